What follows belongs to an exercise in optimizing a design on an open flow for small area; a production flow would make more cautious choices.
RTL that was checked went through simulation tests only; none was proved equivalent to the original.
Runs are listed by start time; runs that overlapped did not see each other's results, and the first one shown may already differ from the original design.
Some runs may be left out. An edit can pass the tests and still lose a function that they never use.
The RTL of runs 2 to 6, 23 and 24 was laid out without a check of its function.
Power figures rest on the tool's default switching activity, not on a simulated workload.

File: flow/run.sh
#!/bin/bash
# synth_recipe.tcl (not shown) runs the flow's synth.tcl, then flattens the netlist and writes it again
# the make line also repeats each setting of config.mk as NAME=value (left out here)
make -C /OpenROAD-flow-scripts/flow DESIGN_CONFIG=/design/flow/config.mk WORK_HOME=/design/flow/orfs CLKGATE_MAP_FILE= SYNTH_SCRIPT=/design/flow/synth_recipe.tcl finish
File: flow/constraint.sdc
create_clock -name core_clock -period 6.0 [get_ports {clk}]
set_input_delay 1.2000 -clock core_clock [delete_from_list [all_inputs] [get_ports {clk}]]
set_output_delay 1.2000 -clock core_clock [all_outputs]
set_load 0.01 [all_outputs]
File: flow/config.mk
export PLATFORM = sky130hd
export DESIGN_NAME = tag_mem_arb
export DESIGN_NICKNAME = tag_mem_arb
export VERILOG_FILES = /design/flow/design.v
export SDC_FILE = /design/flow/constraint.sdc
export NUM_CORES = 4
export LEC_CHECK = 0
export CAP_MARGIN = 20
export CORE_MARGIN = 2
export CORE_UTILIZATION = 40
export SLEW_MARGIN = 20
File: flow/design.v
package tag_mem_pkg;
    localparam logic RSP_OK  = 1'b0;
    localparam logic RSP_ERR = 1'b1;
    localparam int DEF_INIT_VAL   = 0;
    localparam int DEF_LOCK_DEPTH = 16;
    function automatic int clog2(input int n);
        int r;
        r = 0;
        for (int k = 0; k < 32; k++) begin
            if ((1 << r) < n) r++;
        end
        if (r < 1) r = 1;
        clog2 = r;
    endfunction
endpackage
module tag_rr_arbiter
#(
    parameter int NUM_CH = 2,
    localparam int IDX_W = tag_mem_pkg::clog2(NUM_CH)
) (
    input  logic              clk,
    input  logic              rst,
    input  logic [NUM_CH-1:0] i_req,
    input  logic              i_advance,
    output logic [NUM_CH-1:0] o_grant,
    output logic [IDX_W-1:0]  o_idx,
    output logic [IDX_W-1:0]  o_ptr
);
    logic [IDX_W-1:0] r_ptr;
    logic [IDX_W-1:0] w_cand;
    logic             w_found;
    always_comb begin
        o_grant = '0;
        o_idx   = '0;
        w_cand  = '0;
        w_found = 1'b0;
        for (int k = 0; k < NUM_CH; k++) begin
            w_cand = IDX_W'((int'(r_ptr) + k) % NUM_CH);
            if (!w_found && i_req[w_cand]) begin
                w_found         = 1'b1;
                o_grant[w_cand] = 1'b1;
                o_idx           = w_cand;
            end
        end
    end
    always_ff @(posedge clk or posedge rst) begin
        if (rst) begin
            r_ptr <= '0;
        end else if (i_advance) begin
            r_ptr <= IDX_W'((int'(o_idx) + 1) % NUM_CH);
        end
    end
    assign o_ptr = r_ptr;
endmodule
module tag_mem_arb
#(
    parameter int DATA_W     = 16,
    parameter int ADDR_W     = 6,
    parameter int NUM_CH     = 2,
    parameter int LOCK_DEPTH = tag_mem_pkg::DEF_LOCK_DEPTH,
    parameter logic [DATA_W-1:0] INIT_VAL = DATA_W'(tag_mem_pkg::DEF_INIT_VAL),
    localparam int DEPTH     = 2 ** ADDR_W,
    localparam int IDX_W     = tag_mem_pkg::clog2(NUM_CH)
) (
    input  logic                     clk,
    input  logic                     rst,
    input  logic [NUM_CH-1:0]        req_valid,
    output logic [NUM_CH-1:0]        req_ready,
    input  logic [NUM_CH-1:0]        req_we,
    input  logic [NUM_CH*ADDR_W-1:0] req_addr,
    input  logic [NUM_CH*DATA_W-1:0] req_wdata,
    output logic                     rsp_valid,
    output logic [IDX_W-1:0]         rsp_ch,
    output logic [DATA_W-1:0]        rsp_data,
    output logic                     rsp_err,
    input  logic                     i_lock,
    output logic                     o_locked
);
    logic [NUM_CH-1:0] w_grant;
    logic [IDX_W-1:0]  w_idx;
    logic [IDX_W-1:0]  w_ptr;
    logic              w_xfer;
    logic              w_we;
    logic [ADDR_W-1:0] w_addr;
    logic [DATA_W-1:0] w_wdata;
    logic              w_prot;
    logic [DATA_W-1:0] r_mem [DEPTH];
    logic              r_locked;
    tag_rr_arbiter #(.NUM_CH(NUM_CH)) u_arb (
        .clk       (clk),
        .rst       (rst),
        .i_req     (req_valid),
        .i_advance (w_xfer),
        .o_grant   (w_grant),
        .o_idx     (w_idx),
        .o_ptr     (w_ptr)
    );
    assign req_ready = w_grant;
    assign w_xfer    = |w_grant;
    assign w_we      = req_we[w_idx];
    assign w_addr    = req_addr[w_idx*ADDR_W +: ADDR_W];
    assign w_wdata   = req_wdata[w_idx*DATA_W +: DATA_W];
    assign w_prot    = r_locked && (int'(w_addr) < LOCK_DEPTH);
    always_ff @(posedge clk or posedge rst) begin
        if (rst) begin
            for (int i = 0; i < DEPTH; i++) r_mem[i] <= INIT_VAL;
            r_locked  <= 1'b0;
            rsp_valid <= 1'b0;
            rsp_ch    <= '0;
            rsp_data  <= '0;
            rsp_err   <= tag_mem_pkg::RSP_OK;
        end else begin
            if (i_lock) r_locked <= 1'b1;
            rsp_valid <= w_xfer;
            if (w_xfer) begin
                rsp_ch <= w_idx;
                if (w_we && !w_prot) begin
                    r_mem[w_addr] <= w_wdata;
                    rsp_data      <= w_wdata;
                    rsp_err       <= tag_mem_pkg::RSP_OK;
                end else begin
                    rsp_data <= r_mem[w_addr];
                    rsp_err  <= (w_we && w_prot) ? tag_mem_pkg::RSP_ERR : tag_mem_pkg::RSP_OK;
                end
            end
        end
    end
    assign o_locked = r_locked;
    logic w_unused;
    assign w_unused = ^w_ptr;
endmodule
==> results of run 1 <==
## flip-flops by register name, indices dropped and copies added (netlist names)
| signal | cells |
|---|---|
| r_locked | 1 |
| rsp_err | 1 |
| rsp_valid | 1 |
| rsp_ch | 1 |
| r_mem | 1024 |
| rsp_data | 16 |
| u_arb.r_ptr | 1 |
## power breakdown
| part | switching [mW] | leakage, nW | internal (mW) |
|---|---|---|---|
| clock network | 3.23 | 1.89 | 4.30 |
| logic | 1.60 | 8.63 | 0.739 |
| registers | 1.19 | 14.1 | 8.08 |
| total | 6.02 | 24.6 | 13.1 |
## metrics by stage
stage               utilization [%]  area, µm²  setup slack [ps]  power (mW)
global placement               45.0      53200               380        11.5
finish                         48.5      57300               911        19.1
CTS                            48.4      57300              1130        18.9
detailed placement             45.1      53300               319        11.5
floorplan                         -      47800             -9610        10.0
global route                   48.4      57300               972        19.6
## cells by family (layout without fill, tap and decap cells)
logic type / count (synthesis) / count (layout) / share of synthesized area, %
AO/OA/AOI/OAI: 1926 / 1926 / 25.3
buffers and inverters: 491 / 777 / 4.35
flip-flops: 1045 / 1045 / 54.7
multiplexers: 19 / 19 / 0.400
other: 0 / 27 / 0
AND/OR/NAND/NOR: 1627 / 1627 / 15.3
## worst max-delay path, delay by kind of cell
kind                   cells  cell delay (ps)
AO/OA/AOI/OAI              4             1870
AND/OR/NAND/NOR            4             1210
buffers and inverters      4             1450
## final cells by class
cell class | count | area (µm²) | share of cell area (%)
clock buffer | 167 | 3220 | 5.62
sequential | 1045 | 26200 | 45.6
clock inverter | 42 | 724 | 1.26
timing repair buffer | 559 | 4880 | 8.51
antenna | 27 | 67.6 | 0.118
tap | 1536 | 1920 | 3.35
inverter | 9 | 37.5 | 0.0655
multi-input combinational | 3572 | 20300 | 35.5
## cell usage after synthesis (all sizes together), types with 9 or more instances
| library cell | n | area share, % |
|---|---|---|
| a211oi | 54 | 0.91 |
| and3 | 15 | 0.20 |
| mux2i | 18 | 0.38 |
| o22ai | 19 | 0.26 |
| nand3 | 59 | 0.63 |
| nand2 | 1020 | 8.0 |
| nand4b | 14 | 0.27 |
| nand4 | 67 | 0.88 |
| o21ai | 948 | 9.9 |
| buf | 117 | 1.4 |
| a21oi | 217 | 2.3 |
| nor2b | 9 | 0.12 |
| dfrtp | 1045 | 55 |
| nor3 | 21 | 0.22 |
| nand4bb | 12 | 0.28 |
| a221oi | 79 | 1.4 |
| a32o | 9 | 0.19 |
| a22o | 99 | 1.8 |
| a22oi | 330 | 5.2 |
| nor2 | 217 | 1.7 |
| o221ai | 16 | 0.29 |
| clkbuf | 365 | 2.9 |
| and4 | 13 | 0.24 |
| nand2b | 13 | 0.17 |
| or4 | 15 | 0.24 |
| inv | 9 | 0.071 |
| or2 | 49 | 0.64 |
| a221o | 9 | 0.19 |
| nor4 | 61 | 0.93 |
| a222oi | 60 | 1.3 |
| a32oi | 15 | 0.27 |
## cells in the final DEF, fill, tap and decap left out, drive strengths merged, types with 14 or more instances in the layout
master / netlist / routed
dfrtp: 1045 / 1045
nand2: 1020 / 1020
o21ai: 948 / 948
buf: 117 / 488
a22oi: 330 / 330
a21oi: 217 / 217
nor2: 217 / 217
clkbuf: 365 / 167
a22o: 99 / 99
a221oi: 79 / 79
clkdlybuf4s50: 0 / 71
nand4: 67 / 67
nor4: 61 / 61
a222oi: 60 / 60
nand3: 59 / 59
a211oi: 54 / 54
or2: 49 / 49
diode: 0 / 27
nor3: 21 / 21
clkinv: 0 / 20
o22ai: 19 / 19
mux2i: 18 / 18
o221ai: 16 / 16
and3: 15 / 15
or4: 15 / 15
a32oi: 15 / 15
nand4b: 14 / 14
## metal layers
metal,vias up,routed length [µm],part of all wire [%]
li1,19000,-,-
met1,24300,122000,38
met2,4221,124000,39
met3,1165,45500,14
met4,24,28400,8.9
met5,-,151,0.047
## path summary, 6_finish.rpt
check	startpoint	end	slack (ps)	cells after the start
max in group asynchronous	rst	r_mem[58][12]	3650	4
min	r_mem[4][15]	r_mem[4][15]	480	2
max	req_addr[6]	rsp_data[5]	910	12
min reg2reg	r_mem[4][15]	r_mem[4][15]	480	2
max reg2reg	u_arb.r_ptr	rsp_data[8]	1490	11
min in group asynchronous	rst	r_mem[7][12]	890	2
==> flow_summary.json, run 1 <==
{
  "status": "complete, no violations",
  "finalNonFillerCells": 6957,
  "grt_usage_pct": 51.7,
  "cp_cell_sequence": "clkdlybuf4s50_1, buf_4, nand2_1, buf_4, nor2_1, buf_4, a22oi_1, o21ai_0, a2111oi_2, nand4_1, or4_1, o21a_1",
  "crit_required_ps": 6650,
  "gr-total-overflow": 0,
  "slowest_stage": "a22oi_1",
  "cts_resized": 0,
  "routabilityCongestion": 1.13,
  "ir_drop_v": 0.000258,
  "initial_core_util_pct": 40.4,
  "skew_ps": 54.9,
  "hold_viol_final": 0,
  "end_kind": "flop",
  "vias": 48700,
  "dp_cells": 6721,
  "cap_violations": 0,
  "hold_buffers": 0,
  "critPathMaxFanout": 16,
  "yosys_warnings": 3,
  "fillers": 11100,
  "pwr_density_cell_nw_per_um2": 334,
  "hp-class": "flop to flop",
  "slew_headroom_pct": 12.8,
  "critPathKind": "input pin to flop",
  "clockRootBuffer": "clkbuf_16",
  "worst_pin_slew_ps": 1310,
  "wl_um": 319000,
  "synthCells": 5108,
  "grt_pass1_wl_um": 419000,
  "path_common_cell": "buf_4",
  "synth_edf_count": 0,
  "die_h_um": 350,
  "numPortBuffers": 72,
  "cts_tree": "built",
  "min_period_ps": 5090,
  "rsz0062_at_grt": "no",
  "use_met1_pct": 67.4,
  "grt_pass1_vias": 44300,
  "async_flop_share_pct": 100,
  "max_stage_delay_ps": 940,
  "ant_nets": 0,
  "ys_types": 76,
  "fmax_ghz": 0.196,
  "cts_max_path_buffers": 3,
  "slew_viol_final": 0,
  "ys.flop_type": "dfrtp_1",
  "pin_count": 73,
  "top_usage_layer": "met2",
  "setup-violations-final": 0,
  "cts_buffers": 112,
  "nNetsFinal": 5350,
  "critPathLaunchType": "input pin",
  "antenna_found_initial": 50,
  "crit_arrival_ps": 5740,
  "synth-seq-area-share_pct": 54.7,
  "cts.clk_slew.worst_paths_ps": 70,
  "leakage_nw": 24.6,
  "post_drt_wl_per_cell_um": 45.9,
  "rows": 126,
  "grt_max_degree": 164,
  "dieArea_um2": 122000,
  "cts_setup_buffers": 0,
  "area_growth_pct": 19.9,
  "drt-vias-per-instance": 7.00,
  "synthesis.area_um2": 47800,
  "clock_latency_ps": 800,
  "drtIter0Drc": 9346,
  "grtUsageMet2_pct": 68.5,
  "syn_avg_cell_area_um2": 9.36,
  "first_pass_iters": 10,
  "whs_ps": 477,
  "ys_ff_latch": 1045,
  "tns_ps": 0,
  "fin_crit_sh_pct": 84.8,
  "cts_sinks": 1045,
  "drive_gt1_share_pct": 15.2,
  "ctsHtreeMaxLevel": 3,
  "die_w_um": 350,
  "gr-usage-met3_pct": 21.5,
  "core_area_um2": 118000,
  "route.detailed.drc": 0,
  "hpwl_um": 233000
}
==> inputs of run 2 (changes only) <==
--- a/flow/design.v
+++ b/flow/design.v
@@ -84,7 +84,10 @@
     logic [ADDR_W-1:0] w_addr;
     logic [DATA_W-1:0] w_wdata;
     logic              w_prot;
+    logic              w_wr;
     logic [DATA_W-1:0] r_mem [DEPTH];
+    logic [DEPTH-1:0]  r_valid;
+    logic [ADDR_W-1:0] r_addr;
     logic              r_locked;
     tag_rr_arbiter #(.NUM_CH(NUM_CH)) u_arb (
         .clk       (clk),
@@ -101,31 +104,156 @@
     assign w_addr    = req_addr[w_idx*ADDR_W +: ADDR_W];
     assign w_wdata   = req_wdata[w_idx*DATA_W +: DATA_W];
     assign w_prot    = r_locked && (int'(w_addr) < LOCK_DEPTH);
+    assign w_wr      = w_xfer && w_we && !w_prot;
     always_ff @(posedge clk or posedge rst) begin
         if (rst) begin
-            for (int i = 0; i < DEPTH; i++) r_mem[i] <= INIT_VAL;
+            r_valid   <= '0;
             r_locked  <= 1'b0;
             rsp_valid <= 1'b0;
             rsp_ch    <= '0;
-            rsp_data  <= '0;
             rsp_err   <= tag_mem_pkg::RSP_OK;
         end else begin
             if (i_lock) r_locked <= 1'b1;
             rsp_valid <= w_xfer;
             if (w_xfer) begin
-                rsp_ch <= w_idx;
-                if (w_we && !w_prot) begin
-                    r_mem[w_addr] <= w_wdata;
-                    rsp_data      <= w_wdata;
-                    rsp_err       <= tag_mem_pkg::RSP_OK;
-                end else begin
-                    rsp_data <= r_mem[w_addr];
-                    rsp_err  <= (w_we && w_prot) ? tag_mem_pkg::RSP_ERR : tag_mem_pkg::RSP_OK;
-                end
+                rsp_ch  <= w_idx;
+                rsp_err <= (w_we && w_prot) ? tag_mem_pkg::RSP_ERR : tag_mem_pkg::RSP_OK;
             end
-        end
-    end
+            if (w_wr) r_valid[w_addr] <= 1'b1;
+        end
+    end
+    always_ff @(posedge clk) begin
+        if (w_xfer) r_addr <= w_addr;
+    end
+    logic [DEPTH-1:0] w_wsel;
+    logic [DEPTH-1:0] w_rsel;
+    logic [DATA_W-1:0] w_rdata;
+    always_comb begin
+        for (int i = 0; i < DEPTH; i++) begin
+            w_wsel[i] = w_wr && (w_addr == ADDR_W'(i));
+            w_rsel[i] = r_valid[i] && (r_addr == ADDR_W'(i));
+        end
+    end
+    logic [DEPTH*DATA_W-1:0] w_q;
+    logic [DEPTH*DATA_W-1:0] w_d;
+    tag_mem_wmux #(.DATA_W(DATA_W), .DEPTH(DEPTH)) u_wmux (
+        .i_sel   (w_wsel),
+        .i_wdata (w_wdata),
+        .i_q     (w_q),
+        .o_d     (w_d)
+    );
+    for (genvar i = 0; i < DEPTH; i++) begin : g_word
+        assign w_q[i*DATA_W +: DATA_W] = r_mem[i];
+        always_ff @(posedge clk) begin
+            r_mem[i] <= w_d[i*DATA_W +: DATA_W];
+        end
+    end
+    tag_mem_rmux #(.DATA_W(DATA_W), .DEPTH(DEPTH)) u_rmux (
+        .i_sel  (w_rsel),
+        .i_q    (w_q),
+        .o_data (w_rdata)
+    );
+    assign rsp_data = w_rdata | (INIT_VAL & {DATA_W{~|w_rsel}});
     assign o_locked = r_locked;
     logic w_unused;
     assign w_unused = ^w_ptr;
 endmodule
+module tag_mem_wmux
+#(
+    parameter int DATA_W = 16,
+    parameter int DEPTH  = 64
+) (
+    input  logic [DEPTH-1:0]        i_sel,
+    input  logic [DATA_W-1:0]       i_wdata,
+    input  logic [DEPTH*DATA_W-1:0] i_q,
+    output logic [DEPTH*DATA_W-1:0] o_d
+);
+    logic [DEPTH-1:0]        w_seln;
+    logic [DATA_W-1:0]       w_wdatan;
+    logic [DEPTH*DATA_W-1:0] w_seln_bits;
+    logic [DEPTH*DATA_W-1:0] w_wdatan_bits;
+    logic [DEPTH*DATA_W-1:0] w_hold_n;
+    assign w_seln   = ~i_sel;
+    assign w_wdatan = ~i_wdata;
+    for (genvar i = 0; i < DEPTH; i++) begin : g_word
+        assign w_seln_bits[i*DATA_W +: DATA_W]   = {DATA_W{w_seln[i]}};
+        assign w_wdatan_bits[i*DATA_W +: DATA_W] = w_wdatan;
+    end
+    tag_mem_nand2 #(.W(DEPTH*DATA_W)) u_hold (
+        .i_a (i_q),
+        .i_b (w_seln_bits),
+        .o_y (w_hold_n)
+    );
+    tag_mem_o21ai #(.W(DEPTH*DATA_W)) u_next (
+        .i_a1 (w_wdatan_bits),
+        .i_a2 (w_seln_bits),
+        .i_b1 (w_hold_n),
+        .o_y  (o_d)
+    );
+endmodule
+module tag_mem_nand2
+#(
+    parameter int W = 1
+) (
+    input  logic [W-1:0] i_a,
+    input  logic [W-1:0] i_b,
+    output logic [W-1:0] o_y
+);
+    assign o_y = ~(i_a & i_b);
+endmodule
+module tag_mem_o21ai
+#(
+    parameter int W = 1
+) (
+    input  logic [W-1:0] i_a1,
+    input  logic [W-1:0] i_a2,
+    input  logic [W-1:0] i_b1,
+    output logic [W-1:0] o_y
+);
+    assign o_y = ~((i_a1 | i_a2) & i_b1);
+endmodule
+module tag_mem_rmux
+#(
+    parameter int DATA_W = 16,
+    parameter int DEPTH  = 64,
+    localparam int NGRP  = (DEPTH + 2) / 3
+) (
+    input  logic [DEPTH-1:0]        i_sel,
+    input  logic [DEPTH*DATA_W-1:0] i_q,
+    output logic [DATA_W-1:0]       o_data
+);
+    logic [NGRP*3-1:0]        w_sel;
+    logic [NGRP*3*DATA_W-1:0] w_q;
+    logic [NGRP*DATA_W-1:0]   w_grp_n;
+    assign w_sel = (NGRP*3)'(i_sel);
+    assign w_q   = (NGRP*3*DATA_W)'(i_q);
+    for (genvar g = 0; g < NGRP; g++) begin : g_grp
+        tag_mem_aoi222 #(.W(DATA_W)) u_aoi (
+            .i_a1 ({DATA_W{w_sel[3*g]}}),
+            .i_a2 (w_q[(3*g)*DATA_W +: DATA_W]),
+            .i_b1 ({DATA_W{w_sel[3*g+1]}}),
+            .i_b2 (w_q[(3*g+1)*DATA_W +: DATA_W]),
+            .i_c1 ({DATA_W{w_sel[3*g+2]}}),
+            .i_c2 (w_q[(3*g+2)*DATA_W +: DATA_W]),
+            .o_y  (w_grp_n[g*DATA_W +: DATA_W])
+        );
+    end
+    always_comb begin
+        o_data = '0;
+        for (int g = 0; g < NGRP; g++) o_data = o_data | ~w_grp_n[g*DATA_W +: DATA_W];
+    end
+endmodule
+module tag_mem_aoi222
+#(
+    parameter int W = 1
+) (
+    input  logic [W-1:0] i_a1,
+    input  logic [W-1:0] i_a2,
+    input  logic [W-1:0] i_b1,
+    input  logic [W-1:0] i_b2,
+    input  logic [W-1:0] i_c1,
+    input  logic [W-1:0] i_c2,
+    output logic [W-1:0] o_y
+);
+    assign o_y = ~((i_a1 & i_a2) | (i_b1 & i_b2) | (i_c1 & i_c2));
+endmodule
--- a/flow/config.mk
+++ b/flow/config.mk
@@ -9,3 +9,4 @@
 export CORE_MARGIN = 2
 export CORE_UTILIZATION = 40
 export SLEW_MARGIN = 20
+export SYNTH_HIERARCHICAL = 1
==> run 2 against run 1 <==
Effect of this change:
- now fails the layout checks on setup timing
- clock-buffer cell count is the same
- fmax shrank 16%
- setup slack lost 940 ps
- core utilization shrank 0.95 points
- synthesized cell count shrank 20%
- critical path depth shrank 3
- clock power shrank 4.5%
- flip-flop and latch count grew 54
- register-to-register slack gained 740 ps
==> flow_summary.json, run 2 <==
{
  "cap_violations": 0,
  "yosysMostFrequentCell": "nand2_1",
  "rows": 113,
  "cts_buffers": 112,
  "antenna_found_initial": 2,
  "hold-path-cell-count": 1,
  "crit_arrival_ps": 4830,
  "hpwl_um": 85100,
  "vias": 33300,
  "top_register": "r_mem",
  "hold_buffers": 0,
  "synth-seq-area-share_pct": 58.5,
  "pwr_density_cell_nw_per_um2": 390,
  "area_growth_pct": 17.8,
  "worst_pin_slew_ps": 1120,
  "ctsHtreeMaxLevel": 3,
  "setup-violations-final": 1,
  "hold_viol_final": 0,
  "syn_avg_cell_area_um2": 9.41,
  "synth_top_area_share_pct": 53.5,
  "yosys_warnings": 10,
  "drtIter0Drc": 4902,
  "post-route-cell-area_um2": 45200,
  "clock_latency_ps": 690,
  "skew_ps": 27.5,
  "yosys.area.top_type": "dfxtp_1",
  "top_regs": "r_mem (1024), r_valid (64), r_addr (6)",
  "async_flop_share_pct": 6.28,
  "synth_edf_count": 6,
  "grt_usage_pct": 26.0,
  "cts_tree": "built",
  "finalWorstSetupSlack_ps": -33.8,
  "nNetsFinal": 4422,
  "status": "finished with violations",
  "slew_viol_final": 0,
  "dieArea_um2": 98300,
  "ys_types": 52,
  "critPathMaxFanout": 16,
  "rsz0062_at_grt": "no",
  "grt_pass1_wl_um": 196000,
  "leakage_nw": 16.7,
  "routabilityCongestion": 0.934,
  "ys.flop_type": "dfxtp_1",
  "die_w_um": 314,
  "numPortBuffers": 72,
  "dp_cells": 5517,
  "pin_count": 73,
  "clockRootBuffer": "clkbuf_16",
  "crit_required_ps": 4800,
  "drt-vias-per-instance": 5.82,
  "fin_crit_sh_pct": 101,
  "cts_max_path_buffers": 3,
  "synth_common_cells": "1,051 x nand2_1, 1,032 x o21ai_0, 1,024 x dfxtp_1",
  "grt_pass1_vias": 30300,
  "ant_nets": 0,
  "synthesis.area_um2": 38300,
  "failed_checks": "setup timing",
  "synthTopCellsByArea": "dfxtp_1 53%, o21ai_0 13%, nand2_1 10%",
  "drive_gt1_share_pct": 7.24,
  "placed_area_um2": 41300,
  "largest_reg_flops": 1024,
  "end_kind": "output pin",
  "slew_headroom_pct": 25.3,
  "critPathLaunchType": "flop",
  "cts_setup_buffers": 0,
  "fin_util_pct": 47.5,
  "first_pass_iters": 13,
  "initial_core_util_pct": 40.3,
  "post_drt_wl_per_cell_um": 23.0,
  "grt_max_degree": 51,
  "synthCells": 4072,
  "cts.clk_slew.worst_paths_ps": 70,
  "core_area_um2": 95000,
  "route.detailed.drc": 0,
  "gr-total-overflow": 0,
  "critPathKind": "flop to output pin",
  "mostFrequentLayoutCells": "1,051 x nand2_1, 1,031 x o21ai_0, 1,024 x dfxtp_1",
  "layout_commonest_cell": "nand2_1",
  "wl_um": 132000,
  "finalNonFillerCells": 5727,
  "cts_sinks": 1099,
  "ys_ff_latch": 1099,
  "fmax_ghz": 0.166,
  "ir_drop_v": 0.000258,
  "min_period_ps": 6030,
  "die_h_um": 314,
  "reg2reg_depth": 11,
  "hp-class": "flop to flop"
}
-- run 2: changes by cell type in the layout (fill, tap and decap cells not counted), sizes merged, moves of 99 or more --
cell    before   now
dfxtp        0  1024
dfrtp     1045    69
buf        488    71
a22oi      330     0
a222oi      60   352
a21oi      217     2
nor2       217    84
a22o        99     0
-- run 2: routing by layer --
layer | vias up | global-route usage, % | part of all wire [%]
li1 | 15700 | - | -
met1 | 15900 | 36.7 | 44
met2 | 1472 | 40.1 | 44
met3 | 247 | 4.38 | 8.3
met4 | 2 | 9.60 | 3.5
met5 | - | 0 | 0.0099
-- run 2: cell families (layout without fill, tap and decap cells) --
kind of cell,Yosys count,count (layout),synth area share (%)
AO/OA/AOI/OAI,1467,1467,24.5
XOR/XNOR,2,2,0.0457
adder cells (fa/ha/maj),4,4,0.131
buffers and inverters,116,441,1.23
flip-flops,1099,1099,58.5
multiplexers,23,23,0.666
other,1,66,0.00978
AND/OR/NAND/NOR,1360,1360,15.0
-- run 2: power by group --
group          leakage (nW)  internal (mW)  switching, mW
Clock                  1.88           4.25           2.94
Sequential             9.31           8.38          0.547
Combinational          5.48          0.599          0.904
Total                  16.7           13.2           4.39
-- run 2: final cells by class --
cell class,instances,area (µm²)
diodes,2,5.00
clock buffers,167,3270
clock inverters,40,553
fillers,9213,49800
inverters,91,342
multi-input cells,2920,15700
flip-flops and latches,1099,22400
well taps,1265,1580
repair buffers,143,1270
-- run 2: worst max-delay path, cell delays in order, from the launching register on --
cell and delay (ps):
edfxtp_1 480, nand2b_1 240, nor3_1 770, and3_1 820, a222oi_1 300, nand4_1 450, nor4_2 160, buf_4 180
nand4_1 140, clkdlybuf4s50_1 570
-- run 2: what timing repair did --
| action | CTS | global route |
|---|---|---|
| resized for setup | 5 | 2 |
| pin swaps | 0 | 3 |
| endpoints found under the setup margin | 5 | 3 |
-- run 2: path summary, 6_finish.rpt --
| kind | startpoint | to | slack, ps |
|---|---|---|---|
| min reg2reg | r_valid[20] | r_valid[20] | 450 |
| max reg2reg | flop | r_mem[48][7] | 2230 |
| max | r_addr[3] | rsp_data[7] | -30 |
| min in group asynchronous | rst | asynchronous set/reset pin | 710 |
| max in group asynchronous | rst | r_valid[39] | 3960 |
| min | r_valid[20] | r_valid[20] | 450 |
-- run 2: per-stage QoR --
stage / setup WS (ps) / hold WS [ps] / total power [mW] / setup TNS, ps
6_report: -33.8 / 448 / 17.6 / -33.8
5_1_grt: 46.0 / 471 / 18.3 / 0
4_1_cts: 33.7 / 450 / 17.7 / 0
3_3_place_gp: 578 / 430 / 10.5 / 0
2_1_floorplan: 1620 / 420 / 9.90 / 0
3_5_place_dp: 629 / 436 / 10.5 / 0
==> inputs of run 3 (changes only) <==
--- a/flow/design.v
+++ b/flow/design.v
@@ -216,31 +216,30 @@
 #(
     parameter int DATA_W = 16,
     parameter int DEPTH  = 64,
-    localparam int NGRP  = (DEPTH + 2) / 3
+    localparam int NGRP  = DEPTH / 3,
+    localparam int NREST = DEPTH - 3 * NGRP
 ) (
     input  logic [DEPTH-1:0]        i_sel,
     input  logic [DEPTH*DATA_W-1:0] i_q,
     output logic [DATA_W-1:0]       o_data
 );
-    logic [NGRP*3-1:0]        w_sel;
-    logic [NGRP*3*DATA_W-1:0] w_q;
-    logic [NGRP*DATA_W-1:0]   w_grp_n;
-    assign w_sel = (NGRP*3)'(i_sel);
-    assign w_q   = (NGRP*3*DATA_W)'(i_q);
+    logic [NGRP*DATA_W-1:0] w_grp_n;
     for (genvar g = 0; g < NGRP; g++) begin : g_grp
         tag_mem_aoi222 #(.W(DATA_W)) u_aoi (
-            .i_a1 ({DATA_W{w_sel[3*g]}}),
-            .i_a2 (w_q[(3*g)*DATA_W +: DATA_W]),
-            .i_b1 ({DATA_W{w_sel[3*g+1]}}),
-            .i_b2 (w_q[(3*g+1)*DATA_W +: DATA_W]),
-            .i_c1 ({DATA_W{w_sel[3*g+2]}}),
-            .i_c2 (w_q[(3*g+2)*DATA_W +: DATA_W]),
+            .i_a1 ({DATA_W{i_sel[3*g]}}),
+            .i_a2 (i_q[(3*g)*DATA_W +: DATA_W]),
+            .i_b1 ({DATA_W{i_sel[3*g+1]}}),
+            .i_b2 (i_q[(3*g+1)*DATA_W +: DATA_W]),
+            .i_c1 ({DATA_W{i_sel[3*g+2]}}),
+            .i_c2 (i_q[(3*g+2)*DATA_W +: DATA_W]),
             .o_y  (w_grp_n[g*DATA_W +: DATA_W])
         );
     end
     always_comb begin
         o_data = '0;
         for (int g = 0; g < NGRP; g++) o_data = o_data | ~w_grp_n[g*DATA_W +: DATA_W];
+        for (int k = 3 * NGRP; k < DEPTH; k++)
+            o_data = o_data | ({DATA_W{i_sel[k]}} & i_q[k*DATA_W +: DATA_W]);
     end
 endmodule
 module tag_mem_aoi222
--- a/flow/config.mk
+++ b/flow/config.mk
@@ -8,5 +8,7 @@
 export CAP_MARGIN = 20
 export CORE_MARGIN = 2
 export CORE_UTILIZATION = 40
+export CTS_BUF_LIST = sky130_fd_sc_hd__clkbuf_4
+export SETUP_SLACK_MARGIN = 0.2
 export SLEW_MARGIN = 20
 export SYNTH_HIERARCHICAL = 1
==> run 3 against run 2 <==
Effect of this change:
- the run now finishes clean
- highest routed layer is now met4
- sequential share of layout area decreased by 0.33 points
- global-route usage decreased by 0.10 points
- synthesized area is essentially flat
==> flow_summary.json, run 3 <==
{
  "rows": 113,
  "layout_commonest_cell": "nand2_1",
  "synth_top_area_share_pct": 53.5,
  "synthTopCellsByArea": "dfxtp_1 53%, o21ai_0 13%, nand2_1 11%",
  "cp-startpoint": "r_addr[1]",
  "critPathLaunchType": "flop",
  "numPortBuffers": 72,
  "ys_ff_latch": 1099,
  "regArea_um2": 22400,
  "initial_core_util_pct": 40.3,
  "top_regs": "r_mem (1024), r_valid (64), r_addr (6)",
  "largest_reg_flops": 1024,
  "async_flop_share_pct": 6.28,
  "critPathKind": "flop to output pin",
  "yosys_warnings": 10,
  "drtIter0Drc": 4420,
  "ctsHtreeMaxLevel": 5,
  "grt_pass1_wl_um": 196000,
  "multi_input_area_um2": 15700,
  "slew_headroom_pct": 24.2,
  "synth-seq-area-share_pct": 58.5,
  "routabilityCongestion": 0.913,
  "fmax_ghz": 0.171,
  "synth_common_cells": "1,083 x nand2_1, 1,032 x o21ai_0, 1,024 x dfxtp_1",
  "crit_required_ps": 4800,
  "hold_buffers": 0,
  "yosys.area.top_type": "dfxtp_1",
  "drive_gt1_share_pct": 15.1,
  "fin_crit_sh_pct": 97.6,
  "cts.clk_slew.worst_paths_ps": 60,
  "end_kind": "output pin",
  "wl_um": 131000,
  "post_drt_wl_per_cell_um": 21.7,
  "critPathMaxFanout": 16,
  "antenna_found_initial": 3,
  "hp-class": "input pin to asynchronous set/reset pin",
  "die_h_um": 314,
  "ant_nets": 0,
  "clockRootBuffer": "clkbuf_4",
  "top_register": "r_mem",
  "core_area_um2": 95000,
  "die_w_um": 314,
  "hpwl_um": 83100,
  "pin_count": 73,
  "hold_viol_final": 0,
  "ir_drop_v": 0.000214,
  "vias": 34400,
  "leakage_nw": 17.3,
  "fillers": 9398,
  "nNetsFinal": 4618,
  "syn_avg_cell_area_um2": 9.37,
  "tns_ps": 0,
  "cap_violations": 0,
  "ys.flop_type": "dfxtp_1",
  "grt_pass1_vias": 31500,
  "grt_usage_pct": 25.9,
  "slew_viol_final": 0,
  "cts_tree": "built",
  "status": "complete, no violations",
  "yosysMostFrequentCell": "nand2_1",
  "area_growth_pct": 18.6,
  "total_power_mw": 17.1,
  "synth_edf_count": 6,
  "first_pass_iters": 7,
  "pwr_density_cell_nw_per_um2": 375,
  "clock_latency_ps": 1140,
  "mostFrequentLayoutCells": "1,081 x nand2_1, 1,032 x o21ai_0, 1,024 x dfxtp_1",
  "worst_pin_slew_ps": 1140,
  "gr-total-overflow": 0,
  "cts_max_path_buffers": 4,
  "synthCells": 4089,
  "cts_buffers": 309,
  "skew_ps": 83.2,
  "setup-violations-final": 0,
  "min_period_ps": 5850,
  "drt-vias-per-instance": 5.70,
  "route.detailed.drc": 0,
  "crit_arrival_ps": 4650,
  "grt_max_degree": 65,
  "synthesis.area_um2": 38300,
  "ys_types": 53,
  "rsz0062_at_grt": "yes",
  "cts_sinks": 1099,
  "dieArea_um2": 98300
}
[run 3: where the power goes]
part | switching [mW] | internal (mW)
combinational | 0.870 | 0.607
clock | 3.01 | 3.62
sequential | 0.575 | 8.38
[run 3: layer usage]
metal  track usage (%)  vias to the layer above  part of all wire [%]
met5                 0                        -                     0
met4              11.2                        0                   3.3
met3              5.60                      238                   8.9
met2              39.8                     1590                    44
met1              35.2                    16200                    43
li1                  -                    16300                     -
[run 3: worst paths after layout]
kind,end,slack (ps),cells after the start
min in group core_clock,r_valid[8],460,1
hold / removal,asynchronous set/reset pin,250,2
setup reg to reg,r_mem[54][6],2040,9
hold reg to reg,r_valid[8],460,1
setup / recovery,rsp_data[4],150,9
max in group asynchronous,r_valid[28],4460,3
[run 3: area by class of cell]
cell class                      instances  share of cell area (%)
Inverter                               91                   0.751
Sequential cell                      1099                    49.3
Clock buffer                          438                    7.23
Timing Repair Buffer                  190                    3.67
Multi-Input combinational cell       2872                    34.6
Clock inverter                         59                   0.900
Tap cell                             1265                    3.48
Antenna cell                           11                  0.0605
[run 3: logic make-up (layout without fill, tap and decap cells)]
kind of cell / after synthesis / count (layout) / synth area share (%)
fa+ha+maj: 4 / 4 / 0.131
simple gates: 1376 / 1376 / 14.9
xor+xnor: 2 / 2 / 0.0457
other cells: 0 / 11 / 0
compound gates: 1467 / 1467 / 24.5
buf+inv: 118 / 778 / 1.32
mux: 23 / 23 / 0.666
flops: 1099 / 1099 / 58.5
[run 3: critical path, cell delays in order, from the launching register on]
cell             delay [ps]
edfxtp_1                490
nand2_1                 200
nor2_1                  140
and3_2                  360
a222oi_1                670
nand4_1                 460
nor4_4                  490
buf_4                   180
nand2_1                  40
clkdlybuf4s50_1         480
[run 3: what timing repair did]
item / 4_1_cts / 5_1_grt
setup buffers: 4 / 3
gates resized for setup: 83 / 24
setup endpoints to repair: 16 / 14
cloned: 0 / 0
endpoints found under the hold margin: 0 / 0
pin swaps: 31 / 14
[run 3: per-stage QoR]
| step | setup WS [ps] | hold WS, ps | util [%] | cell area (µm²) | std cells |
|---|---|---|---|---|---|
| after global routing | 143 | 188 | 47.9 | 45500 | 6024 |
| after CTS | 189 | 174 | 47.7 | 45300 | 6009 |
| after floorplan | 1620 | 420 | - | 38300 | 4089 |
| after detailed placement | 348 | 437 | 43.5 | 41300 | 5508 |
| after global placement | 342 | 437 | 43.5 | 41300 | 5507 |
| final | 147 | 251 | 47.9 | 45500 | 6025 |
==> inputs of run 4 (changes only) <==
--- a/flow/config.mk
+++ b/flow/config.mk
@@ -8,7 +8,7 @@
 export CAP_MARGIN = 20
 export CORE_MARGIN = 2
 export CORE_UTILIZATION = 40
-export CTS_BUF_LIST = sky130_fd_sc_hd__clkbuf_4
+export CTS_BUF_LIST = sky130_fd_sc_hd__clkbuf_2
 export SETUP_SLACK_MARGIN = 0.2
 export SLEW_MARGIN = 20
 export SYNTH_HIERARCHICAL = 1
==> run 4 against run 3 <==
Effect of this change:
- design area decreased by 1.6%
- wire length grew 0.80%
- largest cell class unchanged
- worst hold slack better by 44 ps
- largest power group unchanged
- clock skew grew 71 ps
- sequential power hardly changed
- setup slack got worse by 39 ps
==> flow_summary.json, run 4 <==
{
  "synthesis.area_um2": 38300,
  "yosysMostFrequentCell": "nand2_1",
  "routabilityCongestion": 0.913,
  "cap_violations": 0,
  "mostFrequentLayoutCells": "1,077 x nand2_1, 1,032 x o21ai_0, 1,024 x dfxtp_1",
  "rsz0062_at_grt": "yes",
  "synth_common_cells": "1,083 x nand2_1, 1,032 x o21ai_0, 1,024 x dfxtp_1",
  "die_h_um": 314,
  "finalNonFillerCells": 6066,
  "rows": 113,
  "slew_viol_final": 0,
  "reg2reg_slack_ps": 1970,
  "initial_core_util_pct": 40.3,
  "ys_types": 53,
  "grt_usage_pct": 26.0,
  "slew_headroom_pct": 24.3,
  "cts_max_path_buffers": 4,
  "ctsHtreeMaxLevel": 5,
  "dp_cells": 5508,
  "synth_mux_area_share_pct": 0.666,
  "hold-path-cell-count": 2,
  "fmax_ghz": 0.170,
  "synthAdderAreaFrac_pct": 0.131,
  "synthCells": 4089,
  "reg2reg_depth": 9,
  "vias": 34500,
  "hp-start": "i_lock",
  "end_kind": "output pin",
  "ys.flop_type": "dfxtp_1",
  "status": "complete, no violations",
  "slowest_stage": "a222oi_1",
  "grt_pass1_vias": 31600,
  "critPathLaunchType": "flop",
  "synth_comb_area_leader": "compound AO/OA/AOI/OAI gates",
  "min_period_ps": 5890,
  "holdPathEnd": "r_locked",
  "total_power_mw": 15.4,
  "critPathKind": "flop to output pin",
  "nNetsFinal": 4670,
  "synth_compound_area_share_pct": 24.5,
  "drtIter0Drc": 4526,
  "die_w_um": 314,
  "ir_drop_v": 0.000172,
  "post_drt_wl_per_cell_um": 21.7,
  "drive_gt1_share_pct": 16.8,
  "crit_buf_inv": 2,
  "cts.clk_slew.worst_paths_ps": 100,
  "ys_ff_latch": 1099,
  "cts_buffers": 303,
  "hp-class": "input pin to flop",
  "core_area_um2": 95000,
  "area_growth_pct": 16.8,
  "pin_count": 73,
  "async_flop_share_pct": 6.28,
  "wl_um": 132000,
  "gr-total-overflow": 0,
  "antenna_found_initial": 3,
  "pwr_density_cell_nw_per_um2": 345,
  "skew_ps": 154,
  "synth-simple-area-share_pct": 14.9,
  "whs_ps": 295,
  "top_register": "r_mem",
  "clock_latency_ps": 1510,
  "yosys_warnings": 10,
  "top_regs": "r_mem (1024), r_valid (64), r_addr (6)",
  "rr_endpoint": "r_mem[54][6]",
  "synth-seq-area-share_pct": 58.5,
  "grt_max_degree": 65,
  "crit_arrival_ps": 4690,
  "cp_cell_sequence": "buf_6, nand2b_4, nor3_2, and3_4, a222oi_1, nand4_1, nor4_4, nand2_2, buf_2",
  "synth_xor_area_share_pct": 0.0457,
  "yosys.area.top_type": "dfxtp_1",
  "route.detailed.drc": 0,
  "first_pass_iters": 9,
  "crit_required_ps": 4800,
  "cp_top_family": "simple AND/OR/NAND/NOR gates",
  "hold_viol_final": 0,
  "layout_commonest_cell": "nand2_1",
  "synth_edf_count": 6,
  "tns_ps": 0,
  "syn_avg_cell_area_um2": 9.37,
  "drt-vias-per-instance": 5.68,
  "ant_nets": 0,
  "synthTopCellsByArea": "dfxtp_1 53%, o21ai_0 13%, nand2_1 11%",
  "leakage_nw": 17.4,
  "setup-violations-final": 0,
  "max_stage_delay_ps": 670,
  "synth_top_area_share_pct": 53.5,
  "grt_pass1_wl_um": 196000,
  "hpwl_um": 83100,
  "fin_crit_sh_pct": 98.2,
  "worst_pin_slew_ps": 1130,
  "largest_reg_flops": 1024,
  "numPortBuffers": 72,
  "cts_tree": "built",
  "critPathMaxFanout": 6,
  "clockRootBuffer": "clkbuf_2",
  "dieArea_um2": 98300,
  "fin_util_pct": 47.1,
  "cts_sinks": 1099
}
## run 4: cell count changes in the layout (fill, tap and decap cells not counted), moves of 5 or more
cell | before | now
and3_4 | 28 | 39
clkinv_1 | 46 | 40
clkbuf_2 | 0 | 435
dlygate4sd2_1 | 2 | 7
clkbuf_4 | 438 | 0
bufinv_16 | 7 | 2
clkdlybuf4s50_1 | 70 | 56
and3_1 | 15 | 7
buf_4 | 111 | 158
buf_6 | 0 | 7
## run 4: metal layers
layer / global-route usage [%] / part of all wire (%) / vias to the layer above
met4: 10.8 / 3.1 / 0
met1: 35.4 / 43 / 16300
li1: - / - / 16400
met3: 5.71 / 8.9 / 214
met5: 0 / 0 / -
met2: 40.1 / 45 / 1619
## run 4: cell type report
class | instances | area, µm²
inverters | 91 | 342
flip-flops and latches | 1099 | 22400
repair buffers | 248 | 2100
diodes | 7 | 17.5
clock buffers | 429 | 2150
well taps | 1265 | 1580
multi-input cells | 2872 | 15900
clock inverters | 55 | 269
fillers | 9478 | 50200
## run 4: timing repair
action | CTS | global route
hold buffers | 1 | 0
pin swaps | 116 | 57
gates resized for setup | 165 | 26
cloned | 0 | 0
hold endpoints to repair | 1 | 0
endpoints found under the setup margin | 16 | 15
setup buffers | 40 | 24
## run 4: worst max path at each step
stage | startpoint | end | cells after the start
CTS | r_addr[0] | rsp_data[4] | 10
finish | r_addr[2] | rsp_data[15] | 9
global route | r_addr[0] | rsp_data[10] | 10
floorplan | req_valid[0] | r_valid[60] | 15
detailed placement | r_addr[2] | rsp_data[15] | 8
global placement | r_addr[3] | rsp_data[15] | 8
## run 4: where the power goes
part	switching [mW]	total (mW)	internal, mW
Sequential	0.582	8.95	8.37
Combinational	0.887	1.52	0.629
Clock	2.99	4.96	1.97
## run 4: through the flow
step | worst slack, ps | cell area, µm²
4_1_cts | 63.5 | 44500
5_1_grt | -13.4 | 44800
2_1_floorplan | 1620 | 38300
3_3_place_gp | 342 | 41300
6_report | 108 | 44800
3_5_place_dp | 348 | 41300
## run 4: cell families after synthesis
family	after synthesis
AOI/OAI and AO/OA	1467
and+or+nand+nor	1376
DFF	1099
buffers and inverters	118
muxes	23
adders and majority gates	4
xor gates and xnor gates	2
==> inputs of run 5 (changes only) <==
--- a/flow/config.mk
+++ b/flow/config.mk
@@ -8,7 +8,9 @@
 export CAP_MARGIN = 20
 export CORE_MARGIN = 2
 export CORE_UTILIZATION = 40
-export CTS_BUF_LIST = sky130_fd_sc_hd__clkbuf_2
+export CTS_BUF_LIST = sky130_fd_sc_hd__clkbuf_4
+export CTS_CLUSTER_DIAMETER = 45
+export CTS_CLUSTER_SIZE = 9
 export SETUP_SLACK_MARGIN = 0.2
 export SLEW_MARGIN = 20
 export SYNTH_HIERARCHICAL = 1
==> run 5 against run 4 <==
Effect of this change:
- still clean on timing, DRC and antenna
- sequential power hardly changed
- design area is 3.1% lower
- synthesized cell count stayed put
- cell count is 5.5% lower
- sequential share of layout area is 1.6 points higher
- global-route usage is 0.46 points lower
- flip-flop and latch count stayed put
- clock-buffer cell count is 256 lower
- clock skew is 81 ps lower
- synthesized area stayed put
- fmax is 0.96% higher
- core utilization is 1.4 points lower
- largest power group unchanged
==> flow_summary.json, run 5 <==
{
  "status": "complete, no violations",
  "hp-class": "input pin to asynchronous set/reset pin",
  "grt_pass1_wl_um": 193000,
  "gr-usage-met3_pct": 4.95,
  "reg2reg_depth": 9,
  "dieArea_um2": 98300,
  "pwr-share-comb_pct": 10.0,
  "ys.flop_type": "dfxtp_1",
  "numPortBuffers": 72,
  "vias": 33300,
  "setup-violations-final": 0,
  "leakage_nw": 16.1,
  "ys_types": 53,
  "critPathLaunchType": "flop",
  "mostFrequentLayoutCells": "1,081 x nand2_1, 1,032 x o21ai_0, 1,024 x dfxtp_1",
  "slew_viol_final": 0,
  "ys_ff_latch": 1099,
  "routabilityCongestion": 0.913,
  "min_period_ps": 5840,
  "drtIter0Drc": 4469,
  "gr-total-overflow": 0,
  "use_met1_pct": 35.5,
  "crit_required_ps": 4800,
  "synthesis.area_um2": 38300,
  "nNetsFinal": 4458,
  "hold_viol_final": 0,
  "pin_count": 73,
  "ant_nets": 0,
  "largest_reg_flops": 1024,
  "syn_avg_cell_area_um2": 9.37,
  "rows": 113,
  "critPathKind": "flop to output pin",
  "cts_sinks": 1099,
  "clock_latency_ps": 1090,
  "wl_um": 129000,
  "dp_slack_ps": 348,
  "yosys_warnings": 10,
  "cts_max_path_buffers": 3,
  "die_h_um": 314,
  "pwr_density_cell_nw_per_um2": 339,
  "first_pass_iters": 9,
  "slew_headroom_pct": 23.9,
  "placed_area_um2": 41300,
  "grt_usage_pct": 25.6,
  "pwr-share-clk_pct": 29.2,
  "cap_violations": 0,
  "whs_ps": 283,
  "end_kind": "output pin",
  "top_register": "r_mem",
  "synthCells": 4089,
  "tns_ps": 0,
  "cts_buffers": 151,
  "cts_tree": "built",
  "initial_core_util_pct": 40.3,
  "ir_drop_v": 0.000183,
  "top_regs": "r_mem (1024), r_valid (64), r_addr (6)",
  "seqPwrFrac_pct": 60.8,
  "fin_crit_sh_pct": 97.3,
  "hpwl_um": 83100,
  "route.detailed.drc": 0,
  "fmax_ghz": 0.171,
  "post-route-cell-area_um2": 43400,
  "finalWorstSetupSlack_ps": 164,
  "area_growth_pct": 13.2,
  "antenna_found_initial": 3,
  "synth-seq-area-share_pct": 58.5,
  "critPathMaxFanout": 9,
  "skew_ps": 73.8,
  "yosys.area.top_type": "dfxtp_1",
  "layout_commonest_cell": "nand2_1",
  "async_flop_share_pct": 6.28,
  "drive_gt1_share_pct": 10.3,
  "core_area_um2": 95000,
  "grtUsageMet2_pct": 39.7,
  "grt_max_degree": 65,
  "top_usage_layer": "met2",
  "synth_common_cells": "1,083 x nand2_1, 1,032 x o21ai_0, 1,024 x dfxtp_1",
  "ctsHtreeMaxLevel": 4,
  "rr_endpoint": "r_mem[54][0]",
  "synthTopCellsByArea": "dfxtp_1 53%, o21ai_0 13%, nand2_1 11%",
  "die_w_um": 314,
  "reg2reg_slack_ps": 2030,
  "synth_edf_count": 6,
  "rsz0062_at_grt": "yes",
  "p_sw_mw": 4.03,
  "switching_share_pct": 27.4,
  "drt-vias-per-instance": 5.80,
  "synth_top_area_share_pct": 53.5,
  "grt_pass1_vias": 30100,
  "post_drt_wl_per_cell_um": 22.5,
  "cts.clk_slew.worst_paths_ps": 110,
  "crit_arrival_ps": 4640,
  "clockRootBuffer": "clkbuf_4",
  "total_power_mw": 14.7,
  "yosysMostFrequentCell": "nand2_1",
  "power.internal_mw": 10.7,
  "worst_pin_slew_ps": 1140
}
[run 5: changes by cell type in the layout (fill, tap and decap cells not counted), sizes merged, moves of 3 or more]
cell	before	now
clkdlybuf4s50	56	71
diode	7	2
bufinv	2	8
clkinvlp	1	7
clkinv	45	24
clkbuf	435	173
dlygate4sd2	7	1
buf	177	116
inv	98	95
[run 5: how the worst max path moves through the flow]
stage | start | to | slack, ps | depth (start not counted)
after floorplan | req_valid[0] | r_valid[60] | 1620 | 15
after global placement | r_addr[3] | rsp_data[15] | 340 | 8
after detailed placement | r_addr[2] | rsp_data[15] | 350 | 8
after CTS | r_addr[1] | rsp_data[4] | 190 | 10
after global routing | r_addr[5] | rsp_data[7] | 140 | 9
final | r_addr[2] | rsp_data[4] | 160 | 10
[run 5: worst max-delay path, cell delays in order (launching register included)]
cell and delay (ps):
edfxtp_1 480, nand2_1 170, nor3_1 130, and3_2 330, buf_4 200, a222oi_1 460, nand4_1 610, nor4_4 450
buf_4 180, nand2_1 40, clkdlybuf4s50_1 480
[run 5: per-stage QoR]
step	utilization (%)	std cells
after detailed placement	43.5	5508
after global routing	45.7	5733
after CTS	45.6	5728
after floorplan	-	4089
after global placement	43.5	5507
final	45.7	5733
[run 5: cell type report]
class | instances | area, µm²
clock buffer | 173 | 1300
tap | 1265 | 1580
inverter | 91 | 342
clock inverter | 43 | 427
antenna | 2 | 5.00
sequential | 1099 | 22400
fill | 9466 | 51600
multi-input combinational | 2872 | 15700
timing repair buffer | 188 | 1650
[run 5: kinds of logic after synthesis]
logic type	Yosys count	synth area share, %
AO/OA/AOI/OAI	1467	24.5
adder cells (fa/ha/maj)	4	0.131
multiplexers	23	0.666
flip-flops	1099	58.5
buffers and inverters	118	1.32
AND/OR/NAND/NOR	1376	14.9
XOR/XNOR	2	0.0457
[run 5: power groups by stage]
stage / clock (mW) / sequential (mW) / combinational, mW
floorplan: 0 / 8.91 / 0.975
global placement: 0 / 9.07 / 1.37
detailed placement: 0 / 9.07 / 1.44
CTS: 4.40 / 8.92 / 1.45
global route: 4.73 / 9.05 / 1.67
finish: 4.30 / 8.94 / 1.47
[run 5: repair_timing]
item / 4_1_cts / 5_1_grt
gates resized for setup: 68 / 16
hold buffers: 0 / 0
endpoints found under the setup margin: 16 / 13
setup buffers: 4 / 2
pin swaps: 27 / 10
[run 5: metal layers]
metal / wire length, µm / vias up / share of wire, %
met5: 0 / - / 0
met2: 57400 / 1466 / 44
met1: 56300 / 15800 / 44
li1: - / 15800 / -
met3: 11400 / 208 / 8.8
met4: 3960 / 0 / 3.1
==> inputs of run 6 (changes only) <==
--- a/flow/config.mk
+++ b/flow/config.mk
@@ -8,9 +8,9 @@
 export CAP_MARGIN = 20
 export CORE_MARGIN = 2
 export CORE_UTILIZATION = 40
-export CTS_BUF_LIST = sky130_fd_sc_hd__clkbuf_4
-export CTS_CLUSTER_DIAMETER = 45
-export CTS_CLUSTER_SIZE = 9
+export CTS_BUF_LIST = sky130_fd_sc_hd__clkbuf_8
+export CTS_CLUSTER_DIAMETER = 50
+export CTS_CLUSTER_SIZE = 16
 export SETUP_SLACK_MARGIN = 0.2
 export SLEW_MARGIN = 20
 export SYNTH_HIERARCHICAL = 1
==> run 6 against run 5 <==
Effect of this change:
- core utilization is 0.77 points higher
- wire length down 0.52%
- power up 8.0%
- clock power increased by 28%
- worst hold slack better by 170 ps
==> flow_summary.json, run 6 <==
{
  "ctsHtreeMaxLevel": 3,
  "status": "complete, no violations",
  "cts_sinks": 1099,
  "finalWorstSetupSlack_ps": 217,
  "vias": 32900,
  "antenna_found_initial": 2,
  "slew_viol_final": 0,
  "initial_core_util_pct": 40.3,
  "top_register": "r_mem",
  "cts_max_path_buffers": 3,
  "crit_arrival_ps": 4580,
  "synthCells": 4089,
  "dp_slack_ps": 348,
  "numPortBuffers": 72,
  "post-route-cell-area_um2": 44100,
  "yosys.area.top_type": "dfxtp_1",
  "grt_pass1_wl_um": 192000,
  "drive_gt1_share_pct": 9.20,
  "critPathKind": "flop to output pin",
  "slew_headroom_pct": 22.7,
  "synth_edf_count": 6,
  "cts_tree": "built",
  "worst_pin_slew_ps": 1160,
  "cp-startpoint": "r_addr[1]",
  "synth_top_area_share_pct": 53.5,
  "die_w_um": 314,
  "ant_nets": 0,
  "tns_ps": 0,
  "ir_drop_v": 0.000254,
  "yosys_warnings": 10,
  "leakage_nw": 16.4,
  "clock_latency_ps": 810,
  "synth_mux_area_share_pct": 0.666,
  "end_kind": "output pin",
  "synth_compound_area_share_pct": 24.5,
  "die_h_um": 314,
  "placed_area_um2": 41300,
  "synth_xor_area_share_pct": 0.0457,
  "async_flop_share_pct": 6.28,
  "layout_commonest_cell": "nand2_1",
  "gr-total-overflow": 0,
  "critPathMaxFanout": 9,
  "synth-simple-area-share_pct": 14.9,
  "hold_viol_final": 0,
  "synthAdderAreaFrac_pct": 0.131,
  "top_regs": "r_mem (1024), r_valid (64), r_addr (6)",
  "grt_pass1_vias": 29700,
  "mostFrequentLayoutCells": "1,083 x nand2_1, 1,032 x o21ai_0, 1,024 x dfxtp_1",
  "pwr_density_cell_nw_per_um2": 360,
  "routabilityCongestion": 0.913,
  "ys_ff_latch": 1099,
  "route.detailed.drc": 0,
  "yosysMostFrequentCell": "nand2_1",
  "cap_violations": 0,
  "nNetsFinal": 4410,
  "dieArea_um2": 98300,
  "syn_avg_cell_area_um2": 9.37,
  "clockRootBuffer": "clkbuf_8",
  "wl_um": 128000,
  "fin_crit_sh_pct": 96.4,
  "grt_usage_pct": 25.3,
  "pin_count": 73,
  "area_growth_pct": 15.1,
  "crit_required_ps": 4800,
  "synth_common_cells": "1,083 x nand2_1, 1,032 x o21ai_0, 1,024 x dfxtp_1",
  "cts_buffers": 109,
  "setup-violations-final": 0,
  "min_period_ps": 5780,
  "hp-start": "r_valid[8]",
  "drt-vias-per-instance": 5.76,
  "fin_util_pct": 46.4,
  "rsz0062_at_grt": "yes",
  "fmax_ghz": 0.173,
  "hp-class": "flop to flop",
  "grt_max_degree": 65,
  "hpwl_um": 83100,
  "ys.flop_type": "dfxtp_1",
  "drtIter0Drc": 4529,
  "whs_ps": 457,
  "post_drt_wl_per_cell_um": 22.5,
  "first_pass_iters": 9,
  "cts.clk_slew.worst_paths_ps": 90,
  "core_area_um2": 95000,
  "synth-seq-area-share_pct": 58.5,
  "critPathLaunchType": "flop",
  "largest_reg_flops": 1024,
  "synthesis.area_um2": 38300,
  "synth_comb_area_leader": "compound AO/OA/AOI/OAI gates",
  "synthTopCellsByArea": "dfxtp_1 53%, o21ai_0 13%, nand2_1 11%",
  "skew_ps": 62.0,
  "rows": 113,
  "ys_types": 53
}
==> run 6: cell counts after synthesis <==
No cell type changed its count.
==> run 6: cells by family (layout without fill, tap and decap cells) <==
| group | count (synthesis) | in the layout |
|---|---|---|
| AOI/OAI and AO/OA | 1467 | 1467 |
| buffers and inverters | 118 | 475 |
| xor gates and xnor gates | 2 | 2 |
| muxes | 23 | 23 |
| other | 0 | 3 |
| and+or+nand+nor | 1376 | 1376 |
| DFF | 1099 | 1099 |
| adders and majority gates | 4 | 4 |
==> run 6: critical path: stages, from the launching register on <==
cell and delay, ps:
edfxtp_1 490, nand2b_1 200, nor3_1 140, and3_1 390
buf_4 260, a222oi_1 590, nand4_1 480, nor4_1 450
buf_4 200, nand2_1 50, clkdlybuf4s50_1 480
==> run 6: worst paths after layout <==
| path | to | slack [ps] | cells after the start |
|---|---|---|---|
| min reg2reg | r_valid[8] | 460 | 1 |
| min | r_valid[8] | 460 | 1 |
| max | rsp_data[7] | 220 | 10 |
| min in group asynchronous | asynchronous set/reset pin | 570 | 2 |
| max in group asynchronous | r_valid[52] | 4150 | 3 |
| max reg2reg | r_mem[54][0] | 2110 | 9 |
==> run 6: what timing repair did <==
item,4_1_cts,5_1_grt
setup buffers,0,0
gates resized for setup,20,6
pin swaps,8,10
hold buffers,0,0
setup endpoints to repair,8,15
hold endpoints to repair,0,0
gates cloned,0,0
==> run 6: through the flow <==
stage	power (mW)	cells
finish	15.9	5714
global route	16.6	5713
CTS	16.0	5710
detailed placement	10.5	5508
global placement	10.4	5507
floorplan	9.88	4089
==> run 6: area by class of cell <==
cell class,instances,area [µm²]
Tap cell,1265,1580
Clock buffer,121,1670
Timing Repair Buffer,182,1600
Antenna cell,3,7.51
Inverter,91,342
Fill cell,9338,50900
Multi-Input combinational cell,2872,15500
Sequential cell,1099,22400
Clock inverter,81,986
==> run 6: layer usage <==
metal | vias to the layer above | routed length [µm] | global-route usage, %
li1 | 15700 | - | -
met5 | - | 0 | 0
met4 | 0 | 4130 | 8.58
met3 | 212 | 10600 | 4.95
met1 | 15700 | 56900 | 35.2
met2 | 1351 | 56800 | 39.4
==> run 6: power by group <==
group	total, mW	switching (mW)	internal, mW
logic	1.45	0.859	0.595
clock network	5.50	2.97	2.53
registers	8.94	0.573	8.37
==> inputs of run 7 (changes only) <==
--- a/flow/design.v
+++ b/flow/design.v
@@ -105,6 +105,7 @@
     assign w_wdata   = req_wdata[w_idx*DATA_W +: DATA_W];
     assign w_prot    = r_locked && (int'(w_addr) < LOCK_DEPTH);
     assign w_wr      = w_xfer && w_we && !w_prot;
+    assign w_wdatan  = ~w_wdata;
     always_ff @(posedge clk or posedge rst) begin
         if (rst) begin
             r_valid   <= '0;
@@ -125,20 +126,21 @@
     always_ff @(posedge clk) begin
         if (w_xfer) r_addr <= w_addr;
     end
-    logic [DEPTH-1:0] w_wsel;
+    logic [DEPTH-1:0] w_wseln;
+    logic [DATA_W-1:0] w_wdatan;
     logic [DEPTH-1:0] w_rsel;
     logic [DATA_W-1:0] w_rdata;
     always_comb begin
         for (int i = 0; i < DEPTH; i++) begin
-            w_wsel[i] = w_wr && (w_addr == ADDR_W'(i));
+            w_wseln[i] = !(w_wr && (w_addr == ADDR_W'(i)));
             w_rsel[i] = r_valid[i] && (r_addr == ADDR_W'(i));
         end
     end
     logic [DEPTH*DATA_W-1:0] w_q;
     logic [DEPTH*DATA_W-1:0] w_d;
     tag_mem_wmux #(.DATA_W(DATA_W), .DEPTH(DEPTH)) u_wmux (
-        .i_sel   (w_wsel),
-        .i_wdata (w_wdata),
+        .i_seln   (w_wseln),
+        .i_wdatan (w_wdatan),
         .i_q     (w_q),
         .o_d     (w_d)
     );
@@ -163,21 +165,17 @@
     parameter int DATA_W = 16,
     parameter int DEPTH  = 64
 ) (
-    input  logic [DEPTH-1:0]        i_sel,
-    input  logic [DATA_W-1:0]       i_wdata,
+    input  logic [DEPTH-1:0]        i_seln,
+    input  logic [DATA_W-1:0]       i_wdatan,
     input  logic [DEPTH*DATA_W-1:0] i_q,
     output logic [DEPTH*DATA_W-1:0] o_d
 );
-    logic [DEPTH-1:0]        w_seln;
-    logic [DATA_W-1:0]       w_wdatan;
     logic [DEPTH*DATA_W-1:0] w_seln_bits;
     logic [DEPTH*DATA_W-1:0] w_wdatan_bits;
     logic [DEPTH*DATA_W-1:0] w_hold_n;
-    assign w_seln   = ~i_sel;
-    assign w_wdatan = ~i_wdata;
     for (genvar i = 0; i < DEPTH; i++) begin : g_word
-        assign w_seln_bits[i*DATA_W +: DATA_W]   = {DATA_W{w_seln[i]}};
-        assign w_wdatan_bits[i*DATA_W +: DATA_W] = w_wdatan;
+        assign w_seln_bits[i*DATA_W +: DATA_W]   = {DATA_W{i_seln[i]}};
+        assign w_wdatan_bits[i*DATA_W +: DATA_W] = i_wdatan;
     end
     tag_mem_nand2 #(.W(DEPTH*DATA_W)) u_hold (
         .i_a (i_q),
==> flow/flow/run.sh (new file) <==
#!/bin/bash
set -euo pipefail
export BUFFER_PORTS_ARGS="-buffer_cell sky130_fd_sc_hd__buf_2"
export CTS_ARGS="-sink_clustering_enable -repair_clock_nets -buf_list sky130_fd_sc_hd__clkbuf_8 -sink_clustering_size 16 -sink_clustering_max_diameter 50 -dont_use_dummy_load"
export RECOVER_POWER=100
bash standard.sh finish > flow.log 2>&1
==> flow/standard.sh (new file) <==
#!/bin/bash
# synth_recipe.tcl (not shown) runs the flow's synth.tcl, then flattens the netlist and writes it again
# the make line also repeats each setting of config.mk as NAME=value (left out here)
make -C /OpenROAD-flow-scripts/flow DESIGN_CONFIG=/design/flow/config.mk WORK_HOME=/design/flow/orfs CLKGATE_MAP_FILE= SYNTH_SCRIPT=/design/flow/synth_recipe.tcl "${@:-finish}"
removed: flow/run.sh
==> run 7 against run 6 <==
Effect of this change:
- the layout now fails its checks (capacitance limit, slew limit)
- die area fell by 0.70%
- sequential power fell by 0.4%
- sequential share of layout area rose by 2.5 points
- synthesized cell count fell by 2.1%
- wire length fell by 4.7%
- clock power fell by 28%
- global-route usage fell by 1.2 points
- via count fell by 1.8%
- synthesized area fell by 0.71%
- combinational power fell by 3%
- first-iteration DRC count rose by 4.2%
==> flow_summary.json, run 7 <==
{
  "post_drt_wl_per_cell_um": 22.3,
  "synth-seq-area-share_pct": 58.9,
  "synth_top_area_share_pct": 53.9,
  "skew_ps": 71.1,
  "fmax_ghz": 0.168,
  "grt_max_degree": 69,
  "fin_crit_sh_pct": 99.3,
  "end_kind": "output pin",
  "mostFrequentLayoutCells": "1,093 x nand2_1, 1,030 x o21ai_0, 1,024 x dfxtp_1",
  "yosys_warnings": 10,
  "initial_core_util_pct": 40.2,
  "min_period_ps": 5960,
  "pin_count": 73,
  "rows": 113,
  "async_flop_share_pct": 6.28,
  "synth_compound_area_share_pct": 24.7,
  "worst_pin_slew_ps": 3940,
  "yosys.area.top_type": "dfxtp_1",
  "slew_headroom_pct": -162,
  "synth_common_cells": "1,094 x nand2_1, 1,029 x o21ai_0, 1,024 x dfxtp_1",
  "hpwl_um": 78500,
  "critPathMaxFanout": 16,
  "grt_pass1_vias": 28500,
  "antenna_found_initial": 10,
  "ctsHtreeMaxLevel": 3,
  "die_w_um": 312,
  "slew_viol_final": 87,
  "cp-startpoint": "r_addr[4]",
  "numPortBuffers": 72,
  "area_growth_pct": 10.6,
  "cts_sinks": 1099,
  "synthesis.area_um2": 38000,
  "ant_nets": 0,
  "rsz0062_at_grt": "no",
  "cts_buffers": 107,
  "wl_um": 122000,
  "core_area_um2": 94600,
  "vias": 32300,
  "synthTopCellsByArea": "dfxtp_1 54%, o21ai_0 14%, nand2_1 11%",
  "nNetsFinal": 4289,
  "die_h_um": 312,
  "cts_tree": "built",
  "ys.flop_type": "dfxtp_1",
  "grt_usage_pct": 24.2,
  "hold_buffers": 0,
  "synthCells": 4002,
  "first_pass_iters": 10,
  "drive_gt1_share_pct": 7.40,
  "drt-vias-per-instance": 5.88,
  "ys_types": 58,
  "largest_reg_flops": 1024,
  "cts.clk_slew.worst_paths_ps": 70,
  "dieArea_um2": 97600,
  "synth-simple-area-share_pct": 15.0,
  "cap_violations": 2,
  "critPathLaunchType": "flop",
  "pwr_density_cell_nw_per_um2": 339,
  "cts_max_path_buffers": 3,
  "setup-violations-final": 0,
  "synth_mux_area_share_pct": 0.651,
  "ys_ff_latch": 1099,
  "synthAdderAreaFrac_pct": 0.132,
  "routabilityCongestion": 0.914,
  "hold_viol_final": 0,
  "hp-class": "input pin to asynchronous set/reset pin",
  "critPathKind": "flop to output pin",
  "fin_util_pct": 44.5,
  "crit_required_ps": 4800,
  "synth_comb_area_leader": "compound AO/OA/AOI/OAI gates",
  "top_regs": "r_mem (1024), r_valid (64), r_addr (6)",
  "ir_drop_v": 0.000237,
  "leakage_nw": 15.5,
  "crit_arrival_ps": 4760,
  "synth_xor_area_share_pct": 0.0460,
  "failed_checks": "capacitance limit, slew limit",
  "tns_ps": 0,
  "yosysMostFrequentCell": "nand2_1",
  "route.detailed.drc": 0,
  "synth_edf_count": 6,
  "drtIter0Drc": 4718,
  "gr-total-overflow": 0,
  "grt_pass1_wl_um": 183000,
  "layout_commonest_cell": "nand2_1",
  "total_power_mw": 14.3,
  "top_register": "r_mem",
  "clock_latency_ps": 800,
  "clockRootBuffer": "clkbuf_8",
  "status": "finished with violations",
  "syn_avg_cell_area_um2": 9.51
}
-- run 7: changes by cell type in the layout (fill, tap and decap cells not counted), sizes merged, moves of 17 or more --
cell	delta
clkinv	-22
inv	-115
nand3	+34
nor2	-61
buf	+17
clkdlybuf4s50	-72
-- run 7: cell type report --
type                            instances  area (µm²)
Fill cell                            9357       52500
Clock buffer                          107        1470
Multi-Input combinational cell       2861       15700
Antenna cell                            2        5.00
Tap cell                             1265        1580
Sequential cell                      1099       22400
Timing Repair Buffer                  154         922
Inverter                               11        41.3
-- run 7: worst paths after layout --
path | slack, ps | depth (start not counted) | endpoint
setup / recovery | 40 | 8 | rsp_data[6]
hold / removal | 300 | 2 | asynchronous set/reset pin
setup reg to reg | 730 | 6 | r_mem[6][6]
hold reg to reg | 440 | 1 | r_valid[4]
max in group asynchronous | 1750 | 3 | r_valid[53]
min in group core_clock | 440 | 1 | r_valid[4]
-- run 7: report_power, final --
part	internal, mW	switching, mW	total [mW]
logic	0.560	0.854	1.41
clock network	1.58	2.37	3.94
registers	8.37	0.532	8.90
-- run 7: cell families (layout without fill, tap and decap cells) --
logic type                 count (synthesis)  in the layout
AOI/OAI and AO/OA                       1467           1467
and+or+nand+nor                         1365           1365
DFF                                     1099           1099
buffers and inverters                     42            272
muxes                                     23             23
adders and majority gates                  4              4
xor gates and xnor gates                   2              2
other                                      0              2
-- run 7: stage by stage --
step                      setup WS [ps]  instances  instance area [µm²]  hold WS, ps
after floorplan                    1430       4002                38000          420
after global placement              918       5390                40700          429
after detailed placement           1020       5390                40700          436
after CTS                           229       5497                42100          257
after global routing                178       5499                42100          299
final                              39.5       5499                42100          303
-- run 7: repair_timing --
item	in CTS	in global routing
endpoints found under the setup margin	0	1
setup buffers	0	0
gates resized for setup	0	1
-- run 7: worst max-delay path: stages, from the launching register on --
cell and delay [ps]:
edfxtp_1 420, and2_1 370, and3_1 500, clkbuf_1 320, a222oi_1 440, nand4_1 430
nor4_1 1180, nand2_1 150, buf_2 210
-- run 7: layer usage --
layer	vias to the layer above	GRT usage [%]	wire, µm
met4	16	7.86	3470
met1	15500	35.1	55100
met5	-	0	111
met3	188	4.33	10900
met2	1355	36.2	52900
li1	15300	-	-
==> inputs of run 8 (changes only) <==
==> flow/flow/run.sh (replaced) <==
#!/bin/bash
set -euo pipefail
export BUFFER_PORTS_ARGS="-buffer_cell sky130_fd_sc_hd__buf_2"
export CTS_ARGS="-sink_clustering_enable -repair_clock_nets -buf_list sky130_fd_sc_hd__clkbuf_8 -sink_clustering_size 16 -sink_clustering_max_diameter 50 -dont_use_dummy_load"
bash standard.sh finish > flow.log 2>&1
==> run 8 against run 7 <==
Effect of this change:
- now clean on timing, DRC and antenna
- clock-buffer cell count stayed put
- combinational power hardly changed
- wire length is 0.30% lower
- first-iteration DRC count is 2.1% lower
- clock skew is 8.4 ps lower
==> flow_summary.json, run 8 <==
{
  "hpwl_um": 78500,
  "top_regs": "r_mem (1024), r_valid (64), r_addr (6)",
  "drive_gt1_share_pct": 8.18,
  "yosys.area.top_type": "dfxtp_1",
  "drtIter0Drc": 4621,
  "ys.flop_type": "dfxtp_1",
  "routabilityCongestion": 0.914,
  "cap_violations": 0,
  "clockRootBuffer": "clkbuf_8",
  "grt_pass1_vias": 28500,
  "cts_buffers": 107,
  "cts.clk_slew.worst_paths_ps": 70,
  "grt_pass1_wl_um": 183000,
  "synth_common_cells": "1,094 x nand2_1, 1,029 x o21ai_0, 1,024 x dfxtp_1",
  "die_w_um": 312,
  "synth_top_area_share_pct": 53.9,
  "ys_types": 58,
  "skew_ps": 62.7,
  "pwr_density_cell_nw_per_um2": 338,
  "nNetsFinal": 4289,
  "async_flop_share_pct": 6.28,
  "yosys_warnings": 10,
  "fmax_ghz": 0.175,
  "cts_tree": "built",
  "crit_required_ps": 4800,
  "grt_max_degree": 69,
  "cts_max_path_buffers": 3,
  "yosysMostFrequentCell": "nand2_1",
  "synth-seq-area-share_pct": 58.9,
  "critPathLaunchType": "flop",
  "numPortBuffers": 72,
  "status": "complete, no violations",
  "syn_avg_cell_area_um2": 9.51,
  "ys_ff_latch": 1099,
  "area_growth_pct": 10.9,
  "top_register": "r_mem",
  "leakage_nw": 15.6,
  "critPathKind": "flop to output pin",
  "core_area_um2": 94600,
  "cts_resized": 0,
  "mostFrequentLayoutCells": "1,092 x nand2_1, 1,029 x o21ai_0, 1,024 x dfxtp_1",
  "hp-class": "input pin to asynchronous set/reset pin",
  "tns_ps": 0,
  "worst_pin_slew_ps": 1120,
  "ctsHtreeMaxLevel": 3,
  "clock_latency_ps": 790,
  "slew_viol_final": 0,
  "drt-vias-per-instance": 5.86,
  "synthCells": 4002,
  "die_h_um": 312,
  "largest_reg_flops": 1024,
  "route.detailed.drc": 0,
  "ant_nets": 0,
  "synthesis.area_um2": 38000,
  "vias": 32300,
  "antenna_found_initial": 10,
  "gr-total-overflow": 0,
  "fin_crit_sh_pct": 95.0,
  "hold_buffers": 0,
  "crit_arrival_ps": 4500,
  "pin_count": 73,
  "min_period_ps": 5700,
  "layout_commonest_cell": "nand2_1",
  "fin_util_pct": 44.6,
  "cts_sinks": 1099,
  "dieArea_um2": 97600,
  "cts_setup_buffers": 0,
  "slew_headroom_pct": 24.9,
  "post_drt_wl_per_cell_um": 22.2,
  "rsz0062_at_grt": "no",
  "rows": 113,
  "ir_drop_v": 0.000238,
  "synthTopCellsByArea": "dfxtp_1 54%, o21ai_0 14%, nand2_1 11%",
  "end_kind": "output pin",
  "hold_viol_final": 0,
  "wl_um": 122000,
  "first_pass_iters": 10,
  "synth_edf_count": 6,
  "initial_core_util_pct": 40.2,
  "critPathMaxFanout": 16,
  "grt_usage_pct": 24.2,
  "setup-violations-final": 0
}
==> run 8: cell counts after synthesis <==
No cell type changed its count.
==> run 8: where the power goes <==
part | switching (mW) | total (mW) | internal [mW]
clock | 2.36 | 3.94 | 1.58
combinational | 0.856 | 1.42 | 0.568
sequential | 0.531 | 8.90 | 8.37
==> run 8: stage by stage <==
| step | instance area (µm²) | total power [mW] | worst slack [ps] | hold slack, ps | cells |
|---|---|---|---|---|---|
| 2_1_floorplan | 38000 | 9.88 | 1430 | 420 | 4002 |
| 3_3_place_gp | 40700 | 10.4 | 918 | 429 | 5390 |
| 3_5_place_dp | 40700 | 10.5 | 1020 | 436 | 5390 |
| 4_1_cts | 42100 | 14.3 | 229 | 257 | 5497 |
| 5_1_grt | 42200 | 15.0 | 333 | 300 | 5499 |
| 6_report | 42200 | 14.3 | 301 | 311 | 5500 |
==> run 8: final timing paths <==
check | cells after the start | startpoint | slack, ps | end
worst max-delay path | 8 | r_addr[4] | 300 | rsp_data[7]
worst min-delay path | 2 | rst | 310 | asynchronous set/reset pin
worst max register to register | 10 | flop | 2240 | r_mem[48][13]
worst min register to register | 1 | r_valid[8] | 450 | r_valid[8]
max in group asynchronous | 3 | rst | 4620 | r_valid[12]
min in group core_clock | 1 | r_valid[8] | 450 | r_valid[8]
==> run 8: kinds of logic after synthesis <==
group,count (synthesis),synth area share [%]
buf+inv,42,0.559
flops,1099,58.9
mux,23,0.651
xor+xnor,2,0.0460
fa+ha+maj,4,0.132
compound gates,1467,24.7
simple gates,1365,15.0
==> run 8: per-layer routing <==
layer | vias to the layer above | wire [µm] | part of all wire [%] | global-route usage (%)
met1 | 15300 | 54900 | 45 | 35.1
met3 | 196 | 10800 | 8.9 | 4.33
li1 | 15300 | - | - | -
met2 | 1417 | 52500 | 43 | 36.2
met5 | - | 111 | 0.091 | 0
met4 | 16 | 3730 | 3.1 | 7.86
==> run 8: area by class of cell <==
type	count	area [µm²]
Fill cell	9333	52400
Timing Repair Buffer	154	976
Antenna cell	3	7.51
Sequential cell	1099	22400
Inverter	11	41.3
Clock buffer	107	1470
Tap cell	1265	1580
Multi-Input combinational cell	2861	15700
==> run 8: worst max-delay path: stages (launching register included) <==
cell and delay, ps:
edfxtp_1 420, and2_1 380, and3_1 500, buf_4 280, a222oi_1 420, nand4_1 430, nor4_1 950, nand2_1 170
buf_2 200
==> inputs of run 9 (changes only) <==
==> flow/run.sh (new file) <==
#!/bin/bash
# synth_recipe.tcl (not shown) runs the flow's synth.tcl, then flattens the netlist and writes it again
# the make line also repeats each setting of config.mk as NAME=value (left out here)
make -C /OpenROAD-flow-scripts/flow DESIGN_CONFIG=/design/flow/config.mk WORK_HOME=/design/flow/orfs CLKGATE_MAP_FILE= SYNTH_SCRIPT=/design/flow/synth_recipe.tcl finish
--- a/flow/config.mk
+++ b/flow/config.mk
@@ -8,9 +8,9 @@
 export CAP_MARGIN = 20
 export CORE_MARGIN = 2
 export CORE_UTILIZATION = 40
-export CTS_BUF_LIST = sky130_fd_sc_hd__clkbuf_8
-export CTS_CLUSTER_DIAMETER = 50
-export CTS_CLUSTER_SIZE = 16
+export CTS_BUF_LIST = sky130_fd_sc_hd__clkbuf_4
+export CTS_CLUSTER_DIAMETER = 45
+export CTS_CLUSTER_SIZE = 9
 export SETUP_SLACK_MARGIN = 0.2
 export SLEW_MARGIN = 20
 export SYNTH_HIERARCHICAL = 1
removed: flow/flow/run.sh
removed: flow/standard.sh
==> run 9 against run 8 <==
Effect of this change:
- still clean
- non-clock buffer count up 8
- power increased by 1.0%
- clock skew decreased by 1.6 ps
- via count grew 2.2%
- die area unchanged
- combinational power grew 4%
- largest power group unchanged
==> flow_summary.json, run 9 <==
{
  "pwr_density_cell_nw_per_um2": 336,
  "synth-seq-area-share_pct": 58.9,
  "cap_violations": 0,
  "antenna_found_initial": 5,
  "synthCells": 4002,
  "fillers": 9318,
  "grt_usage_pct": 25.5,
  "synthesis.area_um2": 38000,
  "wl_um": 128000,
  "dieArea_um2": 97600,
  "hold_viol_final": 0,
  "first_pass_iters": 9,
  "ctsHtreeMaxLevel": 4,
  "die_h_um": 312,
  "mostFrequentLayoutCells": "1,094 x nand2_1, 1,029 x o21ai_0, 1,024 x dfxtp_1",
  "ir_drop_v": 0.000180,
  "slew_viol_final": 0,
  "leakage_nw": 15.8,
  "yosysMostFrequentCell": "nand2_1",
  "gr-total-overflow": 0,
  "ant_nets": 0,
  "fin_crit_sh_pct": 96.1,
  "grt_pass1_wl_um": 191000,
  "die_w_um": 312,
  "slew_headroom_pct": 20.8,
  "synth_top_area_share_pct": 53.9,
  "setup-violations-final": 0,
  "clockRootBuffer": "clkbuf_4",
  "worst_pin_slew_ps": 1190,
  "post-route-cell-area_um2": 42900,
  "drtIter0Drc": 5062,
  "cts_buffers": 146,
  "drt-vias-per-instance": 5.89,
  "cts_sinks": 1099,
  "rows": 113,
  "finalWorstSetupSlack_ps": 233,
  "cts_tree": "built",
  "core_area_um2": 94600,
  "synth_common_cells": "1,094 x nand2_1, 1,029 x o21ai_0, 1,024 x dfxtp_1",
  "ys_types": 58,
  "multi_input_area_um2": 15900,
  "async_flop_share_pct": 6.28,
  "skew_ps": 61.1,
  "critPathMaxFanout": 16,
  "total_power_mw": 14.4,
  "ys.flop_type": "dfxtp_1",
  "placed_area_um2": 41100,
  "grt_max_degree": 65,
  "ys_ff_latch": 1099,
  "status": "complete, no violations",
  "layout_commonest_cell": "nand2_1",
  "nNetsFinal": 4336,
  "top_register": "r_mem",
  "min_period_ps": 5770,
  "tns_ps": 0,
  "clock_latency_ps": 1070,
  "syn_avg_cell_area_um2": 9.51,
  "crit_required_ps": 4800,
  "end_kind": "output pin",
  "hpwl_um": 80400,
  "pin_count": 73,
  "rsz0062_at_grt": "yes",
  "post_drt_wl_per_cell_um": 22.8,
  "largest_reg_flops": 1024,
  "critPathKind": "flop to output pin",
  "yosys_warnings": 10,
  "fmax_ghz": 0.173,
  "crit_arrival_ps": 4570,
  "grt_pass1_vias": 29400,
  "vias": 33000,
  "synth_edf_count": 6,
  "synthTopCellsByArea": "dfxtp_1 54%, o21ai_0 14%, nand2_1 11%",
  "area_growth_pct": 12.7,
  "route.detailed.drc": 0,
  "cts.clk_slew.worst_paths_ps": 100,
  "fin_util_pct": 45.3,
  "dp_slack_ps": 862,
  "initial_core_util_pct": 40.2,
  "drive_gt1_share_pct": 9.78,
  "regArea_um2": 22400,
  "hold_buffers": 0,
  "routabilityCongestion": 0.914,
  "critPathLaunchType": "flop",
  "numPortBuffers": 72,
  "hp-class": "input pin to asynchronous set/reset pin",
  "yosys.area.top_type": "dfxtp_1",
  "top_regs": "r_mem (1024), r_valid (64), r_addr (6)",
  "cts_max_path_buffers": 3
}
[run 9: cell counts after synthesis]
No cell type changed its count.
[run 9: metrics by stage]
step,instances,hold slack (ps)
after floorplan,4002,420
after global placement,5393,431
after detailed placement,5394,436
after CTS,5597,185
after global routing,5602,227
final,5602,303
[run 9: logic make-up after synthesis]
logic type      Yosys count  synth area share (%)
compound gates         1467                  24.7
flops                  1099                  58.9
mux                      23                 0.651
fa+ha+maj                 4                 0.132
buf+inv                  42                 0.559
xor+xnor                  2                0.0460
simple gates           1365                  15.0
[run 9: layout make-up]
type                            instances  area share (%)
Tap cell                             1265            3.69
Inverter                               11          0.0963
Clock buffer                          172            3.01
Clock inverter                         31           0.563
Timing Repair Buffer                  162            3.29
Sequential cell                      1099            52.3
Multi-Input combinational cell       2861            37.1
Antenna cell                            1         0.00584
[run 9: report_power, final]
group,leakage (nW),switching (mW),internal [mW]
logic,5.55,0.884,0.599
clock network,0.898,2.53,1.48
registers,9.31,0.559,8.37
total,15.8,3.97,10.4
[run 9: worst paths after layout]
kind,start,end,slack [ps],cells after the start
max reg2reg,flop,r_mem[24][5],2220,8
max,r_addr[3],rsp_data[14],230,8
max in group asynchronous,rst,r_valid[28],4370,3
min,rst,asynchronous set/reset pin,300,2
min reg2reg,r_valid[4],r_valid[4],460,1
min in group core_clock,r_valid[4],r_valid[4],460,1
[run 9: critical path, cell delays in order (launching register included)]
cell	delay [ps]
edfxtp_1	460
nand2b_1	210
nor2_1	130
and3_2	410
a222oi_1	980
nand3_1	270
nor4_2	300
nand2_1	220
clkdlybuf4s50_1	530
[run 9: per-layer routing]
layer | vias to the layer above | global-route usage [%] | routed length, µm
li1 | 15600 | - | -
met4 | 6 | 9.81 | 4630
met5 | - | 0 | 41
met3 | 218 | 5.37 | 11700
met2 | 1506 | 36.3 | 53200
met1 | 15700 | 37.5 | 58200
[run 9: timing repair]
| item | in CTS | in global routing |
|---|---|---|
| resized for setup | 44 | 26 |
| pin swaps | 9 | 13 |
| setup endpoints to repair | 16 | 14 |
| setup buffers | 0 | 2 |
==> inputs of run 10 (changes only) <==
==> flow/flow/run.sh (new file) <==
#!/bin/bash
set -euo pipefail
export BUFFER_PORTS_ARGS="-buffer_cell sky130_fd_sc_hd__buf_2"
export CTS_ARGS="-sink_clustering_enable -repair_clock_nets -buf_list sky130_fd_sc_hd__clkbuf_8 -sink_clustering_size 16 -sink_clustering_max_diameter 50 -dont_use_dummy_load"
bash standard.sh finish > flow.log 2>&1
==> flow/standard.sh (new file) <==
#!/bin/bash
# synth_recipe.tcl (not shown) runs the flow's synth.tcl, then flattens the netlist and writes it again
# the make line also repeats each setting of config.mk as NAME=value (left out here)
make -C /OpenROAD-flow-scripts/flow DESIGN_CONFIG=/design/flow/config.mk WORK_HOME=/design/flow/orfs CLKGATE_MAP_FILE= SYNTH_SCRIPT=/design/flow/synth_recipe.tcl "${@:-finish}"
--- a/flow/config.mk
+++ b/flow/config.mk
@@ -8,9 +8,10 @@
 export CAP_MARGIN = 20
 export CORE_MARGIN = 2
 export CORE_UTILIZATION = 40
-export CTS_BUF_LIST = sky130_fd_sc_hd__clkbuf_4
-export CTS_CLUSTER_DIAMETER = 45
-export CTS_CLUSTER_SIZE = 9
+export CTS_BUF_LIST = sky130_fd_sc_hd__clkbuf_8
+export CTS_CLUSTER_DIAMETER = 50
+export CTS_CLUSTER_SIZE = 16
+export GPL_TIMING_DRIVEN = 0
 export SETUP_SLACK_MARGIN = 0.2
 export SLEW_MARGIN = 20
 export SYNTH_HIERARCHICAL = 1
removed: flow/run.sh
==> run 10 against run 9 <==
Effect of this change:
- fmax fell by 0.52%
- core utilization barely moved
- clock power fell by 2%
- first-iteration DRC count fell by 11%
- combinational power rose by 3%
- largest power group unchanged
- power fell by 0.45%
- flip-flop and latch count did not move
- sequential share of layout area barely moved
- largest cell class unchanged
- register-to-register slack got worse by 1600 ps
- setup slack got worse by 30 ps
- non-clock buffer count fell by 16
==> flow_summary.json, run 10 <==
{
  "layout_commonest_cell": "nand2_1",
  "drt-vias-per-instance": 5.80,
  "slowest_stage": "nor4_2",
  "status": "complete, no violations",
  "ctsHtreeMaxLevel": 3,
  "rows": 113,
  "route.detailed.drc": 0,
  "hpwl_um": 79400,
  "critPathLaunchType": "flop",
  "drive_gt1_share_pct": 8.43,
  "post-route-cell-area_um2": 42800,
  "ant_nets": 0,
  "crit_required_ps": 4800,
  "synthesis.area_um2": 38000,
  "total_power_mw": 14.3,
  "fillers": 9274,
  "tns_ps": 0,
  "ys_types": 58,
  "dieArea_um2": 97600,
  "hp-class": "input pin to asynchronous set/reset pin",
  "clockRootBuffer": "clkbuf_8",
  "rsz0062_at_grt": "no",
  "end_kind": "output pin",
  "cts_tree": "built",
  "area_growth_pct": 12.6,
  "post_drt_wl_per_cell_um": 21.8,
  "dp_slack_ps": -75.5,
  "grt_pass1_wl_um": 178000,
  "drtIter0Drc": 4492,
  "yosys.area.top_type": "dfxtp_1",
  "vias": 31900,
  "pin_count": 73,
  "placed_area_um2": 41200,
  "max_stage_delay_ps": 730,
  "ys_ff_latch": 1099,
  "cts.clk_slew.worst_paths_ps": 80,
  "die_w_um": 312,
  "synth-seq-area-share_pct": 58.9,
  "wl_um": 120000,
  "finalWorstSetupSlack_ps": 202,
  "critPathMaxFanout": 16,
  "top_regs": "r_mem (1024), r_valid (64), r_addr (6)",
  "grt_pass1_vias": 28300,
  "synthTopCellsByArea": "dfxtp_1 54%, o21ai_0 14%, nand2_1 11%",
  "ir_drop_v": 0.000244,
  "grt_max_degree": 38,
  "crit_buf_inv": 2,
  "initial_core_util_pct": 40.2,
  "multi_input_area_um2": 15900,
  "cts_sinks": 1099,
  "routabilityCongestion": 0.948,
  "dp_cells": 5379,
  "setup-violations-final": 0,
  "core_area_um2": 94600,
  "hold_buffers": 0,
  "ys.flop_type": "dfxtp_1",
  "cp_top_family": "simple AND/OR/NAND/NOR gates",
  "leakage_nw": 15.8,
  "numPortBuffers": 71,
  "critPathKind": "flop to output pin",
  "cp_cell_sequence": "and2_1, clkbuf_1, and3_1, a222oi_1, nand4_1, nor4_2, nand2_1, buf_2",
  "pwr_density_cell_nw_per_um2": 335,
  "yosysMostFrequentCell": "nand2_1",
  "cap_violations": 0,
  "largest_reg_flops": 1024,
  "cts_buffers": 106,
  "worst_pin_slew_ps": 1150,
  "yosys_warnings": 10,
  "whs_ps": 303,
  "synth_common_cells": "1,094 x nand2_1, 1,029 x o21ai_0, 1,024 x dfxtp_1",
  "fmax_ghz": 0.172,
  "finalNonFillerCells": 5494,
  "first_pass_iters": 9,
  "nNetsFinal": 4280,
  "min_period_ps": 5800,
  "hold_viol_final": 0,
  "antenna_found_initial": 6,
  "cts_max_path_buffers": 3,
  "fin_util_pct": 45.3,
  "grt_usage_pct": 23.6,
  "regArea_um2": 22400,
  "die_h_um": 312,
  "top_register": "r_mem",
  "synthCells": 4002,
  "mostFrequentLayoutCells": "1,085 x nand2_1, 1,029 x o21ai_0, 1,024 x dfxtp_1",
  "synth_edf_count": 6,
  "clock_latency_ps": 750,
  "slew_headroom_pct": 22.7,
  "fin_crit_sh_pct": 96.6,
  "crit_arrival_ps": 4600,
  "gr-total-overflow": 0,
  "async_flop_share_pct": 6.28,
  "synth_top_area_share_pct": 53.9,
  "slew_viol_final": 0,
  "skew_ps": 68.4,
  "syn_avg_cell_area_um2": 9.51
}
-- run 10: cell counts after synthesis --
No cell type changed its count.
-- run 10: logic make-up after synthesis --
| kind of cell | after synthesis | share of synthesized area [%] |
|---|---|---|
| buf+inv | 42 | 0.559 |
| flops | 1099 | 58.9 |
| compound gates | 1467 | 24.7 |
| simple gates | 1365 | 15.0 |
| xor+xnor | 2 | 0.0460 |
| mux | 23 | 0.651 |
| fa+ha+maj | 4 | 0.132 |
-- run 10: metal layers --
| metal | GRT usage [%] | routed length, µm |
|---|---|---|
| met5 | 0 | 0 |
| met4 | 8.28 | 3090 |
| met3 | 5.50 | 10900 |
| met2 | 35.5 | 52300 |
| met1 | 33.0 | 53200 |
-- run 10: power breakdown --
part	switching, mW	internal (mW)	total, mW
logic	0.879	0.652	1.53
clock network	2.36	1.56	3.92
registers	0.523	8.37	8.89
total	3.76	10.6	14.3
-- run 10: area by class of cell --
cell class | instances | area share, %
diodes | 6 | 0.0351
plain buffers | 31 | 0.403
clock buffers | 106 | 3.41
inverters | 11 | 0.102
multi-input cells | 2861 | 37.2
flip-flops and latches | 1099 | 52.3
well taps | 1265 | 3.69
repair buffers | 115 | 2.90
-- run 10: final timing paths --
kind / start / end / slack [ps] / depth (start not counted)
setup / recovery: r_addr[4] / rsp_data[9] / 200 / 8
hold / removal: rst / asynchronous set/reset pin / 300 / 2
setup reg to reg: flop / r_mem[21][9] / 590 / 12
hold reg to reg: r_valid[8] / r_valid[8] / 450 / 1
max in group asynchronous: rst / r_valid[3] / 4920 / 3
min in group core_clock: r_valid[8] / r_valid[8] / 450 / 1
-- run 10: worst register-to-register path, delay by kind of cell, from the launching register on --
kind | cells | cell delay (ps)
muxes | 1 | 490
AOI/OAI and AO/OA | 1 | 440
DFF | 1 | 380
buffers and inverters | 6 | 2350
adders and majority gates | 1 | 270
and+or+nand+nor | 3 | 1350
-- run 10: timing repair --
action	CTS	global route
pin swaps	0	0
setup endpoints to repair	7	2
resized for setup	7	2
setup buffers	0	0
==> inputs of run 11 (changes only) <==
==> flow/flow/run.sh (replaced) <==
#!/bin/bash
set -euo pipefail
export BUFFER_PORTS_ARGS="-buffer_cell sky130_fd_sc_hd__buf_2"
export CTS_ARGS="-sink_clustering_enable -repair_clock_nets -buf_list sky130_fd_sc_hd__clkbuf_16 -sink_clustering_size 28 -sink_clustering_max_diameter 70 -dont_use_dummy_load"
bash standard.sh finish > flow.log 2>&1
--- a/flow/config.mk
+++ b/flow/config.mk
@@ -8,10 +8,9 @@
 export CAP_MARGIN = 20
 export CORE_MARGIN = 2
 export CORE_UTILIZATION = 40
-export CTS_BUF_LIST = sky130_fd_sc_hd__clkbuf_8
-export CTS_CLUSTER_DIAMETER = 50
-export CTS_CLUSTER_SIZE = 16
-export GPL_TIMING_DRIVEN = 0
+export CTS_BUF_LIST = sky130_fd_sc_hd__clkbuf_16
+export CTS_CLUSTER_DIAMETER = 70
+export CTS_CLUSTER_SIZE = 28
 export SETUP_SLACK_MARGIN = 0.2
 export SLEW_MARGIN = 20
 export SYNTH_HIERARCHICAL = 1
==> run 11 against run 10 <==
Effect of this change:
- non-clock buffer count rose by 8
- core utilization decreased by 0.89 points
- sequential power is essentially flat
- synthesized area unchanged
- register-to-register slack better by 1600 ps
- design area down 2.0%
- global-route usage is 0.32 points higher
- critical path type unchanged
- clock power shrank 3%
- cell count fell by 0.93%
- still clean
- wire length up 1.5%
- combinational power is 7% lower
- largest power group unchanged
==> flow_summary.json, run 11 <==
{
  "rsz0062_at_grt": "no",
  "core_area_um2": 94600,
  "drt-vias-per-instance": 5.87,
  "synth_top_area_share_pct": 53.9,
  "status": "complete, no violations",
  "setup-violations-final": 0,
  "min_period_ps": 5860,
  "ys_types": 58,
  "grt_max_degree": 69,
  "grt_usage_pct": 23.9,
  "async_flop_share_pct": 6.28,
  "pwr-share-clk_pct": 26.9,
  "crit_required_ps": 4800,
  "cts_max_path_buffers": 3,
  "syn_avg_cell_area_um2": 9.51,
  "dieArea_um2": 97600,
  "tns_ps": 0,
  "top_regs": "r_mem (1024), r_valid (64), r_addr (6)",
  "hpwl_um": 78500,
  "fin_crit_sh_pct": 97.7,
  "pwr_density_cell_nw_per_um2": 336,
  "numPortBuffers": 72,
  "ys.flop_type": "dfxtp_1",
  "die_w_um": 312,
  "whs_ps": 396,
  "synthTopCellsByArea": "dfxtp_1 54%, o21ai_0 14%, nand2_1 11%",
  "antenna_found_initial": 7,
  "initial_core_util_pct": 40.2,
  "gr-total-overflow": 0,
  "yosys.area.top_type": "dfxtp_1",
  "total_power_mw": 14.1,
  "synthCells": 4002,
  "hp-class": "input pin to asynchronous set/reset pin",
  "cts_setup_buffers": 0,
  "synth_common_cells": "1,094 x nand2_1, 1,029 x o21ai_0, 1,024 x dfxtp_1",
  "slew_viol_final": 0,
  "cts_sinks": 1099,
  "pin_count": 73,
  "routabilityCongestion": 0.914,
  "yosysMostFrequentCell": "nand2_1",
  "cts.clk_slew.worst_paths_ps": 110,
  "synth_edf_count": 6,
  "p_sw_mw": 3.64,
  "post-route-cell-area_um2": 42000,
  "regArea_um2": 22400,
  "grt_pass1_vias": 28100,
  "wl_um": 121000,
  "post_drt_wl_per_cell_um": 22.3,
  "first_pass_iters": 8,
  "ir_drop_v": 0.000261,
  "placed_area_um2": 40700,
  "layout_commonest_cell": "nand2_1",
  "multi_input_area_um2": 15700,
  "end_kind": "output pin",
  "ant_nets": 0,
  "route.detailed.drc": 0,
  "reg2reg_depth": 10,
  "hold_buffers": 0,
  "area_growth_pct": 10.4,
  "seqPwrFrac_pct": 63.0,
  "drive_gt1_share_pct": 6.94,
  "drtIter0Drc": 4595,
  "nNetsFinal": 4234,
  "rows": 113,
  "top_register": "r_mem",
  "cts_resized": 0,
  "power.internal_mw": 10.5,
  "critPathKind": "flop to output pin",
  "leakage_nw": 15.5,
  "cts_buffers": 52,
  "worst_pin_slew_ps": 1340,
  "clockRootBuffer": "clkbuf_16",
  "cts_tree": "built",
  "synth-seq-area-share_pct": 58.9,
  "largest_reg_flops": 1024,
  "fillers": 9301,
  "mostFrequentLayoutCells": "1,092 x nand2_1, 1,029 x o21ai_0, 1,024 x dfxtp_1",
  "yosys_warnings": 10,
  "skew_ps": 61.5,
  "ys_ff_latch": 1099,
  "critPathLaunchType": "flop",
  "grt_pass1_wl_um": 182000,
  "cap_violations": 0,
  "synthesis.area_um2": 38000,
  "critPathMaxFanout": 16,
  "vias": 32000,
  "crit_arrival_ps": 4660,
  "slew_headroom_pct": 10.1,
  "die_h_um": 312,
  "ctsHtreeMaxLevel": 2,
  "fmax_ghz": 0.171,
  "switching_share_pct": 25.8,
  "clock_latency_ps": 640,
  "pwr-share-comb_pct": 10.1,
  "hold_viol_final": 0
}
## run 11: cell counts after synthesis
No cell type changed its count.
## run 11: area by class of cell
cell class	count	area share (%)
Sequential cell	1099	53.4
Inverter	11	0.0983
Clock buffer	52	3.10
Multi-Input combinational cell	2861	37.4
Timing Repair Buffer	154	2.32
Antenna cell	1	0.00596
Tap cell	1265	3.77
## run 11: path summary, 6_finish.rpt
check	from	to	slack, ps
setup / recovery	r_addr[4]	rsp_data[6]	140
hold / removal	rst	asynchronous set/reset pin	400
setup reg to reg	flop	r_mem[48][13]	2230
hold reg to reg	r_valid[4]	r_valid[4]	450
max in group asynchronous	rst	r_valid[41]	4500
min in group core_clock	r_valid[4]	r_valid[4]	450
## run 11: layer usage
metal  routed length, µm  global-route usage, %  up-vias
met5                  81                      0        -
met4                3860                   7.51       12
met3               10500                   4.35      174
met2               52100                   35.7     1313
met1               54700                   34.8    15200
li1                    -                      -    15300
## run 11: through the flow
step           utilization (%)  setup slack [ps]  cells
2_1_floorplan                -              1430   4002
3_3_place_gp              43.0               918   5390
3_5_place_dp              43.0              1020   5390
4_1_cts                   44.4               293   5442
5_1_grt                   44.4               250   5443
6_report                  44.4               136   5443
## run 11: cells by family (layout without fill, tap and decap cells)
logic type	count (synthesis)	in the layout	synth area share, %
simple gates	1365	1365	15.0
fa+ha+maj	4	4	0.132
xor+xnor	2	2	0.0460
compound gates	1467	1467	24.7
mux	23	23	0.651
flops	1099	1099	58.9
other cells	0	1	0
buf+inv	42	217	0.559
## run 11: power by group through the flow
stage / Clock (mW) / Sequential, mW / Combinational (mW)
final: 3.80 / 8.90 / 1.42
after global routing: 4.14 / 9.02 / 1.63
after CTS: 3.91 / 8.88 / 1.41
after detailed placement: 0 / 9.04 / 1.41
after global placement: 0 / 9.03 / 1.36
after floorplan: 0 / 8.91 / 0.977
## run 11: worst max-delay path: stages, from the launching register on
cell,delay [ps]
edfxtp_1,440
and2_1,380
and3_1,500
buf_4,280
a222oi_1,390
nand4_1,430
nor4_1,1200
nand2_1,160
buf_2,210
==> inputs of run 12 (changes only) <==
==> flow/flow/run.sh (replaced) <==
#!/bin/bash
set -euo pipefail
export BUFFER_PORTS_ARGS="-buffer_cell sky130_fd_sc_hd__buf_2"
export CTS_ARGS="-sink_clustering_enable -repair_clock_nets -buf_list sky130_fd_sc_hd__clkbuf_8 -sink_clustering_size 18 -sink_clustering_max_diameter 60 -dont_use_dummy_load"
bash standard.sh finish > flow.log 2>&1
--- a/flow/config.mk
+++ b/flow/config.mk
@@ -8,9 +8,9 @@
 export CAP_MARGIN = 20
 export CORE_MARGIN = 2
 export CORE_UTILIZATION = 40
-export CTS_BUF_LIST = sky130_fd_sc_hd__clkbuf_16
-export CTS_CLUSTER_DIAMETER = 70
-export CTS_CLUSTER_SIZE = 28
+export CTS_BUF_LIST = sky130_fd_sc_hd__clkbuf_8
+export CTS_CLUSTER_DIAMETER = 60
+export CTS_CLUSTER_SIZE = 18
 export SETUP_SLACK_MARGIN = 0.2
 export SLEW_MARGIN = 20
 export SYNTH_HIERARCHICAL = 1
==> run 12 against run 11 <==
Effect of this change:
- largest cell class unchanged
- global-route usage rose by 0.18 points
- flip-flop and latch count did not move
- still clean
- design area fell by 0.39%
- critical endpoint is now rsp_data[7]
- die area did not move
- fmax rose by 1.7%
- largest power group unchanged
- combinational power barely moved
==> flow_summary.json, run 12 <==
{
  "cp-startpoint": "r_addr[4]",
  "largest_reg_flops": 1024,
  "crit_arrival_ps": 4560,
  "pwr_density_cell_nw_per_um2": 331,
  "total_power_mw": 13.8,
  "tns_ps": 0,
  "clockRootBuffer": "clkbuf_8",
  "worst_pin_slew_ps": 1130,
  "synthTopCellsByArea": "dfxtp_1 54%, o21ai_0 14%, nand2_1 11%",
  "die_h_um": 312,
  "route.detailed.drc": 0,
  "area_growth_pct": 9.95,
  "max_stage_delay_ps": 970,
  "min_period_ps": 5760,
  "end_kind": "output pin",
  "cp_cell_sequence": "and2_1, and3_1, buf_4, a222oi_1, nand4_1, nor4_1, nand2_1, buf_2",
  "wl_um": 122000,
  "core_area_um2": 94600,
  "status": "complete, no violations",
  "whs_ps": 280,
  "ant_nets": 0,
  "dp_slack_ps": 1020,
  "synthAdderAreaFrac_pct": 0.132,
  "finalWorstSetupSlack_ps": 237,
  "slew_viol_final": 0,
  "grt_pass1_vias": 28300,
  "first_pass_iters": 8,
  "yosys.area.top_type": "dfxtp_1",
  "routabilityCongestion": 0.914,
  "nNetsFinal": 4264,
  "ctsHtreeMaxLevel": 3,
  "post-route-cell-area_um2": 41800,
  "synthCells": 4002,
  "cts_sinks": 1099,
  "finalNonFillerCells": 5475,
  "synth_mux_area_share_pct": 0.651,
  "slowest_stage": "nor4_1",
  "hold_buffers": 0,
  "yosys_warnings": 10,
  "async_flop_share_pct": 6.28,
  "die_w_um": 312,
  "grt_pass1_wl_um": 182000,
  "placed_area_um2": 40700,
  "slew_headroom_pct": 24.5,
  "synth_edf_count": 6,
  "skew_ps": 91.6,
  "rows": 113,
  "leakage_nw": 15.4,
  "hold_viol_final": 0,
  "post_drt_wl_per_cell_um": 22.3,
  "fin_crit_sh_pct": 96.1,
  "synth-simple-area-share_pct": 15.0,
  "reg2reg_slack_ps": 2200,
  "fin_util_pct": 44.2,
  "synth_xor_area_share_pct": 0.0460,
  "layout_commonest_cell": "nand2_1",
  "synth_compound_area_share_pct": 24.7,
  "top_regs": "r_mem (1024), r_valid (64), r_addr (6)",
  "synth-seq-area-share_pct": 58.9,
  "hp-class": "input pin to asynchronous set/reset pin",
  "synth_common_cells": "1,094 x nand2_1, 1,029 x o21ai_0, 1,024 x dfxtp_1",
  "synth_comb_area_leader": "compound AO/OA/AOI/OAI gates",
  "synthesis.area_um2": 38000,
  "rsz0062_at_grt": "no",
  "cts_setup_buffers": 0,
  "cts_buffers": 82,
  "critPathMaxFanout": 16,
  "cts_max_path_buffers": 3,
  "yosysMostFrequentCell": "nand2_1",
  "drt-vias-per-instance": 5.88,
  "ys.flop_type": "dfxtp_1",
  "critPathLaunchType": "flop",
  "dp_cells": 5390,
  "initial_core_util_pct": 40.2,
  "syn_avg_cell_area_um2": 9.51,
  "setup-violations-final": 0,
  "crit_required_ps": 4800,
  "cap_violations": 0,
  "cts.clk_slew.worst_paths_ps": 100,
  "hpwl_um": 78500,
  "fillers": 9348,
  "ir_drop_v": 0.000231,
  "drive_gt1_share_pct": 7.61,
  "dieArea_um2": 97600,
  "pin_count": 73,
  "numPortBuffers": 72,
  "gr-total-overflow": 0,
  "vias": 32200,
  "ys_types": 58,
  "clock_latency_ps": 750,
  "antenna_found_initial": 9,
  "cts_tree": "built",
  "drtIter0Drc": 4558,
  "grt_usage_pct": 24.1,
  "mostFrequentLayoutCells": "1,092 x nand2_1, 1,029 x o21ai_0, 1,024 x dfxtp_1",
  "synth_top_area_share_pct": 53.9,
  "grt_max_degree": 69,
  "top_register": "r_mem",
  "ys_ff_latch": 1099,
  "critPathKind": "flop to output pin",
  "fmax_ghz": 0.174
}
## run 12: cell counts after synthesis
No cell type changed its count.
## run 12: cell families (layout without fill, tap and decap cells)
family                   after synthesis  count (layout)
AO/OA/AOI/OAI                       1467            1467
other                                  0               3
XOR/XNOR                               2               2
AND/OR/NAND/NOR                     1365            1365
buffers and inverters                 42             247
multiplexers                          23              23
flip-flops                          1099            1099
adder cells (fa/ha/maj)                4               4
## run 12: layout make-up
class,instances,area [µm²],area share [%]
flip-flops and latches,1099,22400,53.6
multi-input cells,2861,15700,37.5
well taps,1265,1580,3.78
clock buffers,82,1130,2.70
repair buffers,154,976,2.33
inverters,11,41.3,0.0987
diodes,3,7.51,0.0179
## run 12: routing by layer
metal / up-vias / global-route usage [%] / routed length (µm)
met3: 174 / 4.54 / 10700
li1: 15300 / - / -
met4: 14 / 8.24 / 3700
met1: 15400 / 34.9 / 55000
met2: 1325 / 35.8 / 52400
met5: - / 0 / 95
## run 12: timing repair
item                       4_1_cts  5_1_grt
hold endpoints to repair         0        0
setup endpoints to repair        0        1
resized for setup                0        1
## run 12: final timing paths
| path | depth (start not counted) | end |
|---|---|---|
| worst max-delay path | 8 | rsp_data[7] |
| worst max register to register | 10 | r_mem[48][13] |
| worst min register to register | 1 | r_valid[4] |
| max in group asynchronous | 3 | r_valid[4] |
| min in group core_clock | 1 | r_valid[4] |
| worst min-delay path | 2 | asynchronous set/reset pin |
## run 12: report_power, final
part	leakage (nW)	switching, mW	internal [mW]
Clock	0.590	2.29	1.23
Sequential	9.31	0.533	8.37
Combinational	5.53	0.855	0.568
Total	15.4	3.68	10.2
## run 12: critical path, delay by kind of cell (launching register included)
family / cells / cell delay (ps)
compound gates: 1 / 440
simple gates: 5 / 2470
buf+inv: 2 / 480
flops: 1 / 430
==> inputs of run 13 (changes only) <==
==> flow/flow/run.sh (replaced) <==
#!/bin/bash
set -euo pipefail
export BUFFER_PORTS_ARGS="-buffer_cell sky130_fd_sc_hd__buf_2"
export CTS_ARGS="-sink_clustering_enable -repair_clock_nets -buf_list sky130_fd_sc_hd__clkbuf_16 -sink_clustering_size 28 -sink_clustering_max_diameter 70 -dont_use_dummy_load"
bash standard.sh finish > flow.log 2>&1
==> flow/config.mk (replaced) <==
export PLATFORM = sky130hd
export DESIGN_NAME = tag_mem_arb
export DESIGN_NICKNAME = tag_mem_arb
export VERILOG_FILES = /design/flow/design.v
export SDC_FILE = /design/flow/constraint.sdc
export NUM_CORES = 4
export LEC_CHECK = 0
export CAP_MARGIN = 20
export CORE_MARGIN = 2
export CORE_UTILIZATION = 55
export CTS_BUF_LIST = sky130_fd_sc_hd__clkbuf_16
export CTS_CLUSTER_DIAMETER = 70
export CTS_CLUSTER_SIZE = 28
export PLACE_DENSITY = 0.7
export SETUP_SLACK_MARGIN = 0.2
export SLEW_MARGIN = 20
export SYNTH_HIERARCHICAL = 1
==> run 13 against run 12 <==
Effect of this change:
- flip-flop and latch count stayed put
- first-iteration DRC count is 16% higher
- worst hold slack better by 110 ps
- global-route usage up 8.4 points
- fmax up 1.6%
- critical path depth up 1
- cell count shrank 6.8%
- clock power grew 5%
- core utilization rose by 16 points
- largest cell class unchanged
- largest power group unchanged
==> flow_summary.json, run 13 <==
{
  "status": "complete, no violations",
  "layout_commonest_cell": "nand2_1",
  "yosys.area.top_type": "dfxtp_1",
  "whs_ps": 387,
  "worst_pin_slew_ps": 1150,
  "hold_buffers": 0,
  "synthTopCellsByArea": "dfxtp_1 54%, o21ai_0 14%, nand2_1 11%",
  "numPortBuffers": 72,
  "area_growth_pct": 9.33,
  "route.detailed.drc": 0,
  "die_w_um": 267,
  "top_register": "r_mem",
  "grtUsageMet2_pct": 47.5,
  "fmax_ghz": 0.176,
  "post-route-cell-area_um2": 41600,
  "reg2reg_depth": 8,
  "cts_setup_buffers": 0,
  "placed_area_um2": 40300,
  "synth_edf_count": 6,
  "top_usage_layer": "met1",
  "nNetsFinal": 4231,
  "cts_buffers": 50,
  "ys_types": 58,
  "synthAdderAreaFrac_pct": 0.132,
  "dp_slack_ps": 1220,
  "ctsHtreeMaxLevel": 2,
  "cts_resized": 0,
  "cap_violations": 0,
  "clock_latency_ps": 640,
  "leakage_nw": 15.5,
  "setup-violations-final": 0,
  "largest_reg_flops": 1024,
  "ys_ff_latch": 1099,
  "hold_viol_final": 0,
  "end_kind": "output pin",
  "fin_crit_sh_pct": 94.5,
  "slew_viol_final": 0,
  "grt_pass1_vias": 28500,
  "hpwl_um": 75700,
  "synth_xor_area_share_pct": 0.0460,
  "yosys_warnings": 10,
  "first_pass_iters": 9,
  "synth-seq-area-share_pct": 58.9,
  "drive_gt1_share_pct": 6.90,
  "vias": 32300,
  "yosysMostFrequentCell": "nand2_1",
  "cp-startpoint": "r_addr[0]",
  "synth_comb_area_leader": "compound AO/OA/AOI/OAI gates",
  "grt_usage_pct": 32.4,
  "cts_tree": "built",
  "drt-vias-per-instance": 6.33,
  "synthCells": 4002,
  "mostFrequentLayoutCells": "1,094 x nand2_1, 1,029 x o21ai_0, 1,024 x dfxtp_1",
  "min_period_ps": 5670,
  "synth_mux_area_share_pct": 0.651,
  "syn_avg_cell_area_um2": 9.51,
  "wl_um": 118000,
  "finalWorstSetupSlack_ps": 330,
  "dieArea_um2": 71300,
  "critPathLaunchType": "flop",
  "multi_input_area_um2": 15700,
  "grt_max_degree": 65,
  "critPathKind": "flop to output pin",
  "skew_ps": 46.8,
  "gr-usage-met3_pct": 5.92,
  "synth_common_cells": "1,094 x nand2_1, 1,029 x o21ai_0, 1,024 x dfxtp_1",
  "initial_core_util_pct": 55.5,
  "crit_required_ps": 4800,
  "drtIter0Drc": 5309,
  "crit_arrival_ps": 4470,
  "synth_compound_area_share_pct": 24.7,
  "cts_max_path_buffers": 3,
  "regArea_um2": 22400,
  "routabilityCongestion": 1.03,
  "top_regs": "r_mem (1024), r_valid (64), r_addr (6)",
  "slew_headroom_pct": 22.6,
  "synth_top_area_share_pct": 53.9,
  "cts_sinks": 1099,
  "pwr_density_cell_nw_per_um2": 338,
  "ant_nets": 0,
  "async_flop_share_pct": 6.28,
  "reg2reg_slack_ps": 2110,
  "antenna_found_initial": 1,
  "antenna_cells": 0,
  "grt_pass1_wl_um": 178000,
  "crit_end": "rsp_data[9]",
  "gr-total-overflow": 0,
  "fin_util_pct": 60.7,
  "hp-class": "input pin to asynchronous set/reset pin",
  "fillers": 6028,
  "ys.flop_type": "dfxtp_1",
  "core_area_um2": 68600,
  "rsz0062_at_grt": "no",
  "synth-simple-area-share_pct": 15.0,
  "pin_count": 73,
  "tns_ps": 0,
  "ir_drop_v": 0.000295,
  "rows": 96,
  "use_met1_pct": 47.9,
  "cts.clk_slew.worst_paths_ps": 100,
  "synthesis.area_um2": 38000,
  "post_drt_wl_per_cell_um": 23.1,
  "critPathMaxFanout": 16,
  "rr_endpoint": "r_mem[30][2]",
  "die_h_um": 267,
  "clockRootBuffer": "clkbuf_16"
}
## run 13: cell counts after synthesis
No cell type changed its count.
## run 13: routing by layer
metal,up-vias,wire length [µm]
li1,15200,-
met1,15300,51400
met2,1577,50000
met3,176,12100
met4,0,4410
met5,-,0
## run 13: worst min path at each step
stage / depth (start not counted) / startpoint / to
6_report: 2 / rst / asynchronous set/reset pin
5_1_grt: 2 / rst / asynchronous set/reset pin
4_1_cts: 2 / rst / asynchronous set/reset pin
3_5_place_dp: 1 / r_valid[20] / r_valid[20]
3_3_place_gp: 1 / r_valid[8] / r_valid[8]
2_1_floorplan: 1 / r_valid[20] / r_valid[20]
## run 13: area by class of cell
| type | instances | share of cell area (%) |
|---|---|---|
| clock buffer | 50 | 3.01 |
| tap | 931 | 2.80 |
| inverter | 11 | 0.0993 |
| timing repair buffer | 153 | 2.46 |
| multi-input combinational | 2861 | 37.8 |
| sequential | 1099 | 53.9 |
## run 13: kinds of logic (layout without fill, tap and decap cells)
group                    Yosys count  in the layout
AO/OA/AOI/OAI                   1467           1467
multiplexers                      23             23
buffers and inverters             42            214
flip-flops                      1099           1099
XOR/XNOR                           2              2
AND/OR/NAND/NOR                 1365           1365
adder cells (fa/ha/maj)            4              4
## run 13: per-stage QoR
stage          total power [mW]  instances
6_report                   14.1       5105
5_1_grt                    14.7       5105
4_1_cts                    14.1       5104
3_5_place_dp               10.5       5054
3_3_place_gp               10.4       5052
2_1_floorplan              9.88       4002
## run 13: worst max-delay path, stage by stage, from the launching register on
cell      delay (ps)
edfxtp_1         470
nand2b_1         180
nor3_1           140
and3_1           490
a222oi_1         970
nand4_1          590
nor4_1           580
buf_4            190
nand2_1           40
buf_2            150
## run 13: where the power goes
group / internal (mW) / switching, mW
registers: 8.37 / 0.542
logic: 0.575 / 0.883
clock network: 1.49 / 2.22
total: 10.4 / 3.64
==> inputs of run 14 (changes only) <==
==> flow/flow/run.sh (replaced) <==
#!/bin/bash
set -euo pipefail
export BUFFER_PORTS_ARGS="-buffer_cell sky130_fd_sc_hd__buf_1"
export CTS_ARGS="-sink_clustering_enable -repair_clock_nets -buf_list sky130_fd_sc_hd__clkbuf_16 -sink_clustering_size 28 -sink_clustering_max_diameter 70 -dont_use_dummy_load"
bash standard.sh finish > flow.log 2>&1
--- a/flow/config.mk
+++ b/flow/config.mk
@@ -7,11 +7,10 @@
 export LEC_CHECK = 0
 export CAP_MARGIN = 20
 export CORE_MARGIN = 2
-export CORE_UTILIZATION = 55
+export CORE_UTILIZATION = 40
 export CTS_BUF_LIST = sky130_fd_sc_hd__clkbuf_16
 export CTS_CLUSTER_DIAMETER = 70
 export CTS_CLUSTER_SIZE = 28
-export PLACE_DENSITY = 0.7
 export SETUP_SLACK_MARGIN = 0.2
 export SLEW_MARGIN = 20
 export SYNTH_HIERARCHICAL = 1
==> run 14 against run 13 <==
Effect of this change:
- flip-flop and latch count did not move
- synthesized cell count did not move
- non-clock buffer count fell by 6
- synthesized area did not move
- clock skew rose by 37 ps
- still clean on timing, DRC and antenna
- cell count rose by 6.5%
==> flow_summary.json, run 14 <==
{
  "min_period_ps": 5560,
  "rsz0062_at_grt": "no",
  "critPathMaxFanout": 16,
  "slowest_stage": "nor4_1",
  "skew_ps": 83.6,
  "ir_drop_v": 0.000249,
  "cts_max_path_buffers": 3,
  "synthCells": 4002,
  "synth_common_cells": "1,094 x nand2_1, 1,029 x o21ai_0, 1,024 x dfxtp_1",
  "initial_core_util_pct": 40.2,
  "post-route-cell-area_um2": 41900,
  "wl_um": 124000,
  "tns_ps": 0,
  "rows": 113,
  "synth_top_area_share_pct": 53.9,
  "cts_resized": 0,
  "grt_pass1_wl_um": 187000,
  "regArea_um2": 22400,
  "pwr_density_cell_nw_per_um2": 338,
  "pin_count": 73,
  "fmax_ghz": 0.180,
  "drive_gt1_share_pct": 5.25,
  "ant_nets": 0,
  "route.detailed.drc": 0,
  "first_pass_iters": 10,
  "gr-total-overflow": 0,
  "layout_commonest_cell": "nand2_1",
  "cts_setup_buffers": 0,
  "setup-violations-final": 0,
  "worst_pin_slew_ps": 1150,
  "post_drt_wl_per_cell_um": 22.9,
  "nNetsFinal": 4228,
  "syn_avg_cell_area_um2": 9.51,
  "synthTopCellsByArea": "dfxtp_1 54%, o21ai_0 14%, nand2_1 11%",
  "fin_util_pct": 44.3,
  "cp_cell_sequence": "nand2b_1, nor2_1, and3_1, a222oi_1, nand4_1, nor4_1, nand2_1, buf_1",
  "antenna_found_initial": 3,
  "grt_pass1_vias": 28700,
  "reg2reg_slack_ps": 2050,
  "mostFrequentLayoutCells": "1,089 x nand2_1, 1,029 x o21ai_0, 1,024 x dfxtp_1",
  "ctsHtreeMaxLevel": 2,
  "clock_latency_ps": 640,
  "crit_arrival_ps": 4360,
  "cap_violations": 0,
  "fillers": 9363,
  "cts_tree": "built",
  "largest_reg_flops": 1024,
  "core_area_um2": 94600,
  "status": "complete, no violations",
  "ys_ff_latch": 1099,
  "whs_ps": 381,
  "placed_area_um2": 40500,
  "cts_sinks": 1099,
  "fin_crit_sh_pct": 92.7,
  "die_h_um": 312,
  "yosysMostFrequentCell": "nand2_1",
  "cts.clk_slew.worst_paths_ps": 90,
  "grt_max_degree": 65,
  "grt_usage_pct": 24.7,
  "hpwl_um": 80400,
  "drt-vias-per-instance": 5.91,
  "cts_buffers": 53,
  "rr_endpoint": "r_mem[26][4]",
  "synthesis.area_um2": 38000,
  "numPortBuffers": 72,
  "drtIter0Drc": 5055,
  "hold_buffers": 0,
  "top_register": "r_mem",
  "reg2reg_depth": 9,
  "top_regs": "r_mem (1024), r_valid (64), r_addr (6)",
  "synth-seq-area-share_pct": 58.9,
  "hp-class": "input pin to asynchronous set/reset pin",
  "slew_headroom_pct": 23.4,
  "vias": 32100,
  "ys_types": 58,
  "yosys.area.top_type": "dfxtp_1",
  "synth_edf_count": 6,
  "yosys_warnings": 10,
  "area_growth_pct": 10.2,
  "end_kind": "output pin",
  "dieArea_um2": 97600,
  "multi_input_area_um2": 15700,
  "ys.flop_type": "dfxtp_1",
  "die_w_um": 312,
  "critPathLaunchType": "flop",
  "slew_viol_final": 0,
  "hold_viol_final": 0,
  "async_flop_share_pct": 6.28,
  "critPathKind": "flop to output pin",
  "max_stage_delay_ps": 890,
  "leakage_nw": 15.2,
  "crit_required_ps": 4800,
  "routabilityCongestion": 0.907,
  "clockRootBuffer": "clkbuf_16"
}
[run 14: worst max path at each step]
stage	to	cells after the start	from
6_report	rsp_data[8]	8	r_addr[3]
5_1_grt	rsp_data[9]	7	r_addr[5]
4_1_cts	rsp_data[8]	7	r_addr[4]
3_5_place_dp	rsp_data[8]	7	r_addr[4]
3_3_place_gp	rsp_data[8]	7	r_addr[4]
2_1_floorplan	r_mem[0][0]	8	req_valid[0]
[run 14: area by class of cell]
cell class	count	share of cell area [%]
Clock buffer	53	3.16
Tap cell	1265	3.77
Sequential cell	1099	53.4
Timing Repair Buffer	147	2.09
Antenna cell	1	0.00597
Inverter	11	0.0984
Multi-Input combinational cell	2861	37.5
[run 14: critical path, delay by kind of cell (launching register included)]
family | cells | cell delay [ps]
AO/OA/AOI/OAI | 1 | 860
buffers and inverters | 1 | 180
flip-flops | 1 | 490
AND/OR/NAND/NOR | 6 | 2190
[run 14: kinds of logic after synthesis]
| logic type | after synthesis | share of synthesized area, % |
|---|---|---|
| flip-flops | 1099 | 58.9 |
| adder cells (fa/ha/maj) | 4 | 0.132 |
| buffers and inverters | 42 | 0.559 |
| AO/OA/AOI/OAI | 1467 | 24.7 |
| AND/OR/NAND/NOR | 1365 | 15.0 |
| multiplexers | 23 | 0.651 |
| XOR/XNOR | 2 | 0.0460 |
[run 14: layer usage]
layer	vias up	GRT usage, %	part of all wire, %
met5	-	0	0.033
met4	6	7.17	3.0
met2	1361	37.1	43
met3	164	4.14	8.6
met1	15400	36.3	45
li1	15200	-	-
[run 14: metrics by stage]
stage	setup WS [ps]	total power, mW	std cells
floorplan	1430	9.88	4002
global placement	1080	10.4	5379
detailed placement	1110	10.5	5380
CTS	415	14.2	5433
global route	449	14.9	5436
finish	436	14.2	5437
[run 14: power breakdown]
part / total [mW] / internal [mW] / switching [mW]
Sequential: 8.91 / 8.37 / 0.546
Clock: 3.85 / 1.58 / 2.27
Combinational: 1.43 / 0.561 / 0.867
==> inputs of run 15 (changes only) <==
==> flow/flow/run.sh (replaced) <==
#!/bin/bash
set -euo pipefail
export BUFFER_PORTS_ARGS="-buffer_cell sky130_fd_sc_hd__buf_1"
export CTS_ARGS="-sink_clustering_enable -repair_clock_nets -buf_list sky130_fd_sc_hd__clkbuf_8 -sink_clustering_size 18 -sink_clustering_max_diameter 60 -dont_use_dummy_load"
bash standard.sh finish > flow.log 2>&1
==> flow/config.mk (replaced) <==
export PLATFORM = sky130hd
export DESIGN_NAME = tag_mem_arb
export DESIGN_NICKNAME = tag_mem_arb
export VERILOG_FILES = /design/flow/design.v
export SDC_FILE = /design/flow/constraint.sdc
export NUM_CORES = 4
export LEC_CHECK = 0
export CAP_MARGIN = 0
export CORE_MARGIN = 2
export CORE_UTILIZATION = 40
export CTS_BUF_LIST = sky130_fd_sc_hd__clkbuf_8
export CTS_CLUSTER_DIAMETER = 60
export CTS_CLUSTER_SIZE = 18
export SETUP_SLACK_MARGIN = 0.2
export SLEW_MARGIN = 0
export SYNTH_HIERARCHICAL = 1
==> run 15 against run 14 <==
Effect of this change:
- global-route usage is 0.16 points higher
- setup slack got worse by 190 ps
- via count rose by 0.64%
- die area did not move
- synthesized cell count unchanged
- cell count up 0.44%
- critical path depth decreased by 1
- register-to-register slack got worse by 70 ps
- flip-flop and latch count stayed put
- critical path type unchanged
- highest routed layer unchanged
==> flow_summary.json, run 15 <==
{
  "ys.flop_type": "dfxtp_1",
  "route.detailed.drc": 0,
  "first_pass_iters": 9,
  "cts_max_path_buffers": 3,
  "ctsHtreeMaxLevel": 3,
  "vias": 32400,
  "slew_viol_final": 0,
  "async_flop_share_pct": 6.28,
  "synth_common_cells": "1,094 x nand2_1, 1,029 x o21ai_0, 1,024 x dfxtp_1",
  "synth-simple-area-share_pct": 15.0,
  "die_w_um": 312,
  "critPathLaunchType": "flop",
  "cts_tree": "built",
  "hpwl_um": 80400,
  "synth_comb_area_leader": "compound AO/OA/AOI/OAI gates",
  "reg2reg_depth": 9,
  "ant_nets": 0,
  "syn_avg_cell_area_um2": 9.51,
  "total_power_mw": 13.8,
  "drtIter0Drc": 5092,
  "synth_compound_area_share_pct": 24.7,
  "clock_latency_ps": 740,
  "antenna_found_initial": 6,
  "crit_end": "rsp_data[9]",
  "synthAdderAreaFrac_pct": 0.132,
  "hold_buffers": 0,
  "yosys_warnings": 10,
  "cts_buffers": 79,
  "end_kind": "output pin",
  "pin_count": 73,
  "cts.clk_slew.worst_paths_ps": 120,
  "grt_pass1_vias": 28900,
  "mostFrequentLayoutCells": "1,094 x nand2_1, 1,029 x o21ai_0, 1,024 x dfxtp_1",
  "rows": 113,
  "cts_sinks": 1099,
  "synth_edf_count": 6,
  "clockRootBuffer": "clkbuf_8",
  "crit_required_ps": 4800,
  "layout_commonest_cell": "nand2_1",
  "numPortBuffers": 72,
  "crit_arrival_ps": 4550,
  "cts_setup_buffers": 0,
  "min_period_ps": 5750,
  "die_h_um": 312,
  "synthCells": 4002,
  "setup-violations-final": 0,
  "ys_ff_latch": 1099,
  "rsz0062_at_grt": "no",
  "grt_max_degree": 65,
  "fin_crit_sh_pct": 95.9,
  "synth_xor_area_share_pct": 0.0460,
  "drt-vias-per-instance": 5.92,
  "top_regs": "r_mem (1024), r_valid (64), r_addr (6)",
  "area_growth_pct": 9.29,
  "ir_drop_v": 0.000234,
  "critPathMaxFanout": 16,
  "routabilityCongestion": 0.907,
  "synth_top_area_share_pct": 53.9,
  "hp-class": "input pin to asynchronous set/reset pin",
  "drive_gt1_share_pct": 5.39,
  "wl_um": 125000,
  "synthTopCellsByArea": "dfxtp_1 54%, o21ai_0 14%, nand2_1 11%",
  "status": "complete, no violations",
  "critPathKind": "flop to output pin",
  "fmax_ghz": 0.174,
  "hold_viol_final": 0,
  "yosysMostFrequentCell": "nand2_1",
  "synth-seq-area-share_pct": 58.9,
  "dp_slack_ps": 1100,
  "top_register": "r_mem",
  "slew_headroom_pct": 18.3,
  "cap_violations": 0,
  "leakage_nw": 15.1,
  "finalWorstSetupSlack_ps": 247,
  "core_area_um2": 94600,
  "grt_usage_pct": 24.9,
  "nNetsFinal": 4250,
  "pwr_density_cell_nw_per_um2": 332,
  "post_drt_wl_per_cell_um": 22.9,
  "initial_core_util_pct": 40.2,
  "skew_ps": 91.6,
  "yosys.area.top_type": "dfxtp_1",
  "grt_pass1_wl_um": 188000,
  "largest_reg_flops": 1024,
  "rr_endpoint": "r_valid[0]",
  "cts_resized": 0,
  "synthesis.area_um2": 38000,
  "gr-total-overflow": 0,
  "synth_mux_area_share_pct": 0.651,
  "dieArea_um2": 97600,
  "cp-startpoint": "r_addr[5]",
  "worst_pin_slew_ps": 1200,
  "tns_ps": 0,
  "reg2reg_slack_ps": 1980,
  "ys_types": 58
}
run 15: cell counts after synthesis:
Identical to the previous run, type by type.
run 15: report_power, final:
part	total, mW	switching [mW]	internal (mW)
clock	3.46	2.27	1.19
combinational	1.42	0.865	0.556
sequential	8.91	0.546	8.37
run 15: layer usage:
layer	vias to the layer above	global-route usage, %	wire length, µm
li1	15300	-	-
met2	1330	36.5	53200
met5	-	0	40
met3	181	4.26	10500
met4	6	8.84	4030
met1	15600	36.6	57300
run 15: worst max-delay path: stages (launching register included):
cell and delay [ps]:
edfxtp_1 430, nor2b_1 350, and3_1 580, a222oi_1 760, nand4_1 370, nor4_1 940, nand2_1 170, buf_1 180
run 15: final cells by class:
type / instances / area (µm²)
diodes: 3 / 7.51
clock buffers: 79 / 1090
fillers: 9384 / 53000
inverters: 11 / 41.3
multi-input cells: 2861 / 15700
flip-flops and latches: 1099 / 22400
well taps: 1265 / 1580
repair buffers: 143 / 803
run 15: logic make-up after synthesis:
group	count (synthesis)
adders and majority gates	4
and+or+nand+nor	1365
xor gates and xnor gates	2
buffers and inverters	42
DFF	1099
AOI/OAI and AO/OA	1467
muxes	23
run 15: per-stage QoR:
stage	instances	util, %	area (µm²)	hold WS [ps]
2_1_floorplan	4002	-	38000	420
3_3_place_gp	5379	42.8	40500	437
3_5_place_dp	5379	42.8	40500	441
4_1_cts	5458	44.0	41600	219
5_1_grt	5459	44.0	41600	258
6_report	5461	44.0	41600	268
run 15: worst min path at each step:
stage / from / endpoint / slack (ps) / depth (start not counted)
after floorplan: r_valid[20] / r_valid[20] / 420 / 1
after global placement: r_mem[48][14] / r_mem[48][14] / 440 / 2
after detailed placement: r_valid[52] / r_valid[52] / 440 / 1
after CTS: rst / asynchronous set/reset pin / 220 / 2
after global routing: rst / asynchronous set/reset pin / 260 / 2
final: rst / asynchronous set/reset pin / 270 / 2
==> inputs of run 16 (changes only) <==
==> flow/config.mk (replaced) <==
export PLATFORM = sky130hd
export DESIGN_NAME = tag_mem_arb
export DESIGN_NICKNAME = tag_mem_arb
export VERILOG_FILES = /design/flow/design.v
export SDC_FILE = /design/flow/constraint.sdc
export NUM_CORES = 4
export LEC_CHECK = 0
export CAP_MARGIN = 20
export CORE_MARGIN = 2
export CORE_UTILIZATION = 40
export CTS_BUF_LIST = sky130_fd_sc_hd__clkbuf_8
export CTS_CLUSTER_DIAMETER = 60
export CTS_CLUSTER_SIZE = 18
export SETUP_SLACK_MARGIN = 0.05
export SLEW_MARGIN = 20
export SYNTH_HIERARCHICAL = 1
==> run 16 against run 15 <==
Effect of this change:
- synthesized area unchanged
- highest routed layer unchanged
- largest power group unchanged
- critical path type unchanged
- clock-buffer cell count up 4
- largest cell class unchanged
- setup slack improved by 49 ps
==> flow_summary.json, run 16 <==
{
  "status": "complete, no violations",
  "route.detailed.drc": 0,
  "tns_ps": 0,
  "end_kind": "output pin",
  "critPathKind": "flop to output pin",
  "yosys_warnings": 10,
  "top_regs": "r_mem (1024), r_valid (64), r_addr (6)",
  "crit_arrival_ps": 4500,
  "vias": 32300,
  "synthTopCellsByArea": "dfxtp_1 54%, o21ai_0 14%, nand2_1 11%",
  "critPathLaunchType": "flop",
  "dp_slack_ps": 1110,
  "syn_avg_cell_area_um2": 9.51,
  "fillers": 9376,
  "whs_ps": 267,
  "pwr_density_cell_nw_per_um2": 332,
  "rows": 113,
  "pin_count": 73,
  "dp_cells": 5380,
  "wl_um": 125000,
  "ys_types": 58,
  "synth-seq-area-share_pct": 58.9,
  "worst_pin_slew_ps": 1190,
  "finalNonFillerCells": 5471,
  "fmax_ghz": 0.175,
  "skew_ps": 73.9,
  "ctsHtreeMaxLevel": 3,
  "grt_max_degree": 65,
  "dieArea_um2": 97600,
  "largest_reg_flops": 1024,
  "slowest_stage": "nor4_1",
  "fin_util_pct": 44.2,
  "hold_buffers": 0,
  "clock_latency_ps": 750,
  "cts_setup_buffers": 0,
  "drive_gt1_share_pct": 5.92,
  "ys.flop_type": "dfxtp_1",
  "setup-violations-final": 0,
  "area_growth_pct": 9.85,
  "grt_pass1_vias": 28900,
  "reg2reg_depth": 10,
  "min_period_ps": 5700,
  "yosysMostFrequentCell": "nand2_1",
  "post_drt_wl_per_cell_um": 22.9,
  "grt_usage_pct": 24.9,
  "synth_common_cells": "1,094 x nand2_1, 1,029 x o21ai_0, 1,024 x dfxtp_1",
  "max_stage_delay_ps": 930,
  "synthCells": 4002,
  "cts_sinks": 1099,
  "antenna_found_initial": 6,
  "async_flop_share_pct": 6.28,
  "slew_headroom_pct": 20.3,
  "mostFrequentLayoutCells": "1,091 x nand2_1, 1,029 x o21ai_0, 1,024 x dfxtp_1",
  "cts_buffers": 83,
  "clockRootBuffer": "clkbuf_8",
  "rsz0062_at_grt": "no",
  "top_register": "r_mem",
  "grt_pass1_wl_um": 188000,
  "cts.clk_slew.worst_paths_ps": 120,
  "initial_core_util_pct": 40.2,
  "synthesis.area_um2": 38000,
  "core_area_um2": 94600,
  "drt-vias-per-instance": 5.91,
  "ys_ff_latch": 1099,
  "synth_edf_count": 6,
  "fin_crit_sh_pct": 95.1,
  "leakage_nw": 15.2,
  "post-route-cell-area_um2": 41800,
  "total_power_mw": 13.9,
  "cap_violations": 0,
  "placed_area_um2": 40500,
  "first_pass_iters": 7,
  "nNetsFinal": 4260,
  "die_w_um": 312,
  "ant_nets": 0,
  "gr-total-overflow": 0,
  "drtIter0Drc": 4827,
  "hpwl_um": 80400,
  "cts_max_path_buffers": 3,
  "numPortBuffers": 72,
  "hold_viol_final": 0,
  "die_h_um": 312,
  "hp-class": "input pin to asynchronous set/reset pin",
  "layout_commonest_cell": "nand2_1",
  "crit_required_ps": 4800,
  "routabilityCongestion": 0.907,
  "ir_drop_v": 0.000264,
  "cts_tree": "built",
  "synth_top_area_share_pct": 53.9,
  "slew_viol_final": 0,
  "yosys.area.top_type": "dfxtp_1",
  "cp_cell_sequence": "nor2b_1, and3_1, a222oi_1, nand4_1, nor4_1, nand2_1, buf_1",
  "finalWorstSetupSlack_ps": 296,
  "critPathMaxFanout": 16,
  "cts_resized": 0
}
[run 16: cell counts after synthesis]
No cell type changed its count.
[run 16: power breakdown]
group	internal, mW	total [mW]	switching [mW]
clock network	1.24	3.53	2.29
registers	8.37	8.91	0.546
logic	0.561	1.43	0.870
[run 16: per-layer routing]
layer | GRT usage, % | part of all wire (%) | vias to the layer above
li1 | - | - | 15300
met1 | 36.2 | 45 | 15400
met2 | 37.1 | 43 | 1380
met3 | 4.62 | 8.8 | 174
met4 | 8.11 | 2.9 | 8
met5 | 0 | 0.047 | -
[run 16: critical path, delay by kind of cell, from the launching register on]
kind,cells,cell delay (ps)
DFF,1,440
and+or+nand+nor,5,2430
buffers and inverters,1,180
AOI/OAI and AO/OA,1,670
[run 16: path summary, 6_finish.rpt]
path	start	endpoint	slack, ps
worst max-delay path	r_addr[5]	rsp_data[9]	300
worst min-delay path	rst	asynchronous set/reset pin	270
worst max register to register	flop	r_mem[58][9]	2030
worst min register to register	r_mem[34][0]	r_mem[34][0]	460
max in group asynchronous	rst	r_valid[58]	4550
min in group core_clock	r_mem[34][0]	r_mem[34][0]	460
[run 16: kinds of logic (layout without fill, tap and decap cells)]
family / count (synthesis) / in the layout / share of synthesized area [%]
AO/OA/AOI/OAI: 1467 / 1467 / 24.7
XOR/XNOR: 2 / 2 / 0.0460
adder cells (fa/ha/maj): 4 / 4 / 0.132
buffers and inverters: 42 / 243 / 0.559
flip-flops: 1099 / 1099 / 58.9
multiplexers: 23 / 23 / 0.651
other: 0 / 3 / 0
AND/OR/NAND/NOR: 1365 / 1365 / 15.0
[run 16: area by class of cell]
cell class / instances / area, µm² / share of cell area [%]
sequential: 1099 / 22400 / 53.6
timing repair buffer: 149 / 906 / 2.17
clock buffer: 83 / 1140 / 2.73
tap: 1265 / 1580 / 3.79
antenna: 3 / 7.51 / 0.0180
multi-input combinational: 2861 / 15700 / 37.6
inverter: 11 / 41.3 / 0.0988
==> inputs of run 17 (changes only) <==
--- a/flow/design.v
+++ b/flow/design.v
@@ -85,8 +85,9 @@
     logic [DATA_W-1:0] w_wdata;
     logic              w_prot;
     logic              w_wr;
+    logic              w_init;
     logic [DATA_W-1:0] r_mem [DEPTH];
-    logic [DEPTH-1:0]  r_valid;
+    logic              r_written;
     logic [ADDR_W-1:0] r_addr;
     logic              r_locked;
     tag_rr_arbiter #(.NUM_CH(NUM_CH)) u_arb (
@@ -105,44 +106,48 @@
     assign w_wdata   = req_wdata[w_idx*DATA_W +: DATA_W];
     assign w_prot    = r_locked && (int'(w_addr) < LOCK_DEPTH);
     assign w_wr      = w_xfer && w_we && !w_prot;
-    assign w_wdatan  = ~w_wdata;
+    assign w_init    = w_wr && !r_written;
     always_ff @(posedge clk or posedge rst) begin
         if (rst) begin
-            r_valid   <= '0;
+            r_written <= 1'b0;
             r_locked  <= 1'b0;
             rsp_valid <= 1'b0;
             rsp_ch    <= '0;
             rsp_err   <= tag_mem_pkg::RSP_OK;
         end else begin
             if (i_lock) r_locked <= 1'b1;
+            if (w_wr) r_written <= 1'b1;
             rsp_valid <= w_xfer;
             if (w_xfer) begin
                 rsp_ch  <= w_idx;
                 rsp_err <= (w_we && w_prot) ? tag_mem_pkg::RSP_ERR : tag_mem_pkg::RSP_OK;
             end
-            if (w_wr) r_valid[w_addr] <= 1'b1;
         end
     end
     always_ff @(posedge clk) begin
         if (w_xfer) r_addr <= w_addr;
     end
-    logic [DEPTH-1:0] w_wseln;
+    logic [DEPTH-1:0]  w_wseln;
+    logic [DEPTH-1:0]  w_holdn;
     logic [DATA_W-1:0] w_wdatan;
-    logic [DEPTH-1:0] w_rsel;
+    logic [DEPTH-1:0]  w_rsel;
     logic [DATA_W-1:0] w_rdata;
     always_comb begin
         for (int i = 0; i < DEPTH; i++) begin
             w_wseln[i] = !(w_wr && (w_addr == ADDR_W'(i)));
-            w_rsel[i] = r_valid[i] && (r_addr == ADDR_W'(i));
-        end
-    end
+            w_holdn[i] = w_wseln[i] && !w_init;
+            w_rsel[i]  = r_written && (r_addr == ADDR_W'(i));
+        end
+    end
+    assign w_wdatan = ~(w_wdata ^ INIT_VAL);
     logic [DEPTH*DATA_W-1:0] w_q;
     logic [DEPTH*DATA_W-1:0] w_d;
     tag_mem_wmux #(.DATA_W(DATA_W), .DEPTH(DEPTH)) u_wmux (
         .i_seln   (w_wseln),
+        .i_holdn  (w_holdn),
         .i_wdatan (w_wdatan),
-        .i_q     (w_q),
-        .o_d     (w_d)
+        .i_q      (w_q),
+        .o_d      (w_d)
     );
     for (genvar i = 0; i < DEPTH; i++) begin : g_word
         assign w_q[i*DATA_W +: DATA_W] = r_mem[i];
@@ -155,7 +160,7 @@
         .i_q    (w_q),
         .o_data (w_rdata)
     );
-    assign rsp_data = w_rdata | (INIT_VAL & {DATA_W{~|w_rsel}});
+    assign rsp_data = w_rdata ^ INIT_VAL;
     assign o_locked = r_locked;
     logic w_unused;
     assign w_unused = ^w_ptr;
@@ -166,20 +171,23 @@
     parameter int DEPTH  = 64
 ) (
     input  logic [DEPTH-1:0]        i_seln,
+    input  logic [DEPTH-1:0]        i_holdn,
     input  logic [DATA_W-1:0]       i_wdatan,
     input  logic [DEPTH*DATA_W-1:0] i_q,
     output logic [DEPTH*DATA_W-1:0] o_d
 );
     logic [DEPTH*DATA_W-1:0] w_seln_bits;
+    logic [DEPTH*DATA_W-1:0] w_holdn_bits;
     logic [DEPTH*DATA_W-1:0] w_wdatan_bits;
     logic [DEPTH*DATA_W-1:0] w_hold_n;
     for (genvar i = 0; i < DEPTH; i++) begin : g_word
         assign w_seln_bits[i*DATA_W +: DATA_W]   = {DATA_W{i_seln[i]}};
+        assign w_holdn_bits[i*DATA_W +: DATA_W]  = {DATA_W{i_holdn[i]}};
         assign w_wdatan_bits[i*DATA_W +: DATA_W] = i_wdatan;
     end
     tag_mem_nand2 #(.W(DEPTH*DATA_W)) u_hold (
         .i_a (i_q),
-        .i_b (w_seln_bits),
+        .i_b (w_holdn_bits),
         .o_y (w_hold_n)
     );
     tag_mem_o21ai #(.W(DEPTH*DATA_W)) u_next (
==> flow/flow/run.sh (replaced) <==
#!/bin/bash
set -euo pipefail
export BUFFER_PORTS_ARGS="-buffer_cell sky130_fd_sc_hd__buf_1"
export CTS_ARGS="-sink_clustering_enable -repair_clock_nets -buf_list sky130_fd_sc_hd__clkbuf_16 -sink_clustering_size 28 -sink_clustering_max_diameter 70 -dont_use_dummy_load"
bash standard.sh finish > flow.log 2>&1
==> flow/config.mk (replaced) <==
export PLATFORM = sky130hd
export DESIGN_NAME = tag_mem_arb
export DESIGN_NICKNAME = tag_mem_arb
export VERILOG_FILES = /design/flow/design.v
export SDC_FILE = /design/flow/constraint.sdc
export NUM_CORES = 4
export LEC_CHECK = 0
export CAP_MARGIN = 0
export CORE_MARGIN = 2
export CORE_UTILIZATION = 40
export CTS_BUF_LIST = sky130_fd_sc_hd__clkbuf_16
export CTS_CLUSTER_DIAMETER = 70
export CTS_CLUSTER_SIZE = 28
export SETUP_SLACK_MARGIN = 0.2
export SLEW_MARGIN = 0
export SYNTH_HIERARCHICAL = 1
==> run 17 against run 16 <==
Effect of this change:
- clock power up 7.4%
- via count is 2.6% higher
- core utilization increased by 0.78 points
- register-to-register slack got worse by 170 ps
- still clean on timing, DRC and antenna
- die area down 4.7%
- sequential power shrank 7.4%
- critical path depth up 1
==> flow_summary.json, run 17 <==
{
  "cts_tree": "built",
  "whs_ps": 412,
  "pwr_density_cell_nw_per_um2": 335,
  "hpwl_um": 89200,
  "p_sw_mw": 3.72,
  "tns_ps": 0,
  "pwr-share-clk_pct": 28.0,
  "switching_share_pct": 27.5,
  "ys.flop_type": "dfxtp_1",
  "crit_arrival_ps": 4670,
  "pin_count": 73,
  "hold_viol_final": 0,
  "hold_buffers": 0,
  "min_period_ps": 5870,
  "clock_latency_ps": 650,
  "die_h_um": 305,
  "yosysMostFrequentCell": "nand2_1",
  "dieArea_um2": 93000,
  "leakage_nw": 14.0,
  "largest_reg_flops": 1024,
  "fmax_ghz": 0.170,
  "fin_crit_sh_pct": 97.8,
  "cts_max_path_buffers": 3,
  "synthTopCellsByArea": "dfxtp_1 57%, o21ai_0 14%, nand2_1 12%",
  "worst_pin_slew_ps": 1400,
  "reg2reg_depth": 8,
  "rsz0062_at_grt": "no",
  "drive_gt1_share_pct": 6.46,
  "synth_top_area_share_pct": 56.6,
  "pwr-share-comb_pct": 11.1,
  "setup-violations-final": 0,
  "total_power_mw": 13.5,
  "antenna_found_initial": 10,
  "synth_compound_area_share_pct": 26.1,
  "yosys.area.top_type": "dfxtp_1",
  "synthAdderAreaFrac_pct": 0,
  "end_kind": "output pin",
  "top_regs": "r_mem (1024), r_addr (6)",
  "clockRootBuffer": "clkbuf_16",
  "route.detailed.drc": 0,
  "slew_headroom_pct": 6.81,
  "wl_um": 139000,
  "drt-vias-per-instance": 6.24,
  "synthesis.area_um2": 36200,
  "critPathKind": "flop to output pin",
  "post_drt_wl_per_cell_um": 26.1,
  "grt_pass1_wl_um": 202000,
  "hp-class": "input pin to asynchronous set/reset pin",
  "status": "complete, no violations",
  "power.internal_mw": 9.82,
  "seqPwrFrac_pct": 60.9,
  "cts_sinks": 1036,
  "syn_avg_cell_area_um2": 9.29,
  "critPathLaunchType": "flop",
  "yosys_warnings": 10,
  "die_w_um": 305,
  "ys_ff_latch": 1036,
  "grt_pass1_vias": 29700,
  "skew_ps": 90.8,
  "rows": 110,
  "synth_edf_count": 6,
  "synth-simple-area-share_pct": 14.9,
  "grt_max_degree": 65,
  "routabilityCongestion": 0.948,
  "mostFrequentLayoutCells": "1,130 x nand2_1, 1,024 x o21ai_0, 1,024 x dfxtp_1",
  "slew_viol_final": 0,
  "layout_commonest_cell": "nand2_1",
  "ir_drop_v": 0.000287,
  "cts.clk_slew.worst_paths_ps": 110,
  "initial_core_util_pct": 40.3,
  "synth_comb_area_leader": "compound AO/OA/AOI/OAI gates",
  "synth-seq-area-share_pct": 57.5,
  "cap_violations": 0,
  "dp_cells": 5252,
  "ctsHtreeMaxLevel": 2,
  "synth_mux_area_share_pct": 0.715,
  "synth_xor_area_share_pct": 0,
  "critPathMaxFanout": 9,
  "first_pass_iters": 8,
  "finalNonFillerCells": 5312,
  "area_growth_pct": 11.6,
  "synth_common_cells": "1,130 x nand2_1, 1,024 x dfxtp_1, 1,024 x o21ai_0",
  "core_area_um2": 89900,
  "ant_nets": 0,
  "nNetsFinal": 4187,
  "cts_buffers": 53,
  "ys_types": 44,
  "synthCells": 3901,
  "grt_usage_pct": 28.5,
  "crit_required_ps": 4800,
  "drtIter0Drc": 5719,
  "async_flop_share_pct": 0.579,
  "numPortBuffers": 72,
  "gr-total-overflow": 0,
  "vias": 33100,
  "top_register": "r_mem"
}
-- run 17: changes by cell type after synthesis, moves of 9 or more --
cell	change
a21o_1	-9
nor2_1	+45
a22oi_1	+68
nor3_1	-14
nand2_1	+36
dfrtp_1	-63
o21bai_2	-10
and2_1	-9
nand3_1	-28
o21bai_1	-30
and3_1	-64
a31o_2	-15
-- run 17: critical path: stages (launching register included) --
cell and delay [ps]:
edfxtp_1 520, nor2b_1 210, nand3_1 470, nor2_1 420, a222oi_1 560, nand4_1 410
nor4_1 850, nand2_1 340, buf_1 220
-- run 17: path summary, 6_finish.rpt --
kind                                              end           from  slack, ps
setup / recovery                          rsp_data[2]      r_addr[3]        130
hold / removal             asynchronous set/reset pin            rst        410
setup reg to reg                         r_mem[37][4]           flop       1860
hold reg to reg                         r_mem[49][12]  r_mem[49][12]        460
max in group asynchronous                      rsp_ch            rst       4920
min in group core_clock                 r_mem[49][12]  r_mem[49][12]        460
-- run 17: cell families after synthesis --
family          Yosys count
compound gates         1462
buf+inv                  43
flops                  1036
mux                      24
simple gates           1336
-- run 17: power by group through the flow --
stage / logic [mW] / clock network (mW) / registers, mW
2_1_floorplan: 0.876 / 0 / 8.22
6_report: 1.50 / 3.79 / 8.25
4_1_cts: 1.46 / 3.83 / 8.23
3_5_place_dp: 1.45 / 0 / 8.38
3_3_place_gp: 1.41 / 0 / 8.38
5_1_grt: 1.66 / 4.06 / 8.33
-- run 17: layout make-up --
cell class / instances / area [µm²]
inverters: 5 / 18.8
flip-flops and latches: 1036 / 20800
repair buffers: 218 / 1380
diodes: 2 / 5.00
clock buffers: 53 / 1330
fillers: 8902 / 49500
multi-input cells: 2822 / 15400
well taps: 1176 / 1470
-- run 17: layer usage --
layer	wire length, µm	vias up	global-route usage, %
li1	-	15100	-
met1	58900	16100	39.9
met2	59100	1739	42.4
met3	14600	263	6.73
met4	5860	16	10.9
met5	100	-	0
-- run 17: what timing repair did --
action,CTS,global route
setup buffers,5,0
pin swaps,2,3
resized for setup,2,0
setup endpoints to repair,3,1
-- run 17: metrics by stage --
stage / util, % / setup slack (ps) / cell area [µm²]
floorplan: - / 1690 / 36200
global placement: 43.4 / 474 / 39000
detailed placement: 43.4 / 503 / 39000
CTS: 45.0 / 287 / 40400
global route: 45.0 / 223 / 40400
finish: 45.0 / 130 / 40400
==> inputs of run 18 (changes only) <==
--- a/flow/design.v
+++ b/flow/design.v
@@ -127,18 +127,49 @@
     always_ff @(posedge clk) begin
         if (w_xfer) r_addr <= w_addr;
     end
+    localparam int COL_W = ADDR_W / 2;
+    localparam int ROW_W = ADDR_W - COL_W;
+    localparam int NCOL  = 2 ** COL_W;
+    localparam int NROW  = 2 ** ROW_W;
+    logic [NROW-1:0]   w_ws_row, w_wh_row, w_rs_row;
+    logic [NCOL-1:0]   w_ws_col, w_wh_col, w_rs_col;
     logic [DEPTH-1:0]  w_wseln;
     logic [DEPTH-1:0]  w_holdn;
     logic [DATA_W-1:0] w_wdatan;
     logic [DEPTH-1:0]  w_rsel;
     logic [DATA_W-1:0] w_rdata;
     always_comb begin
-        for (int i = 0; i < DEPTH; i++) begin
-            w_wseln[i] = !(w_wr && (w_addr == ADDR_W'(i)));
-            w_holdn[i] = w_wseln[i] && !w_init;
-            w_rsel[i]  = r_written && (r_addr == ADDR_W'(i));
-        end
-    end
+        for (int r = 0; r < NROW; r++) begin
+            w_ws_row[r]  = w_wr && (w_addr[ADDR_W-1:COL_W] == ROW_W'(r));
+            w_wh_row[r]  = w_ws_row[r] || w_init;
+            w_rs_row[r]  = r_written && (r_addr[ADDR_W-1:COL_W] == ROW_W'(r));
+        end
+        for (int c = 0; c < NCOL; c++) begin
+            w_ws_col[c]  = (w_addr[COL_W-1:0] == COL_W'(c));
+            w_wh_col[c]  = w_ws_col[c] || w_init;
+            w_rs_col[c]  = (r_addr[COL_W-1:0] == COL_W'(c));
+        end
+    end
+    tag_mem_nand_mat #(.NROW(NROW), .NCOL(NCOL)) u_wsel (
+        .i_row (w_ws_row),
+        .i_col (w_ws_col),
+        .o_y   (w_wseln)
+    );
+    tag_mem_nand_mat #(.NROW(NROW), .NCOL(NCOL)) u_hold (
+        .i_row (w_wh_row),
+        .i_col (w_wh_col),
+        .o_y   (w_holdn)
+    );
+    logic [DEPTH-1:0] w_rseln;
+    tag_mem_nand_mat #(.NROW(NROW), .NCOL(NCOL)) u_rsel (
+        .i_row (w_rs_row),
+        .i_col (w_rs_col),
+        .o_y   (w_rseln)
+    );
+    tag_mem_inv #(.W(DEPTH)) u_rsel_inv (
+        .i_a (w_rseln),
+        .o_y (w_rsel)
+    );
     assign w_wdatan = ~(w_wdata ^ INIT_VAL);
     logic [DEPTH*DATA_W-1:0] w_q;
     logic [DEPTH*DATA_W-1:0] w_d;
@@ -262,3 +293,25 @@
 );
     assign o_y = ~((i_a1 & i_a2) | (i_b1 & i_b2) | (i_c1 & i_c2));
 endmodule
+module tag_mem_nand_mat
+#(
+    parameter int NROW = 8,
+    parameter int NCOL = 8
+) (
+    input  logic [NROW-1:0]      i_row,
+    input  logic [NCOL-1:0]      i_col,
+    output logic [NROW*NCOL-1:0] o_y
+);
+    for (genvar r = 0; r < NROW; r++) begin : g_row
+        assign o_y[r*NCOL +: NCOL] = ~({NCOL{i_row[r]}} & i_col);
+    end
+endmodule
+module tag_mem_inv
+#(
+    parameter int W = 1
+) (
+    input  logic [W-1:0] i_a,
+    output logic [W-1:0] o_y
+);
+    assign o_y = ~i_a;
+endmodule
==> flow/config.mk (replaced) <==
export PLATFORM = sky130hd
export DESIGN_NAME = tag_mem_arb
export DESIGN_NICKNAME = tag_mem_arb
export VERILOG_FILES = /design/flow/design.v
export SDC_FILE = /design/flow/constraint.sdc
export NUM_CORES = 4
export LEC_CHECK = 0
export CAP_MARGIN = 20
export CORE_MARGIN = 2
export CORE_UTILIZATION = 40
export CTS_BUF_LIST = sky130_fd_sc_hd__clkbuf_16
export CTS_CLUSTER_DIAMETER = 70
export CTS_CLUSTER_SIZE = 28
export SETUP_SLACK_MARGIN = 0.4
export SLEW_MARGIN = 20
export SYNTH_HIERARCHICAL = 1
==> run 18 against run 17 <==
Effect of this change:
- synthesized cell count is 2.8% higher
- power is 4.6% higher
- first-iteration DRC count is 2.5% lower
- flip-flop and latch count stayed put
- via count is 0.34% lower
- die area is 0.92% higher
- combinational power is 14% higher
- clock-buffer cell count stayed put
- non-clock buffer count is 48 lower
- critical path type unchanged
- highest routed layer unchanged
==> flow_summary.json, run 18 <==
{
  "synthesis.area_um2": 36600,
  "routabilityCongestion": 0.933,
  "nNetsFinal": 4224,
  "yosys.area.top_type": "dfxtp_1",
  "ys_types": 51,
  "synth-seq-area-share_pct": 57.0,
  "switching_share_pct": 28.0,
  "ctsHtreeMaxLevel": 2,
  "die_h_um": 306,
  "grt_usage_pct": 27.8,
  "setup-violations-final": 0,
  "fillers": 8990,
  "fin_util_pct": 44.4,
  "grt_pass1_vias": 30000,
  "leakage_nw": 14.7,
  "antenna_found_initial": 1,
  "critPathKind": "flop to output pin",
  "ir_drop_v": 0.000278,
  "post-route-cell-area_um2": 40100,
  "vias": 33000,
  "drt-vias-per-instance": 6.18,
  "route.detailed.drc": 0,
  "ys.flop_type": "dfxtp_1",
  "fin_crit_sh_pct": 90.6,
  "end_kind": "output pin",
  "post_drt_wl_per_cell_um": 25.3,
  "pwr-share-clk_pct": 26.6,
  "area_growth_pct": 9.73,
  "cap_violations": 0,
  "synth_common_cells": "1,257 x nand2_1, 1,026 x o21ai_0, 1,024 x dfxtp_1",
  "seqPwrFrac_pct": 61.3,
  "critPathMaxFanout": 16,
  "cts.clk_slew.worst_paths_ps": 100,
  "mostFrequentLayoutCells": "1,257 x nand2_1, 1,026 x o21ai_0, 1,024 x dfxtp_1",
  "slew_headroom_pct": 20.3,
  "numPortBuffers": 72,
  "top_regs": "r_mem (1024), r_addr (6)",
  "dieArea_um2": 93800,
  "yosysMostFrequentCell": "nand2_1",
  "synth_top_area_share_pct": 56.1,
  "ant_nets": 0,
  "core_area_um2": 90300,
  "yosys_warnings": 10,
  "reg2reg_depth": 8,
  "multi_input_area_um2": 15200,
  "cts_tree": "built",
  "drive_gt1_share_pct": 5.20,
  "cp_cell_sequence": "and3b_1, nand2_1, inv_1, a222oi_1, nand4_1, nor4_2, nand2_1, buf_1",
  "min_period_ps": 5440,
  "largest_reg_flops": 1024,
  "pwr-share-comb_pct": 12.1,
  "hold_buffers": 0,
  "top_register": "r_mem",
  "fmax_ghz": 0.184,
  "placed_area_um2": 38700,
  "synth_edf_count": 6,
  "power.internal_mw": 10.2,
  "skew_ps": 107,
  "clockRootBuffer": "clkbuf_16",
  "pwr_density_cell_nw_per_um2": 353,
  "rows": 110,
  "rsz0062_at_grt": "no",
  "p_sw_mw": 3.96,
  "crit_required_ps": 4800,
  "max_stage_delay_ps": 840,
  "die_w_um": 306,
  "slowest_stage": "a222oi_1",
  "layout_commonest_cell": "nand2_1",
  "async_flop_share_pct": 0.579,
  "reg2reg_slack_ps": 2010,
  "grt_max_degree": 65,
  "pin_count": 73,
  "grt_pass1_wl_um": 200000,
  "first_pass_iters": 11,
  "status": "complete, no violations",
  "slew_viol_final": 0,
  "syn_avg_cell_area_um2": 9.12,
  "hpwl_um": 88700,
  "cts_max_path_buffers": 3,
  "antenna_cells": 0,
  "hp-class": "input pin to asynchronous set/reset pin",
  "synthTopCellsByArea": "dfxtp_1 56%, o21ai_0 14%, nand2_1 13%",
  "wl_um": 136000,
  "path_common_cell": "nand2_1",
  "tns_ps": 0,
  "clock_latency_ps": 670,
  "synthCells": 4009,
  "ys_ff_latch": 1036,
  "regArea_um2": 20800,
  "crit_arrival_ps": 4240,
  "cts_buffers": 53,
  "cts_sinks": 1036,
  "worst_pin_slew_ps": 1200,
  "drtIter0Drc": 5577,
  "initial_core_util_pct": 40.5,
  "hold_viol_final": 0,
  "gr-total-overflow": 0,
  "critPathLaunchType": "flop"
}
-- run 18: path summary, 6_finish.rpt --
kind | startpoint | end
worst max-delay path | r_addr[1] | rsp_data[14]
worst min-delay path | rst | asynchronous set/reset pin
worst max register to register | flop | r_mem[23][2]
worst min register to register | r_mem[10][3] | r_mem[10][3]
max in group asynchronous | rst | r_written
min in group core_clock | r_mem[10][3] | r_mem[10][3]
-- run 18: per-stage QoR --
step                      hold slack [ps]  power (mW)  setup WS, ps  std cells
after detailed placement              444        10.5           945       5293
after floorplan                       427        9.69          1820       4009
final                                 338        14.2           563       5347
after global placement                437        10.4           952       5293
after global routing                  337        14.7           566       5347
after CTS                             310        14.1           425       5346
-- run 18: cell type report --
class / count / share of cell area [%]
timing repair buffer: 170 / 2.59
sequential: 1036 / 51.9
inverter: 74 / 0.692
clock buffer: 53 / 3.31
multi-input combinational: 2838 / 37.8
tap: 1176 / 3.67
-- run 18: power by group through the flow --
stage	combinational [mW]	sequential, mW	clock (mW)
floorplan	1.11	8.58	0
global placement	1.61	8.81	0
detailed placement	1.67	8.80	0
CTS	1.67	8.65	3.82
global route	1.93	8.79	4.03
finish	1.71	8.68	3.77
-- run 18: kinds of logic after synthesis --
group | share of synthesized area (%)
buffers and inverters | 2.55
DFF | 57.0
muxes | 0.626
AOI/OAI and AO/OA | 24.5
and+or+nand+nor | 15.4
-- run 18: timing repair --
item | in CTS | in global routing
setup endpoints to repair | 9 | 13
pin swaps | 1 | 3
resized for setup | 9 | 7
setup buffers | 0 | 0
cloned | 0 | 0
-- run 18: critical path: cells and delay by family (launching register included) --
kind | cells | cell delay (ps)
flops | 1 | 500
buf+inv | 2 | 440
simple gates | 5 | 1780
compound gates | 1 | 840
-- run 18: per-layer routing --
metal | part of all wire (%) | track usage [%]
met1 | 42 | 38.6
met2 | 43 | 42.1
met3 | 9.9 | 4.99
met4 | 4.8 | 12.3
met5 | 0.0081 | 0
==> inputs of run 19 (changes only) <==
--- a/flow/config.mk
+++ b/flow/config.mk
@@ -5,12 +5,12 @@
 export SDC_FILE = /design/flow/constraint.sdc
 export NUM_CORES = 4
 export LEC_CHECK = 0
-export CAP_MARGIN = 20
+export CAP_MARGIN = 10
 export CORE_MARGIN = 2
 export CORE_UTILIZATION = 40
 export CTS_BUF_LIST = sky130_fd_sc_hd__clkbuf_16
 export CTS_CLUSTER_DIAMETER = 70
 export CTS_CLUSTER_SIZE = 28
 export SETUP_SLACK_MARGIN = 0.4
-export SLEW_MARGIN = 20
+export SLEW_MARGIN = 10
 export SYNTH_HIERARCHICAL = 1
==> run 19 against run 18 <==
Effect of this change:
- critical path type unchanged
- cell count barely moved
- power rose by 0.11%
- wire length fell by 0.28%
- largest cell class unchanged
- still clean
- non-clock buffer count fell by 1
- fmax fell by 1.8%
- design area barely moved
==> flow_summary.json, run 19 <==
{
  "yosysMostFrequentCell": "nand2_1",
  "seqPwrFrac_pct": 61.2,
  "crit_required_ps": 4800,
  "whs_ps": 351,
  "critPathLaunchType": "flop",
  "rows": 110,
  "die_h_um": 306,
  "crit_buf_inv": 2,
  "slew_viol_final": 0,
  "clockRootBuffer": "clkbuf_16",
  "antenna_found_initial": 1,
  "initial_core_util_pct": 40.5,
  "clock_latency_ps": 660,
  "routabilityCongestion": 0.933,
  "power.internal_mw": 10.2,
  "rr_endpoint": "r_mem[18][1]",
  "pwr_density_cell_nw_per_um2": 354,
  "ys.flop_type": "dfxtp_1",
  "top_register": "r_mem",
  "p_sw_mw": 3.95,
  "gr-usage-met3_pct": 4.98,
  "cts_setup_buffers": 0,
  "grt_max_degree": 65,
  "top_regs": "r_mem (1024), r_addr (6)",
  "async_flop_share_pct": 0.579,
  "first_pass_iters": 14,
  "skew_ps": 85.2,
  "fin_util_pct": 44.4,
  "ir_drop_v": 0.000252,
  "ys_ff_latch": 1036,
  "rsz0062_at_grt": "no",
  "use_met1_pct": 38.6,
  "nNetsFinal": 4224,
  "cp_top_family": "simple AND/OR/NAND/NOR gates",
  "cts.clk_slew.worst_paths_ps": 100,
  "drive_gt1_share_pct": 5.13,
  "setup-violations-final": 0,
  "fmax_ghz": 0.181,
  "grt_pass1_vias": 30100,
  "cap_violations": 0,
  "switching_share_pct": 27.9,
  "wl_um": 135000,
  "finalNonFillerCells": 5349,
  "cts_tree": "built",
  "slew_headroom_pct": 17.0,
  "route.detailed.drc": 0,
  "numPortBuffers": 72,
  "pwr-share-clk_pct": 26.8,
  "dp_cells": 5293,
  "ctsHtreeMaxLevel": 2,
  "synth_edf_count": 6,
  "hold_viol_final": 0,
  "synth-seq-area-share_pct": 57.0,
  "reg2reg_slack_ps": 1940,
  "drt-vias-per-instance": 6.15,
  "largest_reg_flops": 1024,
  "grt_usage_pct": 27.7,
  "worst_pin_slew_ps": 1240,
  "ys_types": 51,
  "grt_pass1_wl_um": 200000,
  "pin_count": 73,
  "finalWorstSetupSlack_ps": 463,
  "layout_commonest_cell": "nand2_1",
  "cts_max_path_buffers": 3,
  "critPathMaxFanout": 16,
  "crit_arrival_ps": 4340,
  "area_growth_pct": 9.63,
  "gr-total-overflow": 0,
  "die_w_um": 306,
  "slowest_stage": "a222oi_1",
  "cts_sinks": 1036,
  "max_stage_delay_ps": 670,
  "cp_cell_sequence": "nand2b_1, nor2_1, nand2_1, inv_1, a222oi_1, nand4_1, nor4_2, nand2_1, buf_1",
  "drtIter0Drc": 5512,
  "synthesis.area_um2": 36600,
  "top_usage_layer": "met2",
  "path_common_cell": "nand2_1",
  "synth_top_area_share_pct": 56.1,
  "end_kind": "output pin",
  "yosys_warnings": 10,
  "dp_slack_ps": 981,
  "core_area_um2": 90300,
  "syn_avg_cell_area_um2": 9.12,
  "hold_buffers": 0,
  "vias": 32900,
  "cts_buffers": 54,
  "grtUsageMet2_pct": 41.8,
  "min_period_ps": 5540,
  "synthCells": 4009,
  "fin_crit_sh_pct": 92.3,
  "synth_common_cells": "1,257 x nand2_1, 1,026 x o21ai_0, 1,024 x dfxtp_1",
  "dieArea_um2": 93800,
  "tns_ps": 0,
  "critPathKind": "flop to output pin",
  "pwr-share-comb_pct": 12.0,
  "cp-startpoint": "r_written",
  "hp-class": "input pin to asynchronous set/reset pin",
  "ant_nets": 0,
  "leakage_nw": 14.7,
  "mostFrequentLayoutCells": "1,257 x nand2_1, 1,026 x o21ai_0, 1,024 x dfxtp_1",
  "hpwl_um": 88700,
  "synthTopCellsByArea": "dfxtp_1 56%, o21ai_0 14%, nand2_1 13%",
  "reg2reg_depth": 8,
  "yosys.area.top_type": "dfxtp_1",
  "post_drt_wl_per_cell_um": 25.3,
  "status": "complete, no violations"
}
-- run 19: per-layer routing --
metal | vias up | share of wire, %
met2 | 1818 | 43
met5 | - | 0.0096
li1 | 15000 | -
met3 | 288 | 9.9
met1 | 15800 | 42
met4 | 2 | 5.0
-- run 19: final cells by class --
type	instances	area, µm²
timing repair buffer	169	1010
inverter	74	278
multi-input combinational	2838	15100
tap	1176	1470
clock buffer	54	1350
sequential	1036	20800
fill	9023	50200
antenna	2	5.00
-- run 19: cell families after synthesis --
family / Yosys count / synth area share, %
buf+inv: 135 / 2.55
mux: 21 / 0.626
simple gates: 1407 / 15.4
compound gates: 1410 / 24.5
flops: 1036 / 57.0
-- run 19: what timing repair did --
action,in CTS,in global routing
cloned,0,0
pin swaps,1,1
endpoints found under the setup margin,11,15
gates resized for setup,7,6
-- run 19: per-stage QoR --
stage	instance area, µm²	power (mW)
after floorplan	36600	9.69
after global placement	38700	10.4
after detailed placement	38700	10.5
after CTS	40000	14.2
after global routing	40100	14.8
final	40100	14.2
-- run 19: how the worst max path moves through the flow --
stage / to / slack [ps] / cells past startpoint
floorplan: r_mem[0][0] / 1820 / 7
global placement: rsp_data[4] / 950 / 9
detailed placement: rsp_data[7] / 980 / 9
CTS: rsp_data[12] / 400 / 9
global route: rsp_data[14] / 400 / 9
finish: rsp_data[7] / 460 / 9
-- run 19: power groups by stage --
stage / Sequential, mW / Clock [mW] / Combinational, mW
after floorplan: 8.58 / 0 / 1.11
after global placement: 8.81 / 0 / 1.61
after detailed placement: 8.79 / 0 / 1.67
after CTS: 8.65 / 3.84 / 1.67
after global routing: 8.79 / 4.08 / 1.92
final: 8.68 / 3.80 / 1.70
-- run 19: worst register-to-register path: stages (launching register included) --
cell and delay [ps]:
dfrtp_1 390, nand2b_4 160, and2_4 370, nor2_2 150, a31o_1 540, o31ai_2 1060, nand2_1 840, nand2_1 210
o21ai_0 90
==> inputs of run 20 (changes only) <==
==> flow/config.mk (replaced) <==
export PLATFORM = sky130hd
export DESIGN_NAME = tag_mem_arb
export DESIGN_NICKNAME = tag_mem_arb
export VERILOG_FILES = /design/flow/design.v
export SDC_FILE = /design/flow/constraint.sdc
export NUM_CORES = 4
export LEC_CHECK = 0
export CAP_MARGIN = 5
export CORE_MARGIN = 2
export CORE_UTILIZATION = 40
export CTS_BUF_LIST = sky130_fd_sc_hd__clkbuf_16
export CTS_CLUSTER_DIAMETER = 70
export CTS_CLUSTER_SIZE = 28
export SETUP_SLACK_MARGIN = 0.15
export SLEW_MARGIN = 5
export SYNTH_HIERARCHICAL = 1
==> run 20 against run 19 <==
Effect of this change:
- still clean on timing, DRC and antenna
- core utilization about the same
- wire length about the same
- power about the same
- first-iteration DRC count decreased by 0.34%
- clock-buffer cell count unchanged
- cell count about the same
- synthesized cell count unchanged
- design area about the same
- critical endpoint is now rsp_data[5]
- largest cell class unchanged
- highest routed layer unchanged
==> flow_summary.json, run 20 <==
{
  "tns_ps": 0,
  "fmax_ghz": 0.171,
  "fillers": 9023,
  "hold_viol_final": 0,
  "cts_tree": "built",
  "dp_cells": 5293,
  "rsz0062_at_grt": "yes",
  "vias": 32800,
  "yosys.area.top_type": "dfxtp_1",
  "reg2reg_depth": 8,
  "gr-total-overflow": 0,
  "wl_um": 135000,
  "synth_common_cells": "1,257 x nand2_1, 1,026 x o21ai_0, 1,024 x dfxtp_1",
  "dieArea_um2": 93800,
  "cts_setup_buffers": 0,
  "pin_count": 73,
  "switching_share_pct": 27.9,
  "ctsHtreeMaxLevel": 2,
  "post_drt_wl_per_cell_um": 25.3,
  "synth_top_area_share_pct": 56.1,
  "min_period_ps": 5850,
  "pwr-share-clk_pct": 26.8,
  "cts_sinks": 1036,
  "cap_violations": 0,
  "yosys_warnings": 10,
  "initial_core_util_pct": 40.5,
  "core_area_um2": 90300,
  "yosysMostFrequentCell": "nand2_1",
  "leakage_nw": 14.7,
  "crit_arrival_ps": 4650,
  "grt_pass1_vias": 30000,
  "grt_max_degree": 65,
  "mostFrequentLayoutCells": "1,257 x nand2_1, 1,026 x o21ai_0, 1,024 x dfxtp_1",
  "cts_max_path_buffers": 3,
  "cp_cell_sequence": "nand2b_1, nor2_1, nand2_1, inv_1, a222oi_1, nand4_1, nor4_1, nand2_1, buf_1",
  "rr_endpoint": "r_mem[18][1]",
  "die_h_um": 306,
  "drive_gt1_share_pct": 5.01,
  "ant_nets": 0,
  "status": "complete, no violations",
  "worst_pin_slew_ps": 1240,
  "async_flop_share_pct": 0.579,
  "top_regs": "r_mem (1024), r_addr (6)",
  "hold_buffers": 0,
  "fin_crit_sh_pct": 97.4,
  "critPathKind": "flop to output pin",
  "pwr_density_cell_nw_per_um2": 354,
  "skew_ps": 85.4,
  "largest_reg_flops": 1024,
  "grt_usage_pct": 27.7,
  "hpwl_um": 88700,
  "die_w_um": 306,
  "slew_viol_final": 0,
  "hp-class": "input pin to asynchronous set/reset pin",
  "finalNonFillerCells": 5348,
  "rows": 110,
  "placed_area_um2": 38700,
  "power.internal_mw": 10.2,
  "seqPwrFrac_pct": 61.2,
  "first_pass_iters": 10,
  "antenna_found_initial": 1,
  "top_register": "r_mem",
  "end_kind": "output pin",
  "clock_latency_ps": 660,
  "cts_buffers": 54,
  "synthTopCellsByArea": "dfxtp_1 56%, o21ai_0 14%, nand2_1 13%",
  "synth-seq-area-share_pct": 57.0,
  "critPathMaxFanout": 16,
  "syn_avg_cell_area_um2": 9.12,
  "route.detailed.drc": 0,
  "slew_headroom_pct": 16.7,
  "fin_util_pct": 44.4,
  "cts.clk_slew.worst_paths_ps": 100,
  "slowest_stage": "nor4_1",
  "drt-vias-per-instance": 6.14,
  "p_sw_mw": 3.95,
  "crit_required_ps": 4800,
  "ys.flop_type": "dfxtp_1",
  "nNetsFinal": 4224,
  "critPathLaunchType": "flop",
  "synthCells": 4009,
  "area_growth_pct": 9.55,
  "synth_edf_count": 6,
  "numPortBuffers": 72,
  "max_stage_delay_ps": 810,
  "path_common_cell": "nand2_1",
  "ys_types": 51,
  "pwr-share-comb_pct": 12.0,
  "post-route-cell-area_um2": 40100,
  "ir_drop_v": 0.000251,
  "drtIter0Drc": 5493,
  "clockRootBuffer": "clkbuf_16",
  "ys_ff_latch": 1036,
  "layout_commonest_cell": "nand2_1",
  "reg2reg_slack_ps": 1890,
  "routabilityCongestion": 0.933,
  "synthesis.area_um2": 36600,
  "grt_pass1_wl_um": 200000,
  "setup-violations-final": 0
}
## run 20: cell types whose count changed in the layout (fill, tap and decap cells not counted)
cell / delta
nor4_1: +4
diode_2: -1
nor4_2: -4
dfrtp_1: +1
dfrtp_2: -1
## run 20: final cells by class
class	count	area [µm²]	share of cell area [%]
Timing Repair Buffer	169	1010	2.52
Tap cell	1176	1470	3.67
Multi-Input combinational cell	2838	15100	37.7
Inverter	74	278	0.693
Sequential cell	1036	20800	52.0
Clock buffer	54	1350	3.37
Antenna cell	1	2.50	0.00625
## run 20: worst max-delay path: cells and delay by family, from the launching register on
family | cells | cell delay, ps
buffers and inverters | 2 | 480
DFF | 1 | 690
and+or+nand+nor | 6 | 2200
AOI/OAI and AO/OA | 1 | 590
## run 20: kinds of logic (layout without fill, tap and decap cells)
logic type / after synthesis / in the layout / synth area share (%)
AOI/OAI and AO/OA: 1410 / 1410 / 24.5
and+or+nand+nor: 1407 / 1407 / 15.4
DFF: 1036 / 1036 / 57.0
buffers and inverters: 135 / 297 / 2.55
muxes: 21 / 21 / 0.626
other: 0 / 1 / 0
## run 20: what timing repair did
action	CTS	global route
endpoints found under the setup margin	0	13
hold endpoints to repair	0	0
gates resized for setup	0	8
## run 20: worst max path at each step
stage,start,to,slack (ps),cells past startpoint
after global routing,r_written,rsp_data[14],110,9
after CTS,r_written,rsp_data[7],270,9
after detailed placement,r_written,rsp_data[7],980,9
after global placement,r_written,rsp_data[4],950,9
final,r_written,rsp_data[5],150,9
after floorplan,req_valid[0],r_mem[0][0],1820,7
## run 20: routing by layer
metal | part of all wire [%] | GRT usage [%] | vias up
li1 | - | - | 15000
met1 | 42 | 38.5 | 15800
met2 | 43 | 41.9 | 1792
met3 | 9.5 | 5.07 | 278
met4 | 4.9 | 12.4 | 2
met5 | 0.0096 | 0 | -
## run 20: power by group through the flow
stage / clock (mW) / combinational (mW) / sequential, mW
floorplan: 0 / 1.11 / 8.58
global placement: 0 / 1.61 / 8.81
global route: 4.08 / 1.91 / 8.79
finish: 3.79 / 1.70 / 8.68
CTS: 3.84 / 1.66 / 8.65
detailed placement: 0 / 1.67 / 8.79
## run 20: per-stage QoR
step           worst slack, ps  power, mW  hold slack, ps
2_1_floorplan             1820       9.69             427
3_3_place_gp               952       10.4             437
3_5_place_dp               981       10.5             444
4_1_cts                    275       14.2             318
5_1_grt                    110       14.8             339
6_report                   154       14.2             351
==> inputs of run 21 (changes only) <==
==> flow/flow/run.sh (replaced) <==
#!/bin/bash
set -euo pipefail
export BUFFER_PORTS_ARGS="-buffer_cell sky130_fd_sc_hd__buf_1"
export CTS_ARGS="-sink_clustering_enable -repair_clock_nets -buf_list sky130_fd_sc_hd__clkbuf_16 -sink_clustering_size 32 -sink_clustering_max_diameter 60 -dont_use_dummy_load"
bash standard.sh finish > flow.log 2>&1
--- a/flow/config.mk
+++ b/flow/config.mk
@@ -9,8 +9,8 @@
 export CORE_MARGIN = 2
 export CORE_UTILIZATION = 40
 export CTS_BUF_LIST = sky130_fd_sc_hd__clkbuf_16
-export CTS_CLUSTER_DIAMETER = 70
-export CTS_CLUSTER_SIZE = 28
+export CTS_CLUSTER_DIAMETER = 60
+export CTS_CLUSTER_SIZE = 32
 export SETUP_SLACK_MARGIN = 0.15
 export SLEW_MARGIN = 5
 export SYNTH_HIERARCHICAL = 1
==> run 21 against run 20 <==
Effect of this change:
- non-clock buffer count unchanged
- clock power increased by 21%
- synthesized cell count unchanged
- global-route usage increased by 0.28 points
- fmax decreased by 0.38%
- sequential share of layout area decreased by 0.69 points
- via count increased by 0.80%
- core utilization increased by 0.59 points
- cell count increased by 0.39%
- sequential power about the same
- wire length increased by 0.73%
- first-iteration DRC count decreased by 1.2%
- critical path type unchanged
- largest power group unchanged
==> flow_summary.json, run 21 <==
{
  "top_regs": "r_mem (1024), r_addr (6)",
  "dp_cells": 5293,
  "core_area_um2": 90300,
  "pin_count": 73,
  "total_power_mw": 15.0,
  "wl_um": 136000,
  "die_w_um": 306,
  "synthTopCellsByArea": "dfxtp_1 56%, o21ai_0 14%, nand2_1 13%",
  "hold_viol_final": 0,
  "worst_pin_slew_ps": 1200,
  "end_kind": "output pin",
  "synth_edf_count": 6,
  "post_drt_wl_per_cell_um": 25.3,
  "placed_area_um2": 38700,
  "finalNonFillerCells": 5369,
  "yosys.area.top_type": "dfxtp_1",
  "ys_types": 51,
  "drt-vias-per-instance": 6.17,
  "grt_max_degree": 65,
  "cts_buffers": 76,
  "reg2reg_slack_ps": 1980,
  "ys.flop_type": "dfxtp_1",
  "crit_arrival_ps": 4670,
  "layout_commonest_cell": "nand2_1",
  "synthCells": 4009,
  "hold_buffers": 0,
  "cts.clk_slew.worst_paths_ps": 70,
  "setup-violations-final": 0,
  "first_pass_iters": 10,
  "async_flop_share_pct": 0.579,
  "syn_avg_cell_area_um2": 9.12,
  "rsz0062_at_grt": "yes",
  "fin_crit_sh_pct": 97.8,
  "ctsHtreeMaxLevel": 3,
  "slew_headroom_pct": 19.4,
  "rows": 110,
  "nNetsFinal": 4246,
  "ir_drop_v": 0.000279,
  "drive_gt1_share_pct": 5.46,
  "ant_nets": 0,
  "slowest_stage": "nor4_1",
  "area_growth_pct": 11.0,
  "top_register": "r_mem",
  "dieArea_um2": 93800,
  "max_stage_delay_ps": 910,
  "skew_ps": 76.2,
  "cts_sinks": 1036,
  "grt_usage_pct": 28.0,
  "synthesis.area_um2": 36600,
  "critPathMaxFanout": 16,
  "mostFrequentLayoutCells": "1,257 x nand2_1, 1,026 x o21ai_0, 1,024 x dfxtp_1",
  "tns_ps": 0,
  "numPortBuffers": 72,
  "synth_common_cells": "1,257 x nand2_1, 1,026 x o21ai_0, 1,024 x dfxtp_1",
  "critPathLaunchType": "flop",
  "gr-total-overflow": 0,
  "clock_latency_ps": 640,
  "yosys_warnings": 10,
  "cp_cell_sequence": "nand2_1, nor2_1, nand2_1, inv_1, a222oi_1, nand4_1, nor4_1, nand2_1, buf_1",
  "synth_top_area_share_pct": 56.1,
  "drtIter0Drc": 5426,
  "clockRootBuffer": "clkbuf_16",
  "initial_core_util_pct": 40.5,
  "vias": 33100,
  "antenna_cells": 0,
  "ys_ff_latch": 1036,
  "hpwl_um": 88700,
  "routabilityCongestion": 0.933,
  "cts_max_path_buffers": 3,
  "route.detailed.drc": 0,
  "cts_resized": 0,
  "min_period_ps": 5870,
  "largest_reg_flops": 1024,
  "grt_pass1_vias": 30300,
  "die_h_um": 306,
  "hp-class": "input pin to asynchronous set/reset pin",
  "post-route-cell-area_um2": 40600,
  "cts_tree": "built",
  "critPathKind": "flop to output pin",
  "cts_setup_buffers": 0,
  "leakage_nw": 15.0,
  "status": "complete, no violations",
  "yosysMostFrequentCell": "nand2_1",
  "antenna_found_initial": 1,
  "crit_required_ps": 4800,
  "path_common_cell": "nand2_1",
  "fmax_ghz": 0.170,
  "cap_violations": 0,
  "synth-seq-area-share_pct": 57.0,
  "whs_ps": 386,
  "slew_viol_final": 0,
  "grt_pass1_wl_um": 201000,
  "pwr_density_cell_nw_per_um2": 369
}
## run 21: worst paths after layout
kind	from	to	cells after the start
max in group asynchronous	rst	rsp_ch	2
worst min register to register	r_mem[11][1]	r_mem[11][1]	2
worst max-delay path	r_written	rsp_data[10]	9
min in group core_clock	r_mem[11][1]	r_mem[11][1]	2
worst min-delay path	rst	asynchronous set/reset pin	2
worst max register to register	flop	r_mem[18][1]	8
## run 21: final cells by class
type / count / area (µm²)
tap: 1176 / 1470
fill: 8983 / 49700
timing repair buffer: 169 / 1010
clock buffer: 76 / 1900
multi-input combinational: 2838 / 15100
sequential: 1036 / 20800
inverter: 74 / 278
## run 21: through the flow
step | util (%) | worst slack (ps)
2_1_floorplan | - | 1820
3_3_place_gp | 42.8 | 952
3_5_place_dp | 42.8 | 981
4_1_cts | 44.9 | 287
5_1_grt | 45.0 | 151
6_report | 45.0 | 131
## run 21: cell families (layout without fill, tap and decap cells)
| kind of cell | after synthesis | count (layout) | synth area share (%) |
|---|---|---|---|
| buffers and inverters | 135 | 319 | 2.55 |
| flip-flops | 1036 | 1036 | 57.0 |
| AO/OA/AOI/OAI | 1410 | 1410 | 24.5 |
| multiplexers | 21 | 21 | 0.626 |
| AND/OR/NAND/NOR | 1407 | 1407 | 15.4 |
## run 21: critical path, delay by kind of cell, from the launching register on
family	cells	cell delay, ps
DFF	1	670
and+or+nand+nor	6	2110
buffers and inverters	2	450
AOI/OAI and AO/OA	1	780
## run 21: metal layers
metal | up-vias | part of all wire (%) | track usage (%)
li1 | 15100 | - | -
met1 | 15900 | 42 | 38.3
met2 | 1850 | 43 | 42.0
met3 | 319 | 10 | 5.78
met4 | 2 | 5.2 | 13.8
met5 | - | 0.0096 | 0
## run 21: where the power goes
part           leakage [nW]  total, mW  internal, mW  switching [mW]
Clock                 0.937       4.59          2.24            2.36
Sequential             8.50       8.68          8.02           0.663
Combinational          5.53       1.70         0.607            1.10
==> inputs of run 22 (changes only) <==
==> flow/flow/run.sh (replaced) <==
#!/bin/bash
set -euo pipefail
export BUFFER_PORTS_ARGS="-buffer_cell sky130_fd_sc_hd__buf_1"
export CTS_ARGS="-sink_clustering_enable -repair_clock_nets -buf_list sky130_fd_sc_hd__clkbuf_16 -sink_clustering_size 34 -sink_clustering_max_diameter 70 -dont_use_dummy_load"
bash standard.sh finish > flow.log 2>&1
--- a/flow/config.mk
+++ b/flow/config.mk
@@ -9,8 +9,8 @@
 export CORE_MARGIN = 2
 export CORE_UTILIZATION = 40
 export CTS_BUF_LIST = sky130_fd_sc_hd__clkbuf_16
-export CTS_CLUSTER_DIAMETER = 60
-export CTS_CLUSTER_SIZE = 32
+export CTS_CLUSTER_DIAMETER = 70
+export CTS_CLUSTER_SIZE = 34
 export SETUP_SLACK_MARGIN = 0.15
 export SLEW_MARGIN = 5
 export SYNTH_HIERARCHICAL = 1
==> run 22 against run 21 <==
Effect of this change:
- sequential power about the same
- design area down 1.4%
- largest cell class unchanged
- global-route usage down 0.29 points
- clock skew up 37 ps
- sequential share of layout area up 0.71 points
- synthesized cell count unchanged
- still clean
- fmax up 0.76%
- largest power group unchanged
- critical endpoint is now rsp_data[15]
==> flow_summary.json, run 22 <==
{
  "drtIter0Drc": 5521,
  "fin_crit_sh_pct": 97.1,
  "die_w_um": 306,
  "finalWorstSetupSlack_ps": 176,
  "gr-total-overflow": 0,
  "core_area_um2": 90300,
  "tns_ps": 0,
  "hold_buffers": 0,
  "synth_top_area_share_pct": 56.1,
  "antenna_found_initial": 1,
  "nNetsFinal": 4223,
  "cp_top_family": "simple AND/OR/NAND/NOR gates",
  "dieArea_um2": 93800,
  "min_period_ps": 5820,
  "top_regs": "r_mem (1024), r_addr (6)",
  "synthCells": 4009,
  "met1_length_um": 56500,
  "critPathLaunchType": "flop",
  "grt_pass1_vias": 30000,
  "post_drt_wl_per_cell_um": 25.2,
  "ys_ff_latch": 1036,
  "multi_input_area_um2": 15100,
  "cts.clk_slew.worst_paths_ps": 100,
  "hold_viol_final": 0,
  "first_pass_iters": 12,
  "clockRootBuffer": "clkbuf_16",
  "cts_sinks": 1036,
  "ir_drop_v": 0.000270,
  "vias": 33000,
  "slew_viol_final": 0,
  "grt_max_degree": 65,
  "path_common_cell": "nand2_1",
  "layout_commonest_cell": "nand2_1",
  "yosys_warnings": 10,
  "rows": 110,
  "fillers": 9015,
  "area_growth_pct": 9.50,
  "largest_reg_flops": 1024,
  "pwr_density_cell_nw_per_um2": 353,
  "grt_pass1_wl_um": 200000,
  "cts_buffers": 53,
  "cts_tree": "built",
  "cp_cell_sequence": "nand2b_1, nor2_1, nand2_1, inv_1, a222oi_1, nand4_1, nor4_1, nand2_1, buf_1",
  "mostFrequentLayoutCells": "1,257 x nand2_1, 1,026 x o21ai_0, 1,024 x dfxtp_1",
  "regArea_um2": 20800,
  "crit_buf_inv": 2,
  "dr_wl_met3_um": 13400,
  "routabilityCongestion": 0.933,
  "setup-violations-final": 0,
  "fmax_ghz": 0.172,
  "pin_count": 73,
  "worst_pin_slew_ps": 1220,
  "slowest_stage": "a222oi_1",
  "dp_slack_ps": 981,
  "ys_types": 51,
  "routed.top_layer": "met5",
  "hp-class": "input pin to asynchronous set/reset pin",
  "synthesis.area_um2": 36600,
  "drt-vias-per-instance": 6.18,
  "numPortBuffers": 72,
  "wl_met2_um": 58300,
  "initial_core_util_pct": 40.5,
  "crit_arrival_ps": 4620,
  "top_register": "r_mem",
  "slew_headroom_pct": 17.9,
  "yosys.area.top_type": "dfxtp_1",
  "skew_ps": 114,
  "ctsHtreeMaxLevel": 2,
  "async_flop_share_pct": 0.579,
  "die_h_um": 306,
  "ys.flop_type": "dfxtp_1",
  "max_stage_delay_ps": 720,
  "ant_nets": 0,
  "leakage_nw": 14.7,
  "wl_um": 135000,
  "clock_latency_ps": 670,
  "critPathKind": "flop to output pin",
  "rsz0062_at_grt": "no",
  "yosysMostFrequentCell": "nand2_1",
  "critPathMaxFanout": 16,
  "synth_edf_count": 6,
  "synth-seq-area-share_pct": 57.0,
  "synth_common_cells": "1,257 x nand2_1, 1,026 x o21ai_0, 1,024 x dfxtp_1",
  "synthTopCellsByArea": "dfxtp_1 56%, o21ai_0 14%, nand2_1 13%",
  "syn_avg_cell_area_um2": 9.12,
  "drive_gt1_share_pct": 5.01,
  "cts_max_path_buffers": 3,
  "route.detailed.drc": 0,
  "whs_ps": 342,
  "hpwl_um": 88700,
  "status": "complete, no violations",
  "crit_required_ps": 4800,
  "cap_violations": 0,
  "end_kind": "output pin",
  "grt_usage_pct": 27.7
}
run 22: cell counts after synthesis:
No cell type changed its count.
run 22: cell type report:
| class | count | area share (%) |
|---|---|---|
| diodes | 1 | 0.00625 |
| clock buffers | 53 | 3.31 |
| inverters | 74 | 0.694 |
| multi-input cells | 2838 | 37.8 |
| flip-flops and latches | 1036 | 52.0 |
| well taps | 1176 | 3.68 |
| repair buffers | 169 | 2.53 |
run 22: timing repair:
item / 4_1_cts / 5_1_grt
setup endpoints to repair: 0 / 15
setup buffers: 0 / 0
resized for setup: 0 / 9
run 22: per-stage QoR:
step | util (%) | std cells | area, µm² | power (mW)
2_1_floorplan | - | 4009 | 36600 | 9.69
3_3_place_gp | 42.8 | 5293 | 38700 | 10.4
3_5_place_dp | 42.8 | 5293 | 38700 | 10.5
4_1_cts | 44.3 | 5346 | 40000 | 14.1
5_1_grt | 44.3 | 5346 | 40000 | 14.7
6_report | 44.3 | 5347 | 40000 | 14.1
run 22: where the power goes:
| part | internal (mW) | leakage, nW | switching (mW) |
|---|---|---|---|
| sequential | 8.01 | 8.50 | 0.664 |
| combinational | 0.608 | 5.54 | 1.09 |
| clock | 1.57 | 0.653 | 2.19 |
| total | 10.2 | 14.7 | 3.95 |
run 22: worst paths after layout:
check,slack (ps),endpoint,from,cells after the start
worst max-delay path,180,rsp_data[15],r_written,9
worst min-delay path,340,asynchronous set/reset pin,rst,2
worst max register to register,1910,r_mem[18][1],flop,8
worst min register to register,460,r_mem[11][8],r_mem[11][8],2
max in group asynchronous,5380,r_written,rst,2
min in group core_clock,460,r_mem[11][8],r_mem[11][8],2
run 22: routing by layer:
metal,GRT usage [%],up-vias
met5,0,-
met1,38.5,15900
met4,13.1,2
met2,41.6,1845
li1,-,15000
met3,4.96,321
run 22: cell families after synthesis:
group	share of synthesized area [%]
AO/OA/AOI/OAI	24.5
buffers and inverters	2.55
flip-flops	57.0
multiplexers	0.626
AND/OR/NAND/NOR	15.4
run 22: worst register-to-register path, delay by kind of cell (launching register included):
| kind | cells | cell delay [ps] |
|---|---|---|
| AND/OR/NAND/NOR | 5 | 1720 |
| AO/OA/AOI/OAI | 3 | 1710 |
| flip-flops | 1 | 390 |
==> inputs of run 23 (changes only) <==
--- a/flow/design.v
+++ b/flow/design.v
@@ -272,11 +272,47 @@
             .o_y  (w_grp_n[g*DATA_W +: DATA_W])
         );
     end
-    always_comb begin
-        o_data = '0;
-        for (int g = 0; g < NGRP; g++) o_data = o_data | ~w_grp_n[g*DATA_W +: DATA_W];
-        for (int k = 3 * NGRP; k < DEPTH; k++)
-            o_data = o_data | ({DATA_W{i_sel[k]}} & i_q[k*DATA_W +: DATA_W]);
+    localparam int NTERM = NGRP + NREST;
+    logic [NTERM*DATA_W-1:0] w_term_n;
+    assign w_term_n[NGRP*DATA_W-1:0] = w_grp_n;
+    for (genvar k = 0; k < NREST; k++) begin : g_rest
+        tag_mem_nand2 #(.W(DATA_W)) u_nand (
+            .i_a (i_q[(3*NGRP+k)*DATA_W +: DATA_W]),
+            .i_b ({DATA_W{i_sel[3*NGRP+k]}}),
+            .o_y (w_term_n[(NGRP+k)*DATA_W +: DATA_W])
+        );
+    end
+    if (NTERM == 22) begin : g_tree22
+        logic [6*DATA_W-1:0] w_or;
+        logic [3*DATA_W-1:0] w_nor;
+        tag_mem_nand4 #(.W(5*DATA_W)) u_nand4 (
+            .i_a (w_term_n[0 +: 5*DATA_W]),
+            .i_b (w_term_n[5*DATA_W +: 5*DATA_W]),
+            .i_c (w_term_n[10*DATA_W +: 5*DATA_W]),
+            .i_d (w_term_n[15*DATA_W +: 5*DATA_W]),
+            .o_y (w_or[0 +: 5*DATA_W])
+        );
+        tag_mem_nand2 #(.W(DATA_W)) u_nand2 (
+            .i_a (w_term_n[20*DATA_W +: DATA_W]),
+            .i_b (w_term_n[21*DATA_W +: DATA_W]),
+            .o_y (w_or[5*DATA_W +: DATA_W])
+        );
+        tag_mem_nor2 #(.W(3*DATA_W)) u_nor2 (
+            .i_a (w_or[0 +: 3*DATA_W]),
+            .i_b (w_or[3*DATA_W +: 3*DATA_W]),
+            .o_y (w_nor)
+        );
+        tag_mem_nand3 #(.W(DATA_W)) u_nand3 (
+            .i_a (w_nor[0 +: DATA_W]),
+            .i_b (w_nor[DATA_W +: DATA_W]),
+            .i_c (w_nor[2*DATA_W +: DATA_W]),
+            .o_y (o_data)
+        );
+    end else begin : g_tree
+        always_comb begin
+            o_data = '0;
+            for (int k = 0; k < NTERM; k++) o_data = o_data | ~w_term_n[k*DATA_W +: DATA_W];
+        end
     end
 endmodule
 module tag_mem_aoi222
@@ -315,3 +351,36 @@
 );
     assign o_y = ~i_a;
 endmodule
+module tag_mem_nand4
+#(
+    parameter int W = 1
+) (
+    input  logic [W-1:0] i_a,
+    input  logic [W-1:0] i_b,
+    input  logic [W-1:0] i_c,
+    input  logic [W-1:0] i_d,
+    output logic [W-1:0] o_y
+);
+    assign o_y = ~(i_a & i_b & i_c & i_d);
+endmodule
+module tag_mem_nand3
+#(
+    parameter int W = 1
+) (
+    input  logic [W-1:0] i_a,
+    input  logic [W-1:0] i_b,
+    input  logic [W-1:0] i_c,
+    output logic [W-1:0] o_y
+);
+    assign o_y = ~(i_a & i_b & i_c);
+endmodule
+module tag_mem_nor2
+#(
+    parameter int W = 1
+) (
+    input  logic [W-1:0] i_a,
+    input  logic [W-1:0] i_b,
+    output logic [W-1:0] o_y
+);
+    assign o_y = ~(i_a | i_b);
+endmodule
==> flow/flow/run.sh (replaced) <==
#!/bin/bash
set -euo pipefail
export BUFFER_PORTS_ARGS="-buffer_cell sky130_fd_sc_hd__buf_1"
export CTS_ARGS="-sink_clustering_enable -repair_clock_nets -buf_list sky130_fd_sc_hd__clkbuf_16 -sink_clustering_size 28 -sink_clustering_max_diameter 70 -dont_use_dummy_load"
bash standard.sh finish > flow.log 2>&1
==> flow/config.mk (replaced) <==
export PLATFORM = sky130hd
export DESIGN_NAME = tag_mem_arb
export DESIGN_NICKNAME = tag_mem_arb
export VERILOG_FILES = /design/flow/design.v
export SDC_FILE = /design/flow/constraint.sdc
export NUM_CORES = 4
export LEC_CHECK = 0
export CAP_MARGIN = 10
export CORE_MARGIN = 2
export CORE_UTILIZATION = 40
export CTS_BUF_LIST = sky130_fd_sc_hd__clkbuf_16
export CTS_CLUSTER_DIAMETER = 70
export CTS_CLUSTER_SIZE = 28
export SETUP_SLACK_MARGIN = 0.1
export SLEW_MARGIN = 10
export SYNTH_HIERARCHICAL = 1
==> run 23 against run 22 <==
Effect of this change:
- first-iteration DRC count fell by 6.0%
- clock power decreased by 2%
- design area rose by 0.28%
- combinational power about the same
- setup slack improved by 180 ps
- highest routed layer is now met4
==> flow_summary.json, run 23 <==
{
  "status": "complete, no violations",
  "grt_max_degree": 65,
  "dieArea_um2": 93700,
  "use_met1_pct": 38.0,
  "grt_usage_pct": 27.4,
  "critPathLaunchType": "flop",
  "leakage_nw": 14.7,
  "synthTopCellsByArea": "dfxtp_1 56%, o21ai_0 14%, nand2_1 13%",
  "synthAdderAreaFrac_pct": 0,
  "antenna_found_initial": 7,
  "nNetsFinal": 4278,
  "rsz0062_at_grt": "no",
  "cts_setup_buffers": 0,
  "fin_crit_sh_pct": 94.1,
  "yosysMostFrequentCell": "nand2_1",
  "whs_ps": 391,
  "slew_viol_final": 0,
  "cts_max_path_buffers": 3,
  "hold_buffers": 0,
  "hold_viol_final": 0,
  "gr-usage-met3_pct": 4.28,
  "post_drt_wl_per_cell_um": 24.6,
  "route.detailed.drc": 0,
  "routabilityCongestion": 0.925,
  "async_flop_share_pct": 0.579,
  "skew_ps": 67.9,
  "core_area_um2": 90300,
  "cp_cell_sequence": "nand2b_1, nor3_2, nand2_1, inv_1, a222oi_1, nand4_1, nor2_1, nand3_1, buf_1",
  "top_regs": "r_mem (1024), r_addr (6)",
  "slew_headroom_pct": 21.4,
  "synth_edf_count": 6,
  "syn_avg_cell_area_um2": 9.05,
  "min_period_ps": 5650,
  "synth_xor_area_share_pct": 0,
  "critPathMaxFanout": 16,
  "ys_types": 49,
  "worst_pin_slew_ps": 1150,
  "end_kind": "output pin",
  "grtUsageMet2_pct": 42.1,
  "pwr_density_cell_nw_per_um2": 348,
  "synth_comb_area_leader": "compound AO/OA/AOI/OAI gates",
  "grt_pass1_vias": 30500,
  "grt_pass1_wl_um": 198000,
  "fin_util_pct": 44.5,
  "drive_gt1_share_pct": 5.07,
  "cts_tree": "built",
  "synthesis.area_um2": 36500,
  "cts.clk_slew.worst_paths_ps": 100,
  "gr-total-overflow": 0,
  "pin_count": 73,
  "drtIter0Drc": 5192,
  "top_register": "r_mem",
  "crit_buf_inv": 2,
  "clock_latency_ps": 650,
  "ctsHtreeMaxLevel": 2,
  "area_growth_pct": 9.95,
  "cap_violations": 0,
  "vias": 32900,
  "cts_resized": 0,
  "initial_core_util_pct": 40.4,
  "largest_reg_flops": 1024,
  "hp-class": "input pin to asynchronous set/reset pin",
  "slowest_stage": "nor3_2",
  "cts_buffers": 51,
  "ys_ff_latch": 1036,
  "synth_common_cells": "1,256 x nand2_1, 1,025 x o21ai_0, 1,024 x dfxtp_1",
  "wl_um": 133000,
  "critPathKind": "flop to output pin",
  "ant_nets": 0,
  "setup-violations-final": 0,
  "drt-vias-per-instance": 6.08,
  "first_pass_iters": 10,
  "synth_mux_area_share_pct": 0.613,
  "synth-seq-area-share_pct": 57.0,
  "fmax_ghz": 0.177,
  "rows": 110,
  "cts_sinks": 1036,
  "crit_arrival_ps": 4450,
  "max_stage_delay_ps": 890,
  "tns_ps": 0,
  "synth_top_area_share_pct": 56.1,
  "total_power_mw": 14.0,
  "die_w_um": 306,
  "yosys.area.top_type": "dfxtp_1",
  "ir_drop_v": 0.000222,
  "die_h_um": 306,
  "synth-simple-area-share_pct": 15.9,
  "top_usage_layer": "met2",
  "mostFrequentLayoutCells": "1,256 x nand2_1, 1,025 x o21ai_0, 1,024 x dfxtp_1",
  "synth_compound_area_share_pct": 24.0,
  "clockRootBuffer": "clkbuf_16",
  "crit_required_ps": 4800,
  "numPortBuffers": 72,
  "hpwl_um": 84100,
  "ys.flop_type": "dfxtp_1",
  "layout_commonest_cell": "nand2_1",
  "yosys_warnings": 9,
  "synthCells": 4037,
  "cp_top_family": "simple AND/OR/NAND/NOR gates"
}
[run 23: cell types whose count changed after synthesis, moves of 2 or more]
cell      change
nor4bb_1      -2
nor2b_1       +3
and4b_1       -2
nand4_1      +16
a31oi_1       -2
nor2_1       +48
a211oi_2     -10
a211oi_1      -6
nor4_1       -15
[run 23: worst reg2reg max path: cells and delay by family (launching register included)]
family / cells / cell delay [ps]
AND/OR/NAND/NOR: 4 / 1760
AO/OA/AOI/OAI: 1 / 340
buffers and inverters: 1 / 590
flip-flops: 1 / 380
multiplexers: 1 / 1020
[run 23: power by group]
group          internal [mW]  total (mW)  leakage [nW]  switching (mW)
Combinational          0.599        1.69          5.58            1.09
Clock                   1.52        3.70         0.629            2.18
Sequential              8.01        8.59          8.50           0.582
[run 23: stage by stage]
stage	std cells	instance area, µm²	setup slack [ps]
2_1_floorplan	4037	36500	1810
3_3_place_gp	5350	38800	1210
3_5_place_dp	5350	38800	1190
4_1_cts	5401	40100	499
5_1_grt	5407	40100	236
6_report	5409	40100	355
[run 23: final timing paths]
kind	slack (ps)	cells past startpoint	to	start
worst max-delay path	350	9	rsp_data[12]	r_written
worst min-delay path	390	2	asynchronous set/reset pin	rst
worst max register to register	1810	7	r_mem[42][13]	flop
worst min register to register	460	2	r_mem[28][12]	r_mem[28][12]
max in group asynchronous	5290	2	r_written	rst
min in group core_clock	460	2	r_mem[28][12]	r_mem[28][12]
[run 23: cell type report]
cell class / count / area [µm²]
Tap cell: 1176 / 1470
Multi-Input combinational cell: 2870 / 15100
Clock buffer: 51 / 1280
Antenna cell: 8 / 20.0
Timing Repair Buffer: 195 / 1220
Inverter: 73 / 274
Sequential cell: 1036 / 20800
Fill cell: 9155 / 50100
[run 23: cell families (layout without fill, tap and decap cells)]
logic type             Yosys count  count (layout)
AOI/OAI and AO/OA             1393            1393
other                            0               8
and+or+nand+nor               1455            1455
muxes                           22              22
DFF                           1036            1036
buffers and inverters          131             319
[run 23: layer usage]
layer	routed length (µm)	share of wire, %
met1	56400	42
met4	6130	4.6
met3	11500	8.7
met2	58900	44
met5	0	0
==> inputs of run 24 (changes only) <==
==> flow/flow/run.sh (replaced) <==
#!/bin/bash
set -euo pipefail
export BUFFER_PORTS_ARGS="-buffer_cell sky130_fd_sc_hd__buf_1"
export CTS_ARGS="-sink_clustering_enable -repair_clock_nets -buf_list sky130_fd_sc_hd__clkbuf_16 -sink_clustering_size 30 -sink_clustering_max_diameter 76 -dont_use_dummy_load"
bash standard.sh finish > flow.log 2>&1
--- a/flow/config.mk
+++ b/flow/config.mk
@@ -9,8 +9,8 @@
 export CORE_MARGIN = 2
 export CORE_UTILIZATION = 40
 export CTS_BUF_LIST = sky130_fd_sc_hd__clkbuf_16
-export CTS_CLUSTER_DIAMETER = 70
-export CTS_CLUSTER_SIZE = 28
+export CTS_CLUSTER_DIAMETER = 76
+export CTS_CLUSTER_SIZE = 30
 export SETUP_SLACK_MARGIN = 0.1
 export SLEW_MARGIN = 10
 export SYNTH_HIERARCHICAL = 1
==> run 24 against run 23 <==
Effect of this change:
- largest power group unchanged
- clock skew is 9.0 ps higher
- sequential share of layout area is 0.13 points higher
- sequential power hardly changed
- first-iteration DRC count is 3.9% lower
- clock power is 3% lower
- flip-flop and latch count stayed put
- clock-buffer cell count is 4 lower
- critical path depth stayed put
==> flow_summary.json, run 24 <==
{
  "initial_core_util_pct": 40.4,
  "clockRootBuffer": "clkbuf_16",
  "top_regs": "r_mem (1024), r_addr (6)",
  "core_area_um2": 90300,
  "vias": 32900,
  "synthCells": 4037,
  "synth-seq-area-share_pct": 57.0,
  "critPathMaxFanout": 16,
  "drtIter0Drc": 4988,
  "end_kind": "output pin",
  "ys.flop_type": "dfxtp_1",
  "dieArea_um2": 93700,
  "yosys_warnings": 9,
  "tns_ps": 0,
  "worst_pin_slew_ps": 1170,
  "gr-total-overflow": 0,
  "pin_count": 73,
  "setup-violations-final": 0,
  "rsz0062_at_grt": "no",
  "largest_reg_flops": 1024,
  "routabilityCongestion": 0.925,
  "rows": 110,
  "rr_endpoint": "r_mem[42][13]",
  "slew_headroom_pct": 21.9,
  "synthTopCellsByArea": "dfxtp_1 56%, o21ai_0 14%, nand2_1 13%",
  "synth_top_area_share_pct": 56.1,
  "drt-vias-per-instance": 6.08,
  "mostFrequentLayoutCells": "1,256 x nand2_1, 1,025 x o21ai_0, 1,024 x dfxtp_1",
  "hold_viol_final": 0,
  "placed_area_um2": 38800,
  "numPortBuffers": 72,
  "post-route-cell-area_um2": 40000,
  "wl_um": 133000,
  "route.detailed.drc": 0,
  "cts_resized": 0,
  "fin_crit_sh_pct": 93.5,
  "die_h_um": 306,
  "crit_required_ps": 4800,
  "synth_edf_count": 6,
  "reg2reg_slack_ps": 1880,
  "async_flop_share_pct": 0.579,
  "cts_buffers": 47,
  "ant_nets": 0,
  "hold_buffers": 0,
  "die_w_um": 306,
  "grt_pass1_vias": 30300,
  "critPathLaunchType": "flop",
  "drive_gt1_share_pct": 4.98,
  "cts.clk_slew.worst_paths_ps": 90,
  "first_pass_iters": 10,
  "dp_cells": 5350,
  "ys_ff_latch": 1036,
  "skew_ps": 76.9,
  "hpwl_um": 84100,
  "cts_tree": "built",
  "area_growth_pct": 9.67,
  "finalNonFillerCells": 5405,
  "cts_setup_buffers": 0,
  "syn_avg_cell_area_um2": 9.05,
  "cp-startpoint": "r_written",
  "critPathKind": "flop to output pin",
  "grt_usage_pct": 27.3,
  "yosysMostFrequentCell": "nand2_1",
  "leakage_nw": 14.7,
  "grt_max_degree": 65,
  "top_register": "r_mem",
  "synth_common_cells": "1,256 x nand2_1, 1,025 x o21ai_0, 1,024 x dfxtp_1",
  "post_drt_wl_per_cell_um": 24.6,
  "cts_sinks": 1036,
  "status": "complete, no violations",
  "synthesis.area_um2": 36500,
  "grt_pass1_wl_um": 197000,
  "fmax_ghz": 0.178,
  "ys_types": 49,
  "pwr_density_cell_nw_per_um2": 346,
  "crit_arrival_ps": 4410,
  "ctsHtreeMaxLevel": 2,
  "layout_commonest_cell": "nand2_1",
  "min_period_ps": 5610,
  "slew_viol_final": 0,
  "nNetsFinal": 4274,
  "reg2reg_depth": 7,
  "hp-class": "input pin to asynchronous set/reset pin",
  "ir_drop_v": 0.000269,
  "cts_max_path_buffers": 3,
  "yosys.area.top_type": "dfxtp_1",
  "antenna_found_initial": 7,
  "clock_latency_ps": 650,
  "cap_violations": 0
}
## run 24: stage by stage
step | setup slack, ps | total power [mW] | utilization (%) | hold WS [ps]
after floorplan | 1810 | 9.68 | - | 427
after global placement | 1210 | 10.3 | 43.0 | 436
after detailed placement | 1190 | 10.4 | 43.0 | 444
after CTS | 516 | 13.9 | 44.3 | 367
after global routing | 264 | 14.5 | 44.4 | 392
final | 388 | 13.9 | 44.4 | 389
## run 24: per-layer routing
layer	share of wire [%]	vias to the layer above	GRT usage, %
met5	0	-	0
met4	4.4	0	11.6
met3	8.6	241	4.18
met2	44	1533	42.0
met1	43	16000	38.3
li1	-	15100	-
## run 24: kinds of logic (layout without fill, tap and decap cells)
family,Yosys count,count (layout),share of synthesized area [%]
AOI/OAI and AO/OA,1393,1393,24.0
buffers and inverters,131,315,2.44
DFF,1036,1036,57.0
muxes,22,22,0.613
other,0,8,0
and+or+nand+nor,1455,1455,15.9
## run 24: final cells by class
type	count	area (µm²)
Clock buffer	47	1180
Sequential cell	1036	20800
Inverter	73	274
Antenna cell	8	20.0
Fill cell	9146	50200
Timing Repair Buffer	195	1220
Multi-Input combinational cell	2870	15100
Tap cell	1176	1470
## run 24: report_power, final
part           switching (mW)  internal (mW)  total (mW)
logic                    1.10          0.599        1.69
registers               0.583           8.01        8.59
clock network            2.18           1.41        3.58
## run 24: how the worst max path moves through the flow
stage                   end  slack (ps)
3_5_place_dp   r_mem[62][1]        1190
6_report       rsp_data[12]         390
3_3_place_gp   r_mem[62][5]        1210
4_1_cts        rsp_data[12]         520
5_1_grt        rsp_data[12]         260
2_1_floorplan   r_mem[0][0]        1810
## run 24: critical path: stages (launching register included)
cell      delay [ps]
dfrtp_1          780
nand2b_1         230
nor3_2           900
nand2_1          170
inv_1            530
a222oi_1         270
nand4_1          380
nor2_1           130
nand3_1          190
buf_1            170

[static timing again, ports no longer ideal]
How much do the figures lean on ideal ports? The routed layouts below were timed once more, with nothing changed but the port constraints. Step 1 assumes that a clkbuf_16 drives the clock port and a buf_2 every other input. Step 2 also shifts input and output timing later by t, the mid clock arrival at the registers, as if the neighbouring blocks saw the same clock. Slacks: no drivers / after step 1 / after step 2; pairs: no drivers / after step 1.
| run | t (ns) | slack for setup (ns) | worst setup path after step 2 |
|---|---|---|---|
| run 1 | 0.844 | 0.911 / 0.966 / 0.122 | input to register |
| run 2 | 0.752 | -0.034 / -0.105 / 0.648 | register to output |
| run 3 | 1.187 | 0.147 / 0.083 / 0.779 | input to register |
| run 4 | 1.526 | 0.108 / 0.049 / 0.754 | input to register |
| run 5 | 1.127 | 0.164 / 0.099 / 0.795 | input to register |
| run 6 | 0.855 | 0.217 / 0.156 / 0.858 | input to register |
| run 7 | 0.804 | 0.039 / -0.026 / -0.178 | input to register |
| run 8 | 0.795 | 0.301 / 0.240 / 1.035 | register to output |
| run 9 | 1.130 | 0.233 / 0.170 / 0.965 | input to register |
| run 10 | 0.796 | 0.202 / 0.140 / -0.285 | input to register |
| run 11 | 0.693 | 0.136 / 0.074 / 0.767 | register to output |
| run 12 | 0.770 | 0.237 / 0.175 / 0.945 | register to output |
| run 13 | 0.693 | 0.330 / 0.262 / 0.954 | register to output |
| run 14 | 0.690 | 0.436 / 0.369 / 1.059 | register to output |
| run 15 | 0.768 | 0.247 / 0.183 / 0.951 | register to output |
| run 16 | 0.784 | 0.296 / 0.236 / 1.020 | register to output |
| run 17 | 0.697 | 0.130 / 0.060 / 0.757 | register to output |
| run 18 | 0.707 | 0.563 / 0.490 / 1.142 | input to register |
| run 19 | 0.688 | 0.463 / 0.395 / 1.081 | input to register |
| run 20 | 0.694 | 0.154 / 0.080 / 0.773 | register to output |
| run 21 | 0.696 | 0.131 / 0.063 / 0.759 | register to output |
| run 22 | 0.697 | 0.176 / 0.102 / 0.798 | register to output |
| run 23 | 0.692 | 0.355 / 0.286 / 0.912 | input to register |
| run 24 | 0.692 | 0.388 / 0.319 / 0.981 | input to register |
The setup slack of run 1, which loses most, moves by +0.055 ns with the drivers and by -0.789 ns with both steps.
